Source: an optimization exercise on an open RTL-to-GDS flow (aim: small area, a short achievable clock period and few clock cycles). Production flows keep margins and buffers that such runs may drop. At most, simulation tests tie the RTL to the original design; equivalence was not proved. Order is by start time. A run may have started before the one above it ended, and the first run may already hold edits. The series may have gaps, and a smaller design here may also do less where the tests do not look. Function not checked in runs 2 to 9 and 11 to 14: the RTL went through the layout flow alone. No activity file was given, so power comes from the tool's default toggle rates.

--- config.mk ---
export PLATFORM = sky130hd
export DESIGN_NAME = voxel_ray_traversal_unit
export DESIGN_NICKNAME = voxel_ray_traversal_unit
export VERILOG_FILES = /design/flow/design.v
export SDC_FILE = /design/flow/constraint.sdc
export NUM_CORES = 4
export LEC_CHECK = 0
export CAP_MARGIN = 20
export CORE_MARGIN = 2
export CORE_UTILIZATION = 40
export SLEW_MARGIN = 20
--- run.sh ---
#!/bin/bash
# synth_recipe.tcl (not shown) runs the flow's synth.tcl, then flattens the netlist and writes it again
# the make line also repeats each setting of config.mk as NAME=value (left out here)
make -C /OpenROAD-flow-scripts/flow DESIGN_CONFIG=/design/flow/config.mk WORK_HOME=/design/flow/orfs CLKGATE_MAP_FILE= SYNTH_SCRIPT=/design/flow/synth_recipe.tcl finish
--- constraint.sdc ---
create_clock -name core_clock -period 8.0 [get_ports {clk}]
set_input_delay 1.6000 -clock core_clock [delete_from_list [all_inputs] [get_ports {clk}]]
set_output_delay 1.6000 -clock core_clock [all_outputs]
set_load 0.01 [all_outputs]
--- design.v ---
`default_nettype none
package vrt_pkg;
    localparam int CRD_W    = 16;
    localparam int IDX_W    = 8;
    localparam int T_W      = 32;
    localparam int VS_W     = 5;
    localparam int NUM_AXES = 3;
    localparam logic [T_W-1:0] T_SAT = '1;
    typedef enum logic [1:0] {
        ST_IDLE,
        ST_DIV_LOAD,
        ST_DIV_WAIT,
        ST_EMIT
    } vrt_state_t;
    typedef enum logic [1:0] {
        OP_IDX_S,
        OP_IDX_E,
        OP_TNEXT,
        OP_TSTEP
    } div_op_t;
    typedef struct packed {
        logic       capture;
        logic       div_start;
        logic       div_store;
        logic       emit;
        div_op_t    op;
        logic [1:0] axis;
    } vrt_cmd_t;
    typedef struct packed {
        logic                div_done;
        logic [NUM_AXES-1:0] flat;
        logic                last_now;
    } vrt_status_t;
endpackage
`default_nettype wire
`default_nettype none
module vrt_divider #(
    parameter int NW = 38,
    parameter int DW = 16,
    parameter int IW = 6
) (
    input  wire logic          clk,
    input  wire logic          rst_n,
    input  wire logic          load,
    input  wire logic [NW-1:0] num,
    input  wire logic [DW-1:0] den,
    input  wire logic [IW-1:0] iters,
    output logic               done,
    output logic [NW-1:0]      quo,
    output logic [DW-1:0]      rem
);
    logic [NW-1:0] num_reg;
    logic [DW-1:0] den_reg;
    logic [DW-1:0] rem_reg;
    logic [NW-1:0] quo_reg;
    logic [IW-1:0] cnt_reg;
    logic          run_reg;
    logic          done_reg;
    logic [DW:0]   trial;
    logic          ge;
    logic [DW:0]   diff;
    always_comb
    begin
        trial = {rem_reg, num_reg[NW-1]};
        ge    = trial >= {1'b0, den_reg};
        diff  = trial - {1'b0, den_reg};
    end
    always_ff @(posedge clk or negedge rst_n)
    begin
        if (!rst_n)
        begin
            run_reg  <= 1'b0;
            done_reg <= 1'b0;
            cnt_reg  <= '0;
        end
        else
        begin
            done_reg <= 1'b0;
            if (load)
            begin
                run_reg <= 1'b1;
                cnt_reg <= iters;
            end
            else if (run_reg)
            begin
                cnt_reg <= cnt_reg - 1'b1;
                if (cnt_reg == IW'(1))
                begin
                    run_reg  <= 1'b0;
                    done_reg <= 1'b1;
                end
            end
        end
    end
    always_ff @(posedge clk)
    begin
        if (load)
        begin
            num_reg <= num;
            den_reg <= den;
            rem_reg <= '0;
            quo_reg <= '0;
        end
        else if (run_reg)
        begin
            num_reg <= {num_reg[NW-2:0], 1'b0};
            rem_reg <= ge ? diff[DW-1:0] : trial[DW-1:0];
            quo_reg <= {quo_reg[NW-2:0], ge};
        end
    end
    assign done = done_reg;
    assign quo  = quo_reg;
    assign rem  = rem_reg;
endmodule
`default_nettype wire
`default_nettype none
import vrt_pkg::*;
module vrt_ctrl (
    input  wire logic                 clk,
    input  wire logic                 rst_n,
    input  wire logic                 start,
    output logic                      busy,
    output vrt_pkg::vrt_cmd_t         cmd,
    input  wire vrt_pkg::vrt_status_t status
);
    vrt_pkg::vrt_state_t state_reg;
    vrt_pkg::vrt_state_t state_next;
    vrt_pkg::div_op_t    op_reg;
    vrt_pkg::div_op_t    op_next;
    logic [1:0] axis_reg, axis_next;
    always_ff @(posedge clk or negedge rst_n)
    begin
        if (!rst_n)
        begin
            state_reg <= ST_IDLE;
            op_reg    <= OP_IDX_S;
            axis_reg  <= 2'd0;
        end
        else
        begin
            state_reg <= state_next;
            op_reg    <= op_next;
            axis_reg  <= axis_next;
        end
    end
    always_comb
    begin
        state_next    = state_reg;
        op_next       = op_reg;
        axis_next     = axis_reg;
        cmd.capture   = 1'b0;
        cmd.div_start = 1'b0;
        cmd.div_store = 1'b0;
        cmd.emit      = 1'b0;
        cmd.op        = op_reg;
        cmd.axis      = axis_reg;
        busy          = 1'b1;
        unique case (state_reg)
            ST_IDLE:
            begin
                busy = 1'b0;
                if (start)
                begin
                    cmd.capture = 1'b1;
                    op_next     = OP_IDX_S;
                    axis_next   = 2'd0;
                    state_next  = ST_DIV_LOAD;
                end
            end
            ST_DIV_LOAD:
            begin
                cmd.div_start = 1'b1;
                state_next    = ST_DIV_WAIT;
            end
            ST_DIV_WAIT:
            begin
                if (status.div_done)
                begin
                    cmd.div_store = 1'b1;
                    state_next    = ST_DIV_LOAD;
                    unique case (op_reg)
                        OP_IDX_S: op_next = OP_IDX_E;
                        OP_TNEXT: op_next = OP_TSTEP;
                        default:
                        begin
                            if (op_reg == OP_IDX_E && !status.flat[axis_reg])
                                op_next = OP_TNEXT;
                            else
                            begin
                                op_next = OP_IDX_S;
                                if (axis_reg == 2'd2)
                                    state_next = ST_EMIT;
                                else
                                    axis_next = axis_reg + 1'b1;
                            end
                        end
                    endcase
                end
            end
            default:
            begin
                cmd.emit = 1'b1;
                if (status.last_now)
                    state_next = ST_IDLE;
            end
        endcase
    end
endmodule
`default_nettype wire
`default_nettype none
import vrt_pkg::*;
module vrt_datapath #(
    parameter int MAX_RUN         = 64,
    parameter int COORD_FRAC_BITS = 8,
    parameter int T_FRAC_BITS     = 24
) (
    input  wire logic                        clk,
    input  wire logic                        rst_n,
    input  wire vrt_pkg::vrt_cmd_t           cmd,
    output vrt_pkg::vrt_status_t             status,
    input  wire logic                        voxel_size_we,
    input  wire logic [vrt_pkg::VS_W-1:0]    voxel_size,
    input  wire logic [vrt_pkg::CRD_W-1:0]   start_x,
    input  wire logic [vrt_pkg::CRD_W-1:0]   start_y,
    input  wire logic [vrt_pkg::CRD_W-1:0]   start_z,
    input  wire logic [vrt_pkg::CRD_W-1:0]   end_x,
    input  wire logic [vrt_pkg::CRD_W-1:0]   end_y,
    input  wire logic [vrt_pkg::CRD_W-1:0]   end_z,
    output logic                             voxel_valid,
    output logic [vrt_pkg::IDX_W-1:0]        voxel_x,
    output logic [vrt_pkg::IDX_W-1:0]        voxel_y,
    output logic [vrt_pkg::IDX_W-1:0]        voxel_z,
    output logic                             last_voxel_flag,
    output logic                             truncated
);
    localparam int CW     = VS_W + COORD_FRAC_BITS;
    localparam int NW_RAW = CW + 1 + T_FRAC_BITS;
    localparam int NW     = (NW_RAW > CRD_W) ? NW_RAW : CRD_W;
    localparam int DW     = (CW > CRD_W) ? CW : CRD_W;
    localparam int IW     = $clog2(NW + 1);
    localparam int QW     = (NW > T_W) ? NW : T_W + 1;
    localparam int CNT_W  = $clog2(MAX_RUN + 1);
    logic [VS_W-1:0]  vs_reg;
    logic [CRD_W-1:0] s_reg [NUM_AXES];
    logic [CRD_W-1:0] e_reg [NUM_AXES];
    logic [IDX_W-1:0] cur_reg   [NUM_AXES];
    logic [IDX_W-1:0] endv_reg  [NUM_AXES];
    logic [T_W-1:0]   tnext_reg [NUM_AXES];
    logic [T_W-1:0]   tstep_reg [NUM_AXES];
    logic [CW-1:0]    rems_reg  [NUM_AXES];
    logic [NUM_AXES-1:0] neg_reg;
    logic [CNT_W-1:0] count_reg;
    logic             first_reg;
    logic             valid_reg;
    logic [IDX_W-1:0] vx_reg, vy_reg, vz_reg;
    logic             last_reg, trunc_reg;
    logic [VS_W-1:0]  vs_eff;
    logic [CW-1:0]    cell_len;
    logic [CRD_W-1:0] s_sel, e_sel, absd;
    logic [CW:0]      near_num;
    logic [NW-1:0]    div_num;
    logic [DW-1:0]    div_den;
    logic [IW-1:0]    div_iters;
    logic             div_done;
    logic [NW-1:0]    div_quo;
    logic [DW-1:0]    div_rem;
    logic [QW-1:0]    q_ext;
    logic [T_W-1:0]   q_sat;
    logic [NUM_AXES-1:0] pre_ax;
    logic [NUM_AXES-1:0] flat;
    logic                pre;
    logic                at_end;
    logic                last_now;
    logic [1:0]          ax;
    logic [T_W:0]        tsum;
    logic [T_W-1:0]      tadd;
    always_comb
    begin
        vs_eff   = (vs_reg == '0) ? VS_W'(1) : vs_reg;
        cell_len = CW'(vs_eff) << COORD_FRAC_BITS;
        s_sel    = s_reg[cmd.axis];
        e_sel    = e_reg[cmd.axis];
        absd     = (e_sel > s_sel) ? e_sel - s_sel : s_sel - e_sel;
        near_num = neg_reg[cmd.axis] ? {1'b0, cell_len} + {1'b0, rems_reg[cmd.axis]}
                                     : {1'b0, cell_len} - {1'b0, rems_reg[cmd.axis]};
        unique case (cmd.op)
            OP_IDX_S:
            begin
                div_num   = NW'(s_sel) << (NW - CRD_W);
                div_den   = DW'(cell_len);
                div_iters = IW'(CRD_W);
            end
            OP_IDX_E:
            begin
                div_num   = NW'(e_sel) << (NW - CRD_W);
                div_den   = DW'(cell_len);
                div_iters = IW'(CRD_W);
            end
            OP_TNEXT:
            begin
                div_num   = NW'(near_num) << T_FRAC_BITS;
                div_den   = DW'(absd);
                div_iters = IW'(NW);
            end
            default:
            begin
                div_num   = NW'(cell_len) << T_FRAC_BITS;
                div_den   = DW'(absd);
                div_iters = IW'(NW);
            end
        endcase
    end
    vrt_divider #(
        .NW (NW),
        .DW (DW),
        .IW (IW)
    ) u_div (
        .clk   (clk),
        .rst_n (rst_n),
        .load  (cmd.div_start),
        .num   (div_num),
        .den   (div_den),
        .iters (div_iters),
        .done  (div_done),
        .quo   (div_quo),
        .rem   (div_rem)
    );
    always_comb
    begin
        q_ext = QW'(div_quo);
        q_sat = (|q_ext[QW-1:T_W]) ? T_SAT : q_ext[T_W-1:0];
    end
    always_comb
    begin
        for (int a = 0; a < NUM_AXES; a++)
        begin
            pre_ax[a] = neg_reg[a] && (cur_reg[a] != endv_reg[a]);
            flat[a]   = (s_reg[a] == e_reg[a]);
        end
        pre    = |pre_ax;
        at_end = (cur_reg[0] == endv_reg[0]) && (cur_reg[1] == endv_reg[1]) &&
                 (cur_reg[2] == endv_reg[2]);
        last_now = at_end || (count_reg == CNT_W'(MAX_RUN - 1));
        if (tnext_reg[0] < tnext_reg[1])
            ax = (tnext_reg[0] < tnext_reg[2]) ? 2'd0 : 2'd2;
        else
            ax = (tnext_reg[1] < tnext_reg[2]) ? 2'd1 : 2'd2;
        tsum = {1'b0, tnext_reg[ax]} + {1'b0, tstep_reg[ax]};
        tadd = tsum[T_W] ? T_SAT : tsum[T_W-1:0];
    end
    always_ff @(posedge clk or negedge rst_n)
    begin
        if (!rst_n)
            vs_reg <= VS_W'(1);
        else if (voxel_size_we)
            vs_reg <= voxel_size;
    end
    always_ff @(posedge clk or negedge rst_n)
    begin
        if (!rst_n)
        begin
            count_reg <= '0;
            first_reg <= 1'b0;
            valid_reg <= 1'b0;
        end
        else
        begin
            valid_reg <= cmd.emit;
            if (cmd.capture)
            begin
                count_reg <= '0;
                first_reg <= 1'b1;
            end
            else if (cmd.emit)
            begin
                count_reg <= count_reg + 1'b1;
                first_reg <= 1'b0;
            end
        end
    end
    always_ff @(posedge clk)
    begin
        if (cmd.capture)
        begin
            s_reg[0] <= start_x;
            s_reg[1] <= start_y;
            s_reg[2] <= start_z;
            e_reg[0] <= end_x;
            e_reg[1] <= end_y;
            e_reg[2] <= end_z;
        end
        if (cmd.div_store)
        begin
            case (cmd.op)
                OP_IDX_S:
                begin
                    cur_reg[cmd.axis]  <= div_quo[IDX_W-1:0];
                    rems_reg[cmd.axis] <= div_rem[CW-1:0];
                end
                OP_IDX_E:
                begin
                    endv_reg[cmd.axis] <= div_quo[IDX_W-1:0];
                    neg_reg[cmd.axis]  <= e_sel < s_sel;
                    if (flat[cmd.axis])
                    begin
                        tnext_reg[cmd.axis] <= T_SAT;
                        tstep_reg[cmd.axis] <= T_SAT;
                    end
                end
                OP_TNEXT: tnext_reg[cmd.axis] <= q_sat;
                default:  tstep_reg[cmd.axis] <= q_sat;
            endcase
        end
        if (cmd.emit)
        begin
            vx_reg    <= cur_reg[0];
            vy_reg    <= cur_reg[1];
            vz_reg    <= cur_reg[2];
            last_reg  <= last_now;
            trunc_reg <= last_now && !at_end;
            if (first_reg && pre)
            begin
                for (int a = 0; a < NUM_AXES; a++)
                    if (pre_ax[a])
                        cur_reg[a] <= cur_reg[a] - 1'b1;
            end
            else
            begin
                cur_reg[ax]   <= neg_reg[ax] ? cur_reg[ax] - 1'b1 : cur_reg[ax] + 1'b1;
                tnext_reg[ax] <= tadd;
            end
        end
    end
    always_comb
    begin
        status.div_done = div_done;
        status.flat     = flat;
        status.last_now = last_now;
    end
    assign voxel_valid     = valid_reg;
    assign voxel_x         = vx_reg;
    assign voxel_y         = vy_reg;
    assign voxel_z         = vz_reg;
    assign last_voxel_flag = last_reg;
    assign truncated       = trunc_reg;
endmodule
`default_nettype wire
`default_nettype none
import vrt_pkg::*;
module voxel_ray_traversal_unit #(
    parameter int MAX_RUN         = 64,
    parameter int COORD_FRAC_BITS = 8,
    parameter int T_FRAC_BITS     = 24
) (
    input  wire logic                      clk,
    input  wire logic                      rst_n,
    input  wire logic                      start,
    output logic                           busy,
    input  wire logic                      voxel_size_we,
    input  wire logic [vrt_pkg::VS_W-1:0]  voxel_size,
    input  wire logic [vrt_pkg::CRD_W-1:0] start_x,
    input  wire logic [vrt_pkg::CRD_W-1:0] start_y,
    input  wire logic [vrt_pkg::CRD_W-1:0] start_z,
    input  wire logic [vrt_pkg::CRD_W-1:0] end_x,
    input  wire logic [vrt_pkg::CRD_W-1:0] end_y,
    input  wire logic [vrt_pkg::CRD_W-1:0] end_z,
    output logic                           voxel_valid,
    output logic [vrt_pkg::IDX_W-1:0]      voxel_x,
    output logic [vrt_pkg::IDX_W-1:0]      voxel_y,
    output logic [vrt_pkg::IDX_W-1:0]      voxel_z,
    output logic                           last_voxel_flag,
    output logic                           truncated
);
    vrt_pkg::vrt_cmd_t    cmd;
    vrt_pkg::vrt_status_t status;
    vrt_ctrl u_ctrl (
        .clk    (clk),
        .rst_n  (rst_n),
        .start  (start),
        .busy   (busy),
        .cmd    (cmd),
        .status (status)
    );
    vrt_datapath #(
        .MAX_RUN         (MAX_RUN),
        .COORD_FRAC_BITS (COORD_FRAC_BITS),
        .T_FRAC_BITS     (T_FRAC_BITS)
    ) u_dp (
        .clk             (clk),
        .rst_n           (rst_n),
        .cmd             (cmd),
        .status          (status),
        .voxel_size_we   (voxel_size_we),
        .voxel_size      (voxel_size),
        .start_x         (start_x),
        .start_y         (start_y),
        .start_z         (start_z),
        .end_x           (end_x),
        .end_y           (end_y),
        .end_z           (end_z),
        .voxel_valid     (voxel_valid),
        .voxel_x         (voxel_x),
        .voxel_y         (voxel_y),
        .voxel_z         (voxel_z),
        .last_voxel_flag (last_voxel_flag),
        .truncated       (truncated)
    );
endmodule
`default_nettype wire
==> results of run 1 <==
stage by stage:
step	util	total power, W	worst slack [ps]	hold slack, ps
detailed placement	0.436	0.00360	1160	479
finish	0.462	0.00615	1160	495
global route	0.462	0.00638	732	530
global placement	0.436	0.00358	1270	474
floorplan	-	0.00342	2150	421
CTS	0.461	0.00620	1120	491
cell type report:
class / instances / share of cell area
inverter: 172 / 0.0197
timing repair buffer: 166 / 0.0479
clock buffer: 81 / 0.0483
antenna: 3 / 0.000228
clock inverter: 26 / 0.00799
tap: 950 / 0.0361
multi-input combinational: 1819 / 0.387
sequential: 518 / 0.452
placed cells by master (no fill, tap or decap), drive strengths merged, types with 29 or more instances in the layout:
cell           instances
buf                   35
nor2                 270
ha                   199
o21ai                101
nor3                  29
nand2                155
a21oi                237
mux2i                136
xor2                  67
nand4                 37
edfxtp               436
a31oi                 31
nand3                 33
xnor2                 84
or2                   41
a21o                  54
clkbuf                81
dfxtp                 54
a22oi                 34
inv                  172
clkdlybuf4s50        131
worst max-delay path, cell delays in order (launching register included):
cell,delay [ps]
edfxtp_1,380
inv_1,60
ha_1,300
a21o_1,160
a221o_1,340
a211oi_1,280
o21ai_1,190
a31o_2,330
nor3_2,250
buf_4,300
buf_4,480
mux2i_1,260
a21oi_1,100
ha_1,240
or3_1,410
nor2_1,100
o21ai_0,180
nand4_1,160
o211ai_2,210
a21oi_1,300
a211oi_1,120
or4_4,490
o21a_2,410
o32a_1,490
how the worst min path moves through the flow:
| stage | from | to | cells after the start |
|---|---|---|---|
| after CTS | u_dp.count_reg[5] | u_dp.count_reg[5] | 1 |
| after detailed placement | u_dp.count_reg[5] | u_dp.count_reg[5] | 1 |
| after global placement | u_dp.count_reg[5] | u_dp.count_reg[5] | 1 |
| after global routing | u_dp.count_reg[5] | u_dp.count_reg[5] | 1 |
| final | u_dp.count_reg[5] | u_dp.count_reg[5] | 1 |
| after floorplan | u_dp.cur_reg[2][0] | u_dp.vz_reg[0] | 0 |
power breakdown:
group,switching (W),internal (W)
Combinational,0.000232,0.000212
Clock,0.00109,0.00151
Sequential,0.000102,0.00300
per-layer routing:
layer	track usage	up-vias	part of all wire
li1	-	9832	-
met1	0.271	9928	0.44
met2	0.358	514	0.49
met3	0.0257	105	0.049
met4	0.0552	0	0.021
met5	0	-	0
cell families (layout without fill, tap and decap cells):
logic type | Yosys count | count (layout) | share of synthesized area
and+or+nand+nor | 666 | 666 | 0.107
buffers and inverters | 282 | 445 | 0.0379
DFF | 518 | 518 | 0.519
AOI/OAI and AO/OA | 640 | 640 | 0.143
adders and majority gates | 205 | 205 | 0.0911
xor gates and xnor gates | 151 | 151 | 0.0462
muxes | 157 | 157 | 0.0565
other | 0 | 3 | 0
==> flow_summary_export.csv, run 1 <==
group,metric,value,unit
place,gp_congestion,0.916,
sta,setup_tns,0,ps
synthesis,synth_most_common_cell,"edfxtp_1",
layout,stdcell_area,0.0329,mm^2
sta,fin_crit_sh,0.855,
synthesis,synth_common_cells,"edfxtp_1 (436), nor2_1 (270), a21oi_1 (236)",
global_route,grtUsageTotal,0.206,
cts,cts_root_buf,"clkbuf_16",
floorplanning,placementRows,98,
floorplanning,core_area,0.0712,mm^2
synthesis,synth_top_cell_by_area,"edfxtp_1",
cts,tritoncts,"built",
sta,clock_skew,26.5,ps
setup_path,setup.worst_path.class,"flip-flop to flip-flop",
synthesis,synth_area_leaders,"edfxtp_1 (46%), ha_1 (8.7%), mux2i_1 (4.8%)",
synthesis,syn_inst,2619,
setup_path,r2r_cells,23,
cts,cts.repair.resized,0,
setup_path,endpoint,"u_dp.tnext_reg[2][27]",
global_route,grt_pass1_vias,20546,
sta,maxSlewViolCount,0,
cts,post_cts_buffers,0,
status,status,"complete, no violations",
sta,fin_crit,6840,ps
layout,ff_latch_area,0.0149,mm^2
setup_path,crit_required,8350,ps
layout,multi_input_area,0.0127,mm^2
global_route,grt_overflow,0,
setup_path,crit_path_end_kind,"flip-flop",
layout,nNetsFinal,3044,
global_route,grt_pass1_wl,119,mm
routing,routedWlPerCell,20.7,um
synthesis,syn_area,0.0287,mm^2
layout,syn_to_final_growth,14.8,%
place,io_buffers,132,
setup_path,critPathMaxFanout,31,
synthesis,ys_seq_area_frac,0.519,
routing,routed_via_density,5.46,
sta,worstMarginPinSlew,1080,ps
cts,holdBufCountCts,0,
sta,rsz0062_at_grt,"no",
min_path,worst_hold_path_type,"flip-flop to flip-flop",
synthesis,ys_async_sr_fraction,0.0541,
floorplanning,die_x,272,um
floorplanning,die_h,272,um
setup_path,start_kind,"flip-flop",
synthesis,ys_ff_latch,518,
sta,fmax,146,MHz
floorplanning,initial_utilization,0.402,
cts,htreeDepth,2,
synthesis,syn_nets,2929,
routing,first_pass_iters,6,
floorplanning,die-area,0.0738,mm^2
cts,clk_pin_slew_worst_paths,60,ps
routing,drt_iter0_drc,1673,
cts,cts_buffers,57,
power_and_ir_drop,pwr_density_cell,187,mW/mm^2
layout,fin_cells,3735,
setup_path,crit_start,"u_dp.tnext_reg[1][10]",
synthesis,yosysUniqueCellTypes,83,
global_route,grt_max_degree,98,
synthesis,synthFlopType,"edfxtp_1",
sta,hold_viol_final,0,
sta,setup_viol,0,
synthesis,avgSynthCellArea,10.9,um^2
cts,clock_path_buffers,3,
layout,drive_above_1_share,0.0769,
sta,relSlewSlack,0.277,
place,placed_cells,3625,
floorplanning,io_pins,133,
setup_path,r2r_start,"u_dp.tnext_reg[1][10]",
synthesis,ys_warn_count,5,
cts,insertion_delay,630,ps
place,dp_hpwl,54.9,mm
synthesis,synth_top_area_share,0.457,
setup_path,worstPathArrival,7190,ps
routing,drc,0,
setup_path,rrSetupSlack,1160,ps
setup_path,reg2reg_to,"u_dp.tnext_reg[2][27]",
routing,ant_nets,0,
global_route,antenna_found_initial,3,
routing,via_count,20379,
routing,wl,77.2,mm
layout,fillers,6544,
flow_run,max_cap_viol_count,0,
cts,clkSinkCount,518,
power_and_ir_drop,irDropWorstVdd,0.195,mV
place,postPlaceCellArea,0.0310,mm^2
synthesis,synth_edf_count,436,
power_and_ir_drop,p_leak,13.3,nW
Testbench counts, summed over its fixed seeds: cycles 118,708.
==> inputs of run 2 (changes only) <==
==> design.v (replaced) <==
`default_nettype none
package vrt_pkg;
    localparam int CRD_W    = 16;
    localparam int IDX_W    = 8;
    localparam int T_W      = 32;
    localparam int VS_W     = 5;
    localparam int NUM_AXES = 3;
    localparam logic [T_W-1:0] T_SAT = '1;
    typedef enum logic [1:0] {
        ST_IDLE,
        ST_DIV_LOAD,
        ST_DIV_WAIT,
        ST_EMIT
    } vrt_state_t;
    typedef enum logic [1:0] {
        OP_IDX_S,
        OP_IDX_E,
        OP_TNEXT,
        OP_TSTEP
    } div_op_t;
    typedef struct packed {
        logic       capture;
        logic       div_start;
        logic       div_store;
        logic       emit;
        div_op_t    op;
        logic [1:0] axis;
    } vrt_cmd_t;
    typedef struct packed {
        logic                div_done;
        logic [NUM_AXES-1:0] flat;
        logic                last_now;
    } vrt_status_t;
endpackage
`default_nettype wire
`default_nettype none
module voxel_ray_traversal_unit (
    input  wire logic        clk,
    input  wire logic        rst_n,
    input  wire logic        start,
    output logic             busy,
    input  wire logic        voxel_size_we,
    input  wire logic [4:0]  voxel_size,
    input  wire logic [15:0] start_x,
    input  wire logic [15:0] start_y,
    input  wire logic [15:0] start_z,
    input  wire logic [15:0] end_x,
    input  wire logic [15:0] end_y,
    input  wire logic [15:0] end_z,
    output logic             voxel_valid,
    output logic [7:0]       voxel_x,
    output logic [7:0]       voxel_y,
    output logic [7:0]       voxel_z,
    output logic             last_voxel_flag,
    output logic             truncated
);
    function automatic logic [16:0] dstep(input logic [15:0] r, input logic b,
                                          input logic [15:0] dx, input logic cin);
        logic [17:0] diff;
        diff  = {1'b0, r, b} + {2'b11, dx} + {17'd0, cin};
        dstep = diff[17] ? {1'b0, r[14:0], b} : {1'b1, diff[15:0]};
    endfunction
    logic        ph_idx, ph_init, ph_div, ph_emit;
    logic [3:0]  cnt;
    logic [4:0]  v;             
    logic [7:0]  cur   [3];
    logic [7:0]  endv  [3];
    logic [15:0] dx    [3];
    logic [2:0]  dcin;
    logic [15:0] rn    [3];
    logic [15:0] rs    [3];
    logic [7:0]  slo   [3];
    logic [31:0] tn    [3];
    logic [31:0] ts    [3];
    logic [2:0]  ovf;
    logic [2:0]  neg;
    logic [2:0]  sat_n;
    logic [2:0]  sat_s;
    logic        valid_r, last_r, trunc_r, first;
    logic [5:0]  count;
    logic [15:0] s_in [3];
    logic [15:0] e_in [3];
    logic        idle, done, cap;
    assign s_in[0] = start_x;
    assign s_in[1] = start_y;
    assign s_in[2] = start_z;
    assign e_in[0] = end_x;
    assign e_in[1] = end_y;
    assign e_in[2] = end_z;
    assign idle = !(ph_idx || ph_init || ph_div || ph_emit);
    assign done = valid_r && last_r;
    assign busy = !idle && !done;
    assign cap  = !busy;          
    logic [15:0] rn_nx [3];
    logic [15:0] rs_nx [3];
    logic [1:0]  qn    [3];
    logic [1:0]  qs    [3];
    always_comb begin
        for (int a = 0; a < 3; a++) begin
            logic [15:0] opx;
            logic        opc;
            logic [16:0] st;
            opx = ph_idx ? {11'h7FF, ~v} : dx[a];
            opc = ph_idx ? 1'b1 : dcin[a];
            st  = dstep(rn[a], ph_idx ? cur[a][7] : slo[a][7], opx, opc);
            qn[a][1] = st[16];
            st  = dstep(st[15:0], ph_idx ? cur[a][6] : slo[a][6], opx, opc);
            qn[a][0] = st[16];
            rn_nx[a] = st[15:0];
            st  = dstep(rs[a], ph_idx && endv[a][7], opx, opc);
            qs[a][1] = st[16];
            st  = dstep(st[15:0], ph_idx && endv[a][6], opx, opc);
            qs[a][0] = st[16];
            rs_nx[a] = st[15:0];
        end
    end
    logic [5:0]  hi  [3];
    logic [7:0]  lo  [3];
    logic [2:0]  satn_c, sats_c;
    logic        at_end;
    always_comb begin
        for (int a = 0; a < 3; a++) begin
            logic [16:0] sn, ss;
            if (neg[a]) begin
                hi[a] = {1'b0, v} + {1'b0, rn[a][4:0]};
                lo[a] = slo[a];
            end else begin
                hi[a] = {1'b0, v} - {1'b0, rn[a][4:0]} - {5'd0, (slo[a] != 8'd0)};
                lo[a] = 8'd0 - slo[a];
            end
            sn = {11'd0, hi[a]} + {1'b1, dx[a]} + {16'd0, dcin[a]};
            ss = {12'd0, v}     + {1'b1, dx[a]} + {16'd0, dcin[a]};
            satn_c[a] = !sn[16];
            sats_c[a] = !ss[16];
        end
        at_end = (cur[0] == endv[0]) && (cur[1] == endv[1]) && (cur[2] == endv[2]);
    end
    logic [2:0]  pre_ax;
    logic        pre;
    logic [2:0]  allone;
    logic        lt01, lt02, lt12;
    logic [2:0]  axm;           
    logic [2:0]  stepm;         
    logic        step_en;
    logic        do_pre;
    logic [32:0] tsum [3];
    logic        at_end_nx;
    logic [2:0]  eq;
    logic [2:0]  eqs;
    always_comb begin
        for (int a = 0; a < 3; a++) begin
            pre_ax[a] = neg[a] && (cur[a] != endv[a]);
            eq[a]     = (cur[a] == endv[a]);
            eqs[a]    = neg[a] ? (cur[a] == endv[a] + 8'd1) : (cur[a] + 8'd1 == endv[a]);
            allone[a] = &tn[a];
            tsum[a]   = {1'b0, tn[a]} + {1'b0, ts[a]};
        end
        pre  = |pre_ax;
        lt01 = !ovf[0] && (ovf[1] ? !allone[0] : (tn[0] < tn[1]));
        lt02 = !ovf[0] && (ovf[2] ? !allone[0] : (tn[0] < tn[2]));
        lt12 = !ovf[1] && (ovf[2] ? !allone[1] : (tn[1] < tn[2]));
        axm[0] = lt01 && lt02;
        axm[1] = !lt01 && lt12;
        axm[2] = !axm[0] && !axm[1];
        do_pre  = first && pre;
        step_en = !done && (do_pre || ph_emit);
        stepm   = do_pre ? pre_ax : axm;
        at_end_nx = (stepm[0] ? eqs[0] : eq[0]) &&
                    (stepm[1] ? eqs[1] : eq[1]) &&
                    (stepm[2] ? eqs[2] : eq[2]);
    end
    always_ff @(posedge clk or negedge rst_n) begin
        if (!rst_n) begin
            ph_idx  <= 1'b0;
            ph_init <= 1'b0;
            ph_div  <= 1'b0;
            ph_emit <= 1'b0;
            cnt     <= '0;
            valid_r <= 1'b0;
            v       <= 5'd1;
        end else begin
            if (voxel_size_we)
                v <= (voxel_size == 5'd0) ? 5'd1 : voxel_size;
            cnt <= cnt + 1'b1;
            if (!busy) begin
                ph_idx  <= start;
                ph_init <= 1'b0;
                ph_div  <= 1'b0;
                ph_emit <= 1'b0;
                valid_r <= 1'b0;
                cnt     <= '0;
            end else if (ph_idx) begin
                if (cnt == 4'd3) begin
                    ph_idx  <= 1'b0;
                    ph_init <= 1'b1;
                end
            end else if (ph_init) begin
                ph_init <= 1'b0;
                ph_div  <= 1'b1;
                valid_r <= 1'b1;
                cnt     <= '0;
            end else begin
                if (ph_div && cnt == 4'd15) begin
                    ph_div  <= 1'b0;
                    ph_emit <= 1'b1;
                end
                valid_r <= step_en;
            end
        end
    end
    always_ff @(posedge clk) begin
        if (cap) begin
            for (int a = 0; a < 3; a++) begin
                cur[a]  <= s_in[a][15:8];
                slo[a]  <= s_in[a][7:0];
                endv[a] <= e_in[a][15:8];
                dx[a]   <= e_in[a];
                rn[a]   <= '0;
                rs[a]   <= '0;
            end
        end else if (ph_idx) begin
            for (int a = 0; a < 3; a++) begin
                cur[a]  <= {cur[a][5:0], qn[a]};
                endv[a] <= {endv[a][5:0], qs[a]};
                rn[a]   <= rn_nx[a];
                rs[a]   <= rs_nx[a];
            end
            if (cnt == 4'd0) begin
                for (int a = 0; a < 3; a++) begin
                    logic [16:0] x;
                    logic        flat;
                    x      = {1'b0, dx[a]} + {1'b0, ~cur[a], ~slo[a]};
                    flat   = !x[16] && (x[15:0] == 16'hFFFF);
                    neg[a] <= !x[16] && !flat;
                    dx[a]  <= x[16] ? ~x[15:0] : x[15:0];
                    dcin[a] <= !x[16];
                end
            end
        end else if (ph_init) begin
            for (int a = 0; a < 3; a++) begin
                rn[a]    <= {10'd0, hi[a]};
                rs[a]    <= {11'd0, v};
                slo[a]   <= lo[a];
                sat_n[a] <= satn_c[a];
                sat_s[a] <= sats_c[a];
                ovf[a]   <= 1'b0;
            end
            last_r  <= at_end;
            trunc_r <= 1'b0;
            first   <= 1'b1;
            count   <= '0;
        end else begin
            if (ph_div) begin
                for (int a = 0; a < 3; a++) begin
                    rn[a]  <= rn_nx[a];
                    rs[a]  <= rs_nx[a];
                    slo[a] <= {slo[a][5:0], 2'b00};
                    tn[a]  <= {tn[a][29:0], qn[a] | {2{sat_n[a]}}};
                    ts[a]  <= {ts[a][29:0], qs[a] | {2{sat_s[a]}}};
                end
            end
            if (step_en) begin
                for (int a = 0; a < 3; a++) begin
                    if (stepm[a])
                        cur[a] <= neg[a] ? cur[a] - 8'd1 : cur[a] + 8'd1;
                    if (!do_pre && axm[a]) begin
                        tn[a]  <= tsum[a][31:0];
                        ovf[a] <= ovf[a] | tsum[a][32];
                    end
                end
                first   <= 1'b0;
                count   <= count + 1'b1;
                last_r  <= at_end_nx || (count == 6'd62);
                trunc_r <= !at_end_nx && (count == 6'd62);
            end
        end
    end
    assign voxel_valid     = valid_r;
    assign voxel_x         = cur[0];
    assign voxel_y         = cur[1];
    assign voxel_z         = cur[2];
    assign last_voxel_flag = last_r;
    assign truncated       = trunc_r;
endmodule
`default_nettype wire
==> run 2 against run 1 <==
Final area up 43%. Die area up 47%. Clock skew up 23 ps. Register-to-register slack worse by 130 ps. Area after synthesis up 48%. Non-clock buffer count up 23. Sequential share of layout area down 19 points. Cell count up 72%. Critical path type unchanged.
==> flow_summary_export.csv, run 2 <==
group,metric,value,unit
floorplanning,io_pins,133,
synthesis,syn_area,0.0423,mm^2
cts,clkSinkCount,446,
sta,setup_viol,0,
floorplanning,die_x,329,um
min_path,worst_hold_path_type,"flip-flop to flip-flop",
setup_path,slowest_stage,"dfrtp_4",
synthesis,synth_most_common_cell,"nand2_1",
synthesis,avgSynthCellArea,8.60,um^2
routing,via_count,37043,
sta,clock_skew,49.6,ps
cts,tritoncts,"built",
setup_path,cp.depth,25,
layout,fillers,10399,
layout,syn_to_final_growth,11.3,%
cts,holdBufCountCts,0,
synthesis,ys_warn_count,18,
layout,layout_commonest_cell,"nand2_1",
place,io_buffers,132,
flow_run,max_cap_viol_count,0,
synthesis,syn_nets,5564,
sta,relSlewSlack,0.152,
sta,setup_tns,0,ps
synthesis,synth_comb_area_leader,"compound AO/OA/AOI/OAI gates",
sta,maxSlewViolCount,0,
synthesis,synth_common_cells,"nand2_1 (519), ha_1 (502), o21ai_0 (452)",
routing,ant_nets,0,
cts,cts.repair.resized,0,
global_route,grt_pass1_vias,35544,
min_path,min_to,"ts[2][6]",
setup_path,rrSetupSlack,1030,ps
setup_path,worstPathArrival,7450,ps
cts,clock_path_buffers,3,
synthesis,ys_seq_area_frac,0.292,
synthesis,yosysUniqueCellTypes,88,
layout,utilization,0.448,
floorplanning,placementRows,119,
sta,fin_crit,6970,ps
routing,routedWlPerCell,20.6,um
synthesis,ys_ff_latch,446,
global_route,grtUsageTotal,0.239,
setup_path,slowest_delay,780,ps
synthesis,synth_edf_count,336,
min_path,min_from,"ts[2][4]",
cts,clk_pin_slew_worst_paths,60,ps
synthesis,syn_inst,4918,
min_path,whs_path_depth,0,
synthesis,synthAdderAreaFrac,0.167,
floorplanning,die_h,329,um
sta,fmax,144,MHz
routing,drt_iter0_drc,2841,
cts,insertion_delay,670,ps
setup_path,setup.worst_path.class,"flip-flop to flip-flop",
sta,worstMarginPinSlew,1270,ps
synthesis,synth_area_leaders,"edfxtp_1 (24%), ha_1 (15%), o21ai_0 (5.3%)",
routing,first_pass_iters,5,
sta,hold_viol_final,0,
synthesis,synth_compound_area_frac,0.210,
cts,post_cts_buffers,0,
global_route,antenna_found_initial,0,
routing,drc,0,
layout,drive_above_1_share,0.0603,
synthesis,ys_async_sr_fraction,0.0314,
layout,final_cell_mix,"nand2_1 (517), ha_1 (502), o21ai_0 (445), a21oi_1 (420), nor2_1 (347)",
global_route,grt_overflow,0,
layout,nNetsFinal,5627,
routing,routed_via_density,5.77,
setup_path,crit_start,"ph_idx",
setup_path,critPathTopFamily,"compound AO/OA/AOI/OAI gates",
setup_path,reg2reg_to,"rs[2][4]",
global_route,grt_max_degree,153,
synthesis,synth.area.mux_share,0.0484,
setup_path,crit_path_end_kind,"flip-flop",
sta,rsz0062_at_grt,"no",
sta,fin_crit_sh,0.871,
floorplanning,core_area,0.105,mm^2
layout,n_antenna_cell,0,
synthesis,synth_top_area_share,0.239,
setup_path,crit_required,8490,ps
place,gp_congestion,0.914,
cts,cts_root_buf,"clkbuf_16",
floorplanning,initial_utilization,0.402,
synthesis,synth_top_cell_by_area,"edfxtp_1",
routing,wl,132,mm
setup_path,crit_buf_inv,3,
cts,htreeDepth,2,
synthesis,synthFlopType,"edfxtp_1",
floorplanning,die-area,0.108,mm^2
synthesis,synth_xor_area_frac,0.0822,
setup_path,r2r_cells,25,
synthesis,synthSimpleGateAreaFrac,0.159,
global_route,grt_pass1_wl,204,mm
setup_path,start_kind,"flip-flop",
place,dp_hpwl,101,mm
setup_path,critPathMaxFanout,49,
status,status,"complete, no violations",
cts,cts_buffers,56,
setup_path,r2r_start,"ph_idx",
-- run 2: logic make-up after synthesis --
group / after synthesis
AOI/OAI and AO/OA: 1453
and+or+nand+nor: 1444
adders and majority gates: 541
DFF: 446
buffers and inverters: 440
xor gates and xnor gates: 397
muxes: 197
-- run 2: worst max-delay path by stage --
stage,end,slack [ps]
4_1_cts,rs[2][4],1100
3_5_place_dp,rn[1][10],1150
3_3_place_gp,rs[2][1],1270
2_1_floorplan,tn[1][0],1300
6_report,rs[2][4],1030
5_1_grt,rn[0][10],490
-- run 2: layout make-up --
cell class	count	area, um^2	share of cell area
Sequential cell	446	12400	0.263
Timing Repair Buffer	189	1810	0.0385
Clock buffer	68	1500	0.0318
Multi-Input combinational cell	4032	28300	0.601
Inverter	256	963	0.0205
Tap cell	1391	1740	0.0370
Clock inverter	38	387	0.00821
-- run 2: through the flow --
step | cell area, um^2 | std cells | setup slack (ps) | hold WS, ps
6_report | 47100 | 6420 | 1030 | 452
2_1_floorplan | 42300 | 4918 | 1300 | 417
3_3_place_gp | 45100 | 6311 | 1270 | 443
3_5_place_dp | 45200 | 6313 | 1150 | 439
4_1_cts | 47100 | 6419 | 1100 | 451
5_1_grt | 47100 | 6420 | 489 | 458
-- run 2: layer usage --
layer  track usage  routed length (um)  vias to the layer above
met2         0.405               62100                      973
met1         0.312               58200                    17731
met3        0.0272                6430                      221
li1              -                   -                    18118
met5             0                   0                        -
met4        0.0932                5250                        0
Power of run 2 is not shown: the default activity estimate is doubtful for this run.
==> inputs of run 3 (changes only) <==
--- a/config.mk
+++ b/config.mk
@@ -8,4 +8,5 @@
 export CAP_MARGIN = 20
 export CORE_MARGIN = 2
 export CORE_UTILIZATION = 40
+export SETUP_SLACK_MARGIN = 3.5
 export SLEW_MARGIN = 20
==> run 3 against run 2 <==
Global-route usage grew 1.5 points. Final area grew 10%. Utilization grew 4.5 points. Non-clock buffer count grew 214. Critical path type unchanged. Largest cell class unchanged.
==> flow_summary_export.csv, run 3 <==
group,metric,value,unit
global_route,grt_pass1_vias,37318,
sta,hold_viol_final,0,
setup_path,crit_start,"ph_idx",
sta,setup_viol,0,
synthesis,syn_nets,5564,
setup_path,crit_required,8490,ps
synthesis,yosysUniqueCellTypes,88,
place,dp_hpwl,101,mm
floorplanning,core_area,0.105,mm^2
setup_path,start_kind,"flip-flop",
sta,clock_skew,23.2,ps
sta,fmax,184,MHz
synthesis,syn_inst,4918,
sta,setup_tns,0,ps
flow_run,max_cap_viol_count,0,
sta,fin_crit,5430,ps
floorplanning,die_x,329,um
setup_path,reg2reg_to,"rn[2][3]",
cts,htreeDepth,2,
synthesis,ys_warn_count,18,
setup_path,crit_path_end_kind,"flip-flop",
place,gp_congestion,0.903,
cts,clkSinkCount,446,
setup_path,endpoint,"rn[2][3]",
floorplanning,placementRows,119,
sta,maxSlewViolCount,0,
synthesis,avgSynthCellArea,8.60,um^2
synthesis,ys_async_sr_fraction,0.0314,
layout,nNetsFinal,5849,
layout,layout_commonest_cell,"nand2_1",
status,status,"complete, no violations",
global_route,grt_overflow,0,
setup_path,rrSetupSlack,2570,ps
synthesis,syn_area,0.0423,mm^2
synthesis,synth_top_area_share,0.239,
sta,relSlewSlack,0.233,
place,placed_cells,6296,
setup_path,r2r_start,"ph_idx",
layout,n_antenna_cell,0,
cts,holdBufCountCts,0,
synthesis,synth_common_cells,"nand2_1 (519), ha_1 (502), o21ai_0 (452)",
layout,syn_to_final_growth,22.4,%
global_route,grtUsageTotal,0.254,
synthesis,ys_ff_latch,446,
setup_path,setup.worst_path.class,"flip-flop to flip-flop",
cts,cts_root_buf,"clkbuf_16",
layout,stdcell_area,0.0518,mm^2
routing,ant_nets,0,
routing,routed_via_density,5.83,
global_route,grt_pass1_wl,218,mm
min_path,worst_hold_path_type,"flip-flop to flip-flop",
layout,final_cell_mix,"nand2_1 (507), ha_1 (437), a21oi_1 (366), o21ai_0 (340), edfxtp_1 (336)",
synthesis,synth_top_cell_by_area,"edfxtp_1",
place,postPlaceCellArea,0.0456,mm^2
global_route,grt_max_degree,148,
floorplanning,initial_utilization,0.402,
routing,first_pass_iters,6,
floorplanning,die_h,329,um
setup_path,r2r_cells,25,
routing,routedWlPerCell,21.3,um
synthesis,synthFlopType,"edfxtp_1",
routing,wl,142,mm
sta,rsz0062_at_grt,"yes",
floorplanning,die-area,0.108,mm^2
sta,fin_crit_sh,0.679,
layout,ff_latch_area,0.0124,mm^2
floorplanning,io_pins,133,
synthesis,synth_most_common_cell,"nand2_1",
sta,worstMarginPinSlew,1140,ps
global_route,antenna_found_initial,1,
setup_path,worstPathArrival,5920,ps
cts,cts_buffers,55,
place,io_buffers,132,
cts,clock_path_buffers,3,
synthesis,ys_seq_area_frac,0.292,
cts,insertion_delay,650,ps
routing,drc,0,
synthesis,synth_area_leaders,"edfxtp_1 (24%), ha_1 (15%), o21ai_0 (5.3%)",
layout,multi_input_area,0.0308,mm^2
layout,drive_above_1_share,0.157,
setup_path,critPathMaxFanout,26,
cts,tritoncts,"built",
routing,via_count,38686,
synthesis,synth_edf_count,336,
layout,fin_cells,6640,
cts,clk_pin_slew_worst_paths,70,ps
layout,fillers,9883,
routing,drt_iter0_drc,2959,
==> run 3: timing repair <==
item | 4_1_cts | 5_1_grt
endpoints found under the setup margin | 119 | 144
gates cloned | 20 | 0
pin swaps | 158 | 96
setup buffers | 174 | 46
resized for setup | 366 | 110
==> run 3: routing by layer <==
layer | routed length (um) | GRT usage
met1 | 61000 | 0.330
met2 | 67100 | 0.434
met3 | 7850 | 0.0292
met4 | 5820 | 0.0975
met5 | 0 | 0
==> run 3: metrics by stage <==
step	hold slack (ps)	utilization	setup slack, ps
after floorplan	423	-	2740
final	452	0.493	2570
after detailed placement	439	0.434	1240
after global routing	458	0.493	2410
after CTS	454	0.485	2660
after global placement	443	0.433	1280
==> run 3: cells by family after synthesis <==
group | Yosys count | synth area share
AO/OA/AOI/OAI | 1453 | 0.210
XOR/XNOR | 397 | 0.0822
buffers and inverters | 440 | 0.0408
AND/OR/NAND/NOR | 1444 | 0.159
flip-flops | 446 | 0.292
multiplexers | 197 | 0.0484
adder cells (fa/ha/maj) | 541 | 0.167
==> run 3: how the worst min path moves through the flow <==
stage / start / to / depth (start not counted)
after global placement: ts[2][2] / ts[2][4] / 0
after CTS: ts[1][28] / ts[1][30] / 0
final: ts[1][28] / ts[1][30] / 0
after floorplan: rs[0][15] / rs[0][15] / 2
after global routing: ts[2][2] / ts[2][4] / 0
after detailed placement: ts[1][28] / ts[1][30] / 0
==> run 3: critical path, cell delays in order (launching register included) <==
cell and delay (ps):
dfrtp_4 530, buf_8 190, buf_16 180, or2_2 410, ha_1 270, a21oi_1 160
nor2b_1 90, or3_1 320, o221a_4 270, nand2b_4 210, buf_4 200, o21ai_2 220
ha_4 260, nand2_1 90, o211ai_1 100, buf_4 170, a31oi_4 240, o221ai_2 150
o211ai_1 200, o311a_1 310, buf_12 190, buf_4 120, buf_8 100, nor2_2 30
a21oi_1 130, o22ai_1 100
==> run 3: area by class of cell <==
class,count,area share
repair buffers,403,0.0787
inverters,256,0.0189
multi-input cells,4041,0.595
flip-flops and latches,446,0.239
well taps,1391,0.0336
clock buffers,69,0.0294
clock inverters,34,0.00565
Power of run 3 is left out: the tool's default activity adds up to more than one toggle a clock period on the data nets, which glitch-free logic cannot reach.
==> inputs of run 4 (changes only) <==
--- a/design.v
+++ b/design.v
@@ -54,19 +54,32 @@
     output logic             last_voxel_flag,
     output logic             truncated
 );
-    function automatic logic [16:0] dstep(input logic [15:0] r, input logic b,
-                                          input logic [15:0] dx, input logic cin);
-        logic [17:0] diff;
-        diff  = {1'b0, r, b} + {2'b11, dx} + {17'd0, cin};
-        dstep = diff[17] ? {1'b0, r[14:0], b} : {1'b1, diff[15:0]};
+    function automatic logic [17:0] rstep4(input logic [17:0] x, input logic [15:0] d1,
+                                           input logic [17:0] d3);
+        logic [18:0] m1, m2, m3;
+        m1 = {1'b0, x} - {3'b000, d1};
+        m2 = {1'b0, x} - {2'b00, d1, 1'b0};
+        m3 = {1'b0, x} - {1'b0, d3};
+        if (!m3[18])      rstep4 = {2'd3, m3[15:0]};
+        else if (!m2[18]) rstep4 = {2'd2, m2[15:0]};
+        else if (!m1[18]) rstep4 = {2'd1, m1[15:0]};
+        else              rstep4 = {2'd0, x[15:0]};
+    endfunction
+    function automatic logic [5:0] istep(input logic [4:0] r, input logic b,
+                                         input logic [4:0] v);
+        logic [6:0] m;
+        m = {1'b0, r, b} - {2'b00, v};
+        istep = m[6] ? {1'b0, r[3:0], b} : {1'b1, m[4:0]};
     endfunction
     logic        ph_idx, ph_init, ph_div, ph_emit;
     logic [3:0]  cnt;
     logic [4:0]  v;             
     logic [7:0]  cur   [3];
     logic [7:0]  endv  [3];
-    logic [15:0] dx    [3];
-    logic [2:0]  dcin;
+    logic [4:0]  ri_s  [3];
+    logic [4:0]  ri_e  [3];
+    logic [15:0] d1    [3];     
+    logic [17:0] d3    [3];     
     logic [15:0] rn    [3];
     logic [15:0] rs    [3];
     logic [7:0]  slo   [3];
@@ -95,43 +108,44 @@
     logic [15:0] rs_nx [3];
     logic [1:0]  qn    [3];
     logic [1:0]  qs    [3];
+    logic [4:0]  ris_nx [3];
+    logic [4:0]  rie_nx [3];
+    logic [1:0]  qis   [3];
+    logic [1:0]  qie   [3];
     always_comb begin
         for (int a = 0; a < 3; a++) begin
-            logic [15:0] opx;
-            logic        opc;
-            logic [16:0] st;
-            opx = ph_idx ? {11'h7FF, ~v} : dx[a];
-            opc = ph_idx ? 1'b1 : dcin[a];
-            st  = dstep(rn[a], ph_idx ? cur[a][7] : slo[a][7], opx, opc);
-            qn[a][1] = st[16];
-            st  = dstep(st[15:0], ph_idx ? cur[a][6] : slo[a][6], opx, opc);
-            qn[a][0] = st[16];
+            logic [17:0] st;
+            logic [5:0]  is;
+            st = rstep4({rn[a], slo[a][7:6]}, d1[a], d3[a]);
+            qn[a] = st[17:16];
             rn_nx[a] = st[15:0];
-            st  = dstep(rs[a], ph_idx && endv[a][7], opx, opc);
-            qs[a][1] = st[16];
-            st  = dstep(st[15:0], ph_idx && endv[a][6], opx, opc);
-            qs[a][0] = st[16];
+            st = rstep4({rs[a], 2'b00}, d1[a], d3[a]);
+            qs[a] = st[17:16];
             rs_nx[a] = st[15:0];
+            is = istep(ri_s[a], cur[a][7], v);
+            qis[a][1] = is[5];
+            is = istep(is[4:0], cur[a][6], v);
+            qis[a][0] = is[5];
+            ris_nx[a] = is[4:0];
+            is = istep(ri_e[a], endv[a][7], v);
+            qie[a][1] = is[5];
+            is = istep(is[4:0], endv[a][6], v);
+            qie[a][0] = is[5];
+            rie_nx[a] = is[4:0];
         end
     end
     logic [5:0]  hi  [3];
     logic [7:0]  lo  [3];
-    logic [2:0]  satn_c, sats_c;
     logic        at_end;
     always_comb begin
         for (int a = 0; a < 3; a++) begin
-            logic [16:0] sn, ss;
             if (neg[a]) begin
-                hi[a] = {1'b0, v} + {1'b0, rn[a][4:0]};
+                hi[a] = {1'b0, v} + {1'b0, ri_s[a]};
                 lo[a] = slo[a];
             end else begin
-                hi[a] = {1'b0, v} - {1'b0, rn[a][4:0]} - {5'd0, (slo[a] != 8'd0)};
+                hi[a] = {1'b0, v} - {1'b0, ri_s[a]} - {5'd0, (slo[a] != 8'd0)};
                 lo[a] = 8'd0 - slo[a];
             end
-            sn = {11'd0, hi[a]} + {1'b1, dx[a]} + {16'd0, dcin[a]};
-            ss = {12'd0, v}     + {1'b1, dx[a]} + {16'd0, dcin[a]};
-            satn_c[a] = !sn[16];
-            sats_c[a] = !ss[16];
         end
         at_end = (cur[0] == endv[0]) && (cur[1] == endv[1]) && (cur[2] == endv[2]);
     end
@@ -214,35 +228,39 @@
                 cur[a]  <= s_in[a][15:8];
                 slo[a]  <= s_in[a][7:0];
                 endv[a] <= e_in[a][15:8];
-                dx[a]   <= e_in[a];
-                rn[a]   <= '0;
-                rs[a]   <= '0;
+                d1[a]   <= e_in[a];
+                ri_s[a] <= '0;
+                ri_e[a] <= '0;
             end
         end else if (ph_idx) begin
             for (int a = 0; a < 3; a++) begin
-                cur[a]  <= {cur[a][5:0], qn[a]};
-                endv[a] <= {endv[a][5:0], qs[a]};
-                rn[a]   <= rn_nx[a];
-                rs[a]   <= rs_nx[a];
+                cur[a]  <= {cur[a][5:0], qis[a]};
+                endv[a] <= {endv[a][5:0], qie[a]};
+                ri_s[a] <= ris_nx[a];
+                ri_e[a] <= rie_nx[a];
             end
             if (cnt == 4'd0) begin
                 for (int a = 0; a < 3; a++) begin
                     logic [16:0] x;
-                    logic        flat;
-                    x      = {1'b0, dx[a]} + {1'b0, ~cur[a], ~slo[a]};
-                    flat   = !x[16] && (x[15:0] == 16'hFFFF);
-                    neg[a] <= !x[16] && !flat;
-                    dx[a]  <= x[16] ? ~x[15:0] : x[15:0];
-                    dcin[a] <= !x[16];
-                end
+                    x      = {1'b0, d1[a]} - {1'b0, cur[a], slo[a]};
+                    neg[a] <= x[16];
+                    d1[a]  <= x[15:0];
+                end
+            end else if (cnt == 4'd1) begin
+                for (int a = 0; a < 3; a++)
+                    if (neg[a])
+                        d1[a] <= 16'd0 - d1[a];
+            end else begin
+                for (int a = 0; a < 3; a++)
+                    d3[a] <= {2'b00, d1[a]} + {1'b0, d1[a], 1'b0};
             end
         end else if (ph_init) begin
             for (int a = 0; a < 3; a++) begin
                 rn[a]    <= {10'd0, hi[a]};
                 rs[a]    <= {11'd0, v};
                 slo[a]   <= lo[a];
-                sat_n[a] <= satn_c[a];
-                sat_s[a] <= sats_c[a];
+                sat_n[a] <= (d1[a] <= {10'd0, hi[a]});
+                sat_s[a] <= (d1[a] <= {11'd0, v});
                 ovf[a]   <= 1'b0;
             end
             last_r  <= at_end;
--- a/config.mk
+++ b/config.mk
@@ -8,5 +8,5 @@
 export CAP_MARGIN = 20
 export CORE_MARGIN = 2
 export CORE_UTILIZATION = 40
-export SETUP_SLACK_MARGIN = 3.5
+export SETUP_SLACK_MARGIN = 4.5
 export SLEW_MARGIN = 20
==> run 4 against run 3 <==
Sequential share of layout area shrank 0.67 points. Non-clock buffer count grew 218. Fmax grew 31%. Via count grew 30%. Flip-flop and latch count grew 81. Cell count grew 29%. Setup slack gained 1300 ps. Critical path type unchanged. Critical endpoint is now sat_n[1]. Largest cell class unchanged. Highest routed layer is now met5.
==> flow_summary_export.csv, run 4 <==
group,metric,value,unit
status,status,"complete, no violations",
cts,clkSinkCount,527,
sta,clock_skew,36.5,ps
layout,stdcell_area,0.0666,mm^2
synthesis,synth_area_leaders,"edfxtp_1 (27%), ha_1 (18%), xnor2_1 (5.7%)",
routing,routedWlPerCell,21.5,um
setup_path,worstPathArrival,4590,ps
synthesis,ys_ff_latch,527,
routing,dr_wl_met2,82.8,mm
floorplanning,die_h,373,um
min_path,worst_hold_path_type,"flip-flop to flip-flop",
synthesis,synthFlopType,"edfxtp_1",
floorplanning,die_x,373,um
place,io_buffers,132,
setup_path,crit_path_end_kind,"flip-flop",
sta,setup_viol,0,
layout,final_cell_mix,"ha_1 (736), nand2_1 (564), a21oi_1 (498), edfxtp_1 (483), nor2_1 (435)",
sta,fin_crit_sh,0.520,
synthesis,syn_area,0.0546,mm^2
synthesis,synth_edf_count,483,
floorplanning,core_area,0.135,mm^2
routing,top_layer,"met5",
setup_path,setup.worst_path.class,"flip-flop to flip-flop",
floorplanning,die-area,0.139,mm^2
routing,via_count,50339,
synthesis,synth_comb_area_leader,"compound AO/OA/AOI/OAI gates",
sta,relSlewSlack,0.296,
routing,dr_wl_met3,12.4,mm
cts,tritoncts,"built",
synthesis,syn_inst,6210,
synthesis,ys_warn_count,25,
routing,drc,0,
global_route,grt_pass1_vias,48055,
global_route,grt_pass1_wl,276,mm
synthesis,synth_top_cell_by_area,"edfxtp_1",
synthesis,synth_compound_area_frac,0.221,
routing,routed_via_density,5.88,
layout,syn_to_final_growth,22.1,%
routing,drt-met1-wl,83.2,mm
setup_path,crit_required,8440,ps
cts,cts_buffers,71,
synthesis,synth_most_common_cell,"ha_1",
cts,clock_path_buffers,3,
sta,setup_tns,0,ps
sta,maxSlewViolCount,0,
synthesis,synthAdderAreaFrac,0.193,
cts,clk_pin_slew_worst_paths,60,ps
setup_path,critPathMaxFanout,2,
layout,nNetsFinal,7644,
synthesis,ys_seq_area_frac,0.283,
cts,htreeDepth,3,
synthesis,avgSynthCellArea,8.78,um^2
global_route,antenna_found_initial,3,
layout,layout_commonest_cell,"ha_1",
synthesis,syn_nets,7130,
layout,utilization,0.492,
sta,rsz0062_at_grt,"yes",
global_route,grt_overflow,0,
sta,fin_crit,4160,ps
synthesis,synthSimpleGateAreaFrac,0.148,
flow_run,max_cap_viol_count,0,
global_route,grt_max_degree,65,
routing,ant_nets,0,
setup_path,start_kind,"flip-flop",
place,dp_hpwl,128,mm
synthesis,synth_top_area_share,0.266,
synthesis,synth_xor_area_frac,0.0835,
routing,wl,184,mm
routing,drt_iter0_drc,3934,
synthesis,yosysUniqueCellTypes,105,
sta,hold_viol_final,0,
floorplanning,placementRows,135,
sta,fmax,241,MHz
floorplanning,initial_utilization,0.403,
synthesis,ys_async_sr_fraction,0.0266,
synthesis,synth.area.mux_share,0.0295,
place,placed_cells,7990,
global_route,grtUsageTotal,0.248,
layout,fin_cells,8558,
routing,first_pass_iters,5,
layout,n_antenna_cell,0,
floorplanning,io_pins,133,
synthesis,synth_common_cells,"ha_1 (773), nand2_1 (574), a21oi_1 (550)",
place,gp_congestion,0.907,
layout,drive_above_1_share,0.161,
place,postPlaceCellArea,0.0580,mm^2
sta,worstMarginPinSlew,1060,ps
cts,cts_root_buf,"clkbuf_16",
cts,insertion_delay,700,ps
==> run 4: cell count changes after synthesis, moves of 30 or more <==
| cell | delta |
|---|---|
| nand3_1 | +30 |
| o21a_1 | +36 |
| edfxtp_1 | +147 |
| ha_1 | +271 |
| nor2_1 | +108 |
| a211oi_1 | +30 |
| inv_1 | +133 |
| mux2_2 | -40 |
| nand2_1 | +55 |
| xnor2_1 | +96 |
| a31oi_1 | +34 |
| a21oi_1 | +128 |
| dfxtp_1 | -66 |
| o31a_1 | +31 |
==> run 4: layer usage <==
layer  track usage  up-vias
met5             0        -
met4        0.0772        2
met3        0.0377      332
met2         0.397     1753
met1         0.343    24209
li1              -    24043
==> run 4: layout make-up <==
cell class,count,area [um^2]
Fill cell,12731,68900
Multi-Input combinational cell,5111,39100
Sequential cell,527,15500
Timing Repair Buffer,621,5870
Tap cell,1781,2230
Clock buffer,86,1860
Inverter,390,1600
Clock inverter,40,410
Timing Repair inverter,2,16.3
==> run 4: timing repair <==
item / 4_1_cts / 5_1_grt
hold buffers: 0 / 0
pin swaps: 71 / 143
setup endpoints to repair: 478 / 318
setup buffers: 243 / 172
resized for setup: 276 / 314
cloned: 12 / 15
==> run 4: through the flow <==
stage	hold slack [ps]	setup slack, ps
after floorplan	431	3980
after global routing	460	3640
after CTS	450	3890
after detailed placement	440	3000
after global placement	437	3090
final	455	3840
==> run 4: path summary, 6_finish.rpt <==
path	start	endpoint	slack, ps	depth (start not counted)
max in group asynchronous	rst_n	ph_init	6050	1
min reg2reg	ts[0][29]	ts[0][31]	460	0
max reg2reg	slo[1][1]	sat_n[1]	3840	20
min in group asynchronous	rst_n	ph_idx	1350	1
max	slo[1][1]	sat_n[1]	3840	20
min	ts[0][29]	ts[0][31]	460	0
==> run 4: critical path: stages, from the launching register on <==
cell and delay [ps]:
edfxtp_1 430, inv_2 110, ha_4 140, nand3_2 80, or3_4 350, or3_4 370, fa_1 520, inv_1 50
ha_2 160, o21ai_2 110, nand3b_1 150, a21o_1 200, a21oi_2 140, xor2_1 190, o21ai_2 110, ha_4 300
o21ai_1 60, nand3b_1 80, nand2_1 100, a21oi_2 170, nor2_2 60
==> run 4: kinds of logic (layout without fill, tap and decap cells) <==
group	Yosys count	in the layout
buffers and inverters	577	1139
multiplexers	158	158
AND/OR/NAND/NOR	1728	1729
adder cells (fa/ha/maj)	815	815
flip-flops	527	527
XOR/XNOR	520	520
AO/OA/AOI/OAI	1885	1889
Power of run 4 is left out for the same reason.
==> inputs of run 5 (changes only) <==
==> design.v (replaced) <==
`default_nettype none
package vrt_pkg;
    localparam int CRD_W    = 16;
    localparam int IDX_W    = 8;
    localparam int T_W      = 32;
    localparam int VS_W     = 5;
    localparam int NUM_AXES = 3;
    localparam logic [T_W-1:0] T_SAT = '1;
    typedef enum logic [1:0] {
        ST_IDLE,
        ST_DIV_LOAD,
        ST_DIV_WAIT,
        ST_EMIT
    } vrt_state_t;
    typedef enum logic [1:0] {
        OP_IDX_S,
        OP_IDX_E,
        OP_TNEXT,
        OP_TSTEP
    } div_op_t;
    typedef struct packed {
        logic       capture;
        logic       div_start;
        logic       div_store;
        logic       emit;
        div_op_t    op;
        logic [1:0] axis;
    } vrt_cmd_t;
    typedef struct packed {
        logic                div_done;
        logic [NUM_AXES-1:0] flat;
        logic                last_now;
    } vrt_status_t;
endpackage
`default_nettype wire
`default_nettype none
module voxel_ray_traversal_unit (
    input  wire logic        clk,
    input  wire logic        rst_n,
    input  wire logic        start,
    output logic             busy,
    input  wire logic        voxel_size_we,
    input  wire logic [4:0]  voxel_size,
    input  wire logic [15:0] start_x,
    input  wire logic [15:0] start_y,
    input  wire logic [15:0] start_z,
    input  wire logic [15:0] end_x,
    input  wire logic [15:0] end_y,
    input  wire logic [15:0] end_z,
    output logic             voxel_valid,
    output logic [7:0]       voxel_x,
    output logic [7:0]       voxel_y,
    output logic [7:0]       voxel_z,
    output logic             last_voxel_flag,
    output logic             truncated
);
    function automatic logic [17:0] rstep4(input logic [17:0] x, input logic [15:0] d1);
        logic [17:0] m;
        logic [15:0] r;
        logic        q1, q0;
        m  = {1'b0, x[17:1]} - {2'b00, d1};
        q1 = !m[17];
        r  = q1 ? m[15:0] : x[16:1];
        m  = {1'b0, r, x[0]} - {2'b00, d1};
        q0 = !m[17];
        r  = q0 ? m[15:0] : {r[14:0], x[0]};
        rstep4 = {q1, q0, r};
    endfunction
    function automatic logic [5:0] istep(input logic [4:0] r, input logic b,
                                         input logic [4:0] v);
        logic [6:0] m;
        m = {1'b0, r, b} - {2'b00, v};
        istep = m[6] ? {1'b0, r[3:0], b} : {1'b1, m[4:0]};
    endfunction
    logic [4:0]  v;             
    logic        fe_idx, fe_init, fe_rdy;
    logic [1:0]  fcnt;
    logic [7:0]  ncur  [3];     
    logic [7:0]  nendv [3];     
    logic [2:0]  nneg;
    logic [4:0]  ri_s  [3];
    logic [4:0]  ri_e  [3];
    logic [15:0] d1    [3];     
    logic [15:0] rn    [3];
    logic [15:0] rs    [3];
    logic [7:0]  slo   [3];
    logic [2:0]  sat_n;
    logic [2:0]  sat_s;
    logic        be_div, be_emit;
    logic [3:0]  bcnt;
    logic [7:0]  cur   [3];
    logic [7:0]  endv  [3];
    logic [2:0]  neg;
    logic [31:0] tn    [3];
    logic [31:0] ts    [3];
    logic [2:0]  ovf;
    logic        valid_r, last_r, trunc_r, first;
    logic [5:0]  count;
    logic [15:0] s_in [3];
    logic [15:0] e_in [3];
    logic        fe_idle, done, be_free, xfer, cap;
    assign s_in[0] = start_x;
    assign s_in[1] = start_y;
    assign s_in[2] = start_z;
    assign e_in[0] = end_x;
    assign e_in[1] = end_y;
    assign e_in[2] = end_z;
    assign fe_idle = !(fe_idx || fe_init || fe_rdy);
    assign done    = valid_r && last_r;
    assign be_free = !(be_div || be_emit) || done;
    assign busy    = !fe_idle || (be_div && !done);
    assign cap     = !busy;       
    assign xfer    = (fe_init || fe_rdy) && be_free;
    logic [15:0] rn_nx [3];
    logic [15:0] rs_nx [3];
    logic [1:0]  qn    [3];
    logic [1:0]  qs    [3];
    logic [4:0]  ris_nx [3];
    logic [4:0]  rie_nx [3];
    logic [1:0]  qis   [3];
    logic [1:0]  qie   [3];
    always_comb begin
        for (int a = 0; a < 3; a++) begin
            logic [17:0] st;
            logic [5:0]  is;
            st = rstep4({rn[a], slo[a][7:6]}, d1[a]);
            qn[a] = st[17:16];
            rn_nx[a] = st[15:0];
            st = rstep4({rs[a], 2'b00}, d1[a]);
            qs[a] = st[17:16];
            rs_nx[a] = st[15:0];
            is = istep(ri_s[a], ncur[a][7], v);
            qis[a][1] = is[5];
            is = istep(is[4:0], ncur[a][6], v);
            qis[a][0] = is[5];
            ris_nx[a] = is[4:0];
            is = istep(ri_e[a], nendv[a][7], v);
            qie[a][1] = is[5];
            is = istep(is[4:0], nendv[a][6], v);
            qie[a][0] = is[5];
            rie_nx[a] = is[4:0];
        end
    end
    logic [5:0]  hi  [3];
    logic [7:0]  lo  [3];
    logic        n_at_end;
    always_comb begin
        for (int a = 0; a < 3; a++) begin
            if (nneg[a]) begin
                hi[a] = {1'b0, v} + {1'b0, ri_s[a]};
                lo[a] = slo[a];
            end else begin
                hi[a] = {1'b0, v} - {1'b0, ri_s[a]} - {5'd0, (slo[a] != 8'd0)};
                lo[a] = 8'd0 - slo[a];
            end
        end
        n_at_end = (ncur[0] == nendv[0]) && (ncur[1] == nendv[1]) && (ncur[2] == nendv[2]);
    end
    logic [2:0]  pre_ax;
    logic        pre;
    logic [2:0]  allone;
    logic        lt01, lt02, lt12;
    logic [2:0]  axm;           
    logic [2:0]  stepm;         
    logic        step_en;
    logic        do_pre;
    logic [32:0] tsum [3];
    logic        at_end_nx;
    logic [2:0]  eq;
    logic [2:0]  eqs;
    always_comb begin
        for (int a = 0; a < 3; a++) begin
            pre_ax[a] = neg[a] && (cur[a] != endv[a]);
            eq[a]     = (cur[a] == endv[a]);
            eqs[a]    = neg[a] ? (cur[a] == endv[a] + 8'd1) : (cur[a] + 8'd1 == endv[a]);
            allone[a] = &tn[a];
            tsum[a]   = {1'b0, tn[a]} + {1'b0, ts[a]};
        end
        pre  = |pre_ax;
        lt01 = !ovf[0] && (ovf[1] ? !allone[0] : (tn[0] < tn[1]));
        lt02 = !ovf[0] && (ovf[2] ? !allone[0] : (tn[0] < tn[2]));
        lt12 = !ovf[1] && (ovf[2] ? !allone[1] : (tn[1] < tn[2]));
        axm[0] = lt01 && lt02;
        axm[1] = !lt01 && lt12;
        axm[2] = !axm[0] && !axm[1];
        do_pre  = first && pre;
        step_en = !done && (do_pre || be_emit);
        stepm   = do_pre ? pre_ax : axm;
        at_end_nx = (stepm[0] ? eqs[0] : eq[0]) &&
                    (stepm[1] ? eqs[1] : eq[1]) &&
                    (stepm[2] ? eqs[2] : eq[2]);
    end
    always_ff @(posedge clk or negedge rst_n) begin
        if (!rst_n) begin
            fe_idx  <= 1'b0;
            fe_init <= 1'b0;
            fe_rdy  <= 1'b0;
            fcnt    <= '0;
            be_div  <= 1'b0;
            be_emit <= 1'b0;
            bcnt    <= '0;
            valid_r <= 1'b0;
            v       <= 5'd1;
        end else begin
            if (voxel_size_we)
                v <= (voxel_size == 5'd0) ? 5'd1 : voxel_size;
            fcnt <= fcnt + 1'b1;
            if (!busy) begin
                fe_idx <= start;
                fcnt   <= '0;
            end else if (fe_idx) begin
                if (fcnt == 2'd3) begin
                    fe_idx  <= 1'b0;
                    fe_init <= 1'b1;
                end
            end else if (fe_init) begin
                fe_init <= 1'b0;
                fe_rdy  <= !xfer;
            end else if (xfer) begin
                fe_rdy  <= 1'b0;
            end
            bcnt <= bcnt + 1'b1;
            if (xfer) begin
                be_div  <= 1'b1;
                be_emit <= 1'b0;
                bcnt    <= '0;
                valid_r <= 1'b1;
            end else if (done) begin
                be_div  <= 1'b0;
                be_emit <= 1'b0;
                valid_r <= 1'b0;
            end else begin
                if (be_div && bcnt == 4'd15) begin
                    be_div  <= 1'b0;
                    be_emit <= 1'b1;
                end
                valid_r <= step_en;
            end
        end
    end
    always_ff @(posedge clk) begin
        if (cap) begin
            for (int a = 0; a < 3; a++) begin
                ncur[a]  <= s_in[a][15:8];
                nendv[a] <= e_in[a][15:8];
                slo[a]   <= s_in[a][7:0];
                d1[a]    <= e_in[a];
                ri_s[a]  <= '0;
                ri_e[a]  <= '0;
            end
        end else if (fe_idx) begin
            for (int a = 0; a < 3; a++) begin
                ncur[a]  <= {ncur[a][5:0], qis[a]};
                nendv[a] <= {nendv[a][5:0], qie[a]};
                ri_s[a]  <= ris_nx[a];
                ri_e[a]  <= rie_nx[a];
            end
            if (fcnt == 2'd0) begin
                for (int a = 0; a < 3; a++) begin
                    logic [16:0] x;
                    x       = {1'b0, d1[a]} - {1'b0, ncur[a], slo[a]};
                    nneg[a] <= x[16];
                    d1[a]   <= x[15:0];
                end
            end else if (fcnt == 2'd1) begin
                for (int a = 0; a < 3; a++)
                    if (nneg[a])
                        d1[a] <= 16'd0 - d1[a];
            end
        end else if (fe_init) begin
            for (int a = 0; a < 3; a++) begin
                rn[a]    <= {10'd0, hi[a]};
                rs[a]    <= {11'd0, v};
                slo[a]   <= lo[a];
                sat_n[a] <= (d1[a][15:6] == 10'd0) && (d1[a][5:0] <= hi[a]);
                sat_s[a] <= (d1[a][15:5] == 11'd0) && (d1[a][4:0] <= v);
            end
        end else if (be_div) begin
            for (int a = 0; a < 3; a++) begin
                rn[a]  <= rn_nx[a];
                rs[a]  <= rs_nx[a];
                slo[a] <= {slo[a][5:0], 2'b00};
            end
        end
        if (xfer) begin
            for (int a = 0; a < 3; a++) begin
                cur[a]  <= ncur[a];
                endv[a] <= nendv[a];
                ovf[a]  <= 1'b0;
            end
            neg     <= nneg;
            last_r  <= n_at_end;
            trunc_r <= 1'b0;
            first   <= 1'b1;
            count   <= '0;
        end else begin
            if (be_div) begin
                for (int a = 0; a < 3; a++) begin
                    tn[a] <= {tn[a][29:0], qn[a] | {2{sat_n[a]}}};
                    ts[a] <= {ts[a][29:0], qs[a] | {2{sat_s[a]}}};
                end
            end
            if (step_en) begin
                for (int a = 0; a < 3; a++) begin
                    if (stepm[a])
                        cur[a] <= neg[a] ? cur[a] - 8'd1 : cur[a] + 8'd1;
                    if (!do_pre && axm[a]) begin
                        tn[a]  <= tsum[a][31:0];
                        ovf[a] <= ovf[a] | tsum[a][32];
                    end
                end
                first   <= 1'b0;
                count   <= count + 1'b1;
                last_r  <= at_end_nx || (count == 6'd62);
                trunc_r <= !at_end_nx && (count == 6'd62);
            end
        end
    end
    assign voxel_valid     = valid_r;
    assign voxel_x         = cur[0];
    assign voxel_y         = cur[1];
    assign voxel_z         = cur[2];
    assign last_voxel_flag = last_r;
    assign truncated       = trunc_r;
endmodule
`default_nettype wire
--- a/config.mk
+++ b/config.mk
@@ -8,5 +8,5 @@
 export CAP_MARGIN = 20
 export CORE_MARGIN = 2
 export CORE_UTILIZATION = 40
-export SETUP_SLACK_MARGIN = 4.5
+export SETUP_SLACK_MARGIN = 4.0
 export SLEW_MARGIN = 20
==> run 5 against run 4 <==
Cell count down 12%. Highest routed layer unchanged. Sequential share of layout area up 2.0 points. Hold slack worse by 33 ps. Largest cell class unchanged.
==> flow_summary_export.csv, run 5 <==
group,metric,value,unit
synthesis,synth_area_leaders,"edfxtp_1 (29%), ha_1 (15%), xnor2_1 (5.2%)",
cts,clkSinkCount,527,
cts,htreeDepth,3,
sta,fin_crit_sh,0.599,
sta,maxSlewViolCount,0,
sta,timing.hold.ws,422,ps
global_route,grt_max_degree,127,
min_path,whs_path_depth,0,
layout,final_cell_mix,"ha_1 (497), edfxtp_1 (469), nand2_1 (454), nor2_1 (382), a21oi_1 (378)",
layout,syn_to_final_growth,26.3,%
floorplanning,die_h,351,um
sta,hold_viol_final,0,
routing,routedWlPerCell,21.6,um
synthesis,synth_edf_count,469,
floorplanning,placementRows,127,
routing,wl,163,mm
synthesis,synth_top_area_share,0.293,
routing,ant_nets,0,
sta,setup_tns,0,ps
layout,nNetsFinal,6595,
sta,rsz0062_at_grt,"yes",
place,gp_congestion,0.890,
cts,cts_root_buf,"clkbuf_16",
synthesis,synth_common_cells,"ha_1 (576), nand2_1 (488), edfxtp_1 (469)",
global_route,grt_pass1_vias,41527,
setup_path,rrSetupSlack,3210,ps
min_path,min_to,"ts[0][4]",
synthesis,syn_area,0.0481,mm^2
setup_path,setup.worst_path.class,"flip-flop to flip-flop",
cts,clock_path_buffers,3,
synthesis,ys_warn_count,26,
floorplanning,die-area,0.123,mm^2
layout,layout_commonest_cell,"ha_1",
sta,setup_viol,0,
routing,drc,0,
synthesis,yosysUniqueCellTypes,96,
sta,fin_crit,4790,ps
sta,worstMarginPinSlew,1120,ps
setup_path,crit_required,8380,ps
setup_path,worstPathArrival,5180,ps
synthesis,synth_top_cell_by_area,"edfxtp_1",
synthesis,ys_async_sr_fraction,0.0323,
setup_path,reg2reg_to,"rn[2][5]",
cts,cts_buffers,70,
floorplanning,die_x,351,um
synthesis,synth_most_common_cell,"ha_1",
global_route,grt_overflow,0,
floorplanning,core_area,0.119,mm^2
cts,tritoncts,"built",
cts,insertion_delay,660,ps
routing,routed_via_density,5.79,
sta,clock_skew,55.5,ps
sta,relSlewSlack,0.253,
layout,drive_above_1_share,0.195,
place,io_buffers,132,
synthesis,avgSynthCellArea,8.97,um^2
layout,fillers,10892,
synthesis,ys_seq_area_frac,0.319,
synthesis,syn_nets,6079,
global_route,antenna_found_initial,7,
status,status,"complete, no violations",
floorplanning,initial_utilization,0.402,
sta,fmax,209,MHz
synthesis,syn_inst,5362,
setup_path,start_kind,"flip-flop",
floorplanning,io_pins,133,
setup_path,r2r_cells,24,
routing,first_pass_iters,7,
min_path,worst_hold_path_type,"flip-flop to flip-flop",
cts,clk_pin_slew_worst_paths,60,ps
min_path,min_from,"ts[0][2]",
flow_run,max_cap_viol_count,0,
routing,drt_iter0_drc,3858,
setup_path,critPathMaxFanout,7,
synthesis,synthFlopType,"edfxtp_1",
place,dp_hpwl,112,mm
routing,via_count,43668,
global_route,grtUsageTotal,0.252,
setup_path,r2r_start,"d1[2][2]",
global_route,grt_pass1_wl,241,mm
setup_path,crit_path_end_kind,"flip-flop",
synthesis,ys_ff_latch,527,
run 5: cell types whose count changed in the layout (fill, tap and decap cells not counted), sizes merged, moves of 41 or more:
cell    change
a211oi     -41
nand2      -85
xnor2      -60
inv        -57
nor2       -53
a21oi      -98
ha        -197
run 5: kinds of logic after synthesis:
family / share of synthesized area
compound gates: 0.196
buf+inv: 0.0390
simple gates: 0.157
fa+ha+maj: 0.165
mux: 0.0444
flops: 0.319
xor+xnor: 0.0795
run 5: layout make-up:
class	instances	area, um^2	area share
inverter	322	1320	0.0217
clock buffer	91	1880	0.0310
multi-input combinational	4360	34100	0.562
sequential	527	15300	0.253
timing repair inverter	2	13.8	0.000227
tap	1612	2020	0.0332
timing repair buffer	595	5600	0.0922
antenna	2	5.00	0.0000824
clock inverter	37	433	0.00713
run 5: worst max-delay path: stages (launching register included):
cell       delay (ps)
edfxtp_1          450
inv_2             130
ha_4              220
o21ai_4           160
a21oi_4            60
o41ai_4           280
a311oi_2          190
o211ai_1          210
buf_4             180
nand2_8            90
buf_12            190
nor2_4            100
a21oi_4            50
ha_4              270
nor2b_4           120
o21a_1            220
o21ai_4           100
a21oi_4           180
a2111oi_4          50
o31a_1            330
o211ai_1          210
buf_4             230
buf_12            160
mux2i_2           220
mux2i_1            90
run 5: how the worst max path moves through the flow:
| stage | start | depth (start not counted) | end | slack [ps] |
|---|---|---|---|---|
| 2_1_floorplan | d1[0][1] | 23 | rs[0][6] | 3420 |
| 3_3_place_gp | d1[1][5] | 20 | rs[1][1] | 2330 |
| 3_5_place_dp | d1[1][2] | 19 | rs[1][1] | 2200 |
| 4_1_cts | d1[1][5] | 20 | tn[1][0] | 3290 |
| 5_1_grt | d1[2][2] | 23 | rn[2][5] | 3050 |
| 6_report | d1[2][2] | 24 | rn[2][5] | 3210 |
run 5: repair_timing:
action                                  in CTS  in global routing
cloned                                      17                  5
endpoints found under the setup margin     210                210
setup buffers                              291                125
pin swaps                                  158                175
hold buffers                                 0                  0
gates resized for setup                    387                308
run 5: stage by stage:
step | util | instance area (um^2) | instances | setup slack (ps)
5_1_grt | 0.508 | 60700 | 7546 | 3050
2_1_floorplan | - | 48900 | 5362 | 3420
3_3_place_gp | 0.433 | 51700 | 6979 | 2330
6_report | 0.508 | 60700 | 7548 | 3210
3_5_place_dp | 0.433 | 51700 | 6980 | 2200
4_1_cts | 0.487 | 58200 | 7416 | 3290
run 5: per-layer routing:
metal | global-route usage | wire length [um] | vias up
li1 | - | - | 20825
met1 | 0.345 | 72200 | 21083
met2 | 0.401 | 73200 | 1435
met3 | 0.0393 | 11200 | 319
met4 | 0.0880 | 6220 | 6
met5 | 0 | 40 | -
Power of run 5 is left out for the same reason.
==> inputs of run 6 (changes only) <==
--- a/design.v
+++ b/design.v
@@ -54,17 +54,10 @@
     output logic             last_voxel_flag,
     output logic             truncated
 );
-    function automatic logic [17:0] rstep4(input logic [17:0] x, input logic [15:0] d1);
+    function automatic logic [16:0] rstep(input logic [16:0] x, input logic [15:0] d1);
         logic [17:0] m;
-        logic [15:0] r;
-        logic        q1, q0;
-        m  = {1'b0, x[17:1]} - {2'b00, d1};
-        q1 = !m[17];
-        r  = q1 ? m[15:0] : x[16:1];
-        m  = {1'b0, r, x[0]} - {2'b00, d1};
-        q0 = !m[17];
-        r  = q0 ? m[15:0] : {r[14:0], x[0]};
-        rstep4 = {q1, q0, r};
+        m = {1'b0, x} - {2'b00, d1};
+        rstep = m[17] ? {1'b0, x[15:0]} : {1'b1, m[15:0]};
     endfunction
     function automatic logic [5:0] istep(input logic [4:0] r, input logic b,
                                          input logic [4:0] v);
@@ -73,13 +66,15 @@
         istep = m[6] ? {1'b0, r[3:0], b} : {1'b1, m[4:0]};
     endfunction
     logic [4:0]  v;             
-    logic        fe_idx, fe_init, fe_rdy;
-    logic [1:0]  fcnt;
+    logic        fe_idx, fe_pend, fe_rdy;
+    logic [2:0]  fcnt;
     logic [7:0]  ncur  [3];     
     logic [7:0]  nendv [3];     
     logic [2:0]  nneg;
     logic [4:0]  ri_s  [3];
     logic [4:0]  ri_e  [3];
+    logic [15:0] nd    [3];     
+    logic [7:0]  nslo  [3];     
     logic [15:0] d1    [3];     
     logic [15:0] rn    [3];
     logic [15:0] rs    [3];
@@ -87,7 +82,7 @@
     logic [2:0]  sat_n;
     logic [2:0]  sat_s;
     logic        be_div, be_emit;
-    logic [3:0]  bcnt;
+    logic [4:0]  bcnt;
     logic [7:0]  cur   [3];
     logic [7:0]  endv  [3];
     logic [2:0]  neg;
@@ -98,46 +93,44 @@
     logic [5:0]  count;
     logic [15:0] s_in [3];
     logic [15:0] e_in [3];
-    logic        fe_idle, done, be_free, xfer, cap;
+    logic        fe_idle, done, be_free, be_divbusy, do_init, xfer, cap;
     assign s_in[0] = start_x;
     assign s_in[1] = start_y;
     assign s_in[2] = start_z;
     assign e_in[0] = end_x;
     assign e_in[1] = end_y;
     assign e_in[2] = end_z;
-    assign fe_idle = !(fe_idx || fe_init || fe_rdy);
-    assign done    = valid_r && last_r;
-    assign be_free = !(be_div || be_emit) || done;
-    assign busy    = !fe_idle || (be_div && !done);
-    assign cap     = !busy;       
-    assign xfer    = (fe_init || fe_rdy) && be_free;
+    assign fe_idle    = !(fe_idx || fe_pend || fe_rdy);
+    assign done       = valid_r && last_r;
+    assign be_free    = !(be_div || be_emit) || done;
+    assign be_divbusy = be_div && !done;
+    assign do_init    = fe_pend && !be_divbusy;
+    assign xfer       = (do_init || fe_rdy) && be_free;
+    assign busy       = !fe_idle;
+    assign cap        = !busy;    
     logic [15:0] rn_nx [3];
     logic [15:0] rs_nx [3];
-    logic [1:0]  qn    [3];
-    logic [1:0]  qs    [3];
+    logic        qn    [3];
+    logic        qs    [3];
     logic [4:0]  ris_nx [3];
     logic [4:0]  rie_nx [3];
-    logic [1:0]  qis   [3];
-    logic [1:0]  qie   [3];
+    logic        qis   [3];
+    logic        qie   [3];
     always_comb begin
         for (int a = 0; a < 3; a++) begin
-            logic [17:0] st;
+            logic [16:0] st;
             logic [5:0]  is;
-            st = rstep4({rn[a], slo[a][7:6]}, d1[a]);
-            qn[a] = st[17:16];
+            st = rstep({rn[a], slo[a][7]}, d1[a]);
+            qn[a] = st[16];
             rn_nx[a] = st[15:0];
-            st = rstep4({rs[a], 2'b00}, d1[a]);
-            qs[a] = st[17:16];
+            st = rstep({rs[a], 1'b0}, d1[a]);
+            qs[a] = st[16];
             rs_nx[a] = st[15:0];
             is = istep(ri_s[a], ncur[a][7], v);
-            qis[a][1] = is[5];
-            is = istep(is[4:0], ncur[a][6], v);
-            qis[a][0] = is[5];
+            qis[a] = is[5];
             ris_nx[a] = is[4:0];
             is = istep(ri_e[a], nendv[a][7], v);
-            qie[a][1] = is[5];
-            is = istep(is[4:0], nendv[a][6], v);
-            qie[a][0] = is[5];
+            qie[a] = is[5];
             rie_nx[a] = is[4:0];
         end
     end
@@ -148,10 +141,10 @@
         for (int a = 0; a < 3; a++) begin
             if (nneg[a]) begin
                 hi[a] = {1'b0, v} + {1'b0, ri_s[a]};
-                lo[a] = slo[a];
+                lo[a] = nslo[a];
             end else begin
-                hi[a] = {1'b0, v} - {1'b0, ri_s[a]} - {5'd0, (slo[a] != 8'd0)};
-                lo[a] = 8'd0 - slo[a];
+                hi[a] = {1'b0, v} - {1'b0, ri_s[a]} - {5'd0, (nslo[a] != 8'd0)};
+                lo[a] = 8'd0 - nslo[a];
             end
         end
         n_at_end = (ncur[0] == nendv[0]) && (ncur[1] == nendv[1]) && (ncur[2] == nendv[2]);
@@ -193,7 +186,7 @@
     always_ff @(posedge clk or negedge rst_n) begin
         if (!rst_n) begin
             fe_idx  <= 1'b0;
-            fe_init <= 1'b0;
+            fe_pend <= 1'b0;
             fe_rdy  <= 1'b0;
             fcnt    <= '0;
             be_div  <= 1'b0;
@@ -209,12 +202,12 @@
                 fe_idx <= start;
                 fcnt   <= '0;
             end else if (fe_idx) begin
-                if (fcnt == 2'd3) begin
+                if (fcnt == 3'd7) begin
                     fe_idx  <= 1'b0;
-                    fe_init <= 1'b1;
+                    fe_pend <= 1'b1;
                 end
-            end else if (fe_init) begin
-                fe_init <= 1'b0;
+            end else if (do_init) begin
+                fe_pend <= 1'b0;
                 fe_rdy  <= !xfer;
             end else if (xfer) begin
                 fe_rdy  <= 1'b0;
@@ -230,7 +223,7 @@
                 be_emit <= 1'b0;
                 valid_r <= 1'b0;
             end else begin
-                if (be_div && bcnt == 4'd15) begin
+                if (be_div && bcnt == 5'd31) begin
                     be_div  <= 1'b0;
                     be_emit <= 1'b1;
                 end
@@ -243,43 +236,45 @@
             for (int a = 0; a < 3; a++) begin
                 ncur[a]  <= s_in[a][15:8];
                 nendv[a] <= e_in[a][15:8];
-                slo[a]   <= s_in[a][7:0];
-                d1[a]    <= e_in[a];
+                nslo[a]  <= s_in[a][7:0];
+                nd[a]    <= e_in[a];
                 ri_s[a]  <= '0;
                 ri_e[a]  <= '0;
             end
         end else if (fe_idx) begin
             for (int a = 0; a < 3; a++) begin
-                ncur[a]  <= {ncur[a][5:0], qis[a]};
-                nendv[a] <= {nendv[a][5:0], qie[a]};
+                ncur[a]  <= {ncur[a][6:0], qis[a]};
+                nendv[a] <= {nendv[a][6:0], qie[a]};
                 ri_s[a]  <= ris_nx[a];
                 ri_e[a]  <= rie_nx[a];
             end
-            if (fcnt == 2'd0) begin
+            if (fcnt == 3'd0) begin
                 for (int a = 0; a < 3; a++) begin
                     logic [16:0] x;
-                    x       = {1'b0, d1[a]} - {1'b0, ncur[a], slo[a]};
+                    x       = {1'b0, nd[a]} - {1'b0, ncur[a], nslo[a]};
                     nneg[a] <= x[16];
-                    d1[a]   <= x[15:0];
+                    nd[a]   <= x[15:0];
                 end
-            end else if (fcnt == 2'd1) begin
+            end else if (fcnt == 3'd1) begin
                 for (int a = 0; a < 3; a++)
                     if (nneg[a])
-                        d1[a] <= 16'd0 - d1[a];
+                        nd[a] <= 16'd0 - nd[a];
             end
-        end else if (fe_init) begin
+        end
+        if (do_init) begin
             for (int a = 0; a < 3; a++) begin
+                d1[a]    <= nd[a];
                 rn[a]    <= {10'd0, hi[a]};
                 rs[a]    <= {11'd0, v};
                 slo[a]   <= lo[a];
-                sat_n[a] <= (d1[a][15:6] == 10'd0) && (d1[a][5:0] <= hi[a]);
-                sat_s[a] <= (d1[a][15:5] == 11'd0) && (d1[a][4:0] <= v);
+                sat_n[a] <= (nd[a][15:6] == 10'd0) && (nd[a][5:0] <= hi[a]);
+                sat_s[a] <= (nd[a][15:5] == 11'd0) && (nd[a][4:0] <= v);
             end
         end else if (be_div) begin
             for (int a = 0; a < 3; a++) begin
                 rn[a]  <= rn_nx[a];
                 rs[a]  <= rs_nx[a];
-                slo[a] <= {slo[a][5:0], 2'b00};
+                slo[a] <= {slo[a][6:0], 1'b0};
             end
         end
         if (xfer) begin
@@ -296,8 +291,8 @@
         end else begin
             if (be_div) begin
                 for (int a = 0; a < 3; a++) begin
-                    tn[a] <= {tn[a][29:0], qn[a] | {2{sat_n[a]}}};
-                    ts[a] <= {ts[a][29:0], qs[a] | {2{sat_s[a]}}};
+                    tn[a] <= {tn[a][30:0], qn[a] | sat_n[a]};
+                    ts[a] <= {ts[a][30:0], qs[a] | sat_s[a]};
                 end
             end
             if (step_en) begin
--- a/config.mk
+++ b/config.mk
@@ -8,5 +8,5 @@
 export CAP_MARGIN = 20
 export CORE_MARGIN = 2
 export CORE_UTILIZATION = 40
-export SETUP_SLACK_MARGIN = 4.0
+export SETUP_SLACK_MARGIN = 4.6
 export SLEW_MARGIN = 20
==> run 6 against run 5 <==
Setup slack better by 1300 ps. Utilization down 3.7 points. Flip-flop and latch count up 74. Non-clock buffer count down 257. Clock skew down 17 ps. Cell count down 13%. Routed wire length down 19%. Synthesized cell count down 11%. Critical path depth down 5. Clock-buffer cell count up 8. Register-to-register slack better by 1300 ps. Sequential share of layout area up 7.4 points. Critical path type unchanged.
==> flow_summary_export.csv, run 6 <==
group,metric,value,unit
synthesis,avgSynthCellArea,9.29,um^2
routing,drc,0,
routing,routedWlPerCell,20.1,um
status,status,"complete, no violations",
synthesis,synth_edf_count,478,
synthesis,synth_top_cell_by_area,"edfxtp_1",
global_route,grt_max_degree,86,
cts,htreeDepth,3,
cts,holdBufCountCts,0,
synthesis,ys_warn_count,28,
cts,clkSinkCount,601,
floorplanning,initial_utilization,0.401,
sta,fin_crit,3500,ps
layout,fillers,10453,
flow_run,max_cap_viol_count,0,
sta,maxSlewViolCount,0,
synthesis,syn_nets,5348,
cts,clk_pin_slew_worst_paths,50,ps
layout,ff_latch_area,0.0169,mm^2
layout,layout_commonest_cell,"edfxtp_1",
floorplanning,placementRows,122,
min_path,worst_hold_path_type,"flip-flop to flip-flop",
setup_path,setup.worst_path.class,"flip-flop to flip-flop",
place,gp_congestion,0.885,
floorplanning,die_h,337,um
sta,relSlewSlack,0.300,
sta,timing.hold.ws,451,ps
synthesis,ys_async_sr_fraction,0.0316,
synthesis,ys_ff_latch,601,
setup_path,crit_path_end_kind,"flip-flop",
sta,rsz0062_at_grt,"yes",
layout,multi_input_area,0.0263,mm^2
floorplanning,die_x,337,um
sta,clock_skew,39.0,ps
place,io_buffers,132,
synthesis,syn_area,0.0442,mm^2
synthesis,ys_seq_area_frac,0.382,
cts,cts_root_buf,"clkbuf_16",
cts,tritoncts,"built",
routing,wl,132,mm
global_route,grt_overflow,0,
routing,dr_wl_met2,62.1,mm
cts,clock_path_buffers,3,
sta,fin_crit_sh,0.438,
setup_path,crit_required,8390,ps
synthesis,synthFlopType,"edfxtp_1",
routing,drt-met1-wl,57.9,mm
layout,utilization,0.471,
layout,drive_above_1_share,0.101,
setup_path,start_kind,"flip-flop",
floorplanning,io_pins,133,
cts,insertion_delay,670,ps
global_route,grtUsageTotal,0.226,
synthesis,synth_common_cells,"edfxtp_1 (478), nand2_1 (475), o21ai_0 (458)",
sta,fmax,285,MHz
sta,setup_viol,0,
sta,setup_tns,0,ps
sta,final.setup.worst_slack,4500,ps
global_route,grt_pass1_wl,201,mm
sta,hold_viol_final,0,
routing,ant_nets,0,
routing,first_pass_iters,5,
floorplanning,core_area,0.110,mm^2
routing,via_count,37102,
place,dp_hpwl,94.4,mm
routing,dr_wl_met3,6.07,mm
synthesis,synth_area_leaders,"edfxtp_1 (32%), ha_1 (13%), o21ai_0 (5.2%)",
sta,worstMarginPinSlew,1050,ps
routing,routed_via_density,5.66,
cts,cts_buffers,75,
global_route,grt_pass1_vias,35213,
synthesis,synth_top_area_share,0.324,
layout,final_cell_mix,"edfxtp_1 (478), nand2_1 (468), ha_1 (446), o21ai_0 (429), a21oi_1 (306)",
place,pre_cts_ws,3620,ps
synthesis,syn_inst,4761,
synthesis,synth_most_common_cell,"edfxtp_1",
floorplanning,die-area,0.113,mm^2
layout,nNetsFinal,5595,
layout,syn_to_final_growth,17.2,%
global_route,antenna_found_initial,1,
routing,top_layer,"met4",
setup_path,worstPathArrival,3900,ps
setup_path,critPathMaxFanout,2,
routing,drt_iter0_drc,2716,
synthesis,yosysUniqueCellTypes,90,
run 6: final cells by class:
class                   instances  share of cell area
diodes                          1           0.0000483
clock buffers                  99              0.0393
clock inverters                40              0.0102
inverters                     296              0.0218
multi-input cells            3696               0.508
flip-flops and latches        601               0.326
well taps                    1488              0.0359
repair buffers                338              0.0586
run 6: cells by family (layout without fill, tap and decap cells):
group,count (synthesis),in the layout,synth area share
AO/OA/AOI/OAI,1354,1354,0.189
XOR/XNOR,340,340,0.0677
adder cells (fa/ha/maj),482,482,0.141
buffers and inverters,468,773,0.0412
flip-flops,601,601,0.382
multiplexers,127,127,0.0288
other,0,1,0
AND/OR/NAND/NOR,1389,1393,0.150
run 6: what timing repair did:
item,4_1_cts,5_1_grt
setup endpoints to repair,208,253
gates cloned,3,5
pin swaps,39,51
gates resized for setup,118,98
setup buffers,103,58
run 6: path summary, 6_finish.rpt:
check / start / endpoint / slack, ps / cells after the start
max: nslo[2][2] / sat_n[2] / 4500 / 19
min in group asynchronous: rst_n / v[1] / 1320 / 2
max reg2reg: nslo[2][2] / sat_n[2] / 4500 / 19
min reg2reg: ts[2][12] / ts[2][13] / 450 / 0
min: ts[2][12] / ts[2][13] / 450 / 0
max in group asynchronous: rst_n / be_div / 6360 / 2
run 6: worst max-delay path: stages (launching register included):
cell      delay, ps
edfxtp_1        460
nor2_4          190
nand2_4          70
nor3_4          130
nand3_2         110
fa_2            600
inv_2            50
ha_4            150
o21ai_2         110
nand3b_1        120
xnor2_1         140
nor2_1          120
a21oi_2          80
ha_1            370
o21a_1          120
o21ai_1          70
nand2b_1         90
a21oi_2          60
a31oi_2         150
nor2_1           60
run 6: layer usage:
layer | up-vias | GRT usage
met2 | 965 | 0.378
met4 | 0 | 0.100
met3 | 257 | 0.0294
met5 | - | 0
met1 | 17832 | 0.292
li1 | 18048 | -
run 6: stage by stage:
step / area (um^2) / instances
after floorplan: 44200 / 4761
after global placement: 47100 / 6250
after detailed placement: 47100 / 6250
after CTS: 50900 / 6495
after global routing: 51900 / 6558
final: 51900 / 6559
Power of run 6 is not shown: the default activity estimate is doubtful for this run.
==> inputs of run 7 (changes only) <==
--- a/design.v
+++ b/design.v
@@ -54,9 +54,10 @@
     output logic             last_voxel_flag,
     output logic             truncated
 );
-    function automatic logic [16:0] rstep(input logic [16:0] x, input logic [15:0] d1);
+    function automatic logic [16:0] rstep(input logic [16:0] x, input logic [15:0] dx,
+                                          input logic cin);
         logic [17:0] m;
-        m = {1'b0, x} - {2'b00, d1};
+        m = {1'b0, x} + {2'b11, dx} + {17'd0, cin};
         rstep = m[17] ? {1'b0, x[15:0]} : {1'b1, m[15:0]};
     endfunction
     function automatic logic [5:0] istep(input logic [4:0] r, input logic b,
@@ -66,23 +67,25 @@
         istep = m[6] ? {1'b0, r[3:0], b} : {1'b1, m[4:0]};
     endfunction
     logic [4:0]  v;             
-    logic        fe_idx, fe_pend, fe_rdy;
+    logic        fe_idx, fe_rdy;
     logic [2:0]  fcnt;
     logic [7:0]  ncur  [3];     
     logic [7:0]  nendv [3];     
+    logic [7:0]  nslo  [3];     
+    logic [15:0] ndx   [3];     
+    logic [2:0]  ndcin;
     logic [2:0]  nneg;
     logic [4:0]  ri_s  [3];
     logic [4:0]  ri_e  [3];
-    logic [15:0] nd    [3];     
-    logic [7:0]  nslo  [3];     
-    logic [15:0] d1    [3];     
+    logic        be_div, be_emit;
+    logic [4:0]  bcnt;
+    logic [15:0] dx    [3];
+    logic [2:0]  dcin;
     logic [15:0] rn    [3];
     logic [15:0] rs    [3];
     logic [7:0]  slo   [3];
     logic [2:0]  sat_n;
     logic [2:0]  sat_s;
-    logic        be_div, be_emit;
-    logic [4:0]  bcnt;
     logic [7:0]  cur   [3];
     logic [7:0]  endv  [3];
     logic [2:0]  neg;
@@ -93,52 +96,51 @@
     logic [5:0]  count;
     logic [15:0] s_in [3];
     logic [15:0] e_in [3];
-    logic        fe_idle, done, be_free, be_divbusy, do_init, xfer, cap;
+    logic        done, be_free, xfer, cap;
     assign s_in[0] = start_x;
     assign s_in[1] = start_y;
     assign s_in[2] = start_z;
     assign e_in[0] = end_x;
     assign e_in[1] = end_y;
     assign e_in[2] = end_z;
-    assign fe_idle    = !(fe_idx || fe_pend || fe_rdy);
-    assign done       = valid_r && last_r;
-    assign be_free    = !(be_div || be_emit) || done;
-    assign be_divbusy = be_div && !done;
-    assign do_init    = fe_pend && !be_divbusy;
-    assign xfer       = (do_init || fe_rdy) && be_free;
-    assign busy       = !fe_idle;
-    assign cap        = !busy;    
-    logic [15:0] rn_nx [3];
-    logic [15:0] rs_nx [3];
-    logic        qn    [3];
-    logic        qs    [3];
+    assign done    = valid_r && last_r;
+    assign be_free = !(be_div || be_emit) || done;
+    assign xfer    = fe_rdy && be_free;
+    assign busy    = fe_idx || fe_rdy;
+    assign cap     = !busy;       
+    logic [15:0] rn_nx  [3];
+    logic [15:0] rs_nx  [3];
+    logic        qn     [3];
+    logic        qs     [3];
     logic [4:0]  ris_nx [3];
     logic [4:0]  rie_nx [3];
-    logic        qis   [3];
-    logic        qie   [3];
+    logic        qis    [3];
+    logic        qie    [3];
     always_comb begin
         for (int a = 0; a < 3; a++) begin
             logic [16:0] st;
             logic [5:0]  is;
-            st = rstep({rn[a], slo[a][7]}, d1[a]);
-            qn[a] = st[16];
+            st = rstep({rn[a], slo[a][7]}, dx[a], dcin[a]);
+            qn[a]    = st[16];
             rn_nx[a] = st[15:0];
-            st = rstep({rs[a], 1'b0}, d1[a]);
-            qs[a] = st[16];
+            st = rstep({rs[a], 1'b0}, dx[a], dcin[a]);
+            qs[a]    = st[16];
             rs_nx[a] = st[15:0];
             is = istep(ri_s[a], ncur[a][7], v);
-            qis[a] = is[5];
+            qis[a]    = is[5];
             ris_nx[a] = is[4:0];
             is = istep(ri_e[a], nendv[a][7], v);
-            qie[a] = is[5];
+            qie[a]    = is[5];
             rie_nx[a] = is[4:0];
         end
     end
     logic [5:0]  hi  [3];
     logic [7:0]  lo  [3];
+    logic [2:0]  satn_c, sats_c;
     logic        n_at_end;
     always_comb begin
         for (int a = 0; a < 3; a++) begin
+            logic [16:0] sn, ss;
             if (nneg[a]) begin
                 hi[a] = {1'b0, v} + {1'b0, ri_s[a]};
                 lo[a] = nslo[a];
@@ -146,6 +148,10 @@
                 hi[a] = {1'b0, v} - {1'b0, ri_s[a]} - {5'd0, (nslo[a] != 8'd0)};
                 lo[a] = 8'd0 - nslo[a];
             end
+            sn = {11'd0, hi[a]} + {1'b1, ndx[a]} + {16'd0, ndcin[a]};
+            ss = {12'd0, v}     + {1'b1, ndx[a]} + {16'd0, ndcin[a]};
+            satn_c[a] = !sn[16];
+            sats_c[a] = !ss[16];
         end
         n_at_end = (ncur[0] == nendv[0]) && (ncur[1] == nendv[1]) && (ncur[2] == nendv[2]);
     end
@@ -186,7 +192,6 @@
     always_ff @(posedge clk or negedge rst_n) begin
         if (!rst_n) begin
             fe_idx  <= 1'b0;
-            fe_pend <= 1'b0;
             fe_rdy  <= 1'b0;
             fcnt    <= '0;
             be_div  <= 1'b0;
@@ -203,14 +208,11 @@
                 fcnt   <= '0;
             end else if (fe_idx) begin
                 if (fcnt == 3'd7) begin
-                    fe_idx  <= 1'b0;
-                    fe_pend <= 1'b1;
+                    fe_idx <= 1'b0;
+                    fe_rdy <= 1'b1;
                 end
-            end else if (do_init) begin
-                fe_pend <= 1'b0;
-                fe_rdy  <= !xfer;
             end else if (xfer) begin
-                fe_rdy  <= 1'b0;
+                fe_rdy <= 1'b0;
             end
             bcnt <= bcnt + 1'b1;
             if (xfer) begin
@@ -237,7 +239,7 @@
                 ncur[a]  <= s_in[a][15:8];
                 nendv[a] <= e_in[a][15:8];
                 nslo[a]  <= s_in[a][7:0];
-                nd[a]    <= e_in[a];
+                ndx[a]   <= e_in[a];
                 ri_s[a]  <= '0;
                 ri_e[a]  <= '0;
             end
@@ -251,38 +253,30 @@
             if (fcnt == 3'd0) begin
                 for (int a = 0; a < 3; a++) begin
                     logic [16:0] x;
-                    x       = {1'b0, nd[a]} - {1'b0, ncur[a], nslo[a]};
-                    nneg[a] <= x[16];
-                    nd[a]   <= x[15:0];
+                    logic        flat;
+                    x        = {1'b0, ndx[a]} + {1'b0, ~ncur[a], ~nslo[a]};
+                    flat     = !x[16] && (x[15:0] == 16'hFFFF);
+                    nneg[a]  <= !x[16] && !flat;
+                    ndx[a]   <= x[16] ? ~x[15:0] : x[15:0];
+                    ndcin[a] <= !x[16];
                 end
-            end else if (fcnt == 3'd1) begin
-                for (int a = 0; a < 3; a++)
-                    if (nneg[a])
-                        nd[a] <= 16'd0 - nd[a];
             end
         end
-        if (do_init) begin
-            for (int a = 0; a < 3; a++) begin
-                d1[a]    <= nd[a];
-                rn[a]    <= {10'd0, hi[a]};
-                rs[a]    <= {11'd0, v};
-                slo[a]   <= lo[a];
-                sat_n[a] <= (nd[a][15:6] == 10'd0) && (nd[a][5:0] <= hi[a]);
-                sat_s[a] <= (nd[a][15:5] == 11'd0) && (nd[a][4:0] <= v);
-            end
-        end else if (be_div) begin
-            for (int a = 0; a < 3; a++) begin
-                rn[a]  <= rn_nx[a];
-                rs[a]  <= rs_nx[a];
-                slo[a] <= {slo[a][6:0], 1'b0};
-            end
+        for (int a = 0; a < 3; a++) begin
+            rn[a]  <= xfer ? {10'd0, hi[a]} : rn_nx[a];
+            rs[a]  <= xfer ? {11'd0, v}     : rs_nx[a];
+            slo[a] <= xfer ? lo[a]          : {slo[a][6:0], 1'b0};
         end
         if (xfer) begin
             for (int a = 0; a < 3; a++) begin
+                dx[a]   <= ndx[a];
                 cur[a]  <= ncur[a];
                 endv[a] <= nendv[a];
                 ovf[a]  <= 1'b0;
             end
+            dcin    <= ndcin;
+            sat_n   <= satn_c;
+            sat_s   <= sats_c;
             neg     <= nneg;
             last_r  <= n_at_end;
             trunc_r <= 1'b0;
--- a/config.mk
+++ b/config.mk
@@ -8,5 +8,5 @@
 export CAP_MARGIN = 20
 export CORE_MARGIN = 2
 export CORE_UTILIZATION = 40
-export SETUP_SLACK_MARGIN = 4.6
+export SETUP_SLACK_MARGIN = 4.7
 export SLEW_MARGIN = 20
==> run 7 against run 6 <==
Now fails the layout checks on max-capacitance violations, max-slew violations. Cell count down 6.6%. Utilization rose by 2.2 points. Sequential share of layout area is 0.19 points lower. Highest routed layer unchanged.
==> flow_summary_export.csv, run 7 <==
group,metric,value,unit
routing,top_layer,"met4",
sta,rsz0062_at_grt,"yes",
routing,ant_nets,0,
synthesis,synth_common_cells,"ha_1 (445), edfxtp_1 (427), nand2_1 (386)",
place,postPlaceCellArea,0.0444,mm^2
place,dp_hpwl,81.6,mm
routing,drc,0,
layout,stdcell_area,0.0509,mm^2
routing,drt-met1-wl,53.3,mm
setup_path,cp.depth,16,
floorplanning,die_x,327,um
sta,hold_viol_final,0,
sta,fmax,289,MHz
synthesis,syn_inst,4356,
routing,routed_via_density,5.51,
layout,multi_input_area,0.0255,mm^2
cts,insertion_delay,650,ps
cts,cts_buffers,74,
synthesis,ys_async_sr_fraction,0.0297,
setup_path,rrSetupSlack,4540,ps
synthesis,synth_top_area_share,0.308,
floorplanning,placementRows,118,
synthesis,ys_ff_latch,606,
layout,syn_to_final_growth,22.2,%
sta,fin_crit_sh,0.433,
synthesis,syn_area,0.0416,mm^2
global_route,grt_pass1_wl,184,mm
routing,first_pass_iters,5,
place,io_buffers,132,
synthesis,synth.area.mux_share,0.0372,
synthesis,ys_warn_count,28,
setup_path,setup.worst_path.class,"flip-flop to flip-flop",
synthesis,synthFlopType,"edfxtp_1",
floorplanning,die_h,327,um
status,status,"finished with violations",
setup_path,worstPathArrival,3820,ps
synthesis,synth_xor_area_frac,0.0812,
setup_path,crit_buf_inv,5,
setup_path,r2r_start,"nslo[1][0]",
setup_path,crit_chain,"inv_2, buf_12, ha_4, inv_2, fa_2, nor2b_2, o31a_1, o211ai_1, a21oi_2, nor3_2, o41ai_2, buf_4, buf_4, xor2_2, xnor2_2, o21ai_1",
synthesis,synthAdderAreaFrac,0.148,
layout,ff_latch_area,0.0165,mm^2
setup_path,slowest_delay,390,ps
setup_path,r2r_cells,16,
setup_path,crit_required,8360,ps
synthesis,synth_compound_area_frac,0.164,
synthesis,syn_nets,4936,
routing,via_count,33755,
sta,clock_skew,31.8,ps
cts,clock_path_buffers,3,
synthesis,synthSimpleGateAreaFrac,0.137,
cts,clk_pin_slew_worst_paths,60,ps
global_route,grtUsageTotal,0.217,
routing,routedWlPerCell,19.7,um
floorplanning,core_area,0.103,mm^2
sta,maxSlewViolCount,5,
layout,fillers,9536,
cts,htreeDepth,3,
routing,wl,121,mm
routing,dr_wl_met3,6.12,mm
synthesis,synth_comb_area_leader,"compound AO/OA/AOI/OAI gates",
layout,n_antenna_cell,0,
place,gp_congestion,0.880,
global_route,antenna_found_initial,0,
floorplanning,die-area,0.107,mm^2
global_route,grt_max_degree,148,
layout,drive_above_1_share,0.152,
cts,tritoncts,"built",
layout,final_cell_mix,"ha_1 (427), edfxtp_1 (427), nand2_1 (361), nor2_1 (339), a21oi_1 (320)",
synthesis,avgSynthCellArea,9.56,um^2
synthesis,synth_most_common_cell,"ha_1",
routing,dr_wl_met2,57.5,mm
floorplanning,initial_utilization,0.403,
setup_path,start_kind,"flip-flop",
global_route,grt_pass1_vias,32765,
sta,fin_crit,3470,ps
cts,clkSinkCount,606,
min_path,worst_hold_path_type,"flip-flop to flip-flop",
status,check.faults,"max-capacitance violations, max-slew violations",
layout,utilization,0.492,
setup_path,slowest_stage,"edfxtp_1",
min_path,min_from,"slo[2][0]",
layout,nNetsFinal,5265,
min_path,min_to,"slo[2][1]",
synthesis,synth_top_cell_by_area,"edfxtp_1",
sta,setup_viol,0,
synthesis,yosysUniqueCellTypes,89,
cts,cts_root_buf,"clkbuf_16",
sta,setup_tns,0,ps
synthesis,ys_seq_area_frac,0.396,
global_route,grt_overflow,0,
sta,worstMarginPinSlew,1550,ps
floorplanning,io_pins,133,
synthesis,synth_edf_count,427,
setup_path,critPathMaxFanout,3,
min_path,whs_path_depth,2,
sta,relSlewSlack,-0.0340,
routing,drt_iter0_drc,2304,
flow_run,max_cap_viol_count,1,
setup_path,crit_path_end_kind,"flip-flop",
setup_path,reg2reg_to,"ndx[1][14]",
setup_path,critPathTopFamily,"compound AO/OA/AOI/OAI gates",
synthesis,synth_area_leaders,"edfxtp_1 (31%), ha_1 (13%), dfxtp_1 (7.7%)",
run 7: cell type report:
class / instances / share of cell area
Multi-Input combinational cell: 3371 / 0.502
Sequential cell: 606 / 0.325
Timing Repair Buffer: 373 / 0.0716
Clock buffer: 98 / 0.0406
Tap cell: 1380 / 0.0339
Inverter: 259 / 0.0197
Clock inverter: 40 / 0.00770
run 7: worst reg2reg max path, delay by kind of cell, from the launching register on:
kind / cells / cell delay, ps
AO/OA/AOI/OAI: 5 / 1050
XOR/XNOR: 2 / 420
adder cells (fa/ha/maj): 2 / 480
buffers and inverters: 5 / 600
flip-flops: 1 / 390
AND/OR/NAND/NOR: 2 / 250
run 7: worst max-delay path by stage:
stage	from	endpoint	slack (ps)
after global routing	nslo[1][1]	sat_n[1]	4420
after floorplan	nslo[2][1]	sat_n[2]	4710
final	nslo[1][0]	ndx[1][14]	4540
after detailed placement	tn[0][29]	cur[2][4]	3710
after CTS	fe_idx	busy	4450
after global placement	tn[1][31]	cur[2][0]	3860
run 7: repair_timing:
action	in CTS	in global routing
hold buffers	0	0
pin swaps	69	128
gates cloned	10	11
setup endpoints to repair	463	232
hold endpoints to repair	0	0
setup buffers	146	55
gates resized for setup	180	306
run 7: kinds of logic after synthesis:
family | count (synthesis)
buffers and inverters | 386
flip-flops | 606
AND/OR/NAND/NOR | 1225
adder cells (fa/ha/maj) | 475
AO/OA/AOI/OAI | 1126
multiplexers | 153
XOR/XNOR | 385
run 7: stage by stage:
stage / cells / hold WS (ps) / worst slack (ps)
finish: 6127 / 425 / 4540
global route: 6127 / 447 / 4420
global placement: 5767 / 408 / 3860
CTS: 6061 / 427 / 4450
detailed placement: 5767 / 412 / 3710
floorplan: 4356 / 401 / 4710
run 7: layer usage:
metal,up-vias,track usage
met4,0,0.0678
met3,184,0.0235
met5,-,0
met2,882,0.369
met1,16166,0.290
li1,16523,-
Power of run 7 is not shown: default switching activity piles up to over one toggle a cycle in this logic, so the estimate is an artifact.
==> inputs of run 8 (changes only) <==
--- a/design.v
+++ b/design.v
@@ -68,15 +68,17 @@
     endfunction
     logic [4:0]  v;             
     logic        fe_idx, fe_rdy;
-    logic [2:0]  fcnt;
+    logic [3:0]  fcnt;
     logic [7:0]  ncur  [3];     
     logic [7:0]  nendv [3];     
     logic [7:0]  nslo  [3];     
     logic [15:0] ndx   [3];     
     logic [2:0]  ndcin;
     logic [2:0]  nneg;
-    logic [4:0]  ri_s  [3];
+    logic [5:0]  ri_s  [3];     
     logic [4:0]  ri_e  [3];
+    logic [2:0]  nsat_n;
+    logic [2:0]  nsat_s;
     logic        be_div, be_emit;
     logic [4:0]  bcnt;
     logic [15:0] dx    [3];
@@ -126,7 +128,7 @@
             st = rstep({rs[a], 1'b0}, dx[a], dcin[a]);
             qs[a]    = st[16];
             rs_nx[a] = st[15:0];
-            is = istep(ri_s[a], ncur[a][7], v);
+            is = istep(ri_s[a][4:0], ncur[a][7], v);
             qis[a]    = is[5];
             ris_nx[a] = is[4:0];
             is = istep(ri_e[a], nendv[a][7], v);
@@ -142,10 +144,10 @@
         for (int a = 0; a < 3; a++) begin
             logic [16:0] sn, ss;
             if (nneg[a]) begin
-                hi[a] = {1'b0, v} + {1'b0, ri_s[a]};
+                hi[a] = {1'b0, v} + ri_s[a];
                 lo[a] = nslo[a];
             end else begin
-                hi[a] = {1'b0, v} - {1'b0, ri_s[a]} - {5'd0, (nslo[a] != 8'd0)};
+                hi[a] = {1'b0, v} - ri_s[a] - {5'd0, (nslo[a] != 8'd0)};
                 lo[a] = 8'd0 - nslo[a];
             end
             sn = {11'd0, hi[a]} + {1'b1, ndx[a]} + {16'd0, ndcin[a]};
@@ -207,7 +209,7 @@
                 fe_idx <= start;
                 fcnt   <= '0;
             end else if (fe_idx) begin
-                if (fcnt == 3'd7) begin
+                if (fcnt == 4'd8) begin
                     fe_idx <= 1'b0;
                     fe_rdy <= 1'b1;
                 end
@@ -243,14 +245,21 @@
                 ri_s[a]  <= '0;
                 ri_e[a]  <= '0;
             end
+        end else if (fe_idx && fcnt == 4'd8) begin
+            for (int a = 0; a < 3; a++) begin
+                ri_s[a] <= hi[a];
+                nslo[a] <= lo[a];
+            end
+            nsat_n <= satn_c;
+            nsat_s <= sats_c;
         end else if (fe_idx) begin
             for (int a = 0; a < 3; a++) begin
                 ncur[a]  <= {ncur[a][6:0], qis[a]};
                 nendv[a] <= {nendv[a][6:0], qie[a]};
-                ri_s[a]  <= ris_nx[a];
+                ri_s[a]  <= {1'b0, ris_nx[a]};
                 ri_e[a]  <= rie_nx[a];
             end
-            if (fcnt == 3'd0) begin
+            if (fcnt == 4'd0) begin
                 for (int a = 0; a < 3; a++) begin
                     logic [16:0] x;
                     logic        flat;
@@ -263,9 +272,9 @@
             end
         end
         for (int a = 0; a < 3; a++) begin
-            rn[a]  <= xfer ? {10'd0, hi[a]} : rn_nx[a];
-            rs[a]  <= xfer ? {11'd0, v}     : rs_nx[a];
-            slo[a] <= xfer ? lo[a]          : {slo[a][6:0], 1'b0};
+            rn[a]  <= xfer ? {10'd0, ri_s[a]} : rn_nx[a];
+            rs[a]  <= xfer ? {11'd0, v}      : rs_nx[a];
+            slo[a] <= xfer ? nslo[a]         : {slo[a][6:0], 1'b0};
         end
         if (xfer) begin
             for (int a = 0; a < 3; a++) begin
@@ -275,8 +284,8 @@
                 ovf[a]  <= 1'b0;
             end
             dcin    <= ndcin;
-            sat_n   <= satn_c;
-            sat_s   <= sats_c;
+            sat_n   <= nsat_n;
+            sat_s   <= nsat_s;
             neg     <= nneg;
             last_r  <= n_at_end;
             trunc_r <= 1'b0;
==> run 8 against run 7 <==
Flip-flop and latch count increased by 10. Register-to-register slack worse by 310 ps. Cell count is 2.6% higher. Area after synthesis up 2.1%. Die area rose by 2.1%. Fmax decreased by 8.2%. The run now finishes clean. Global-route usage is 0.30 points higher. Via count rose by 3.4%. Critical endpoint is now nslo[0][6]. Critical path depth is 9 higher. Clock skew fell by 6.4 ps. Non-clock buffer count increased by 22. First-iteration DRC count grew 0.43%.
==> flow_summary_export.csv, run 8 <==
group,metric,value,unit
synthesis,synthSimpleGateAreaFrac,0.154,
synthesis,synthAdderAreaFrac,0.145,
setup_path,worstPathArrival,4160,ps
global_route,grt_overflow,0,
synthesis,ys_warn_count,28,
floorplanning,initial_utilization,0.403,
cts,clock_path_buffers,3,
layout,fillers,9742,
synthesis,synthFlopType,"edfxtp_1",
synthesis,avgSynthCellArea,9.43,um^2
routing,first_pass_iters,18,
setup_path,r2r_start,"nslo[0][5]",
min_path,min_to,"sat_n[1]",
sta,timing.hold.ws,418,ps
global_route,grt_pass1_vias,33537,
cts,clk_pin_slew_worst_paths,60,ps
sta,hold_viol_final,0,
sta,setup_viol,0,
global_route,grt_max_degree,162,
floorplanning,die_h,330,um
setup_path,crit_required,8380,ps
layout,n_antenna_cell,0,
cts,holdBufCountCts,0,
layout,nNetsFinal,5413,
layout,ff_latch_area,0.0168,mm^2
synthesis,synth_common_cells,"ha_1 (446), edfxtp_1 (433), nor2_1 (428)",
synthesis,synth_top_area_share,0.306,
setup_path,r2r_cells,25,
sta,rsz0062_at_grt,"yes",
setup_path,setup.worst_path.class,"flip-flop to flip-flop",
synthesis,synth_area_leaders,"edfxtp_1 (31%), ha_1 (13%), dfxtp_1 (7.7%)",
global_route,grt_pass1_wl,189,mm
global_route,grtUsageTotal,0.220,
synthesis,synth_compound_area_frac,0.156,
synthesis,synth_edf_count,433,
synthesis,syn_nets,5088,
synthesis,synth_top_cell_by_area,"edfxtp_1",
cts,htreeDepth,3,
cts,cts_buffers,76,
sta,fmax,265,MHz
status,status,"complete, no violations",
synthesis,synth_most_common_cell,"ha_1",
setup_path,critPathMaxFanout,3,
min_path,whs_path_depth,0,
cts,clkSinkCount,616,
place,gp_congestion,0.852,
layout,final_cell_mix,"edfxtp_1 (433), ha_1 (428), nor2_1 (404), nand2_1 (366), a21oi_1 (300)",
synthesis,ys_async_sr_fraction,0.0308,
synthesis,ys_ff_latch,616,
floorplanning,die_x,330,um
routing,drt_iter0_drc,2314,
routing,routedWlPerCell,20.2,um
cts,tritoncts,"built",
layout,layout_commonest_cell,"edfxtp_1",
setup_path,reg2reg_to,"nslo[0][6]",
floorplanning,placementRows,119,
layout,multi_input_area,0.0258,mm^2
place,io_buffers,132,
routing,ant_nets,0,
setup_path,start_kind,"flip-flop",
cts,cts_root_buf,"clkbuf_16",
sta,worstMarginPinSlew,1080,ps
layout,syn_to_final_growth,21.5,%
routing,via_count,34899,
flow_run,max_cap_viol_count,0,
sta,fin_crit,3770,ps
sta,maxSlewViolCount,0,
place,dp_hpwl,85.6,mm
cts,insertion_delay,660,ps
synthesis,synth.area.mux_share,0.0346,
synthesis,syn_area,0.0425,mm^2
setup_path,rrSetupSlack,4230,ps
floorplanning,core_area,0.105,mm^2
sta,setup_tns,0,ps
min_path,worst_hold_path_type,"flip-flop to flip-flop",
min_path,min_from,"nsat_n[1]",
synthesis,synth_comb_area_leader,"compound AO/OA/AOI/OAI gates",
synthesis,synth_xor_area_frac,0.0787,
floorplanning,die-area,0.109,mm^2
synthesis,ys_seq_area_frac,0.394,
setup_path,crit_path_end_kind,"flip-flop",
global_route,antenna_found_initial,0,
routing,routed_via_density,5.55,
layout,utilization,0.490,
floorplanning,io_pins,133,
synthesis,yosysUniqueCellTypes,85,
sta,clock_skew,25.5,ps
routing,wl,127,mm
layout,drive_above_1_share,0.143,
sta,fin_crit_sh,0.472,
sta,relSlewSlack,0.269,
routing,drc,0,
synthesis,syn_inst,4507,
## run 8: changes by cell type in the layout (fill, tap and decap cells not counted), moves of 12 or more
cell	previous run	this run
a21oi_1	320	300
nor2_1	339	404
nand2b_1	40	57
o22ai_1	18	6
xnor2_2	31	5
nand3_1	79	111
nand2_4	20	3
buf_6	15	29
xnor2_1	241	254
## run 8: worst max-delay path by stage
stage                  to        from  slack, ps  cells past startpoint
2_1_floorplan   nsat_n[0]  nslo[0][1]       4440                     18
3_3_place_gp    tn[1][30]   tn[0][29]       3350                     12
3_5_place_dp    tn[1][30]   tn[0][29]       3270                     12
4_1_cts         nsat_n[0]  nslo[0][1]       4370                     18
5_1_grt         nsat_n[0]  nslo[0][5]       4120                     15
6_report       nslo[0][6]  nslo[0][5]       4230                     25
## run 8: cell families after synthesis
| family | Yosys count |
|---|---|
| muxes | 145 |
| DFF | 616 |
| buffers and inverters | 412 |
| adders and majority gates | 476 |
| xor gates and xnor gates | 380 |
| and+or+nand+nor | 1389 |
| AOI/OAI and AO/OA | 1089 |
## run 8: what timing repair did
item                                    4_1_cts  5_1_grt
endpoints found under the setup margin      356      277
cloned                                        9       13
setup buffers                               152       64
gates resized for setup                     179      272
pin swaps                                    57       93
endpoints found under the hold margin         0        0
## run 8: cell type report
type,count,share of cell area
clock buffers,102,0.0411
clock inverters,37,0.00676
inverters,256,0.0193
multi-input cells,3485,0.500
flip-flops and latches,616,0.325
well taps,1391,0.0337
repair buffers,395,0.0738
repair inverters,2,0.000339
## run 8: worst max-delay path, cell delays in order, from the launching register on
cell      delay, ps
edfxtp_1        460
nor3_2          250
nand3_2         110
buf_4           150
buf_6           100
buf_4           120
buf_4           120
buf_4           120
buf_4           120
buf_4           120
buf_4           120
buf_4           120
buf_4           120
buf_4           130
buf_6           110
buf_4           120
buf_6           100
buf_6           110
buf_6           110
buf_4           120
buf_4           120
buf_4           120
buf_4           130
buf_6           120
xnor2_4         160
a21oi_2          60
## run 8: metal layers
layer  track usage  part of all wire  up-vias
li1              -                 -    17003
met1         0.282              0.43    16810
met2         0.382              0.49      862
met3        0.0251             0.043      224
met4        0.0784             0.038        0
met5             0                 0        -
## run 8: per-stage QoR
step	instances	worst slack [ps]	instance area, um^2
2_1_floorplan	4507	4440	42500
3_3_place_gp	5907	3350	45300
5_1_grt	6284	4120	51700
6_report	6284	4230	51700
4_1_cts	6207	4370	49800
3_5_place_dp	5907	3270	45300
Power of run 8 is not shown: the default activity estimate is doubtful for this run.
==> inputs of run 9 (changes only) <==
--- a/design.v
+++ b/design.v
@@ -67,7 +67,7 @@
         istep = m[6] ? {1'b0, r[3:0], b} : {1'b1, m[4:0]};
     endfunction
     logic [4:0]  v;             
-    logic        fe_idx, fe_rdy;
+    logic        fe_idx, fe_rdy, fe_opl;
     logic [3:0]  fcnt;
     logic [7:0]  ncur  [3];     
     logic [7:0]  nendv [3];     
@@ -79,8 +79,8 @@
     logic [4:0]  ri_e  [3];
     logic [2:0]  nsat_n;
     logic [2:0]  nsat_s;
-    logic        be_div, be_emit;
-    logic [4:0]  bcnt;
+    logic        dv_run, dv_full;
+    logic [4:0]  dcnt;
     logic [15:0] dx    [3];
     logic [2:0]  dcin;
     logic [15:0] rn    [3];
@@ -88,6 +88,9 @@
     logic [7:0]  slo   [3];
     logic [2:0]  sat_n;
     logic [2:0]  sat_s;
+    logic [31:0] qn    [3];
+    logic [31:0] qs    [3];
+    logic        be_act, be_emit;
     logic [7:0]  cur   [3];
     logic [7:0]  endv  [3];
     logic [2:0]  neg;
@@ -99,6 +102,7 @@
     logic [15:0] s_in [3];
     logic [15:0] e_in [3];
     logic        done, be_free, xfer, cap;
+    logic        abort, tnload, opload, dv_free;
     assign s_in[0] = start_x;
     assign s_in[1] = start_y;
     assign s_in[2] = start_z;
@@ -106,14 +110,20 @@
     assign e_in[1] = end_y;
     assign e_in[2] = end_z;
     assign done    = valid_r && last_r;
-    assign be_free = !(be_div || be_emit) || done;
+    assign be_free = !be_act || done;
     assign xfer    = fe_rdy && be_free;
     assign busy    = fe_idx || fe_rdy;
     assign cap     = !busy;       
+    assign abort   = be_act && !be_emit && done;
+    assign tnload  = (be_act && !be_emit && !done && dv_full) ||
+                     (xfer && fe_opl && dv_full);
+    assign dv_free = !(dv_run || dv_full) || abort ||
+                     (be_act && !be_emit && !done && dv_full);
+    assign opload  = fe_rdy && !fe_opl && dv_free;
     logic [15:0] rn_nx  [3];
     logic [15:0] rs_nx  [3];
-    logic        qn     [3];
-    logic        qs     [3];
+    logic        qnb    [3];
+    logic        qsb    [3];
     logic [4:0]  ris_nx [3];
     logic [4:0]  rie_nx [3];
     logic        qis    [3];
@@ -123,10 +133,10 @@
             logic [16:0] st;
             logic [5:0]  is;
             st = rstep({rn[a], slo[a][7]}, dx[a], dcin[a]);
-            qn[a]    = st[16];
+            qnb[a]   = st[16];
             rn_nx[a] = st[15:0];
             st = rstep({rs[a], 1'b0}, dx[a], dcin[a]);
-            qs[a]    = st[16];
+            qsb[a]   = st[16];
             rs_nx[a] = st[15:0];
             is = istep(ri_s[a][4:0], ncur[a][7], v);
             qis[a]    = is[5];
@@ -185,7 +195,7 @@
         axm[1] = !lt01 && lt12;
         axm[2] = !axm[0] && !axm[1];
         do_pre  = first && pre;
-        step_en = !done && (do_pre || be_emit);
+        step_en = be_act && !done && (do_pre || be_emit);
         stepm   = do_pre ? pre_ax : axm;
         at_end_nx = (stepm[0] ? eqs[0] : eq[0]) &&
                     (stepm[1] ? eqs[1] : eq[1]) &&
@@ -195,10 +205,13 @@
         if (!rst_n) begin
             fe_idx  <= 1'b0;
             fe_rdy  <= 1'b0;
+            fe_opl  <= 1'b0;
             fcnt    <= '0;
-            be_div  <= 1'b0;
+            dv_run  <= 1'b0;
+            dv_full <= 1'b0;
+            dcnt    <= '0;
+            be_act  <= 1'b0;
             be_emit <= 1'b0;
-            bcnt    <= '0;
             valid_r <= 1'b0;
             v       <= 5'd1;
         end else begin
@@ -216,21 +229,33 @@
             end else if (xfer) begin
                 fe_rdy <= 1'b0;
             end
-            bcnt <= bcnt + 1'b1;
+            if (xfer)
+                fe_opl <= 1'b0;
+            else if (opload)
+                fe_opl <= 1'b1;
+            dcnt <= dcnt + 1'b1;
+            if (opload) begin
+                dv_run  <= 1'b1;
+                dv_full <= 1'b0;
+                dcnt    <= '0;
+            end else if (abort || tnload) begin
+                dv_run  <= 1'b0;
+                dv_full <= 1'b0;
+            end else if (dv_run && dcnt == 5'd31) begin
+                dv_run  <= 1'b0;
+                dv_full <= 1'b1;
+            end
             if (xfer) begin
-                be_div  <= 1'b1;
-                be_emit <= 1'b0;
-                bcnt    <= '0;
+                be_act  <= 1'b1;
+                be_emit <= tnload;
                 valid_r <= 1'b1;
             end else if (done) begin
-                be_div  <= 1'b0;
+                be_act  <= 1'b0;
                 be_emit <= 1'b0;
                 valid_r <= 1'b0;
             end else begin
-                if (be_div && bcnt == 5'd31) begin
-                    be_div  <= 1'b0;
+                if (tnload)
                     be_emit <= 1'b1;
-                end
                 valid_r <= step_en;
             end
         end
@@ -272,46 +297,53 @@
             end
         end
         for (int a = 0; a < 3; a++) begin
-            rn[a]  <= xfer ? {10'd0, ri_s[a]} : rn_nx[a];
-            rs[a]  <= xfer ? {11'd0, v}      : rs_nx[a];
-            slo[a] <= xfer ? nslo[a]         : {slo[a][6:0], 1'b0};
+            rn[a]  <= opload ? {10'd0, ri_s[a]} : rn_nx[a];
+            rs[a]  <= opload ? {11'd0, v}       : rs_nx[a];
+            slo[a] <= opload ? nslo[a]          : {slo[a][6:0], 1'b0};
+        end
+        if (opload) begin
+            for (int a = 0; a < 3; a++)
+                dx[a] <= ndx[a];
+            dcin  <= ndcin;
+            sat_n <= nsat_n;
+            sat_s <= nsat_s;
+        end
+        if (dv_run) begin
+            for (int a = 0; a < 3; a++) begin
+                qn[a] <= {qn[a][30:0], qnb[a] | sat_n[a]};
+                qs[a] <= {qs[a][30:0], qsb[a] | sat_s[a]};
+            end
+        end
+        if (tnload) begin
+            for (int a = 0; a < 3; a++) begin
+                tn[a]  <= qn[a];
+                ts[a]  <= qs[a];
+                ovf[a] <= 1'b0;
+            end
         end
         if (xfer) begin
             for (int a = 0; a < 3; a++) begin
-                dx[a]   <= ndx[a];
                 cur[a]  <= ncur[a];
                 endv[a] <= nendv[a];
-                ovf[a]  <= 1'b0;
             end
-            dcin    <= ndcin;
-            sat_n   <= nsat_n;
-            sat_s   <= nsat_s;
             neg     <= nneg;
             last_r  <= n_at_end;
             trunc_r <= 1'b0;
             first   <= 1'b1;
             count   <= '0;
-        end else begin
-            if (be_div) begin
-                for (int a = 0; a < 3; a++) begin
-                    tn[a] <= {tn[a][30:0], qn[a] | sat_n[a]};
-                    ts[a] <= {ts[a][30:0], qs[a] | sat_s[a]};
-                end
-            end
-            if (step_en) begin
-                for (int a = 0; a < 3; a++) begin
-                    if (stepm[a])
-                        cur[a] <= neg[a] ? cur[a] - 8'd1 : cur[a] + 8'd1;
-                    if (!do_pre && axm[a]) begin
-                        tn[a]  <= tsum[a][31:0];
-                        ovf[a] <= ovf[a] | tsum[a][32];
-                    end
+        end else if (step_en) begin
+            for (int a = 0; a < 3; a++) begin
+                if (stepm[a])
+                    cur[a] <= neg[a] ? cur[a] - 8'd1 : cur[a] + 8'd1;
+                if (!do_pre && axm[a]) begin
+                    tn[a]  <= tsum[a][31:0];
+                    ovf[a] <= ovf[a] | tsum[a][32];
                 end
-                first   <= 1'b0;
-                count   <= count + 1'b1;
-                last_r  <= at_end_nx || (count == 6'd62);
-                trunc_r <= !at_end_nx && (count == 6'd62);
             end
+            first   <= 1'b0;
+            count   <= count + 1'b1;
+            last_r  <= at_end_nx || (count == 6'd62);
+            trunc_r <= !at_end_nx && (count == 6'd62);
         end
     end
     assign voxel_valid     = valid_r;
--- a/config.mk
+++ b/config.mk
@@ -5,8 +5,8 @@
 export SDC_FILE = /design/flow/constraint.sdc
 export NUM_CORES = 4
 export LEC_CHECK = 0
-export CAP_MARGIN = 20
+export CAP_MARGIN = 30
 export CORE_MARGIN = 2
 export CORE_UTILIZATION = 40
 export SETUP_SLACK_MARGIN = 4.7
-export SLEW_MARGIN = 20
+export SLEW_MARGIN = 30
==> run 9 against run 8 <==
Clock skew increased by 33 ps. Hold slack hardly changed. Non-clock buffer count is 79 lower. Utilization shrank 1.1 points. Critical path depth shrank 7. Still clean. Register-to-register slack improved by 150 ps. Sequential share of layout area grew 5.4 points. Critical path type unchanged. Clock-buffer cell count up 18. Global-route usage fell by 0.33 points.
==> flow_summary_export.csv, run 9 <==
group,metric,value,unit
flow_run,max_cap_viol_count,0,
sta,setup_viol,0,
setup_path,critPathMaxFanout,3,
synthesis,avgSynthCellArea,9.85,um^2
setup_path,rrSetupSlack,4370,ps
cts,clk_pin_slew_worst_paths,60,ps
layout,multi_input_area,0.0260,mm^2
synthesis,ys_async_sr_fraction,0.0271,
layout,layout_commonest_cell,"nand2_1",
setup_path,endpoint,"nsat_n[0]",
routing,drc,0,
global_route,grt_pass1_vias,35973,
cts,tritoncts,"built",
layout,ff_latch_area,0.0217,mm^2
routing,routedWlPerCell,20.1,um
setup_path,crit_path_end_kind,"flip-flop",
layout,final_cell_mix,"nand2_1 (561), edfxtp_1 (529), ha_1 (436), nor2_1 (365), a21oi_1 (327)",
routing,first_pass_iters,5,
sta,rsz0062_at_grt,"yes",
layout,drive_above_1_share,0.112,
synthesis,ys_seq_area_frac,0.452,
synthesis,synth_area_leaders,"edfxtp_1 (33%), ha_1 (12%), dfxtp_1 (11%)",
setup_path,start_kind,"flip-flop",
layout,syn_to_final_growth,19.3,%
setup_path,crit_required,8450,ps
synthesis,synth_most_common_cell,"nand2_1",
cts,cts_root_buf,"clkbuf_16",
synthesis,syn_nets,5447,
synthesis,syn_area,0.0479,mm^2
sta,worstMarginPinSlew,834,ps
setup_path,slowest_delay,530,ps
global_route,grtUsageTotal,0.217,
floorplanning,die_x,350,um
min_path,worst_hold_path_type,"flip-flop to flip-flop",
place,gp_congestion,0.896,
setup_path,slowest_stage,"fa_1",
floorplanning,core_area,0.119,mm^2
setup_path,setup.worst_path.class,"flip-flop to flip-flop",
sta,setup_tns,0,ps
synthesis,synth_common_cells,"nand2_1 (565), edfxtp_1 (529), ha_1 (446)",
global_route,grt_max_degree,112,
sta,fin_crit,3630,ps
floorplanning,die-area,0.123,mm^2
place,io_buffers,132,
cts,clkSinkCount,811,
global_route,grt_pass1_wl,208,mm
synthesis,synthFlopType,"edfxtp_1",
setup_path,r2r_cells,18,
synthesis,synth_top_area_share,0.331,
synthesis,synth_top_cell_by_area,"edfxtp_1",
setup_path,cp.depth,18,
sta,hold_viol_final,0,
layout,nNetsFinal,5702,
cts,cts_buffers,94,
setup_path,reg2reg_to,"nsat_n[0]",
cts,holdBufCountCts,0,
sta,fin_crit_sh,0.453,
synthesis,ys_warn_count,30,
sta,relSlewSlack,0.435,
global_route,grt_overflow,0,
sta,fmax,276,MHz
sta,maxSlewViolCount,0,
floorplanning,placementRows,127,
sta,clock_skew,58.5,ps
cts,htreeDepth,3,
setup_path,critPathTopFamily,"adder cells",
cts,clock_path_buffers,3,
routing,drt_iter0_drc,2834,
routing,wl,137,mm
floorplanning,io_pins,133,
setup_path,crit_buf_inv,2,
setup_path,worstPathArrival,4080,ps
cts,insertion_delay,710,ps
synthesis,yosysUniqueCellTypes,86,
synthesis,syn_inst,4866,
setup_path,r2r_start,"nslo[0][0]",
place,dp_hpwl,96.1,mm
routing,via_count,37269,
layout,fillers,10953,
setup_path,crit_start,"nslo[0][0]",
routing,ant_nets,0,
setup_path,crit_chain,"inv_2, ha_4, nand3_4, or3_4, fa_1, inv_2, ha_4, xnor2_2, o21ai_2, ha_1, a21o_1, a21o_1, a21oi_2, nor2b_1, o21ai_1, nand2b_1, a21oi_2, nor2b_1",
synthesis,synth_edf_count,529,
synthesis,ys_ff_latch,811,
routing,routed_via_density,5.47,
status,status,"complete, no violations",
floorplanning,initial_utilization,0.402,
global_route,antenna_found_initial,0,
floorplanning,die_h,350,um
run 9: how the worst min path moves through the flow:
stage	start	endpoint	slack, ps	cells past startpoint
after floorplan	nsat_n[0]	sat_n[0]	400	0
after global placement	qs[2][31]	ts[2][31]	400	0
after detailed placement	qs[1][31]	ts[1][31]	410	0
after CTS	qs[1][31]	ts[1][31]	420	0
after global routing	qs[1][31]	ts[1][31]	420	0
final	qs[1][31]	ts[1][31]	420	0
run 9: area by class of cell:
type	instances	share of cell area
antenna	2	0.0000875
clock buffer	120	0.0450
clock inverter	55	0.0140
inverter	267	0.0184
multi-input combinational	3630	0.455
sequential	811	0.379
tap	1612	0.0353
timing repair buffer	316	0.0535
timing repair inverter	1	0.000109
run 9: stage by stage:
step	area, um^2	utilization	hold WS [ps]	setup slack, ps	instances
after global placement	50900	0.427	401	3700	6477
after CTS	55800	0.467	419	4320	6747
after global routing	57200	0.479	424	4230	6812
after floorplan	48000	-	400	4510	4866
final	57200	0.479	418	4370	6814
after detailed placement	51000	0.427	406	3830	6477
run 9: cells by family after synthesis:
logic type                 count (synthesis)  synth area share
buffers and inverters                    429            0.0345
adders and majority gates                476             0.129
AOI/OAI and AO/OA                       1166             0.150
muxes                                    108            0.0227
xor gates and xnor gates                 365            0.0667
DFF                                      811             0.452
and+or+nand+nor                         1511             0.145
run 9: metal layers:
metal	vias to the layer above	global-route usage	wire, um
li1	18154	-	-
met1	17964	0.295	61900
met2	919	0.359	63900
met3	232	0.0237	6270
met4	0	0.0739	4790
met5	-	0	0
run 9: what timing repair did:
action | in CTS | in global routing
setup buffers | 88 | 58
pin swaps | 66 | 113
gates cloned | 7 | 6
setup endpoints to repair | 373 | 244
resized for setup | 170 | 168
Power of run 9 is not shown: the default activity estimate is doubtful for this run.
==> inputs of run 10 (changes only) <==
==> design.v (replaced) <==
`default_nettype none
package vrt_pkg;
    localparam int CRD_W    = 16;
    localparam int IDX_W    = 8;
    localparam int T_W      = 32;
    localparam int VS_W     = 5;
    localparam int NUM_AXES = 3;
    localparam logic [T_W-1:0] T_SAT = '1;
    typedef enum logic [1:0] {
        ST_IDLE,
        ST_DIV_LOAD,
        ST_DIV_WAIT,
        ST_EMIT
    } vrt_state_t;
    typedef enum logic [1:0] {
        OP_IDX_S,
        OP_IDX_E,
        OP_TNEXT,
        OP_TSTEP
    } div_op_t;
    typedef struct packed {
        logic       capture;
        logic       div_start;
        logic       div_store;
        logic       emit;
        div_op_t    op;
        logic [1:0] axis;
    } vrt_cmd_t;
    typedef struct packed {
        logic                div_done;
        logic [NUM_AXES-1:0] flat;
        logic                last_now;
    } vrt_status_t;
endpackage
`default_nettype wire
`default_nettype none
module voxel_ray_traversal_unit (
    input  wire logic        clk,
    input  wire logic        rst_n,
    input  wire logic        start,
    output logic             busy,
    input  wire logic        voxel_size_we,
    input  wire logic [4:0]  voxel_size,
    input  wire logic [15:0] start_x,
    input  wire logic [15:0] start_y,
    input  wire logic [15:0] start_z,
    input  wire logic [15:0] end_x,
    input  wire logic [15:0] end_y,
    input  wire logic [15:0] end_z,
    output logic             voxel_valid,
    output logic [7:0]       voxel_x,
    output logic [7:0]       voxel_y,
    output logic [7:0]       voxel_z,
    output logic             last_voxel_flag,
    output logic             truncated
);
    function automatic logic [17:0] rstep4(input logic [17:0] x, input logic [15:0] d1,
                                           input logic [17:0] d3);
        logic [18:0] m1, m2, m3;
        m1 = {1'b0, x} - {3'b000, d1};
        m2 = {1'b0, x} - {2'b00, d1, 1'b0};
        m3 = {1'b0, x} - {1'b0, d3};
        if (!m3[18])      rstep4 = {2'd3, m3[15:0]};
        else if (!m2[18]) rstep4 = {2'd2, m2[15:0]};
        else if (!m1[18]) rstep4 = {2'd1, m1[15:0]};
        else              rstep4 = {2'd0, x[15:0]};
    endfunction
    function automatic logic [5:0] istep(input logic [4:0] r, input logic b,
                                         input logic [4:0] v);
        logic [6:0] m;
        m = {1'b0, r, b} - {2'b00, v};
        istep = m[6] ? {1'b0, r[3:0], b} : {1'b1, m[4:0]};
    endfunction
    logic [4:0]  v;             
    logic        fe_idx, fe_pend, fe_rdy;
    logic [2:0]  fcnt;
    logic [7:0]  ncur  [3];     
    logic [7:0]  nendv [3];     
    logic [2:0]  nneg;
    logic [4:0]  ri_s  [3];
    logic [4:0]  ri_e  [3];
    logic [15:0] nd    [3];     
    logic [7:0]  nslo  [3];     
    logic [15:0] d1    [3];     
    logic [17:0] d3    [3];     
    logic [15:0] rn    [3];
    logic [15:0] rs    [3];
    logic [7:0]  slo   [3];
    logic [2:0]  sat_n;
    logic [2:0]  sat_s;
    logic        be_div, be_emit;
    logic [3:0]  bcnt;
    logic [7:0]  cur   [3];
    logic [7:0]  endv  [3];
    logic [2:0]  neg;
    logic [31:0] tn    [3];
    logic [31:0] ts    [3];
    logic [2:0]  ovf;
    logic        valid_r, last_r, trunc_r, first;
    logic [5:0]  count;
    logic [15:0] s_in [3];
    logic [15:0] e_in [3];
    logic        fe_idle, done, be_free, be_divbusy, do_init, xfer, cap;
    assign s_in[0] = start_x;
    assign s_in[1] = start_y;
    assign s_in[2] = start_z;
    assign e_in[0] = end_x;
    assign e_in[1] = end_y;
    assign e_in[2] = end_z;
    assign fe_idle    = !(fe_idx || fe_pend || fe_rdy);
    assign done       = valid_r && last_r;
    assign be_free    = !(be_div || be_emit) || done;
    assign be_divbusy = be_div && !done;
    assign do_init    = fe_pend && !be_divbusy;
    assign xfer       = (do_init || fe_rdy) && be_free;
    assign busy       = !fe_idle;
    assign cap        = !busy;    
    logic [15:0] rn_nx [3];
    logic [15:0] rs_nx [3];
    logic [1:0]  qn    [3];
    logic [1:0]  qs    [3];
    logic [4:0]  ris_nx [3];
    logic [4:0]  rie_nx [3];
    logic        qis   [3];
    logic        qie   [3];
    always_comb begin
        for (int a = 0; a < 3; a++) begin
            logic [17:0] st;
            logic [5:0]  is;
            st = rstep4({rn[a], slo[a][7:6]}, d1[a], d3[a]);
            qn[a] = st[17:16];
            rn_nx[a] = st[15:0];
            st = rstep4({rs[a], 2'b00}, d1[a], d3[a]);
            qs[a] = st[17:16];
            rs_nx[a] = st[15:0];
            is = istep(ri_s[a], ncur[a][7], v);
            qis[a] = is[5];
            ris_nx[a] = is[4:0];
            is = istep(ri_e[a], nendv[a][7], v);
            qie[a] = is[5];
            rie_nx[a] = is[4:0];
        end
    end
    logic [5:0]  hi  [3];
    logic [7:0]  lo  [3];
    logic        n_at_end;
    always_comb begin
        for (int a = 0; a < 3; a++) begin
            if (nneg[a]) begin
                hi[a] = {1'b0, v} + {1'b0, ri_s[a]};
                lo[a] = nslo[a];
            end else begin
                hi[a] = {1'b0, v} - {1'b0, ri_s[a]} - {5'd0, (nslo[a] != 8'd0)};
                lo[a] = 8'd0 - nslo[a];
            end
        end
        n_at_end = (ncur[0] == nendv[0]) && (ncur[1] == nendv[1]) && (ncur[2] == nendv[2]);
    end
    logic [2:0]  pre_ax;
    logic        pre;
    logic [2:0]  allone;
    logic        lt01, lt02, lt12;
    logic [2:0]  axm;           
    logic [2:0]  stepm;         
    logic        step_en;
    logic        do_pre;
    logic [32:0] tsum [3];
    logic        at_end_nx;
    logic [2:0]  eq;
    logic [2:0]  eqs;
    always_comb begin
        for (int a = 0; a < 3; a++) begin
            pre_ax[a] = neg[a] && (cur[a] != endv[a]);
            eq[a]     = (cur[a] == endv[a]);
            eqs[a]    = neg[a] ? (cur[a] == endv[a] + 8'd1) : (cur[a] + 8'd1 == endv[a]);
            allone[a] = &tn[a];
            tsum[a]   = {1'b0, tn[a]} + {1'b0, ts[a]};
        end
        pre  = |pre_ax;
        lt01 = !ovf[0] && (ovf[1] ? !allone[0] : (tn[0] < tn[1]));
        lt02 = !ovf[0] && (ovf[2] ? !allone[0] : (tn[0] < tn[2]));
        lt12 = !ovf[1] && (ovf[2] ? !allone[1] : (tn[1] < tn[2]));
        axm[0] = lt01 && lt02;
        axm[1] = !lt01 && lt12;
        axm[2] = !axm[0] && !axm[1];
        do_pre  = first && pre;
        step_en = !done && (do_pre || be_emit);
        stepm   = do_pre ? pre_ax : axm;
        at_end_nx = (stepm[0] ? eqs[0] : eq[0]) &&
                    (stepm[1] ? eqs[1] : eq[1]) &&
                    (stepm[2] ? eqs[2] : eq[2]);
    end
    always_ff @(posedge clk or negedge rst_n) begin
        if (!rst_n) begin
            fe_idx  <= 1'b0;
            fe_pend <= 1'b0;
            fe_rdy  <= 1'b0;
            fcnt    <= '0;
            be_div  <= 1'b0;
            be_emit <= 1'b0;
            bcnt    <= '0;
            valid_r <= 1'b0;
            v       <= 5'd1;
        end else begin
            if (voxel_size_we)
                v <= (voxel_size == 5'd0) ? 5'd1 : voxel_size;
            fcnt <= fcnt + 1'b1;
            if (!busy) begin
                fe_idx <= start;
                fcnt   <= '0;
            end else if (fe_idx) begin
                if (fcnt == 3'd7) begin
                    fe_idx  <= 1'b0;
                    fe_pend <= 1'b1;
                end
            end else if (do_init) begin
                fe_pend <= 1'b0;
                fe_rdy  <= !xfer;
            end else if (xfer) begin
                fe_rdy  <= 1'b0;
            end
            bcnt <= bcnt + 1'b1;
            if (xfer) begin
                be_div  <= 1'b1;
                be_emit <= 1'b0;
                bcnt    <= '0;
                valid_r <= 1'b1;
            end else if (done) begin
                be_div  <= 1'b0;
                be_emit <= 1'b0;
                valid_r <= 1'b0;
            end else begin
                if (be_div && bcnt == 4'd15) begin
                    be_div  <= 1'b0;
                    be_emit <= 1'b1;
                end
                valid_r <= step_en;
            end
        end
    end
    always_ff @(posedge clk) begin
        if (cap) begin
            for (int a = 0; a < 3; a++) begin
                ncur[a]  <= s_in[a][15:8];
                nendv[a] <= e_in[a][15:8];
                nslo[a]  <= s_in[a][7:0];
                nd[a]    <= e_in[a];
                ri_s[a]  <= '0;
                ri_e[a]  <= '0;
            end
        end else if (fe_idx) begin
            for (int a = 0; a < 3; a++) begin
                ncur[a]  <= {ncur[a][6:0], qis[a]};
                nendv[a] <= {nendv[a][6:0], qie[a]};
                ri_s[a]  <= ris_nx[a];
                ri_e[a]  <= rie_nx[a];
            end
            if (fcnt == 3'd0) begin
                for (int a = 0; a < 3; a++) begin
                    logic [16:0] x;
                    x       = {1'b0, nd[a]} - {1'b0, ncur[a], nslo[a]};
                    nneg[a] <= x[16];
                    nd[a]   <= x[15:0];
                end
            end else if (fcnt == 3'd1) begin
                for (int a = 0; a < 3; a++)
                    if (nneg[a])
                        nd[a] <= 16'd0 - nd[a];
            end
        end
        if (do_init) begin
            for (int a = 0; a < 3; a++) begin
                d1[a]    <= nd[a];
                d3[a]    <= {2'b00, nd[a]} + {1'b0, nd[a], 1'b0};
                rn[a]    <= {10'd0, hi[a]};
                rs[a]    <= {11'd0, v};
                slo[a]   <= lo[a];
                sat_n[a] <= (nd[a][15:6] == 10'd0) && (nd[a][5:0] <= hi[a]);
                sat_s[a] <= (nd[a][15:5] == 11'd0) && (nd[a][4:0] <= v);
            end
        end else if (be_div) begin
            for (int a = 0; a < 3; a++) begin
                rn[a]  <= rn_nx[a];
                rs[a]  <= rs_nx[a];
                slo[a] <= {slo[a][5:0], 2'b00};
            end
        end
        if (xfer) begin
            for (int a = 0; a < 3; a++) begin
                cur[a]  <= ncur[a];
                endv[a] <= nendv[a];
                ovf[a]  <= 1'b0;
            end
            neg     <= nneg;
            last_r  <= n_at_end;
            trunc_r <= 1'b0;
            first   <= 1'b1;
            count   <= '0;
        end else begin
            if (be_div) begin
                for (int a = 0; a < 3; a++) begin
                    tn[a] <= {tn[a][29:0], qn[a] | {2{sat_n[a]}}};
                    ts[a] <= {ts[a][29:0], qs[a] | {2{sat_s[a]}}};
                end
            end
            if (step_en) begin
                for (int a = 0; a < 3; a++) begin
                    if (stepm[a])
                        cur[a] <= neg[a] ? cur[a] - 8'd1 : cur[a] + 8'd1;
                    if (!do_pre && axm[a]) begin
                        tn[a]  <= tsum[a][31:0];
                        ovf[a] <= ovf[a] | tsum[a][32];
                    end
                end
                first   <= 1'b0;
                count   <= count + 1'b1;
                last_r  <= at_end_nx || (count == 6'd62);
                trunc_r <= !at_end_nx && (count == 6'd62);
            end
        end
    end
    assign voxel_valid     = valid_r;
    assign voxel_x         = cur[0];
    assign voxel_y         = cur[1];
    assign voxel_z         = cur[2];
    assign last_voxel_flag = last_r;
    assign truncated       = trunc_r;
endmodule
`default_nettype wire
--- a/config.mk
+++ b/config.mk
@@ -5,8 +5,8 @@
 export SDC_FILE = /design/flow/constraint.sdc
 export NUM_CORES = 4
 export LEC_CHECK = 0
-export CAP_MARGIN = 30
+export CAP_MARGIN = 20
 export CORE_MARGIN = 2
 export CORE_UTILIZATION = 40
-export SETUP_SLACK_MARGIN = 4.7
-export SLEW_MARGIN = 30
+export SETUP_SLACK_MARGIN = 4.6
+export SLEW_MARGIN = 20
==> run 10 against run 9 <==
Synthesized cell count up 31%. Area after synthesis up 19%. Routed wire length up 34%. Setup slack worse by 36 ps. Global-route usage up 2.0 points. Clock skew down 17 ps. Flip-flop and latch count down 160. Register-to-register slack worse by 40 ps. Still clean on timing, DRC and antenna. Critical path depth up 2. Sequential share of layout area down 11 points.
==> flow_summary_export.csv, run 10 <==
group,metric,value,unit
sta,rsz0062_at_grt,"yes",
global_route,grt_pass1_wl,273,mm
synthesis,ys_ff_latch,651,
layout,syn_to_final_growth,18.6,%
place,io_buffers,132,
cts,htreeDepth,3,
layout,fillers,13264,
setup_path,crit_path_end_kind,"flip-flop",
layout,layout_commonest_cell,"ha_1",
synthesis,syn_nets,7251,
routing,ant_nets,0,
routing,first_pass_iters,5,
synthesis,synth_top_cell_by_area,"edfxtp_1",
synthesis,yosysUniqueCellTypes,93,
synthesis,synth_compound_area_frac,0.205,
synthesis,synth.area.mux_share,0.0237,
min_path,worst_hold_path_type,"flip-flop to flip-flop",
cts,clock_path_buffers,3,
place,gp_congestion,0.894,
floorplanning,io_pins,133,
synthesis,synth_most_common_cell,"ha_1",
sta,relSlewSlack,0.210,
min_path,whs_path_depth,1,
synthesis,ys_warn_count,29,
global_route,grt_max_degree,70,
synthesis,ys_async_sr_fraction,0.0276,
synthesis,synthAdderAreaFrac,0.176,
global_route,grtUsageTotal,0.237,
floorplanning,placementRows,138,
synthesis,synth_edf_count,529,
global_route,grt_overflow,0,
cts,clkSinkCount,651,
floorplanning,core_area,0.141,mm^2
setup_path,slowest_delay,610,ps
floorplanning,initial_utilization,0.403,
cts,cts_root_buf,"clkbuf_16",
setup_path,cpMostUsedCell,"ha_4",
sta,worstMarginPinSlew,1190,ps
synthesis,synth_top_area_share,0.279,
setup_path,r2r_cells,20,
cts,holdBufCountCts,0,
synthesis,ys_seq_area_frac,0.323,
global_route,grt_pass1_vias,46891,
routing,via_count,49652,
setup_path,setup.worst_path.class,"flip-flop to flip-flop",
cts,tritoncts,"built",
status,status,"complete, no violations",
synthesis,syn_area,0.0570,mm^2
synthesis,synth_xor_area_frac,0.0823,
layout,multi_input_area,0.0380,mm^2
routing,routed_via_density,5.72,
sta,fin_crit_sh,0.458,
floorplanning,die_x,381,um
sta,setup_tns,0,ps
synthesis,synth_comb_area_leader,"compound AO/OA/AOI/OAI gates",
setup_path,crit_chain,"inv_2, ha_4, nand2_2, nor3_4, nand3_4, fa_2, inv_2, ha_4, o21ai_2, nand3b_1, xnor2_1, nor2_2, a21oi_4, ha_4, o21a_1, o21ai_1, nand2b_1, a21oi_2, a31oi_2, nor3b_2",
sta,setup_viol,0,
flow_run,max_cap_viol_count,0,
cts,insertion_delay,710,ps
sta,fmax,273,MHz
layout,n_antenna_cell,0,
cts,cts_buffers,81,
routing,routedWlPerCell,21.0,um
layout,final_cell_mix,"ha_1 (714), nand2_1 (534), edfxtp_1 (529), a21oi_1 (485), nor2_1 (475)",
setup_path,worstPathArrival,4220,ps
global_route,antenna_found_initial,3,
routing,wl,183,mm
floorplanning,die-area,0.145,mm^2
layout,drive_above_1_share,0.122,
setup_path,crit_required,8560,ps
place,dp_hpwl,131,mm
synthesis,avgSynthCellArea,8.95,um^2
sta,hold_viol_final,0,
sta,maxSlewViolCount,0,
floorplanning,die_h,381,um
routing,drt_iter0_drc,3659,
layout,nNetsFinal,7610,
synthesis,synthFlopType,"edfxtp_1",
synthesis,synth_area_leaders,"edfxtp_1 (28%), ha_1 (16%), xnor2_1 (5.6%)",
setup_path,slowest_stage,"fa_2",
setup_path,critPathMaxFanout,2,
synthesis,synthSimpleGateAreaFrac,0.148,
synthesis,syn_inst,6368,
cts,clk_pin_slew_worst_paths,60,ps
synthesis,synth_common_cells,"ha_1 (742), nand2_1 (550), edfxtp_1 (529)",
routing,drc,0,
layout,ff_latch_area,0.0184,mm^2
setup_path,start_kind,"flip-flop",
sta,clock_skew,41.5,ps
sta,fin_crit,3660,ps
[run 10: changes by cell type after synthesis, moves of 122 or more]
cell,change
dfxtp_1,-156
nor2_1,+122
o21ai_0,+130
a21oi_1,+168
inv_1,+175
ha_1,+296
[run 10: timing repair]
action | in CTS | in global routing
endpoints found under the setup margin | 322 | 186
setup buffers | 154 | 105
endpoints found under the hold margin | 0 | 0
cloned | 8 | 14
pin swaps | 89 | 107
resized for setup | 248 | 223
[run 10: worst paths after layout]
path | from | end | slack, ps
worst min register to register | bcnt[0] | bcnt[0] | 450
worst min-delay path | bcnt[0] | bcnt[0] | 450
max in group asynchronous | rst_n | v[0] | 6370
min in group asynchronous | rst_n | be_div | 1300
worst max register to register | nslo[2][0] | sat_n[2] | 4340
worst max-delay path | nslo[2][0] | sat_n[2] | 4340
[run 10: cell type report]
type | count | share of cell area
clock buffers | 111 | 0.0344
multi-input cells | 5095 | 0.563
repair buffers | 452 | 0.0616
inverters | 446 | 0.0253
flip-flops and latches | 651 | 0.273
well taps | 1890 | 0.0350
clock inverters | 39 | 0.00846
[run 10: through the flow]
step,std cells,hold slack (ps),setup slack (ps),cell area (um^2),util
floorplan,6368,424,4620,57000,-
global placement,8253,441,3670,60400,0.427
detailed placement,8253,442,3590,60400,0.427
CTS,8565,454,4310,65600,0.464
global route,8684,469,4130,67600,0.478
finish,8684,454,4340,67600,0.478
[run 10: kinds of logic after synthesis]
group	Yosys count
compound gates	1855
simple gates	1790
fa+ha+maj	778
flops	651
buf+inv	628
xor+xnor	533
mux	133
[run 10: layer usage]
metal / vias up / share of wire / routed length [um] / GRT usage
met5: - / 0.00016 / 29 / 0
met1: 23822 / 0.43 / 78100 / 0.304
met3: 324 / 0.050 / 9050 / 0.0276
li1: 24137 / - / - / -
met4: 4 / 0.041 / 7510 / 0.0936
met2: 1365 / 0.48 / 88100 / 0.405
[run 10: worst max-delay path, delay by kind of cell, from the launching register on]
| kind | cells | cell delay, ps |
|---|---|---|
| simple gates | 7 | 860 |
| xor+xnor | 1 | 210 |
| flops | 1 | 410 |
| buf+inv | 2 | 150 |
| fa+ha+maj | 4 | 1130 |
| compound gates | 6 | 760 |
Testbench counts for the RTL of run 10, summed over its fixed seeds: cycles 12,446.
Power of run 10 is left out: the tool's default activity adds up to more than one toggle a clock period on the data nets, which glitch-free logic cannot reach.
==> inputs of run 11 (changes only) <==
==> design.v: back to that of run 9 <==
--- a/config.mk
+++ b/config.mk
@@ -5,8 +5,10 @@
 export SDC_FILE = /design/flow/constraint.sdc
 export NUM_CORES = 4
 export LEC_CHECK = 0
-export CAP_MARGIN = 20
+export CAP_MARGIN = 30
 export CORE_MARGIN = 2
 export CORE_UTILIZATION = 40
-export SETUP_SLACK_MARGIN = 4.6
-export SLEW_MARGIN = 20
+export CTS_BUF_LIST = sky130_fd_sc_hd__clkbuf_8
+export CTS_CLUSTER_SIZE = 20
+export SETUP_SLACK_MARGIN = 4.7
+export SLEW_MARGIN = 30
==> run 11 against run 10 <==
Still clean on timing, DRC and antenna. Routed wire length fell by 25%. Area after synthesis decreased by 16%. Synthesized cell count shrank 24%. Clock-buffer cell count up 48. Cell count is 20% lower. Critical path depth decreased by 3. Flip-flop and latch count is 160 higher. Final area is 16% lower. First-iteration DRC count decreased by 25%. Setup slack improved by 17 ps. Non-clock buffer count fell by 135. Critical path type unchanged.
==> flow_summary_export.csv, run 11 <==
group,metric,value,unit
status,status,"complete, no violations",
synthesis,syn_area,0.0479,mm^2
sta,setup_viol,0,
routing,drt_iter0_drc,2737,
sta,relSlewSlack,0.432,
synthesis,ys_warn_count,30,
layout,nNetsFinal,5757,
setup_path,slowest_stage,"fa_1",
layout,ff_latch_area,0.0217,mm^2
floorplanning,die-area,0.123,mm^2
routing,routedWlPerCell,19.8,um
layout,layout_commonest_cell,"nand2_1",
synthesis,ys_ff_latch,811,
synthesis,synth_top_area_share,0.331,
sta,hold_viol_final,0,
floorplanning,initial_utilization,0.402,
global_route,antenna_found_initial,1,
routing,via_count,37580,
setup_path,setup.worst_path.class,"flip-flop to flip-flop",
setup_path,crit_required,8590,ps
synthesis,synth_most_common_cell,"nand2_1",
global_route,grt_pass1_wl,207,mm
routing,drc,0,
floorplanning,placementRows,127,
floorplanning,die_x,350,um
floorplanning,die_h,350,um
cts,holdBufCountCts,0,
sta,fmax,274,MHz
routing,first_pass_iters,5,
sta,fin_crit,3650,ps
sta,maxSlewViolCount,0,
sta,clock_skew,55.9,ps
sta,worstMarginPinSlew,852,ps
synthesis,ys_seq_area_frac,0.452,
synthesis,syn_nets,5447,
layout,drive_above_1_share,0.124,
cts,cts_buffers,148,
synthesis,yosysUniqueCellTypes,86,
synthesis,synth_top_cell_by_area,"edfxtp_1",
cts,cts_root_buf,"clkbuf_8",
setup_path,crit_chain,"nor3_2, nand3_4, or3_4, fa_1, inv_2, ha_4, xnor2_2, o21ai_2, ha_1, a21o_1, a21o_1, a21oi_2, nor2b_1, o21ai_1, nand2b_1, a21oi_2, nor2b_1",
synthesis,synth_edf_count,529,
global_route,grt_overflow,0,
routing,routed_via_density,5.43,
routing,wl,137,mm
global_route,grt_max_degree,112,
floorplanning,io_pins,133,
place,dp_hpwl,96.1,mm
cts,insertion_delay,870,ps
min_path,worst_hold_path_type,"flip-flop to flip-flop",
floorplanning,core_area,0.119,mm^2
place,gp_congestion,0.896,
setup_path,critPathMaxFanout,2,
cts,htreeDepth,4,
setup_path,start_kind,"flip-flop",
cts,clock_path_buffers,3,
setup_path,slowest_delay,530,ps
synthesis,synth_common_cells,"nand2_1 (565), edfxtp_1 (529), ha_1 (446)",
synthesis,synthFlopType,"edfxtp_1",
layout,multi_input_area,0.0260,mm^2
routing,ant_nets,0,
layout,syn_to_final_growth,18.5,%
sta,fin_crit_sh,0.456,
setup_path,crit_path_end_kind,"flip-flop",
sta,setup_tns,0,ps
place,io_buffers,132,
synthesis,ys_async_sr_fraction,0.0271,
global_route,grt_pass1_vias,36284,
synthesis,avgSynthCellArea,9.85,um^2
flow_run,max_cap_viol_count,0,
cts,tritoncts,"built",
layout,fillers,11051,
cts,clk_pin_slew_worst_paths,60,ps
sta,rsz0062_at_grt,"yes",
synthesis,syn_inst,4866,
setup_path,worstPathArrival,4230,ps
cts,clkSinkCount,811,
layout,final_cell_mix,"nand2_1 (562), edfxtp_1 (529), ha_1 (434), nor2_1 (365), a21oi_1 (324)",
synthesis,synth_area_leaders,"edfxtp_1 (33%), ha_1 (12%), dfxtp_1 (11%)",
global_route,grtUsageTotal,0.217,
run 11: cells by family (layout without fill, tap and decap cells):
| logic type | after synthesis | in the layout | synth area share |
|---|---|---|---|
| buffers and inverters | 429 | 861 | 0.0345 |
| and+or+nand+nor | 1511 | 1511 | 0.145 |
| muxes | 108 | 108 | 0.0227 |
| AOI/OAI and AO/OA | 1166 | 1170 | 0.150 |
| xor gates and xnor gates | 365 | 365 | 0.0667 |
| other | 0 | 6 | 0 |
| DFF | 811 | 811 | 0.452 |
| adders and majority gates | 476 | 476 | 0.129 |
run 11: routing by layer:
layer  global-route usage  part of all wire
met3               0.0307             0.052
met2                0.356              0.46
met5                    0                 0
met1                0.291              0.45
met4               0.0811             0.034
run 11: worst paths after layout:
check	startpoint	to	slack (ps)	cells after the start
worst min register to register	qs[1][12]	qs[1][13]	420	0
worst max-delay path	nslo[0][4]	nsat_n[0]	4350	17
worst min-delay path	qs[1][12]	qs[1][13]	420	0
max in group asynchronous	rst_n	fe_rdy	6550	2
min in group asynchronous	rst_n	fcnt[3]	1120	2
worst max register to register	nslo[0][4]	nsat_n[0]	4350	17
run 11: layout make-up:
type,count,area share
timing repair inverter,1,0.000154
antenna,6,0.000264
multi-input combinational,3630,0.458
clock inverter,117,0.0145
tap,1612,0.0355
clock buffer,159,0.0385
timing repair buffer,317,0.0527
inverter,267,0.0187
sequential,811,0.382
run 11: worst max-delay path: cells and delay by family (launching register included):
kind	cells	cell delay (ps)
adder cells (fa/ha/maj)	3	1010
AO/OA/AOI/OAI	6	900
AND/OR/NAND/NOR	6	890
flip-flops	1	410
XOR/XNOR	1	130
buffers and inverters	1	50
run 11: per-stage QoR:
| step | worst slack, ps | hold WS [ps] | instance area [um^2] | instances | util |
|---|---|---|---|---|---|
| 6_report | 4350 | 417 | 56800 | 6920 | 0.476 |
| 5_1_grt | 4210 | 428 | 56800 | 6918 | 0.476 |
| 4_1_cts | 4300 | 412 | 55200 | 6844 | 0.463 |
| 3_5_place_dp | 3830 | 406 | 51000 | 6477 | 0.427 |
| 3_3_place_gp | 3700 | 401 | 50900 | 6477 | 0.427 |
| 2_1_floorplan | 4510 | 400 | 48000 | 4866 | - |
run 11: timing repair:
| item | 4_1_cts | 5_1_grt |
|---|---|---|
| setup buffers | 85 | 63 |
| resized for setup | 178 | 202 |
| pin swaps | 52 | 118 |
| cloned | 6 | 6 |
| setup endpoints to repair | 365 | 265 |
Power of run 11 is not shown: the default activity estimate is doubtful for this run.
==> inputs of run 12 (changes only) <==
--- a/config.mk
+++ b/config.mk
@@ -8,7 +8,6 @@
 export CAP_MARGIN = 30
 export CORE_MARGIN = 2
 export CORE_UTILIZATION = 40
-export CTS_BUF_LIST = sky130_fd_sc_hd__clkbuf_8
-export CTS_CLUSTER_SIZE = 20
 export SETUP_SLACK_MARGIN = 4.7
 export SLEW_MARGIN = 30
+export TNS_END_PERCENT = 5
==> run 12 against run 11 <==
Still clean on timing, DRC and antenna. First-iteration DRC count is 8.5% lower. Non-clock buffer count is 95 lower. Clock-buffer cell count is 40 lower. Final area is 2.5% lower. Die area unchanged. Cell count shrank 3.0%. Utilization is 1.2 points lower. Critical path type is now flip-flop to primary output.
==> flow_summary_export.csv, run 12 <==
group,metric,value,unit
global_route,grtUsageTotal,0.215,
min_path,whs_path_depth,2,
synthesis,synth_common_cells,"nand2_1 (565), edfxtp_1 (529), ha_1 (446)",
synthesis,synth_edf_count,529,
floorplanning,initial_utilization,0.402,
sta,worstMarginPinSlew,887,ps
setup_path,crit_chain,"clkdlybuf4s50_1",
cts,clkSinkCount,811,
synthesis,synth_most_common_cell,"nand2_1",
synthesis,yosysUniqueCellTypes,86,
routing,ant_nets,0,
sta,hold_viol_final,0,
floorplanning,placementRows,127,
min_path,min_from,"slo[1][4]",
floorplanning,core_area,0.119,mm^2
synthesis,ys_seq_area_frac,0.452,
sta,relSlewSlack,0.409,
routing,first_pass_iters,6,
setup_path,r2r_start,"ndx[0][0]",
sta,clock_skew,38.3,ps
global_route,grt_max_degree,91,
global_route,grt_pass1_wl,205,mm
setup_path,crit_required,6400,ps
min_path,min_to,"slo[1][5]",
layout,syn_to_final_growth,15.5,%
layout,nNetsFinal,5605,
cts,cts_buffers,91,
cts,clk_pin_slew_worst_paths,60,ps
cts,cts_root_buf,"clkbuf_16",
cts,insertion_delay,710,ps
routing,routed_via_density,5.45,
cts,clock_path_buffers,3,
place,gp_congestion,0.897,
setup_path,r2r_cells,12,
sta,setup_tns,0,ps
setup_path,crit_buf_inv,1,
synthesis,synth_top_area_share,0.331,
synthesis,synthFlopType,"edfxtp_1",
status,status,"complete, no violations",
routing,drc,0,
global_route,antenna_found_initial,3,
sta,fin_crit_sh,0.459,
min_path,worst_hold_path_type,"flip-flop to flip-flop",
global_route,grt_overflow,0,
sta,maxSlewViolCount,0,
layout,n_antenna_cell,0,
sta,fmax,273,MHz
floorplanning,die_h,350,um
floorplanning,io_pins,133,
routing,drt_iter0_drc,2503,
synthesis,syn_area,0.0479,mm^2
sta,fin_crit,3670,ps
cts,htreeDepth,3,
synthesis,ys_warn_count,30,
setup_path,slowest_stage,"edfxtp_1",
place,io_buffers,132,
sta,rsz0062_at_grt,"yes",
setup_path,start_kind,"flip-flop",
synthesis,ys_async_sr_fraction,0.0271,
synthesis,syn_inst,4866,
cts,tritoncts,"built",
sta,setup_viol,0,
synthesis,ys_ff_latch,811,
setup_path,critPathMaxFanout,14,
synthesis,synth_area_leaders,"edfxtp_1 (33%), ha_1 (12%), dfxtp_1 (11%)",
routing,wl,133,mm
floorplanning,die-area,0.123,mm^2
setup_path,rrSetupSlack,4360,ps
setup_path,worstPathArrival,2070,ps
setup_path,reg2reg_to,"nneg[0]",
setup_path,crit_path_end_kind,"primary output",
synthesis,avgSynthCellArea,9.85,um^2
synthesis,synth_top_cell_by_area,"edfxtp_1",
place,dp_hpwl,96.6,mm
global_route,grt_pass1_vias,35676,
synthesis,syn_nets,5447,
routing,via_count,36579,
flow_run,max_cap_viol_count,0,
floorplanning,die_x,350,um
setup_path,setup.worst_path.class,"flip-flop to primary output",
setup_path,slowest_delay,700,ps
layout,drive_above_1_share,0.0761,
routing,routedWlPerCell,19.9,um
layout,layout_commonest_cell,"nand2_1",
layout,fillers,11146,
layout,final_cell_mix,"nand2_1 (564), edfxtp_1 (529), ha_1 (438), nor2_1 (366), a21oi_1 (329)",
setup_path,critPathTopFamily,"flip-flops",
==> run 12: cell counts after synthesis <==
No cell type changed its count.
==> run 12: worst max-delay path by stage <==
stage,from,to,slack (ps),cells after the start
2_1_floorplan,nslo[0][1],nsat_n[0],4420,18
3_3_place_gp,tn[1][7],cur[2][6],3570,10
3_5_place_dp,v[0],nsat_n[0],3910,15
4_1_cts,nslo[0][3],nsat_n[0],4280,17
5_1_grt,nslo[0][4],nsat_n[0],4180,18
6_report,cur[0][3],voxel_x[3],4330,1
==> run 12: final cells by class <==
class	count	area (um^2)	share of cell area
Clock buffer	119	2460	0.0445
Clock inverter	50	724	0.0131
Inverter	267	1040	0.0188
Multi-Input combinational cell	3630	25400	0.458
Sequential cell	811	21700	0.391
Tap cell	1612	2020	0.0364
Timing Repair Buffer	222	2110	0.0381
Timing Repair inverter	1	8.76	0.000158
==> run 12: stage by stage <==
| stage | instances | util | worst slack [ps] | hold slack (ps) | instance area, um^2 |
|---|---|---|---|---|---|
| after floorplan | 4866 | - | 4420 | 400 | 47900 |
| after global placement | 6478 | 0.427 | 3570 | 404 | 50900 |
| after detailed placement | 6478 | 0.427 | 3910 | 405 | 51000 |
| after CTS | 6690 | 0.460 | 4280 | 417 | 54900 |
| after global routing | 6712 | 0.464 | 4180 | 431 | 55400 |
| final | 6712 | 0.464 | 4330 | 420 | 55400 |
==> run 12: routing by layer <==
layer | up-vias | GRT usage | share of wire
met4 | 0 | 0.0652 | 0.033
met3 | 228 | 0.0310 | 0.048
met5 | - | 0 | 0
met1 | 17512 | 0.283 | 0.45
met2 | 881 | 0.364 | 0.47
li1 | 17958 | - | -
==> run 12: logic make-up after synthesis <==
family	Yosys count	share of synthesized area
AOI/OAI and AO/OA	1166	0.150
DFF	811	0.452
buffers and inverters	429	0.0345
muxes	108	0.0227
adders and majority gates	476	0.129
xor gates and xnor gates	365	0.0667
and+or+nand+nor	1511	0.145
==> run 12: repair_timing <==
item	4_1_cts	5_1_grt
setup buffers	39	18
resized for setup	91	61
endpoints found under the hold margin	0	0
setup endpoints to repair	345	357
pin swaps	41	51
hold buffers	0	0
gates cloned	4	2
Power of run 12 is not shown: the default activity estimate is doubtful for this run.
==> inputs of run 13 (changes only) <==
--- a/config.mk
+++ b/config.mk
@@ -7,7 +7,8 @@
 export LEC_CHECK = 0
 export CAP_MARGIN = 30
 export CORE_MARGIN = 2
-export CORE_UTILIZATION = 40
+export CORE_UTILIZATION = 60
+export CTS_BUF_LIST = sky130_fd_sc_hd__clkbuf_8
+export CTS_CLUSTER_SIZE = 20
 export SETUP_SLACK_MARGIN = 4.7
 export SLEW_MARGIN = 30
-export TNS_END_PERCENT = 5
==> run 13 against run 12 <==
Clock skew fell by 5.5 ps. Setup slack got worse by 8.1 ps. Die area fell by 33%. Utilization rose by 24 points. Routed wire length rose by 3.8%. First-iteration DRC count rose by 41%. Flip-flop and latch count did not move. Clock-buffer cell count rose by 41. Sequential share of layout area fell by 0.28 points. Final area rose by 0.92%. Cell count fell by 5.4%. Via count rose by 5.1%. Critical path type is now flip-flop to flip-flop. Largest cell class unchanged.
==> flow_summary_export.csv, run 13 <==
group,metric,value,unit
setup_path,worstPathArrival,4240,ps
floorplanning,die-area,0.0822,mm^2
sta,relSlewSlack,0.352,
cts,clkSinkCount,811,
status,status,"complete, no violations",
cts,holdBufCountCts,0,
global_route,grt_pass1_vias,36357,
sta,maxSlewViolCount,0,
cts,tritoncts,"built",
global_route,grt_max_degree,138,
min_path,min_to,"sat_s[2]",
setup_path,r2r_cells,18,
routing,wl,139,mm
place,gp_congestion,0.939,
sta,rsz0062_at_grt,"yes",
routing,first_pass_iters,8,
synthesis,ys_seq_area_frac,0.452,
routing,ant_nets,0,
synthesis,ys_warn_count,30,
sta,setup_viol,0,
synthesis,synth_top_area_share,0.331,
synthesis,synth_most_common_cell,"nand2_1",
setup_path,crit_buf_inv,2,
setup_path,critPathMaxFanout,3,
floorplanning,io_pins,133,
place,dp_hpwl,95.0,mm
synthesis,synth_common_cells,"nand2_1 (565), edfxtp_1 (529), ha_1 (446)",
sta,fmax,272,MHz
cts,clk_pin_slew_worst_paths,60,ps
global_route,grt_overflow,0,
setup_path,crit_path_end_kind,"flip-flop",
setup_path,start_kind,"flip-flop",
setup_path,critPathTopFamily,"adder cells",
synthesis,syn_inst,4866,
min_path,whs_path_depth,0,
synthesis,synth_top_cell_by_area,"edfxtp_1",
routing,routedWlPerCell,21.8,um
cts,cts_buffers,142,
synthesis,syn_area,0.0479,mm^2
floorplanning,placementRows,103,
global_route,antenna_found_initial,4,
routing,drt_iter0_drc,3532,
synthesis,synthFlopType,"edfxtp_1",
global_route,grt_pass1_wl,206,mm
synthesis,syn_nets,5447,
sta,fin_crit_sh,0.460,
layout,syn_to_final_growth,16.6,%
setup_path,setup.worst_path.class,"flip-flop to flip-flop",
floorplanning,core_area,0.0790,mm^2
synthesis,ys_ff_latch,811,
floorplanning,die_h,287,um
cts,cts_root_buf,"clkbuf_8",
setup_path,reg2reg_to,"nsat_n[0]",
sta,timing.hold.ws,419,ps
floorplanning,initial_utilization,0.607,
layout,final_cell_mix,"nand2_1 (562), edfxtp_1 (529), ha_1 (436), nor2_1 (365), a21oi_1 (331)",
layout,layout_commonest_cell,"nand2_1",
place,io_buffers,132,
layout,drive_above_1_share,0.120,
setup_path,r2r_start,"nslo[0][1]",
synthesis,avgSynthCellArea,9.85,um^2
setup_path,slowest_delay,530,ps
sta,fin_crit,3680,ps
min_path,min_from,"nsat_s[2]",
sta,clock_skew,32.8,ps
layout,nNetsFinal,5758,
synthesis,yosysUniqueCellTypes,86,
floorplanning,die_x,287,um
min_path,worst_hold_path_type,"flip-flop to flip-flop",
setup_path,rrSetupSlack,4320,ps
synthesis,synth_area_leaders,"edfxtp_1 (33%), ha_1 (12%), dfxtp_1 (11%)",
routing,drc,0,
sta,hold_viol_final,0,
flow_run,max_cap_viol_count,0,
routing,via_count,38433,
setup_path,crit_chain,"inv_2, ha_4, nand3_2, or3_4, fa_1, inv_2, ha_4, xnor2_2, o21ai_2, ha_1, a21o_1, a21o_1, a21oi_2, nor2b_1, o21ai_1, nand2b_1, a21oi_2, nor2b_1",
cts,clock_path_buffers,3,
cts,htreeDepth,4,
sta,setup_tns,0,ps
routing,routed_via_density,6.05,
global_route,grtUsageTotal,0.324,
sta,worstMarginPinSlew,966,ps
layout,utilization,0.707,
setup_path,crit_required,8560,ps
cts,insertion_delay,820,ps
synthesis,synth_edf_count,529,
setup_path,slowest_stage,"fa_1",
synthesis,ys_async_sr_fraction,0.0271,
## run 13: per-layer routing
| metal | up-vias | GRT usage | share of wire |
|---|---|---|---|
| li1 | 18311 | - | - |
| met1 | 18528 | 0.434 | 0.42 |
| met2 | 1296 | 0.528 | 0.47 |
| met3 | 298 | 0.0430 | 0.065 |
| met4 | 0 | 0.139 | 0.046 |
| met5 | - | 0 | 0 |
## run 13: worst max-delay path by stage
stage	start	to	slack, ps	cells past startpoint
6_report	nslo[0][1]	nsat_n[0]	4320	18
5_1_grt	nslo[0][1]	nsat_n[0]	4200	18
4_1_cts	nslo[0][5]	nsat_n[0]	4400	17
3_5_place_dp	tn[1][31]	cur[2][7]	3910	11
3_3_place_gp	tn[1][31]	cur[2][5]	3970	11
2_1_floorplan	nslo[0][1]	nsat_n[0]	4510	18
## run 13: repair_timing
action | CTS | global route
pin swaps | 37 | 87
gates resized for setup | 166 | 187
gates cloned | 6 | 12
setup buffers | 68 | 78
setup endpoints to repair | 304 | 221
## run 13: layout make-up
type	count	area, um^2
Inverter	267	1050
Sequential cell	811	21700
Timing Repair Buffer	321	3120
Multi-Input combinational cell	3631	25900
Clock inverter	104	554
Fill cell	6076	23100
Antenna cell	2	5.00
Clock buffer	160	2200
Tap cell	1050	1310
Timing Repair inverter	3	28.8
## run 13: cell families (layout without fill, tap and decap cells)
logic type,after synthesis,count (layout),share of synthesized area
AO/OA/AOI/OAI,1166,1170,0.150
flip-flops,811,811,0.452
adder cells (fa/ha/maj),476,476,0.129
other,0,2,0
multiplexers,108,108,0.0227
buffers and inverters,429,855,0.0345
XOR/XNOR,365,365,0.0667
AND/OR/NAND/NOR,1511,1512,0.145
## run 13: stage by stage
stage / instance area [um^2] / std cells / setup slack (ps)
final: 55900 / 6349 / 4320
after CTS: 54100 / 6257 / 4400
after detailed placement: 50300 / 5919 / 3910
after global placement: 50300 / 5919 / 3970
after floorplan: 48000 / 4866 / 4510
after global routing: 55900 / 6349 / 4200
## run 13: worst reg2reg max path, stage by stage (launching register included)
cell      delay, ps
edfxtp_1        400
inv_2           110
ha_4            150
nand3_2          90
or3_4           370
fa_1            530
inv_2            50
ha_4            210
xnor2_2         120
o21ai_2         160
ha_1            260
a21o_1          170
a21o_1          190
a21oi_2         150
nor2b_1          60
o21ai_1         130
nand2b_1         90
a21oi_2         130
nor2b_1          50
Power of run 13 is not shown: the default activity estimate is doubtful for this run.
==> inputs of run 14 (changes only) <==
--- a/design.v
+++ b/design.v
@@ -73,6 +73,7 @@
     logic [7:0]  nendv [3];     
     logic [7:0]  nslo  [3];     
     logic [15:0] ndx   [3];     
+    logic [15:0] ndxv  [3];     
     logic [2:0]  ndcin;
     logic [2:0]  nneg;
     logic [5:0]  ri_s  [3];     
@@ -152,7 +153,7 @@
     logic        n_at_end;
     always_comb begin
         for (int a = 0; a < 3; a++) begin
-            logic [16:0] sn, ss;
+            logic [6:0] sn, ss;
             if (nneg[a]) begin
                 hi[a] = {1'b0, v} + ri_s[a];
                 lo[a] = nslo[a];
@@ -160,13 +161,16 @@
                 hi[a] = {1'b0, v} - ri_s[a] - {5'd0, (nslo[a] != 8'd0)};
                 lo[a] = 8'd0 - nslo[a];
             end
-            sn = {11'd0, hi[a]} + {1'b1, ndx[a]} + {16'd0, ndcin[a]};
-            ss = {12'd0, v}     + {1'b1, ndx[a]} + {16'd0, ndcin[a]};
-            satn_c[a] = !sn[16];
-            sats_c[a] = !ss[16];
+            sn = {1'b0, ndxv[a][5:0]} + {1'b0, ri_s[a]} + {6'd0, ndcin[a]};
+            ss = {1'b0, ndxv[a][5:0]} + {2'b00, v}    + {6'd0, ndcin[a]};
+            satn_c[a] = sn[6] && (&ndxv[a][15:6]);
+            sats_c[a] = ss[6] && (&ndxv[a][15:6]);
         end
         n_at_end = (ncur[0] == nendv[0]) && (ncur[1] == nendv[1]) && (ncur[2] == nendv[2]);
     end
+    always_comb
+        for (int a = 0; a < 3; a++)
+            ndxv[a] = ndcin[a] ? ndx[a] : ~ndx[a];
     logic [2:0]  pre_ax;
     logic        pre;
     logic [2:0]  allone;
@@ -179,11 +183,13 @@
     logic        at_end_nx;
     logic [2:0]  eq;
     logic [2:0]  eqs;
+    logic [7:0]  cdif [3];
     always_comb begin
         for (int a = 0; a < 3; a++) begin
-            pre_ax[a] = neg[a] && (cur[a] != endv[a]);
-            eq[a]     = (cur[a] == endv[a]);
-            eqs[a]    = neg[a] ? (cur[a] == endv[a] + 8'd1) : (cur[a] + 8'd1 == endv[a]);
+            cdif[a]   = cur[a] - endv[a];
+            eq[a]     = (cdif[a] == 8'd0);
+            eqs[a]    = neg[a] ? (cdif[a] == 8'd1) : (cdif[a] == 8'hFF);
+            pre_ax[a] = neg[a] && !eq[a];
             allone[a] = &tn[a];
             tsum[a]   = {1'b0, tn[a]} + {1'b0, ts[a]};
         end
@@ -222,7 +228,7 @@
                 fe_idx <= start;
                 fcnt   <= '0;
             end else if (fe_idx) begin
-                if (fcnt == 4'd8) begin
+                if (fcnt == 4'd9) begin
                     fe_idx <= 1'b0;
                     fe_rdy <= 1'b1;
                 end
@@ -271,10 +277,11 @@
                 ri_e[a]  <= '0;
             end
         end else if (fe_idx && fcnt == 4'd8) begin
-            for (int a = 0; a < 3; a++) begin
+            for (int a = 0; a < 3; a++)
                 ri_s[a] <= hi[a];
+        end else if (fe_idx && fcnt == 4'd9) begin
+            for (int a = 0; a < 3; a++)
                 nslo[a] <= lo[a];
-            end
             nsat_n <= satn_c;
             nsat_s <= sats_c;
         end else if (fe_idx) begin
@@ -291,7 +298,7 @@
                     x        = {1'b0, ndx[a]} + {1'b0, ~ncur[a], ~nslo[a]};
                     flat     = !x[16] && (x[15:0] == 16'hFFFF);
                     nneg[a]  <= !x[16] && !flat;
-                    ndx[a]   <= x[16] ? ~x[15:0] : x[15:0];
+                    ndx[a]   <= x[15:0];
                     ndcin[a] <= !x[16];
                 end
             end
@@ -303,7 +310,7 @@
         end
         if (opload) begin
             for (int a = 0; a < 3; a++)
-                dx[a] <= ndx[a];
+                dx[a] <= ndxv[a];
             dcin  <= ndcin;
             sat_n <= nsat_n;
             sat_s <= nsat_s;
--- a/config.mk
+++ b/config.mk
@@ -7,8 +7,9 @@
 export LEC_CHECK = 0
 export CAP_MARGIN = 30
 export CORE_MARGIN = 2
-export CORE_UTILIZATION = 60
+export CORE_UTILIZATION = 40
 export CTS_BUF_LIST = sky130_fd_sc_hd__clkbuf_8
 export CTS_CLUSTER_SIZE = 20
 export SETUP_SLACK_MARGIN = 4.7
 export SLEW_MARGIN = 30
+export TNS_END_PERCENT = 5
==> run 14 against run 13 <==
Die area is 49% higher. Register-to-register slack worse by 90 ps. Setup slack worse by 110 ps. Flip-flop and latch count stayed put. Global-route usage is 12 points lower. Routed wire length is 7.9% lower. Utilization is 25 points lower. Clock-buffer cell count is 2 lower. First-iteration DRC count is 27% lower. Via count is 6.1% lower. Highest routed layer unchanged. Synthesized cell count is 1.8% lower. Final area is 2.3% lower.
==> flow_summary_export.csv, run 14 <==
group,metric,value,unit
floorplanning,die_h,349,um
synthesis,avgSynthCellArea,9.99,um^2
floorplanning,core_area,0.118,mm^2
setup_path,setup.worst_path.class,"flip-flop to primary output",
routing,drt_iter0_drc,2561,
setup_path,crit_chain,"buf_4, buf_4, clkdlybuf4s50_1",
place,gp_congestion,0.862,
sta,setup_tns,0,ps
synthesis,ys_warn_count,32,
setup_path,critPathMaxFanout,3,
sta,setup_viol,0,
floorplanning,die_x,349,um
synthesis,ys_async_sr_fraction,0.0271,
synthesis,synth_area_leaders,"edfxtp_1 (33%), ha_1 (13%), dfxtp_1 (11%)",
place,dp_hpwl,89.7,mm
layout,drive_above_1_share,0.0791,
routing,ant_nets,0,
setup_path,crit_buf_inv,3,
global_route,grt_max_degree,163,
sta,maxSlewViolCount,0,
routing,drc,0,
synthesis,ys_seq_area_frac,0.453,
synthesis,synth_common_cells,"edfxtp_1 (529), nand2_1 (490), ha_1 (477)",
routing,via_count,36072,
status,status,"complete, no violations",
sta,hold_viol_final,0,
layout,nNetsFinal,5624,
routing,routedWlPerCell,19.1,um
setup_path,worstPathArrival,2190,ps
routing,first_pass_iters,6,
min_path,worst_hold_path_type,"flip-flop to flip-flop",
global_route,grt_overflow,0,
sta,final.setup.worst_slack,4210,ps
layout,ff_latch_area,0.0216,mm^2
cts,cts_root_buf,"clkbuf_8",
sta,rsz0062_at_grt,"yes",
setup_path,critPathTopFamily,"buffers and inverters",
synthesis,synth_top_area_share,0.333,
place,pre_cts_ws,2970,ps
cts,clk_pin_slew_worst_paths,60,ps
floorplanning,initial_utilization,0.404,
global_route,antenna_found_initial,2,
cts,clock_path_buffers,3,
cts,htreeDepth,4,
cts,cts_buffers,147,
global_route,grt_pass1_vias,35230,
cts,holdBufCountCts,0,
flow_run,max_cap_viol_count,0,
synthesis,syn_area,0.0477,mm^2
routing,routed_via_density,5.41,
synthesis,ys_ff_latch,811,
layout,fillers,11168,
synthesis,yosysUniqueCellTypes,84,
layout,syn_to_final_growth,14.4,%
sta,relSlewSlack,0.362,
synthesis,syn_nets,5395,
layout,layout_commonest_cell,"edfxtp_1",
cts,clkSinkCount,811,
global_route,grt_pass1_wl,199,mm
setup_path,rrSetupSlack,4230,ps
setup_path,slowest_stage,"clkdlybuf4s50_1",
synthesis,synth_top_cell_by_area,"edfxtp_1",
layout,multi_input_area,0.0249,mm^2
floorplanning,io_pins,133,
setup_path,crit_required,6400,ps
sta,clock_skew,34.4,ps
sta,worstMarginPinSlew,958,ps
place,io_buffers,132,
sta,fmax,264,MHz
sta,fin_crit_sh,0.474,
synthesis,synth_edf_count,529,
cts,tritoncts,"built",
floorplanning,placementRows,126,
setup_path,slowest_delay,640,ps
sta,fin_crit,3790,ps
setup_path,start_kind,"flip-flop",
synthesis,synthFlopType,"edfxtp_1",
layout,final_cell_mix,"edfxtp_1 (529), nand2_1 (486), ha_1 (470), a21oi_1 (364), inv_1 (355)",
floorplanning,die-area,0.122,mm^2
synthesis,synth_most_common_cell,"edfxtp_1",
cts,insertion_delay,860,ps
routing,wl,128,mm
setup_path,crit_path_end_kind,"primary output",
synthesis,syn_inst,4777,
global_route,grtUsageTotal,0.207,
setup_path,cpMostUsedCell,"buf_4",
## run 14: cell count changes in the layout (fill, tap and decap cells not counted), moves of 22 or more
cell,change
a21oi_1,+33
xor2_1,-25
a21o_1,+22
clkdlybuf4s50_1,+27
xnor2_2,-34
o21ai_0,+54
a211oi_1,+37
xnor2_1,+52
nand2_1,-76
ha_1,+34
buf_4,-84
o21ai_1,-35
inv_1,+62
dlygate4sd2_1,-26
## run 14: what timing repair did
| action | 4_1_cts | 5_1_grt |
|---|---|---|
| gates cloned | 5 | 3 |
| gates resized for setup | 43 | 57 |
| setup endpoints to repair | 257 | 319 |
| pin swaps | 18 | 18 |
| setup buffers | 34 | 14 |
## run 14: layer usage
| metal | global-route usage | vias to the layer above | routed length [um] |
|---|---|---|---|
| met5 | 0 | - | 0 |
| met4 | 0.0754 | 0 | 3950 |
| met3 | 0.0373 | 227 | 6950 |
| met2 | 0.329 | 848 | 57300 |
| met1 | 0.281 | 17160 | 59300 |
| li1 | - | 17837 | - |
## run 14: worst paths after layout
check / cells past startpoint / start / endpoint
max in group asynchronous: 2 / rst_n / dv_run
min reg2reg: 0 / nsat_s[2] / sat_s[2]
max: 3 / cur[1][0] / voxel_y[0]
min: 0 / nsat_s[2] / sat_s[2]
max reg2reg: 17 / cur[1][0] / tn[1][4]
min in group asynchronous: 2 / rst_n / fe_idx
## run 14: cells by family (layout without fill, tap and decap cells)
group                      Yosys count  count (layout)  share of synthesized area
other                                0               3                          0
AOI/OAI and AO/OA                 1218            1218                      0.157
adders and majority gates          513             513                      0.140
buffers and inverters              437             788                     0.0349
and+or+nand+nor                   1345            1349                      0.129
DFF                                811             811                      0.453
muxes                               98              98                     0.0207
xor gates and xnor gates           355             355                     0.0651
## run 14: layout make-up
type,instances,area share
multi-input combinational,3533,0.456
sequential,811,0.397
timing repair buffer,216,0.0401
clock buffer,158,0.0398
tap,1536,0.0352
inverter,297,0.0206
clock inverter,117,0.0114
antenna,3,0.000137
## run 14: per-stage QoR
stage / hold slack [ps] / instance area (um^2) / utilization / cells
floorplan: 400 / 47700 / - / 4777
global placement: 402 / 50700 / 0.429 / 6333
detailed placement: 405 / 50800 / 0.429 / 6335
CTS: 394 / 54100 / 0.457 / 6649
global route: 400 / 54600 / 0.462 / 6670
finish: 407 / 54600 / 0.462 / 6671
Power of run 14 is not shown: the default activity estimate is doubtful for this run.
==> inputs of run 15 (changes only) <==
--- a/design.v
+++ b/design.v
@@ -167,12 +167,15 @@
             sats_c[a] = ss[6] && (&ndxv[a][15:6]);
         end
         n_at_end = (ncur[0] == nendv[0]) && (ncur[1] == nendv[1]) && (ncur[2] == nendv[2]);
+        for (int a = 0; a < 3; a++)
+            npre_ax[a] = nneg[a] && (ncur[a] != nendv[a]);
     end
     always_comb
         for (int a = 0; a < 3; a++)
             ndxv[a] = ndcin[a] ? ndx[a] : ~ndx[a];
-    logic [2:0]  pre_ax;
+    logic [2:0]  pre_ax;        
     logic        pre;
+    logic [2:0]  npre_ax;
     logic [2:0]  allone;
     logic        lt01, lt02, lt12;
     logic [2:0]  axm;           
@@ -187,13 +190,11 @@
     always_comb begin
         for (int a = 0; a < 3; a++) begin
             cdif[a]   = cur[a] - endv[a];
-            eq[a]     = (cdif[a] == 8'd0);
+            eq[a]     = (cur[a] == endv[a]);
             eqs[a]    = neg[a] ? (cdif[a] == 8'd1) : (cdif[a] == 8'hFF);
-            pre_ax[a] = neg[a] && !eq[a];
             allone[a] = &tn[a];
             tsum[a]   = {1'b0, tn[a]} + {1'b0, ts[a]};
         end
-        pre  = |pre_ax;
         lt01 = !ovf[0] && (ovf[1] ? !allone[0] : (tn[0] < tn[1]));
         lt02 = !ovf[0] && (ovf[2] ? !allone[0] : (tn[0] < tn[2]));
         lt12 = !ovf[1] && (ovf[2] ? !allone[1] : (tn[1] < tn[2]));
@@ -294,13 +295,13 @@
             if (fcnt == 4'd0) begin
                 for (int a = 0; a < 3; a++) begin
                     logic [16:0] x;
-                    logic        flat;
                     x        = {1'b0, ndx[a]} + {1'b0, ~ncur[a], ~nslo[a]};
-                    flat     = !x[16] && (x[15:0] == 16'hFFFF);
-                    nneg[a]  <= !x[16] && !flat;
                     ndx[a]   <= x[15:0];
                     ndcin[a] <= !x[16];
                 end
+            end else if (fcnt == 4'd1) begin
+                for (int a = 0; a < 3; a++)
+                    nneg[a] <= ndcin[a] && !(&ndx[a]);
             end
         end
         for (int a = 0; a < 3; a++) begin
@@ -334,6 +335,8 @@
                 endv[a] <= nendv[a];
             end
             neg     <= nneg;
+            pre_ax  <= npre_ax;
+            pre     <= |npre_ax;
             last_r  <= n_at_end;
             trunc_r <= 1'b0;
             first   <= 1'b1;
==> flow/run.sh (new file) <==
#!/bin/bash
# The standard layout (standard.sh), with the port buffers that
# buffer_ports inserts made as sky130_fd_sc_hd__buf_4 instead of the
# library's smallest buffer (a slow delay cell).  Every port is still
# buffered.  The full output goes to standard.log.
set -euo pipefail
export BUFFER_PORTS_ARGS="-buffer_cell sky130_fd_sc_hd__buf_4"
bash standard.sh > standard.log 2>&1
==> standard.sh (new file) <==
#!/bin/bash
# synth_recipe.tcl (not shown) runs the flow's synth.tcl, then flattens the netlist and writes it again
# the make line also repeats each setting of config.mk as NAME=value (left out here)
make -C /OpenROAD-flow-scripts/flow DESIGN_CONFIG=/design/flow/config.mk WORK_HOME=/design/flow/orfs CLKGATE_MAP_FILE= SYNTH_SCRIPT=/design/flow/synth_recipe.tcl "${@:-finish}"
--- a/config.mk
+++ b/config.mk
@@ -8,8 +8,6 @@
 export CAP_MARGIN = 30
 export CORE_MARGIN = 2
 export CORE_UTILIZATION = 40
-export CTS_BUF_LIST = sky130_fd_sc_hd__clkbuf_8
-export CTS_CLUSTER_SIZE = 20
 export SETUP_SLACK_MARGIN = 4.7
 export SLEW_MARGIN = 30
 export TNS_END_PERCENT = 5
removed: run.sh
==> run 15 against run 14 <==
Still clean. Non-clock buffer count shrank 29. Die area shrank 0.24%. Routed wire length shrank 2.5%.
==> flow_summary_export.csv, run 15 <==
group,metric,value,unit
layout,final_cell_mix,"nand2_1 (565), edfxtp_1 (533), ha_1 (469), nor2_1 (375), a21oi_1 (353)",
synthesis,syn_area,0.0476,mm^2
setup_path,cpMostUsedCell,"o21ai_1",
synthesis,synth_top_cell_by_area,"edfxtp_1",
floorplanning,initial_utilization,0.403,
routing,wl,124,mm
routing,drc,0,
synthesis,ys_ff_latch,815,
floorplanning,core_area,0.118,mm^2
setup_path,start_kind,"flip-flop",
place,gp_congestion,0.880,
global_route,antenna_found_initial,0,
cts,htreeDepth,3,
flow_run,max_cap_viol_count,0,
cts,holdBufCountCts,0,
routing,ant_nets,0,
floorplanning,placementRows,126,
sta,setup_viol,0,
layout,drive_above_1_share,0.0932,
layout,syn_to_final_growth,13.6,%
place,dp_hpwl,88.8,mm
sta,fin_crit,3450,ps
setup_path,crit_chain,"inv_1, ha_1, a21o_1, a211o_1, a2111oi_2, o21ai_1, nand4_2, nand4b_4, or3_2, nand2_1, o21ai_1",
synthesis,ys_seq_area_frac,0.457,
cts,clkSinkCount,815,
sta,clock_skew,39.4,ps
cts,insertion_delay,690,ps
sta,maxSlewViolCount,0,
floorplanning,die-area,0.122,mm^2
global_route,grt_overflow,0,
synthesis,syn_inst,4765,
synthesis,syn_nets,5381,
global_route,grtUsageTotal,0.199,
routing,drt_iter0_drc,2583,
cts,clk_pin_slew_worst_paths,60,ps
setup_path,setup.worst_path.class,"flip-flop to flip-flop",
sta,hold_viol_final,0,
sta,setup_tns,0,ps
setup_path,slowest_stage,"or3_2",
setup_path,slowest_delay,940,ps
routing,via_count,35400,
cts,tritoncts,"built",
synthesis,synth_area_leaders,"edfxtp_1 (34%), ha_1 (12%), dfxtp_1 (11%)",
floorplanning,io_pins,133,
status,status,"complete, no violations",
floorplanning,die_x,349,um
floorplanning,die_h,349,um
layout,fillers,11054,
layout,layout_commonest_cell,"nand2_1",
sta,worstMarginPinSlew,1080,ps
setup_path,crit_path_end_kind,"flip-flop",
synthesis,synth_common_cells,"nand2_1 (565), edfxtp_1 (533), ha_1 (475)",
sta,fin_crit_sh,0.431,
global_route,grt_pass1_vias,34183,
synthesis,avgSynthCellArea,9.99,um^2
synthesis,synth_most_common_cell,"nand2_1",
synthesis,ys_async_sr_fraction,0.0270,
synthesis,synth_top_area_share,0.336,
sta,rsz0062_at_grt,"yes",
min_path,worst_hold_path_type,"flip-flop to flip-flop",
setup_path,worstPathArrival,3980,ps
cts,cts_root_buf,"clkbuf_16",
global_route,grt_pass1_wl,192,mm
synthesis,yosysUniqueCellTypes,90,
synthesis,synthFlopType,"edfxtp_1",
setup_path,critPathMaxFanout,32,
setup_path,crit_required,8530,ps
place,io_buffers,132,
layout,n_antenna_cell,0,
routing,first_pass_iters,5,
cts,cts_buffers,93,
synthesis,synth_edf_count,533,
synthesis,ys_warn_count,32,
routing,routed_via_density,5.42,
layout,nNetsFinal,5537,
sta,fmax,290,MHz
global_route,grt_max_degree,132,
routing,routedWlPerCell,19.0,um
cts,clock_path_buffers,3,
sta,relSlewSlack,0.272,
run 15: cell count changes after synthesis, sizes merged, moves of 21 or more:
cell,previous run,this run
o21ai,349,297
xor2,95,129
a31oi,51,95
nand3,101,67
nand2,490,567
nor2,357,378
xnor2,260,222
run 15: cells by family after synthesis:
family | Yosys count | synth area share
compound gates | 1162 | 0.152
xor+xnor | 351 | 0.0646
fa+ha+maj | 511 | 0.140
buf+inv | 439 | 0.0361
flops | 815 | 0.457
mux | 78 | 0.0165
simple gates | 1409 | 0.134
run 15: through the flow:
step / utilization / hold slack (ps) / cell area, um^2 / worst slack, ps / cells
floorplan: - / 400 / 47600 / 4810 / 4765
global placement: 0.425 / 401 / 50200 / 4130 / 6325
detailed placement: 0.425 / 405 / 50200 / 4140 / 6326
CTS: 0.454 / 419 / 53600 / 4540 / 6514
global route: 0.458 / 425 / 54100 / 4380 / 6535
finish: 0.458 / 417 / 54100 / 4550 / 6535
run 15: path summary, 6_finish.rpt:
kind                            from         to  slack (ps)  depth (start not counted)
hold / removal             qs[2][31]  ts[2][31]         420                          0
setup reg to reg            tn[2][9]   tn[1][1]        4550                         11
hold reg to reg            qs[2][31]  ts[2][31]         420                          0
max in group asynchronous      rst_n     dv_run        6790                          1
min in group asynchronous      rst_n    fcnt[0]         860                          1
setup / recovery            tn[2][9]   tn[1][1]        4550                         11
run 15: critical path, delay by kind of cell (launching register included):
family	cells	cell delay [ps]
and+or+nand+nor	4	1480
adders and majority gates	1	290
DFF	1	360
buffers and inverters	1	80
AOI/OAI and AO/OA	5	1080
run 15: metal layers:
| metal | global-route usage | share of wire | up-vias |
|---|---|---|---|
| met1 | 0.273 | 0.46 | 16960 |
| met5 | 0 | 0 | - |
| met3 | 0.0305 | 0.052 | 171 |
| met2 | 0.327 | 0.46 | 782 |
| met4 | 0.0509 | 0.024 | 0 |
| li1 | - | - | 17487 |
run 15: layout make-up:
| class | count | area (um^2) | share of cell area |
|---|---|---|---|
| Timing Repair Buffer | 187 | 1460 | 0.0270 |
| Timing Repair inverter | 1 | 11.3 | 0.000208 |
| Multi-Input combinational cell | 3518 | 24600 | 0.454 |
| Tap cell | 1536 | 1920 | 0.0355 |
| Clock inverter | 49 | 607 | 0.0112 |
| Clock buffer | 124 | 2560 | 0.0473 |
| Inverter | 305 | 1180 | 0.0219 |
| Sequential cell | 815 | 21800 | 0.403 |
run 15: repair_timing:
item / 4_1_cts / 5_1_grt
gates resized for setup: 35 / 68
pin swaps: 4 / 32
setup buffers: 11 / 17
setup endpoints to repair: 263 / 279
cloned: 4 / 4
Testbench counts for the RTL of run 15, summed over its fixed seeds: cycles 14,518.
Power of run 15 is not shown: the default activity estimate is doubtful for this run.
==> inputs of run 16 (changes only) <==
--- a/config.mk
+++ b/config.mk
@@ -8,6 +8,7 @@
 export CAP_MARGIN = 30
 export CORE_MARGIN = 2
 export CORE_UTILIZATION = 40
+export CTS_CLUSTER_SIZE = 30
 export SETUP_SLACK_MARGIN = 4.7
 export SLEW_MARGIN = 30
 export TNS_END_PERCENT = 5
==> run 16 against run 15 <==
Still clean on timing, DRC and antenna. Sequential share of layout area unchanged. Clock skew is the same. Routed wire length stayed put. Flip-flop and latch count unchanged. Clock-buffer cell count did not move. Hold slack stayed put. Non-clock buffer count is the same. Via count is the same. Setup slack unchanged. Cell count unchanged. Area after synthesis stayed put. Largest cell class unchanged.
==> flow_summary_export.csv, run 16 <==
group,metric,value,unit
status,status,"complete, no violations",
floorplanning,initial_utilization,0.403,
floorplanning,core_area,0.118,mm^2
sta,setup_tns,0,ps
setup_path,setup.worst_path.class,"flip-flop to flip-flop",
synthesis,synth_edf_count,533,
synthesis,ys_ff_latch,815,
setup_path,r2r_start,"tn[2][9]",
flow_run,max_cap_viol_count,0,
setup_path,critPathMaxFanout,32,
sta,relSlewSlack,0.272,
place,dp_hpwl,88.8,mm
global_route,antenna_found_initial,0,
sta,clock_skew,39.4,ps
routing,drt_iter0_drc,2583,
sta,fin_crit_sh,0.431,
setup_path,crit_buf_inv,1,
floorplanning,io_pins,133,
routing,ant_nets,0,
place,io_buffers,132,
synthesis,ys_seq_area_frac,0.457,
synthesis,syn_nets,5381,
sta,maxSlewViolCount,0,
global_route,top_usage_layer,"met2",
layout,syn_to_final_growth,13.6,%
min_path,min_to,"ts[2][31]",
setup_path,critPathTopFamily,"simple AND/OR/NAND/NOR gates",
synthesis,ys_async_sr_fraction,0.0270,
global_route,use_met3,0.0305,
setup_path,reg2reg_to,"tn[1][1]",
cts,holdBufCountCts,0,
synthesis,synth_top_area_share,0.336,
place,gp_congestion,0.880,
global_route,use_met2,0.327,
setup_path,worstPathArrival,3980,ps
min_path,min_from,"qs[2][31]",
synthesis,synthFlopType,"edfxtp_1",
cts,cts_buffers,93,
layout,drive_above_1_share,0.0932,
cts,insertion_delay,690,ps
routing,routedWlPerCell,19.0,um
global_route,use_met1,0.273,
global_route,grt_pass1_wl,192,mm
sta,rsz0062_at_grt,"yes",
setup_path,crit_path_end_kind,"flip-flop",
routing,drc,0,
global_route,grt_max_degree,132,
cts,clock_path_buffers,3,
setup_path,rrSetupSlack,4550,ps
routing,first_pass_iters,5,
layout,layout_commonest_cell,"nand2_1",
routing,routed_via_density,5.42,
floorplanning,die_x,349,um
setup_path,crit_required,8530,ps
setup_path,start_kind,"flip-flop",
setup_path,cpMostUsedCell,"o21ai_1",
min_path,worst_hold_path_type,"flip-flop to flip-flop",
global_route,grtUsageTotal,0.199,
synthesis,synth_area_leaders,"edfxtp_1 (34%), ha_1 (12%), dfxtp_1 (11%)",
sta,setup_viol,0,
setup_path,slowest_delay,940,ps
routing,wl,124,mm
sta,fin_crit,3450,ps
synthesis,ys_warn_count,32,
routing,via_count,35400,
setup_path,r2r_cells,11,
synthesis,synth_common_cells,"nand2_1 (565), edfxtp_1 (533), ha_1 (475)",
sta,hold_viol_final,0,
floorplanning,die_h,349,um
layout,n_antenna_cell,0,
synthesis,syn_area,0.0476,mm^2
min_path,whs_path_depth,0,
floorplanning,die-area,0.122,mm^2
synthesis,yosysUniqueCellTypes,90,
synthesis,synth_top_cell_by_area,"edfxtp_1",
cts,tritoncts,"built",
cts,clkSinkCount,815,
cts,htreeDepth,3,
floorplanning,placementRows,126,
cts,clk_pin_slew_worst_paths,60,ps
global_route,grt_pass1_vias,34183,
synthesis,synth_most_common_cell,"nand2_1",
sta,fmax,290,MHz
layout,nNetsFinal,5537,
sta,worstMarginPinSlew,1080,ps
setup_path,crit_chain,"inv_1, ha_1, a21o_1, a211o_1, a2111oi_2, o21ai_1, nand4_2, nand4b_4, or3_2, nand2_1, o21ai_1",
synthesis,syn_inst,4765,
layout,final_cell_mix,"nand2_1 (565), edfxtp_1 (533), ha_1 (469), nor2_1 (375), a21oi_1 (353)",
cts,cts_root_buf,"clkbuf_16",
global_route,grt_overflow,0,
setup_path,slowest_stage,"or3_2",
synthesis,avgSynthCellArea,9.99,um^2
==> run 16: cell counts after synthesis <==
Identical to the previous run, type by type.
==> run 16: per-layer routing <==
| layer | share of wire | up-vias | routed length [um] |
|---|---|---|---|
| li1 | - | 17487 | - |
| met1 | 0.46 | 16960 | 57500 |
| met2 | 0.46 | 782 | 57400 |
| met3 | 0.052 | 171 | 6450 |
| met4 | 0.024 | 0 | 2920 |
| met5 | 0 | - | 0 |
==> run 16: layout make-up <==
type	count	area (um^2)
fillers	11054	64000
repair inverters	1	11.3
flip-flops and latches	815	21800
clock buffers	124	2560
clock inverters	49	607
inverters	305	1180
well taps	1536	1920
repair buffers	187	1460
multi-input cells	3518	24600
==> run 16: stage by stage <==
stage	worst slack [ps]	hold slack, ps	std cells	area (um^2)	util
global placement	4130	401	6325	50200	0.425
floorplan	4810	400	4765	47600	-
CTS	4540	419	6514	53600	0.454
detailed placement	4140	405	6326	50200	0.425
global route	4380	425	6535	54100	0.458
finish	4550	417	6535	54100	0.458
==> run 16: what timing repair did <==
| item | CTS | global route |
|---|---|---|
| resized for setup | 35 | 68 |
| setup buffers | 11 | 17 |
| pin swaps | 4 | 32 |
| setup endpoints to repair | 263 | 279 |
| cloned | 4 | 4 |
==> run 16: logic make-up after synthesis <==
kind of cell               synth area share
muxes                                0.0165
AOI/OAI and AO/OA                     0.152
DFF                                   0.457
xor gates and xnor gates             0.0646
adders and majority gates             0.140
and+or+nand+nor                       0.134
buffers and inverters                0.0361
==> run 16: worst max-delay path by stage <==
stage	start	endpoint	slack, ps	depth (start not counted)
3_3_place_gp	last_r	tn[0][1]	4130	12
6_report	tn[2][9]	tn[1][1]	4550	11
2_1_floorplan	last_r	ts[0][0]	4810	9
3_5_place_dp	last_r	tn[0][13]	4140	14
4_1_cts	tn[1][2]	tn[0][21]	4540	11
5_1_grt	tn[2][9]	tn[1][1]	4380	11
Power of run 16 is not shown: the default activity estimate is doubtful for this run.
==> inputs of run 17 (changes only) <==
--- a/design.v
+++ b/design.v
@@ -78,7 +78,7 @@
     logic [2:0]  nneg;
     logic [5:0]  ri_s  [3];     
     logic [4:0]  ri_e  [3];
-    logic [2:0]  nsat_n;
+    logic [2:0]  sat_n_now;
     logic [2:0]  nsat_s;
     logic        dv_run, dv_full;
     logic [4:0]  dcnt;
@@ -161,10 +161,10 @@
                 hi[a] = {1'b0, v} - ri_s[a] - {5'd0, (nslo[a] != 8'd0)};
                 lo[a] = 8'd0 - nslo[a];
             end
-            sn = {1'b0, ndxv[a][5:0]} + {1'b0, ri_s[a]} + {6'd0, ndcin[a]};
             ss = {1'b0, ndxv[a][5:0]} + {2'b00, v}    + {6'd0, ndcin[a]};
-            satn_c[a] = sn[6] && (&ndxv[a][15:6]);
             sats_c[a] = ss[6] && (&ndxv[a][15:6]);
+            sn = {1'b0, dx[a][5:0]} + {1'b0, rn[a][5:0]} + {6'd0, dcin[a]};
+            satn_c[a] = sn[6] && (&dx[a][15:6]);
         end
         n_at_end = (ncur[0] == nendv[0]) && (ncur[1] == nendv[1]) && (ncur[2] == nendv[2]);
         for (int a = 0; a < 3; a++)
@@ -173,6 +173,7 @@
     always_comb
         for (int a = 0; a < 3; a++)
             ndxv[a] = ndcin[a] ? ndx[a] : ~ndx[a];
+    assign sat_n_now = (dcnt == 5'd0) ? satn_c : sat_n;
     logic [2:0]  pre_ax;        
     logic        pre;
     logic [2:0]  npre_ax;
@@ -229,7 +230,7 @@
                 fe_idx <= start;
                 fcnt   <= '0;
             end else if (fe_idx) begin
-                if (fcnt == 4'd9) begin
+                if (fcnt == 4'd8) begin
                     fe_idx <= 1'b0;
                     fe_rdy <= 1'b1;
                 end
@@ -278,12 +279,10 @@
                 ri_e[a]  <= '0;
             end
         end else if (fe_idx && fcnt == 4'd8) begin
-            for (int a = 0; a < 3; a++)
+            for (int a = 0; a < 3; a++) begin
                 ri_s[a] <= hi[a];
-        end else if (fe_idx && fcnt == 4'd9) begin
-            for (int a = 0; a < 3; a++)
                 nslo[a] <= lo[a];
-            nsat_n <= satn_c;
+            end
             nsat_s <= sats_c;
         end else if (fe_idx) begin
             for (int a = 0; a < 3; a++) begin
@@ -313,12 +312,13 @@
             for (int a = 0; a < 3; a++)
                 dx[a] <= ndxv[a];
             dcin  <= ndcin;
-            sat_n <= nsat_n;
             sat_s <= nsat_s;
         end
+        if (dv_run && dcnt == 5'd0)
+            sat_n <= satn_c;
         if (dv_run) begin
             for (int a = 0; a < 3; a++) begin
-                qn[a] <= {qn[a][30:0], qnb[a] | sat_n[a]};
+                qn[a] <= {qn[a][30:0], qnb[a] | sat_n_now[a]};
                 qs[a] <= {qs[a][30:0], qsb[a] | sat_s[a]};
             end
         end
--- a/config.mk
+++ b/config.mk
@@ -8,7 +8,6 @@
 export CAP_MARGIN = 30
 export CORE_MARGIN = 2
 export CORE_UTILIZATION = 40
-export CTS_CLUSTER_SIZE = 30
 export SETUP_SLACK_MARGIN = 4.7
 export SLEW_MARGIN = 30
 export TNS_END_PERCENT = 5
==> run 17 against run 16 <==
Area after synthesis fell by 0.52%. Final area is 0.69% higher. Global-route usage about the same. Highest routed layer unchanged.
==> flow_summary_export.csv, run 17 <==
group,metric,value,unit
routing,drt_iter0_drc,2370,
synthesis,syn_inst,4705,
synthesis,synth_top_cell_by_area,"edfxtp_1",
global_route,grt_pass1_wl,192,mm
floorplanning,core_area,0.118,mm^2
place,pre_cts_ws,3380,ps
global_route,grt_pass1_vias,33827,
flow_run,max_cap_viol_count,0,
layout,layout_commonest_cell,"edfxtp_1",
global_route,antenna_found_initial,0,
global_route,grt_max_degree,110,
routing,via_count,35064,
sta,relSlewSlack,0.350,
global_route,grtUsageTotal,0.199,
layout,drive_above_1_share,0.108,
min_path,whs_path_depth,0,
layout,final_cell_mix,"edfxtp_1 (530), nand2_1 (486), ha_1 (467), a21oi_1 (339), o21ai_0 (334)",
setup_path,worstPathArrival,4040,ps
layout,fillers,10839,
floorplanning,die-area,0.121,mm^2
synthesis,ys_warn_count,32,
floorplanning,die_h,348,um
sta,setup_tns,0,ps
routing,ant_nets,0,
sta,maxSlewViolCount,0,
sta,hold_viol_final,0,
setup_path,setup.worst_path.class,"flip-flop to flip-flop",
layout,nNetsFinal,5516,
global_route,grt_overflow,0,
floorplanning,initial_utilization,0.402,
place,io_buffers,132,
setup_path,r2r_start,"tn[1][31]",
cts,tritoncts,"built",
routing,first_pass_iters,5,
setup_path,slowest_stage,"or3_4",
setup_path,start_kind,"flip-flop",
setup_path,critPathMaxFanout,14,
cts,htreeDepth,3,
routing,routedWlPerCell,19.0,um
synthesis,ys_async_sr_fraction,0.0271,
cts,insertion_delay,690,ps
setup_path,critPathTopFamily,"simple AND/OR/NAND/NOR gates",
sta,fmax,289,MHz
layout,n_antenna_cell,0,
min_path,worst_hold_path_type,"flip-flop to flip-flop",
setup_path,reg2reg_to,"tn[1][29]",
setup_path,crit_path_end_kind,"flip-flop",
synthesis,synthFlopType,"edfxtp_1",
setup_path,r2r_cells,13,
sta,rsz0062_at_grt,"yes",
sta,final.setup.worst_slack,4540,ps
synthesis,synth_edf_count,530,
synthesis,yosysUniqueCellTypes,81,
sta,fin_crit_sh,0.432,
cts,cts_root_buf,"clkbuf_16",
floorplanning,io_pins,133,
cts,cts_buffers,91,
place,dp_hpwl,88.6,mm
setup_path,crit_buf_inv,2,
min_path,min_to,"ts[1][31]",
setup_path,crit_chain,"inv_2, ha_4, nand4_1, or2_1, or4_4, a2111oi_4, a21oi_4, a311o_2, or3_4, buf_6, o211ai_1, o21ai_1, a311oi_1",
synthesis,synth_top_area_share,0.336,
cts,clock_path_buffers,3,
routing,drc,0,
setup_path,cp.depth,13,
min_path,min_from,"qs[1][31]",
cts,clk_pin_slew_worst_paths,60,ps
setup_path,rrSetupSlack,4540,ps
setup_path,crit_required,8580,ps
sta,fin_crit,3460,ps
floorplanning,placementRows,126,
synthesis,syn_area,0.0474,mm^2
setup_path,slowest_delay,470,ps
floorplanning,die_x,348,um
synthesis,ys_seq_area_frac,0.458,
routing,wl,124,mm
synthesis,avgSynthCellArea,10.1,um^2
status,status,"complete, no violations",
synthesis,syn_nets,5325,
synthesis,synth_most_common_cell,"edfxtp_1",
sta,clock_skew,46.0,ps
synthesis,ys_ff_latch,812,
cts,holdBufCountCts,0,
synthesis,synth_common_cells,"edfxtp_1 (530), nand2_1 (488), ha_1 (479)",
sta,setup_viol,0,
sta,worstMarginPinSlew,975,ps
place,gp_congestion,0.877,
synthesis,synth_area_leaders,"edfxtp_1 (34%), ha_1 (13%), dfxtp_1 (11%)",
cts,clkSinkCount,812,
layout,syn_to_final_growth,15.0,%
routing,routed_via_density,5.39,
run 17: area by class of cell:
class | instances | area (um^2) | share of cell area
clock buffer | 127 | 2560 | 0.0471
sequential | 812 | 21700 | 0.399
clock inverter | 43 | 447 | 0.00820
tap | 1536 | 1920 | 0.0353
multi-input combinational | 3447 | 24700 | 0.453
inverter | 319 | 1220 | 0.0225
timing repair buffer | 225 | 1940 | 0.0356
run 17: worst max-delay path by stage:
stage | startpoint | end | slack, ps
after global placement | tn[0][30] | tn[2][5] | 3420
after detailed placement | tn[0][30] | tn[2][5] | 3380
final | tn[1][31] | tn[1][29] | 4540
after floorplan | tn[1][31] | cur[2][0] | 4490
after CTS | nslo[2][1] | ri_s[2][5] | 4520
after global routing | dx[0][1] | qs[0][0] | 4420
run 17: worst reg2reg max path: stages, from the launching register on:
cell       delay (ps)
dfxtp_2           330
inv_2              50
ha_4              270
nand4_1           130
or2_1             270
or4_4             440
a2111oi_4         270
a21oi_4           110
a311o_2           430
or3_4             480
buf_6             170
o211ai_1          110
o21ai_1            90
a311oi_1          230
run 17: logic make-up (layout without fill, tap and decap cells):
logic type | count (synthesis) | count (layout) | synth area share
xor gates and xnor gates | 340 | 340 | 0.0629
AOI/OAI and AO/OA | 1161 | 1163 | 0.150
buffers and inverters | 449 | 714 | 0.0359
muxes | 113 | 113 | 0.0240
DFF | 812 | 812 | 0.458
adders and majority gates | 515 | 515 | 0.142
and+or+nand+nor | 1315 | 1316 | 0.128
run 17: routing by layer:
layer,share of wire,GRT usage,vias to the layer above
li1,-,-,17449
met1,0.46,0.272,16663
met2,0.46,0.327,787
met3,0.050,0.0265,165
met4,0.028,0.0636,0
met5,0,0,-
run 17: through the flow:
| step | hold WS (ps) | utilization | cell area (um^2) | std cells |
|---|---|---|---|---|
| CTS | 418 | 0.455 | 53600 | 6468 |
| floorplan | 400 | - | 47400 | 4705 |
| global placement | 403 | 0.425 | 50000 | 6271 |
| global route | 429 | 0.462 | 54500 | 6509 |
| detailed placement | 406 | 0.425 | 50100 | 6271 |
| finish | 412 | 0.462 | 54500 | 6509 |
run 17: timing repair:
item / 4_1_cts / 5_1_grt
gates resized for setup: 72 / 115
pin swaps: 18 / 45
cloned: 4 / 5
setup buffers: 23 / 34
hold endpoints to repair: 0 / 0
setup endpoints to repair: 261 / 271
Testbench counts for the RTL of run 17, summed over its fixed seeds: cycles 14,374.
Power of run 17 is not shown: the default activity estimate is doubtful for this run.
==> inputs of run 18 (changes only) <==
==> design.v: back to that of run 15 <==
--- a/config.mk
+++ b/config.mk
@@ -8,6 +8,8 @@
 export CAP_MARGIN = 30
 export CORE_MARGIN = 2
 export CORE_UTILIZATION = 40
+export CTS_CLUSTER_DIAMETER = 100
+export CTS_CLUSTER_SIZE = 30
 export SETUP_SLACK_MARGIN = 4.7
 export SLEW_MARGIN = 30
 export TNS_END_PERCENT = 5
==> run 18 against run 17 <==
Critical path depth up 1. Area after synthesis up 0.52%. Routed wire length down 0.83%. Fmax up 0.40%. Global-route usage down 0.23 points. First-iteration DRC count up 3.9%. Largest cell class unchanged. Hold slack better by 13 ps. Highest routed layer unchanged. Critical endpoint is now last_r. Sequential share of layout area up 1.8 points. Non-clock buffer count down 29.
==> flow_summary_export.csv, run 18 <==
group,metric,value,unit
status,status,"complete, no violations",
cts,clock_path_buffers,3,
layout,multi_input_area,0.0246,mm^2
layout,fillers,11227,
sta,worstMarginPinSlew,1150,ps
global_route,grtUsageTotal,0.197,
floorplanning,die-area,0.122,mm^2
global_route,grt_pass1_wl,190,mm
synthesis,ys_async_sr_fraction,0.0270,
synthesis,synth_top_cell_by_area,"edfxtp_1",
setup_path,crit_path_end_kind,"flip-flop",
layout,syn_to_final_growth,9.72,%
routing,drc,0,
place,io_buffers,132,
synthesis,synth_edf_count,533,
setup_path,slowest_stage,"or4_1",
setup_path,reg2reg_to,"last_r",
layout,stdcell_area,0.0522,mm^2
sta,fin_crit_sh,0.431,
setup_path,rrSetupSlack,4550,ps
global_route,antenna_found_initial,1,
sta,relSlewSlack,0.228,
setup_path,cpMostUsedCell,"inv_2",
synthesis,syn_nets,5381,
routing,first_pass_iters,5,
setup_path,setup.worst_path.class,"flip-flop to flip-flop",
cts,clk_pin_slew_worst_paths,120,ps
place,dp_hpwl,88.8,mm
cts,cts_root_buf,"clkbuf_16",
floorplanning,die_x,349,um
sta,fin_crit,3450,ps
routing,drt_iter0_drc,2462,
synthesis,synth_common_cells,"nand2_1 (565), edfxtp_1 (533), ha_1 (475)",
sta,maxSlewViolCount,0,
routing,routedWlPerCell,19.1,um
synthesis,synthFlopType,"edfxtp_1",
synthesis,synth_area_leaders,"edfxtp_1 (34%), ha_1 (12%), dfxtp_1 (11%)",
synthesis,yosysUniqueCellTypes,90,
synthesis,syn_inst,4765,
global_route,grt_pass1_vias,33693,
routing,via_count,35119,
synthesis,avgSynthCellArea,9.99,um^2
min_path,worst_hold_path_type,"flip-flop to flip-flop",
floorplanning,initial_utilization,0.403,
place,gp_congestion,0.880,
cts,insertion_delay,670,ps
setup_path,r2r_cells,14,
routing,routed_via_density,5.45,
setup_path,cp.depth,14,
cts,cts_buffers,38,
routing,wl,123,mm
sta,hold_viol_final,0,
place,postPlaceCellArea,0.0502,mm^2
setup_path,critPathTopFamily,"compound AO/OA/AOI/OAI gates",
floorplanning,placementRows,126,
setup_path,critPathMaxFanout,5,
cts,htreeDepth,2,
layout,drive_above_1_share,0.0822,
setup_path,r2r_start,"cur[0][0]",
layout,nNetsFinal,5492,
synthesis,ys_warn_count,32,
synthesis,synth_most_common_cell,"nand2_1",
setup_path,crit_buf_inv,2,
synthesis,syn_area,0.0476,mm^2
cts,clkSinkCount,815,
setup_path,crit_start,"cur[0][0]",
setup_path,crit_required,8520,ps
setup_path,slowest_delay,510,ps
sta,clock_skew,62.9,ps
setup_path,crit_chain,"inv_2, ha_4, inv_2, fa_2, a21o_1, a21oi_2, xnor2_2, nand3_1, or4_1, mux2i_1, o2111ai_2, mux2i_4, o311ai_4, a31oi_1",
sta,setup_tns,0,ps
flow_run,max_cap_viol_count,0,
floorplanning,core_area,0.118,mm^2
setup_path,start_kind,"flip-flop",
layout,layout_commonest_cell,"nand2_1",
layout,ff_latch_area,0.0218,mm^2
synthesis,ys_seq_area_frac,0.457,
sta,fmax,290,MHz
synthesis,ys_ff_latch,815,
routing,ant_nets,0,
floorplanning,io_pins,133,
cts,tritoncts,"built",
global_route,grt_overflow,0,
layout,final_cell_mix,"nand2_1 (565), edfxtp_1 (533), ha_1 (470), nor2_1 (375), a21oi_1 (353)",
setup_path,endpoint,"last_r",
floorplanning,die_h,349,um
sta,rsz0062_at_grt,"yes",
setup_path,worstPathArrival,3960,ps
synthesis,synth_top_area_share,0.336,
sta,setup_viol,0,
global_route,grt_max_degree,132,
==> run 18: changes by cell type in the layout (fill, tap and decap cells not counted), sizes merged, moves of 10 or more <==
cell and delta:
clkinv -15, clkbuf -81, nor2 +57, a31oi +55
buf -26, a211o +11, xor2 +11, mux2i -32
nand2 +79, o21ai -57, a21oi +15, a211oi -10
nand3 -42
==> run 18: how the worst min path moves through the flow <==
stage          startpoint         to  cells after the start
2_1_floorplan   nsat_n[0]   sat_n[0]                      0
3_3_place_gp    qs[2][31]  ts[2][31]                      0
3_5_place_dp    nsat_n[0]   sat_n[0]                      0
4_1_cts         nsat_n[0]   sat_n[0]                      0
5_1_grt         nsat_s[0]   sat_s[0]                      0
6_report        slo[2][5]  slo[2][6]                      2
==> run 18: cell type report <==
type	count	area share
inverter	305	0.0224
multi-input combinational	3520	0.471
antenna	1	0.0000479
tap	1536	0.0368
clock inverter	22	0.00477
timing repair buffer	196	0.0290
clock buffer	47	0.0193
sequential	815	0.417
==> run 18: worst register-to-register path, delay by kind of cell, from the launching register on <==
| kind | cells | cell delay [ps] |
|---|---|---|
| compound gates | 5 | 970 |
| xor+xnor | 1 | 150 |
| fa+ha+maj | 2 | 540 |
| buf+inv | 2 | 150 |
| flops | 1 | 450 |
| mux | 2 | 460 |
| simple gates | 2 | 610 |
==> run 18: repair_timing <==
| action | 4_1_cts | 5_1_grt |
|---|---|---|
| setup buffers | 12 | 25 |
| pin swaps | 4 | 31 |
| gates resized for setup | 38 | 62 |
| endpoints found under the setup margin | 260 | 290 |
| gates cloned | 6 | 3 |
| hold buffers | 0 | 0 |
==> run 18: logic make-up (layout without fill, tap and decap cells) <==
group	Yosys count	count (layout)	synth area share
AO/OA/AOI/OAI	1162	1162	0.152
buffers and inverters	439	570	0.0361
other	0	1	0
multiplexers	78	78	0.0165
XOR/XNOR	351	351	0.0646
AND/OR/NAND/NOR	1409	1418	0.134
adder cells (fa/ha/maj)	511	511	0.140
flip-flops	815	815	0.457
==> run 18: per-layer routing <==
metal | GRT usage | share of wire | vias to the layer above
met3 | 0.0238 | 0.052 | 130
met2 | 0.325 | 0.46 | 777
li1 | - | - | 17353
met5 | 0 | 0 | -
met4 | 0.0501 | 0.023 | 0
met1 | 0.274 | 0.47 | 16859
==> run 18: metrics by stage <==
step                      setup slack [ps]  cells  utilization  hold WS (ps)
after floorplan                       4810   4765            -           400
after global placement                4130   6325        0.425           401
after detailed placement              4140   6326        0.425           405
after CTS                             4530   6413        0.438           432
after global routing                  4370   6441        0.442           440
final                                 4550   6442        0.442           425
Testbench counts for the RTL of run 18, summed over its fixed seeds: cycles 14,518.
Power of run 18 is not shown: the default activity estimate is doubtful for this run.
==> inputs of run 19 (changes only) <==
==> design.v: back to that of run 17 <==
--- a/config.mk
+++ b/config.mk
@@ -8,8 +8,8 @@
 export CAP_MARGIN = 30
 export CORE_MARGIN = 2
 export CORE_UTILIZATION = 40
-export CTS_CLUSTER_DIAMETER = 100
-export CTS_CLUSTER_SIZE = 30
+export CTS_CLUSTER_DIAMETER = 80
+export CTS_CLUSTER_SIZE = 25
 export SETUP_SLACK_MARGIN = 4.7
 export SLEW_MARGIN = 30
 export TNS_END_PERCENT = 5
==> run 19 against run 18 <==
Clock-buffer cell count rose by 11. Die area is 0.51% lower. Sequential share of layout area is 1.2 points lower. Synthesized cell count is 1.3% lower. Non-clock buffer count is 63 higher. Cell count increased by 0.26%. Critical endpoint is now tn[1][16].
==> flow_summary_export.csv, run 19 <==
group,metric,value,unit
status,status,"complete, no violations",
sta,setup_tns,0,ps
routing,top_layer,"met4",
layout,fillers,10919,
synthesis,ys_ff_latch,812,
synthesis,synth_common_cells,"edfxtp_1 (530), nand2_1 (488), ha_1 (479)",
sta,final.setup.worst_slack,4530,ps
routing,routedWlPerCell,19.2,um
layout,n_antenna_cell,0,
sta,worstMarginPinSlew,971,ps
floorplanning,placementRows,126,
synthesis,synth_top_cell_by_area,"edfxtp_1",
synthesis,syn_area,0.0474,mm^2
cts,clk_pin_slew_worst_paths,100,ps
setup_path,crit_required,8560,ps
cts,clock_path_buffers,3,
synthesis,synth_top_area_share,0.336,
layout,nNetsFinal,5505,
layout,stdcell_area,0.0537,mm^2
sta,setup_viol,0,
place,io_buffers,132,
synthesis,synthFlopType,"edfxtp_1",
cts,htreeDepth,2,
setup_path,setup.worst_path.class,"flip-flop to flip-flop",
cts,cts_buffers,46,
setup_path,crit_path_end_kind,"flip-flop",
routing,wl,124,mm
sta,hold_viol_final,0,
sta,rsz0062_at_grt,"yes",
layout,drive_above_1_share,0.111,
layout,syn_to_final_growth,13.4,%
global_route,grt_pass1_vias,33585,
global_route,grt_overflow,0,
global_route,grt_max_degree,110,
synthesis,ys_warn_count,32,
cts,insertion_delay,680,ps
synthesis,avgSynthCellArea,10.1,um^2
place,pre_cts_ws,3380,ps
routing,first_pass_iters,7,
sta,maxSlewViolCount,0,
routing,dr_wl_met3,5.55,mm
setup_path,start_kind,"flip-flop",
min_path,worst_hold_path_type,"flip-flop to flip-flop",
synthesis,synth_most_common_cell,"edfxtp_1",
routing,routed_via_density,5.43,
floorplanning,io_pins,133,
flow_run,max_cap_viol_count,0,
sta,fin_crit_sh,0.434,
synthesis,syn_inst,4705,
layout,layout_commonest_cell,"edfxtp_1",
routing,drt_iter0_drc,2642,
place,gp_congestion,0.877,
synthesis,ys_seq_area_frac,0.458,
synthesis,synth_area_leaders,"edfxtp_1 (34%), ha_1 (13%), dfxtp_1 (11%)",
sta,clock_skew,51.4,ps
floorplanning,die_x,348,um
sta,fmax,288,MHz
synthesis,synth_edf_count,530,
routing,drt-met1-wl,57.0,mm
global_route,antenna_found_initial,0,
routing,drc,0,
routing,via_count,35046,
floorplanning,core_area,0.118,mm^2
floorplanning,die-area,0.121,mm^2
setup_path,critPathMaxFanout,10,
floorplanning,initial_utilization,0.402,
routing,ant_nets,0,
layout,final_cell_mix,"edfxtp_1 (530), nand2_1 (482), ha_1 (463), a21oi_1 (338), o21ai_0 (324)",
sta,fin_crit,3470,ps
cts,cts_root_buf,"clkbuf_16",
sta,timing.hold.ws,415,ps
sta,relSlewSlack,0.353,
synthesis,syn_nets,5325,
floorplanning,die_h,348,um
cts,tritoncts,"built",
cts,holdBufCountCts,0,
routing,dr_wl_met2,57.7,mm
setup_path,worstPathArrival,4030,ps
cts,clkSinkCount,812,
place,dp_hpwl,88.6,mm
synthesis,yosysUniqueCellTypes,81,
synthesis,ys_async_sr_fraction,0.0271,
place,postPlaceCellArea,0.0501,mm^2
global_route,grt_pass1_wl,192,mm
global_route,grtUsageTotal,0.199,
run 19: stage by stage:
| stage | std cells | utilization |
|---|---|---|
| 3_3_place_gp | 6271 | 0.425 |
| 4_1_cts | 6405 | 0.447 |
| 5_1_grt | 6459 | 0.456 |
| 2_1_floorplan | 4705 | - |
| 3_5_place_dp | 6271 | 0.425 |
| 6_report | 6459 | 0.456 |
run 19: worst max-delay path: stages, from the launching register on:
cell	delay (ps)
dfxtp_2	360
inv_2	60
ha_4	260
nand4_1	100
or2_1	290
or4_4	440
a2111oi_4	230
a21oi_2	120
buf_6	140
a311o_2	360
or3_4	410
buf_12	150
bufbuf_16	270
nor2_1	110
a31oi_1	50
run 19: metal layers:
metal	up-vias	global-route usage
met5	-	0
met3	147	0.0212
met2	780	0.332
li1	17384	-
met4	0	0.0547
met1	16735	0.274
run 19: layout make-up:
class	instances	area [um^2]	share of cell area
clock buffers	58	1260	0.0234
clock inverters	28	335	0.00624
inverters	319	1230	0.0229
multi-input cells	3447	24800	0.461
flip-flops and latches	812	21700	0.405
well taps	1536	1920	0.0358
repair buffers	259	2450	0.0456
run 19: kinds of logic (layout without fill, tap and decap cells):
logic type,after synthesis,after routing,synth area share
buffers and inverters,449,664,0.0359
xor gates and xnor gates,340,340,0.0629
muxes,113,113,0.0240
AOI/OAI and AO/OA,1161,1163,0.150
and+or+nand+nor,1315,1316,0.128
DFF,812,812,0.458
adders and majority gates,515,515,0.142
run 19: final timing paths:
kind | startpoint | to | slack, ps | cells after the start
max reg2reg | tn[1][29] | tn[1][16] | 4530 | 14
max | tn[1][29] | tn[1][16] | 4530 | 14
min in group asynchronous | rst_n | fcnt[0] | 840 | 1
min reg2reg | qs[0][3] | qs[0][4] | 410 | 0
max in group asynchronous | rst_n | dv_run | 6800 | 1
min | qs[0][3] | qs[0][4] | 410 | 0
run 19: timing repair:
action,CTS,global route
setup buffers,38,44
setup endpoints to repair,266,263
gates cloned,10,8
pin swaps,20,54
resized for setup,103,153
Testbench counts for the RTL of run 19, summed over its fixed seeds: cycles 14,374.
Power of run 19 is not shown: the default activity estimate is doubtful for this run.
==> inputs of run 20 (changes only) <==
--- a/config.mk
+++ b/config.mk
@@ -8,8 +8,8 @@
 export CAP_MARGIN = 30
 export CORE_MARGIN = 2
 export CORE_UTILIZATION = 40
-export CTS_CLUSTER_DIAMETER = 80
-export CTS_CLUSTER_SIZE = 25
+export CTS_CLUSTER_DIAMETER = 60
+export CTS_CLUSTER_SIZE = 20
 export SETUP_SLACK_MARGIN = 4.7
 export SLEW_MARGIN = 30
 export TNS_END_PERCENT = 5
==> run 20 against run 19 <==
Still clean. First-iteration DRC count decreased by 9.8%. Final area increased by 1.4%. Hold slack improved by 9.7 ps. Sequential share of layout area fell by 0.62 points. Clock-buffer cell count grew 37. Routed wire length fell by 0.70%. Critical path depth decreased by 1. Flip-flop and latch count unchanged. Die area is the same. Setup slack gained 100 ps. Critical path type unchanged. Largest cell class unchanged.
==> flow_summary_export.csv, run 20 <==
group,metric,value,unit
routing,wl,123,mm
cts,clk_pin_slew_worst_paths,80,ps
place,pre_cts_ws,3380,ps
sta,timing.hold.ws,424,ps
floorplanning,placementRows,126,
sta,fin_crit,3370,ps
cts,cts_buffers,84,
synthesis,synthFlopType,"edfxtp_1",
synthesis,ys_async_sr_fraction,0.0271,
setup_path,slowest_delay,430,ps
floorplanning,core_area,0.118,mm^2
status,status,"complete, no violations",
setup_path,critPathMaxFanout,14,
layout,syn_to_final_growth,15.0,%
routing,routedWlPerCell,18.9,um
synthesis,synth_top_cell_by_area,"edfxtp_1",
global_route,grt_pass1_wl,192,mm
cts,insertion_delay,690,ps
setup_path,worstPathArrival,3960,ps
sta,final.setup.worst_slack,4630,ps
cts,htreeDepth,3,
routing,routed_via_density,5.41,
routing,drt_iter0_drc,2382,
synthesis,ys_warn_count,32,
sta,rsz0062_at_grt,"yes",
setup_path,crit_path_end_kind,"flip-flop",
synthesis,syn_area,0.0474,mm^2
sta,fin_crit_sh,0.421,
synthesis,avgSynthCellArea,10.1,um^2
synthesis,ys_seq_area_frac,0.458,
floorplanning,die_h,348,um
routing,drc,0,
synthesis,synth_top_area_share,0.336,
floorplanning,initial_utilization,0.402,
cts,clock_path_buffers,3,
synthesis,yosysUniqueCellTypes,81,
sta,setup_tns,0,ps
sta,clock_skew,61.7,ps
synthesis,syn_nets,5325,
routing,ant_nets,0,
cts,cts_root_buf,"clkbuf_16",
floorplanning,io_pins,133,
flow_run,max_cap_viol_count,0,
sta,setup_viol,0,
place,io_buffers,132,
synthesis,ys_ff_latch,812,
global_route,antenna_found_initial,0,
layout,drive_above_1_share,0.109,
setup_path,slowest_stage,"or4_4",
layout,n_antenna_cell,0,
floorplanning,die-area,0.121,mm^2
place,dp_hpwl,88.6,mm
synthesis,synth_most_common_cell,"edfxtp_1",
synthesis,synth_area_leaders,"edfxtp_1 (34%), ha_1 (13%), dfxtp_1 (11%)",
sta,worstMarginPinSlew,978,ps
layout,nNetsFinal,5505,
global_route,grtUsageTotal,0.199,
routing,first_pass_iters,5,
cts,tritoncts,"built",
setup_path,start_kind,"flip-flop",
cts,clkSinkCount,812,
routing,via_count,35098,
synthesis,syn_inst,4705,
layout,final_cell_mix,"edfxtp_1 (530), nand2_1 (485), ha_1 (466), a21oi_1 (338), o21ai_0 (331)",
sta,relSlewSlack,0.348,
global_route,grt_pass1_vias,33820,
sta,hold_viol_final,0,
global_route,grt_overflow,0,
synthesis,synth_edf_count,530,
place,gp_congestion,0.877,
setup_path,crit_buf_inv,2,
min_path,worst_hold_path_type,"flip-flop to flip-flop",
synthesis,synth_common_cells,"edfxtp_1 (530), nand2_1 (488), ha_1 (479)",
setup_path,setup.worst_path.class,"flip-flop to flip-flop",
setup_path,critPathTopFamily,"compound AO/OA/AOI/OAI gates",
floorplanning,die_x,348,um
global_route,grt_max_degree,110,
setup_path,crit_required,8590,ps
sta,maxSlewViolCount,0,
setup_path,crit_chain,"inv_2, ha_4, nand4_1, or2_1, or4_4, a2111oi_4, a21oi_2, a311o_2, or3_4, buf_6, o211ai_1, o41ai_1, a311oi_1",
layout,layout_commonest_cell,"edfxtp_1",
sta,fmax,297,MHz
## run 20: cell types whose count changed in the layout (fill, tap and decap cells not counted), sizes merged
| cell | delta |
|---|---|
| buf | -31 |
| clkbuf | +31 |
| clkinv | +23 |
| inv | +11 |
| a31o | -2 |
| bufbuf | +1 |
| clkinvlp | +1 |
## run 20: final cells by class
cell class                      instances  area (um^2)
Multi-Input combinational cell       3445        24600
Sequential cell                       812        21700
Tap cell                             1536         1920
Clock buffer                           95         2220
Clock inverter                         63          863
Fill cell                           10829        63300
Timing Repair Buffer                  223         1920
Inverter                              319         1220
## run 20: layer usage
layer	up-vias	global-route usage	wire length, um
met4	0	0.0652	3760
li1	17445	-	-
met5	-	0	0
met1	16655	0.271	56300
met2	813	0.327	56900
met3	185	0.0252	5920
## run 20: logic make-up after synthesis
| family | count (synthesis) | synth area share |
|---|---|---|
| AOI/OAI and AO/OA | 1161 | 0.150 |
| xor gates and xnor gates | 340 | 0.0629 |
| adders and majority gates | 515 | 0.142 |
| buffers and inverters | 449 | 0.0359 |
| DFF | 812 | 0.458 |
| muxes | 113 | 0.0240 |
| and+or+nand+nor | 1315 | 0.128 |
## run 20: final timing paths
path	startpoint	end	slack, ps	cells past startpoint
worst max-delay path	tn[1][29]	tn[1][23]	4630	13
worst min-delay path	qs[2][31]	ts[2][31]	420	0
worst max register to register	tn[1][29]	tn[1][23]	4630	13
worst min register to register	qs[2][31]	ts[2][31]	420	0
max in group asynchronous	rst_n	dv_run	6810	1
min in group asynchronous	rst_n	v[2]	840	1
## run 20: repair_timing
action / 4_1_cts / 5_1_grt
resized for setup: 67 / 118
pin swaps: 17 / 46
gates cloned: 4 / 1
endpoints found under the setup margin: 261 / 273
setup buffers: 24 / 33
hold buffers: 0 / 0
## run 20: through the flow
stage	cells	utilization	area, um^2
3_5_place_dp	6271	0.425	50100
2_1_floorplan	4705	-	47400
6_report	6493	0.462	54500
5_1_grt	6493	0.462	54500
4_1_cts	6457	0.456	53700
3_3_place_gp	6271	0.425	50000
Power of run 20 is not shown: the default activity estimate is doubtful for this run.
==> inputs of run 21 (changes only) <==
--- a/config.mk
+++ b/config.mk
@@ -10,6 +10,6 @@
 export CORE_UTILIZATION = 40
 export CTS_CLUSTER_DIAMETER = 60
 export CTS_CLUSTER_SIZE = 20
-export SETUP_SLACK_MARGIN = 4.7
+export SETUP_SLACK_MARGIN = 5.0
 export SLEW_MARGIN = 30
 export TNS_END_PERCENT = 5
==> run 21 against run 20 <==
Largest cell class unchanged. Still clean. Cell count up 0.63%. Final area up 0.97%. Die area unchanged.
==> flow_summary_export.csv, run 21 <==
group,metric,value,unit
synthesis,synthFlopType,"edfxtp_1",
synthesis,synth_area_leaders,"edfxtp_1 (34%), ha_1 (13%), dfxtp_1 (11%)",
sta,rsz0062_at_grt,"yes",
routing,dr_wl_met2,58.1,mm
layout,drive_above_1_share,0.121,
cts,insertion_delay,680,ps
sta,fin_crit,3510,ps
layout,n_antenna_cell,0,
sta,worstMarginPinSlew,958,ps
cts,cts_buffers,86,
routing,drt_iter0_drc,2545,
synthesis,syn_area,0.0474,mm^2
global_route,antenna_found_initial,0,
synthesis,ys_async_sr_fraction,0.0271,
sta,fmax,285,MHz
synthesis,synth_top_area_share,0.336,
cts,clkSinkCount,812,
setup_path,crit_path_end_kind,"flip-flop",
routing,first_pass_iters,5,
floorplanning,die_h,348,um
synthesis,yosysUniqueCellTypes,81,
routing,dr_wl_met3,6.68,mm
min_path,whs_path_depth,0,
synthesis,ys_ff_latch,812,
floorplanning,core_area,0.118,mm^2
status,status,"complete, no violations",
synthesis,synth_most_common_cell,"edfxtp_1",
setup_path,critPathMaxFanout,10,
place,io_buffers,132,
place,pre_cts_ws,3390,ps
floorplanning,io_pins,133,
cts,tritoncts,"built",
global_route,grt_pass1_wl,194,mm
global_route,grtUsageTotal,0.201,
routing,wl,125,mm
routing,routedWlPerCell,19.2,um
layout,layout_commonest_cell,"edfxtp_1",
setup_path,setup.worst_path.class,"flip-flop to flip-flop",
setup_path,cp.depth,13,
synthesis,synth_top_cell_by_area,"edfxtp_1",
routing,drc,0,
cts,clock_path_buffers,3,
floorplanning,placementRows,126,
layout,final_cell_mix,"edfxtp_1 (530), nand2_1 (485), ha_1 (467), a21oi_1 (338), o21ai_0 (326)",
setup_path,crit_buf_inv,2,
layout,syn_to_final_growth,16.1,%
sta,fin_crit_sh,0.439,
cts,cts_root_buf,"clkbuf_16",
setup_path,slowest_stage,"or3_4",
sta,maxSlewViolCount,0,
synthesis,synth_common_cells,"edfxtp_1 (530), nand2_1 (488), ha_1 (479)",
layout,nNetsFinal,5544,
global_route,grt_overflow,0,
setup_path,start_kind,"flip-flop",
routing,routed_via_density,5.40,
layout,fillers,10821,
synthesis,ys_seq_area_frac,0.458,
setup_path,crit_start,"tn[1][31]",
floorplanning,die_x,348,um
setup_path,crit_required,8590,ps
sta,final.setup.worst_slack,4490,ps
place,dp_hpwl,89.6,mm
sta,relSlewSlack,0.362,
setup_path,crit_chain,"inv_1, ha_4, nand4_1, or2_1, or4_4, a2111oi_4, a21oi_4, a311o_2, or3_4, buf_12, o211ai_1, o21ai_1, a311oi_1",
routing,drt-met1-wl,57.0,mm
setup_path,worstPathArrival,4100,ps
flow_run,max_cap_viol_count,0,
min_path,worst_hold_path_type,"flip-flop to flip-flop",
routing,top_layer,"met4",
setup_path,endpoint,"tn[1][29]",
routing,via_count,35308,
sta,hold_viol_final,0,
routing,ant_nets,0,
global_route,grt_pass1_vias,34062,
sta,clock_skew,46.9,ps
global_route,grt_max_degree,98,
floorplanning,die-area,0.121,mm^2
setup_path,critPathTopFamily,"simple AND/OR/NAND/NOR gates",
synthesis,synth_edf_count,530,
setup_path,r2r_cells,13,
synthesis,ys_warn_count,32,
synthesis,syn_inst,4705,
floorplanning,initial_utilization,0.402,
setup_path,r2r_start,"tn[1][31]",
cts,htreeDepth,3,
synthesis,avgSynthCellArea,10.1,um^2
synthesis,syn_nets,5325,
sta,setup_viol,0,
place,gp_congestion,0.863,
cts,clk_pin_slew_worst_paths,70,ps
setup_path,slowest_delay,480,ps
setup_path,reg2reg_to,"tn[1][29]",
setup_path,rrSetupSlack,4490,ps
sta,setup_tns,0,ps
run 21: cell counts after synthesis:
No cell type changed its count.
run 21: kinds of logic (layout without fill, tap and decap cells):
kind of cell,after synthesis,after routing,share of synthesized area
AOI/OAI and AO/OA,1161,1161,0.150
xor gates and xnor gates,340,340,0.0629
adders and majority gates,515,515,0.142
buffers and inverters,449,740,0.0359
DFF,812,812,0.458
muxes,113,113,0.0240
and+or+nand+nor,1315,1317,0.128
run 21: layer usage:
| layer | GRT usage | up-vias |
|---|---|---|
| met5 | 0 | - |
| met4 | 0.0621 | 0 |
| met3 | 0.0265 | 183 |
| met2 | 0.331 | 794 |
| met1 | 0.275 | 16866 |
| li1 | - | 17465 |
run 21: worst reg2reg max path, cell delays in order, from the launching register on:
cell and delay (ps):
dfxtp_2 340, inv_1 80, ha_4 280, nand4_1 100, or2_1 260, or4_4 430, a2111oi_4 280, a21oi_4 110
a311o_2 460, or3_4 480, buf_12 180, o211ai_1 110, o21ai_1 90, a311oi_1 200
run 21: layout make-up:
| cell class | count | area, um^2 | share of cell area |
|---|---|---|---|
| Multi-Input combinational cell | 3446 | 24800 | 0.450 |
| Sequential cell | 812 | 21700 | 0.395 |
| Timing Repair Buffer | 258 | 2360 | 0.0429 |
| Clock buffer | 96 | 2240 | 0.0408 |
| Tap cell | 1536 | 1920 | 0.0349 |
| Inverter | 319 | 1230 | 0.0225 |
| Clock inverter | 66 | 759 | 0.0138 |
| Timing Repair inverter | 1 | 8.76 | 0.000159 |
run 21: timing repair:
item / 4_1_cts / 5_1_grt
pin swaps: 25 / 49
setup buffers: 52 / 36
resized for setup: 124 / 113
endpoints found under the hold margin: 0 / 0
setup endpoints to repair: 398 / 435
hold buffers: 0 / 0
cloned: 8 / 4
run 21: how the worst min path moves through the flow:
stage | start | to
final | qs[2][31] | ts[2][31]
after global routing | qs[2][31] | ts[2][31]
after CTS | slo[0][6] | slo[0][7]
after detailed placement | slo[0][6] | slo[0][7]
after global placement | qs[1][31] | ts[1][31]
after floorplan | nsat_s[0] | sat_s[0]
run 21: metrics by stage:
step | std cells | cell area, um^2 | hold WS [ps] | utilization
6_report | 6534 | 55000 | 419 | 0.467
5_1_grt | 6534 | 55000 | 426 | 0.467
4_1_cts | 6493 | 54200 | 421 | 0.460
3_5_place_dp | 6271 | 50100 | 411 | 0.425
3_3_place_gp | 6270 | 50000 | 401 | 0.425
2_1_floorplan | 4705 | 47400 | 400 | -
Power of run 21 is not shown: the default activity estimate is doubtful for this run.
==> inputs of run 22 (changes only) <==
--- a/config.mk
+++ b/config.mk
@@ -7,9 +7,9 @@
 export LEC_CHECK = 0
 export CAP_MARGIN = 30
 export CORE_MARGIN = 2
-export CORE_UTILIZATION = 40
+export CORE_UTILIZATION = 50
 export CTS_CLUSTER_DIAMETER = 60
 export CTS_CLUSTER_SIZE = 20
-export SETUP_SLACK_MARGIN = 5.0
+export SETUP_SLACK_MARGIN = 4.7
 export SLEW_MARGIN = 30
 export TNS_END_PERCENT = 5
==> run 22 against run 21 <==
Still clean. Flip-flop and latch count did not move. Fmax fell by 0.30%. First-iteration DRC count fell by 7.5%. Highest routed layer unchanged.
==> flow_summary_export.csv, run 22 <==
group,metric,value,unit
floorplanning,die_x,312,um
floorplanning,core_area,0.0936,mm^2
setup_path,slowest_stage,"fa_1",
sta,timing.hold.ws,423,ps
flow_run,max_cap_viol_count,0,
status,status,"complete, no violations",
synthesis,ys_warn_count,32,
synthesis,synthFlopType,"edfxtp_1",
synthesis,synth_comb_area_leader,"compound AO/OA/AOI/OAI gates",
setup_path,critPathMaxFanout,3,
layout,layout_commonest_cell,"edfxtp_1",
floorplanning,placementRows,112,
cts,insertion_delay,670,ps
min_path,worst_hold_path_type,"flip-flop to flip-flop",
routing,via_count,34734,
floorplanning,initial_utilization,0.506,
synthesis,synth_area_leaders,"edfxtp_1 (34%), ha_1 (13%), dfxtp_1 (11%)",
global_route,antenna_found_initial,0,
synthesis,synth_most_common_cell,"edfxtp_1",
synthesis,synth_edf_count,530,
place,io_buffers,132,
cts,clkSinkCount,812,
routing,routedWlPerCell,19.7,um
sta,worstMarginPinSlew,984,ps
layout,nNetsFinal,5513,
floorplanning,die_h,312,um
synthesis,ys_ff_latch,812,
setup_path,crit_required,8440,ps
synthesis,syn_inst,4705,
sta,setup_viol,0,
routing,wl,122,mm
cts,tritoncts,"built",
global_route,grt_pass1_vias,33800,
synthesis,synthSimpleGateAreaFrac,0.128,
sta,setup_tns,0,ps
synthesis,synth_compound_area_frac,0.150,
synthesis,ys_seq_area_frac,0.458,
sta,hold_viol_final,0,
synthesis,synthAdderAreaFrac,0.142,
global_route,grtUsageTotal,0.246,
synthesis,synth_xor_area_frac,0.0629,
synthesis,synth.area.mux_share,0.0240,
synthesis,synth_top_area_share,0.336,
setup_path,r2r_start,"nslo[0][0]",
sta,maxSlewViolCount,0,
global_route,grt_overflow,0,
synthesis,syn_nets,5325,
floorplanning,io_pins,133,
layout,syn_to_final_growth,13.9,%
sta,fmax,284,MHz
cts,cts_root_buf,"clkbuf_16",
setup_path,crit_path_end_kind,"flip-flop",
sta,rsz0062_at_grt,"yes",
cts,holdBufCountCts,0,
routing,first_pass_iters,8,
floorplanning,die-area,0.0972,mm^2
place,dp_hpwl,88.4,mm
layout,drive_above_1_share,0.111,
cts,htreeDepth,3,
sta,clock_skew,31.3,ps
synthesis,synth_common_cells,"edfxtp_1 (530), nand2_1 (488), ha_1 (479)",
cts,clock_path_buffers,3,
sta,relSlewSlack,0.342,
cts,clk_pin_slew_worst_paths,80,ps
setup_path,worstPathArrival,3960,ps
synthesis,avgSynthCellArea,10.1,um^2
setup_path,start_kind,"flip-flop",
synthesis,syn_area,0.0474,mm^2
cts,cts_buffers,77,
layout,utilization,0.576,
sta,fin_crit,3520,ps
global_route,grt_pass1_wl,190,mm
synthesis,synth_top_cell_by_area,"edfxtp_1",
layout,final_cell_mix,"edfxtp_1 (530), nand2_1 (485), ha_1 (466), a21oi_1 (337), o21ai_0 (332)",
routing,ant_nets,0,
global_route,grt_max_degree,107,
layout,n_antenna_cell,0,
setup_path,setup.worst_path.class,"flip-flop to flip-flop",
synthesis,yosysUniqueCellTypes,81,
routing,drt_iter0_drc,2355,
setup_path,rrSetupSlack,4480,ps
setup_path,slowest_delay,410,ps
sta,fin_crit_sh,0.440,
setup_path,crit_start,"nslo[0][0]",
place,gp_congestion,0.906,
min_path,min_from,"slo[2][2]",
setup_path,cpMostUsedCell,"o21bai_1",
synthesis,ys_async_sr_fraction,0.0271,
setup_path,crit_chain,"inv_1, ha_1, fa_1, a21o_1, a21oi_1, o21bai_1, a21oi_2, o21bai_1, a21bo_2, o41a_1, a31oi_2, nor2_1, a211oi_1",
routing,routed_via_density,5.59,
routing,drc,0,
==> run 22: routing by layer <==
metal	GRT usage	share of wire	vias to the layer above
met2	0.425	0.49	612
met4	0.0946	0.041	0
met1	0.314	0.44	16509
li1	-	-	17421
met3	0.0294	0.034	192
met5	0	0	-
==> run 22: per-stage QoR <==
| stage | worst slack, ps | instances | area (um^2) |
|---|---|---|---|
| after CTS | 4490 | 6161 | 53000 |
| after global placement | 3370 | 5990 | 49700 |
| after global routing | 4410 | 6211 | 54000 |
| final | 4480 | 6211 | 54000 |
| after floorplan | 4490 | 4705 | 47400 |
| after detailed placement | 3340 | 5993 | 49700 |
==> run 22: kinds of logic (layout without fill, tap and decap cells) <==
| family | Yosys count | after routing |
|---|---|---|
| AO/OA/AOI/OAI | 1161 | 1161 |
| XOR/XNOR | 340 | 340 |
| adder cells (fa/ha/maj) | 515 | 515 |
| buffers and inverters | 449 | 699 |
| flip-flops | 812 | 812 |
| multiplexers | 113 | 113 |
| AND/OR/NAND/NOR | 1315 | 1317 |
==> run 22: final timing paths <==
path | cells past startpoint | end
max in group asynchronous | 1 | v[0]
min in group asynchronous | 1 | valid_r
max reg2reg | 13 | ndcin[0]
min | 2 | slo[2][3]
min reg2reg | 2 | slo[2][3]
max | 13 | ndcin[0]
==> run 22: layout make-up <==
class                           count  area, um^2
Timing Repair Buffer              237        2010
Clock inverter                     57         739
Multi-Input combinational cell   3446       24600
Sequential cell                   812       21700
Fill cell                        8240       39700
Tap cell                         1254        1570
Clock buffer                       86        2060
Inverter                          319        1250
==> run 22: critical path, delay by kind of cell (launching register included) <==
kind | cells | cell delay, ps
compound gates | 9 | 2140
fa+ha+maj | 2 | 640
simple gates | 1 | 70
flops | 1 | 370
buf+inv | 1 | 80
==> run 22: repair_timing <==
action                     4_1_cts  5_1_grt
setup buffers                   21       45
pin swaps                       12       58
setup endpoints to repair      263      311
cloned                           4        4
gates resized for setup         64      128
Power of run 22 is not shown: the default activity estimate is doubtful for this run.

static timing again, ports no longer ideal:
The flow's constraints put no driver on any port. The routed layouts listed below were extracted and timed again, unchanged, in two steps.
Step 1: set_driving_cell puts a clkbuf_16 on clk and a buf_2 on each other input, an assumption about the parent block.
Step 2 times the ports against the registers' clock, not the clock port: input delays grow and output delays shrink by t, the midpoint of the rising clock arrivals with the driver on.
a / b / c = ideal ports / drivers / drivers and shift; a / b = the first two.
run | shift t [ns] | slack for setup (ns) | worst setup path at the end | slew at the worst register clock pin (ns) | worst data-port slew with drivers (ns)
run 1 | 0.675 | 1.159 / 1.159 / 1.159 | register to register | 0.06 / 0.06 | 0.09
run 2 | 0.716 | 1.032 / 1.032 / 1.032 | register to register | 0.07 / 0.07 | 0.09
run 3 | 0.714 | 2.570 / 2.570 / 2.570 | register to register | 0.07 / 0.07 | 0.08
run 4 | 0.760 | 3.843 / 3.843 / 3.843 | register to register | 0.07 / 0.07 | 0.07
run 5 | 0.708 | 3.207 / 3.207 / 3.207 | register to register | 0.07 / 0.07 | 0.14
run 6 | 0.717 | 4.495 / 4.495 / 4.495 | register to register | 0.07 / 0.07 | 0.05
run 7 | 0.704 | 4.535 / 4.535 / 4.535 | register to register | 0.06 / 0.06 | 0.04
run 8 | 0.715 | 4.226 / 4.226 / 4.226 | register to register | 0.07 / 0.07 | 0.04
run 9 | 0.755 | 4.372 / 4.372 / 4.372 | register to register | 0.07 / 0.07 | 0.11
run 10 | 0.775 | 4.336 / 4.336 / 4.336 | register to register | 0.06 / 0.06 | 0.07
run 11 | 0.925 | 4.353 / 4.353 / 4.353 | register to register | 0.07 / 0.07 | 0.11
run 12 | 0.768 | 4.331 / 4.257 / 4.357 | register to register | 0.07 / 0.07 | 0.14
run 13 | 0.876 | 4.323 / 4.323 / 4.323 | register to register | 0.07 / 0.07 | 0.10
run 14 | 0.919 | 4.212 / 4.138 / 4.231 | register to register | 0.07 / 0.07 | 0.06
run 15 | 0.746 | 4.549 / 4.514 / 4.549 | register to register | 0.06 / 0.06 | 0.12
run 16 | 0.746 | 4.549 / 4.514 / 4.549 | register to register | 0.06 / 0.06 | 0.12
run 17 | 0.744 | 4.541 / 4.541 / 4.541 | register to register | 0.07 / 0.07 | 0.06
run 18 | 0.719 | 4.554 / 4.485 / 4.554 | register to register | 0.12 / 0.12 | 0.12
run 19 | 0.730 | 4.531 / 4.531 / 4.531 | register to register | 0.11 / 0.11 | 0.06
run 20 | 0.740 | 4.631 / 4.603 / 4.631 | register to register | 0.08 / 0.08 | 0.06
run 21 | 0.736 | 4.489 / 4.489 / 4.489 | register to register | 0.08 / 0.08 | 0.06
run 22 | 0.724 | 4.478 / 4.478 / 4.478 | register to register | 0.08 / 0.08 | 0.09
